This design comes from an exercise in tuning for small area on the open sky130 flow, not from production work. Only simulation tests tie the RTL to the original design; equivalence was not proved. The runs stand in the order in which they began. Some may have run side by side, so a run need not build on the results above it, and the first need not be the original design. Not every run is shown, and edits may drop behaviour that the tests do not exercise. Power and IR drop assume default switching activity. The clock port is modelled as an ideal driver; clocking choices that lean on that would not hold on a real chip.

**flow/config.mk**
```make
export PLATFORM = sky130hd
export DESIGN_NAME = minhash_scheduler
export DESIGN_NICKNAME = minhash_scheduler
export VERILOG_FILES = /design/flow/design.v
export SDC_FILE = /design/flow/constraint.sdc
export NUM_CORES = 4
export LEC_CHECK = 0
export CAP_MARGIN = 20
export CORE_MARGIN = 2
export CORE_UTILIZATION = 40
export SLEW_MARGIN = 20
```
**flow/constraint.sdc**
```tcl
create_clock -name core_clock -period 5.0 [get_ports {clk}]
set_input_delay 1.0000 -clock core_clock [delete_from_list [all_inputs] [get_ports {clk}]]
set_output_delay 1.0000 -clock core_clock [all_outputs]
set_load 0.01 [all_outputs]
```
**flow/design.v**
```verilog
`timescale 1ns/1ps
`default_nettype none
package minhash_pkg;
   localparam int NUM_HASH = 16;
   localparam int COEF_W   = 32;
   localparam int SIM_W    = 5;
   localparam int IDX_W    = 5;
   typedef enum logic [1:0] {
      ST_IDLE  = 2'd0,
      ST_ISSUE = 2'd1,
      ST_WAIT  = 2'd2,
      ST_DONE  = 2'd3
   } state_t;
endpackage
`default_nettype wire
`timescale 1ns/1ps
`default_nettype none
module minhash_coef_table #(
   parameter int NUM_HASH = 16,
   parameter int COEF_W   = 32
) (
   input  logic              clk,
   input  logic              rstN,
   input  logic              wr_en,
   input  logic [4:0]        wr_addr,
   input  logic [COEF_W-1:0] wr_a,
   input  logic [COEF_W-1:0] wr_b,
   input  logic [3:0]        rd_addr,
   output logic [COEF_W-1:0] rd_a,
   output logic [COEF_W-1:0] rd_b
);
   logic [COEF_W-1:0]   mem_a [NUM_HASH];
   logic [COEF_W-1:0]   mem_b [NUM_HASH];
   logic [NUM_HASH-1:0] valid;
   logic [NUM_HASH-1:0] wr_sel;
   logic [NUM_HASH-1:0] rd_sel;
   always_comb begin
      for (int i = 0; i < NUM_HASH; i++) begin
         wr_sel[i] = wr_en && (wr_addr == 5'(i));
         rd_sel[i] = valid[i] && (rd_addr == 4'(i));
      end
   end
   always_ff @(posedge clk) begin
      for (int i = 0; i < NUM_HASH; i++) begin
         if (wr_sel[i]) begin
            mem_a[i] <= wr_a;
            mem_b[i] <= wr_b;
         end
      end
   end
   always_ff @(posedge clk) begin
      if (rstN) valid <= '0;
      else      valid <= valid | wr_sel;
   end
   always_comb begin
      rd_a = '0;
      rd_b = '0;
      for (int i = 0; i < NUM_HASH; i++) begin
         rd_a = rd_a | (mem_a[i] & {COEF_W{rd_sel[i]}});
         rd_b = rd_b | (mem_b[i] & {COEF_W{rd_sel[i]}});
      end
   end
endmodule
`default_nettype wire
`timescale 1ns/1ps
`default_nettype none
module minhash_scheduler #(
   parameter int NUM_HASH = minhash_pkg::NUM_HASH,
   parameter int COEF_W   = minhash_pkg::COEF_W
) (
   input  logic                          clk,
   input  logic                          rstN,
   input  logic                          start,
   input  logic                          coefWrEn,
   input  logic [4:0]                    coefWrAddr,
   input  logic [COEF_W-1:0]             coefWrA,
   input  logic [COEF_W-1:0]             coefWrB,
   output logic [COEF_W-1:0]             randA,
   output logic [COEF_W-1:0]             randB,
   output logic                          hashValid,
   input  logic                          dpReady,
   input  logic                          matchValid,
   input  logic                          matchBit,
   output logic                          busy,
   output logic                          done,
   output logic [minhash_pkg::SIM_W-1:0] jaccardSimilarity
);
   logic [3:0] issue_idx;
   logic [3:0] result_cnt;    
   logic [3:0] match_cnt;     
   logic [4:0] match_next;
   logic       run;
   logic       count_result;
   logic       last_result;
   assign run          = busy && !done;
   assign count_result = run && matchValid;
   assign last_result  = count_result && (result_cnt == 4'd15);
   assign match_next   = {1'b0, match_cnt} + {4'd0, matchBit};
   minhash_coef_table #(
      .NUM_HASH (NUM_HASH),
      .COEF_W   (COEF_W)
   ) u_table (
      .clk     (clk),
      .rstN    (rstN),
      .wr_en   (coefWrEn && !busy),
      .wr_addr (coefWrAddr),
      .wr_a    (coefWrA),
      .wr_b    (coefWrB),
      .rd_addr (issue_idx),
      .rd_a    (randA),
      .rd_b    (randB)
   );
   always_ff @(posedge clk) begin
      if (rstN) begin
         busy              <= 1'b0;
         done              <= 1'b0;
         hashValid         <= 1'b0;
         result_cnt        <= '0;
         match_cnt         <= '0;
         jaccardSimilarity <= '0;
      end else begin
         if (!busy) begin
            if (start) begin
               busy      <= 1'b1;
               hashValid <= 1'b1;
            end
         end else if (done) begin
            busy <= 1'b0;
            done <= 1'b0;
         end else begin
            if (hashValid && dpReady && (issue_idx == 4'd15))
               hashValid <= 1'b0;
            if (count_result) begin
               result_cnt <= result_cnt + 4'd1;
               match_cnt  <= match_next[3:0];
            end
            if (last_result) begin
               hashValid         <= 1'b0;
               done              <= 1'b1;
               match_cnt         <= '0;
               jaccardSimilarity <= match_next;
            end
         end
      end
   end
   always_ff @(posedge clk) begin
      if (!busy)
         issue_idx <= '0;
      else if (hashValid && dpReady)
         issue_idx <= issue_idx + 4'd1;
   end
endmodule
`default_nettype wire
```
**flow/run.sh**
```bash
#!/bin/bash
# synth_recipe.tcl (not shown) runs the flow's synth.tcl, then flattens the netlist and writes it again
# the make line also repeats each setting of config.mk as NAME=value (left out here)
make -C /OpenROAD-flow-scripts/flow DESIGN_CONFIG=/design/flow/config.mk WORK_HOME=/design/flow/orfs CLKGATE_MAP_FILE= SYNTH_SCRIPT=/design/flow/synth_recipe.tcl finish
```
==> results.sh, run 1 <==
export IMPL_routed_wirelength_um=99000
export IMPL_synth_main_ff_cell="edfxtp_1"
export IMPL_r2r_worst_path_cells=5
export IMPL_fmax_mhz=205
export IMPL_first_iter_violations=2121
export IMPL_via_per_inst=5.82
export IMPL_root_buffer="clkbuf_16"
export IMPL_final_core_util_pct=47.6
export IMPL_clockBufferDepth=3
export IMPL_antenna_found_initial=9
export IMPL_netlist_top_cell_by_area="edfxtp_1"
export IMPL_ir_worst_vdd_v=0.000319
export IMPL_placed_cell_area_um2=41900
export IMPL_worst_pin_slew_ns=1.17
export IMPL_syn_avg_cell_area_um2=19.9
export IMPL_nFillCells=7771
export IMPL_slew_viol_final=0
export IMPL_antenna_left=0
export IMPL_yosysSeqAreaShare_pct=82.1
export IMPL_p_leak_nw=14.0
export IMPL_slew_headroom_pct=22.2
export IMPL_track_usage_pct=19.9
export IMPL_fin_nets=2214
export IMPL_end_kind="primary output"
export IMPL_cts_buffers=105
export IMPL_cp_start_kind="flip-flop"
export IMPL_hold_depth=2
export IMPL_drive_gt1_share_pct=14.1
export IMPL_clock_latency_ns=0.67
export IMPL_row_count=113
export IMPL_crit_cells=8
export IMPL_p_per_area_nw_per_um2=391
export IMPL_netlist_instances=1923
export IMPL_drcViolationCount=0
export IMPL_cp_required_ns=4.00
export IMPL_skew_ns=0.0175
export IMPL_async_reset_ff_share_pct=0
export IMPL_cts_tree="built"
export IMPL_dieWidth_um=313
export IMPL_drv_cap=0
export IMPL_routedWlPerCell_um=28.4
export IMPL_period_minus_slack_ns=4.89
export IMPL_path_class="flip-flop to primary output"
export IMPL_synth_edf_count=1024
export IMPL_rsz0062_at_grt="false"
export IMPL_grt_pass1_wl_um=143000
export IMPL_post_cts_setup_buffers=0
export IMPL_cp_buffers_inverters=3
export IMPL_grt_overflow=0
export IMPL_yosysTopAreaCellShare_pct=80.3
export IMPL_status="complete, no violations"
export IMPL_timing_hold_worst_class="flip-flop to flip-flop"
export IMPL_fp_dieH_um=313
export IMPL_path_max_fanout=48
export IMPL_report_final_hold_viol_count=0
export IMPL_place_hpwl_um=54300
export IMPL_setup_tns_ns=0
export IMPL_grt_max_degree=66
export IMPL_arrival_ns=3.89
export IMPL_area_growth_pct=17.9
export IMPL_fin_area_um2=45200
export IMPL_num_vias=20300
export IMPL_worst_path_max_delay_cell="and4_4"
export IMPL_fin_cells=3487
export IMPL_place_inst=3289
export IMPL_htree_levels=3
export IMPL_synth_cell_types=45
export IMPL_ys_ff_latch=1060
export IMPL_cts_sinks=1060
export IMPL_slowest_delay_ns=0.89
export IMPL_setup_viol=0
export IMPL_coreArea_um2=95000
export IMPL_post_route_period_util_pct=97.7
export IMPL_gp_congestion=0.751
export IMPL_yosys_warnings=4
export IMPL_start_util_pct=40.3
export IMPL_mappedNetlistArea_um2=38300
export IMPL_firstDrtPassIters=8
export IMPL_critPathTopFamily="simple AND/OR/NAND/NOR gates"
export IMPL_crit_path_cell_trace="inv_1 > ha_1 > and4_4 > buf_4 > a22o_1 > a221oi_1 > nand4_1 > clkdlybuf4s50_1"
export IMPL_synth_area_top_cells="edfxtp_1 80%, a22o_1 5.8%, a221oi_1 4.5%"
export IMPL_num_io_pins=148
export IMPL_grt_pass1_vias=20700
export IMPL_postCtsHoldBufs=0
export IMPL_clk_pin_slew_ns=0.06
export IMPL_die_area_um2=98300
export IMPL_cts_repair_resized=0
export IMPL_port_buffers=147
export IMPL_syn_nets=2006
[worst min-delay path, delay by kind of cell (launching register included)]
family | cells | cell delay, ns
and+or+nand+nor | 1 | 0.05
DFF | 1 | 0.31
AOI/OAI and AO/OA | 1 | 0.05
[per-layer routing]
layer  global-route usage [%]  wire [um]
met5                        0         38
met4                     4.64       1550
met3                     3.50       6400
met2                     34.5      50600
met1                     26.0      40400
[area by class of cell]
| type | count | area, um^2 | area share [%] |
|---|---|---|---|
| flip-flops and latches | 1060 | 31500 | 69.7 |
| multi-input cells | 734 | 6440 | 14.3 |
| clock buffers | 133 | 2780 | 6.14 |
| repair buffers | 226 | 2350 | 5.20 |
| well taps | 1265 | 1580 | 3.50 |
| clock inverters | 61 | 533 | 1.18 |
| inverters | 4 | 15.0 | 0.0332 |
| diodes | 4 | 10.0 | 0.0222 |
[metrics by stage]
step	total power, mW	worst slack, ns	hold WS [ns]
after CTS	17.8	0.114	0.460
after global routing	18.2	0.00968	0.475
after detailed placement	10.3	0.859	0.450
after floorplan	10.1	-0.612	0.429
final	17.7	0.115	0.458
after global placement	10.3	0.867	0.446
[report_power, final]
group | total, mW | switching [mW] | internal (mW)
Clock | 7.59 | 3.26 | 4.34
Sequential | 9.81 | 0.0170 | 9.79
Combinational | 0.280 | 0.201 | 0.0790
Total | 17.7 | 3.47 | 14.2
[kinds of logic after synthesis]
group / Yosys count / share of synthesized area [%]
adder cells (fa/ha/maj): 7 / 0.229
AND/OR/NAND/NOR: 176 / 2.63
XOR/XNOR: 7 / 0.160
flip-flops: 1060 / 82.1
AO/OA/AOI/OAI: 544 / 13.1
buffers and inverters: 129 / 1.70
[flip-flops by register name (all words and copies together), names as in the netlist, 4 cells and up]
signal,count
issue_idx,4
jaccardSimilarity,5
match_cnt,4
result_cnt,4
u_table.mem_a,512
u_table.mem_b,512
u_table.valid,16
[path summary, 6_finish.rpt]
| path | start | to | slack (ns) |
|---|---|---|---|
| setup / recovery | issue_idx[0]$_SDFFE_PN0P_ | randA[14] | 0.11 |
| hold / removal | jaccardSimilarity[4]$_SDFFE_PP0P_ | jaccardSimilarity[4]$_SDFFE_PP0P_ | 0.46 |
| setup reg to reg | busy$_SDFF_PP0_ | u_table.mem_b[7][19]$_DFFE_PP_ | 2.05 |
| hold reg to reg | jaccardSimilarity[4]$_SDFFE_PP0P_ | jaccardSimilarity[4]$_SDFFE_PP0P_ | 0.46 |
[synth_stat cells (2+ instances only)]
master    instances
edfxtp_1       1024
a22o_1          255
a221oi_1        196
nand4_1          67
a221oi_2         59
buf_2            54
clkbuf_1         45
nor2_1           41
dfxtp_1          36
nand2_1          22
a21oi_1          20
buf_6            12
buf_1            11
and4b_1           8
ha_1              7
nand3_1           7
and4_1            4
inv_1             4
xor2_1            4
a211oi_1          3
a31oi_1           3
nor3_1            3
nor4_1            3
nor4bb_1          3
o21ai_0           3
xnor2_1           3
a22oi_1           2
and3_1            2
buf_4             2
nand2b_1          2
nand3b_1          2
nor2b_1           2
nor3b_1           2
[layout by cell type (no fill, tap or decap), types with 3 or more instances in the layout]
cell,instances
clkbuf_16,107
a211oi_1,3
and4b_4,8
clkinvlp_4,4
xor2_1,4
a21oi_1,20
buf_12,21
clkinv_1,28
nand2_1,22
inv_1,4
a221oi_1,196
bufinv_16,8
a31oi_1,3
xnor2_1,3
diode_2,4
a22o_1,255
nor3_4,4
dfxtp_1,36
o21ai_0,3
inv_6,3
nor4_4,3
nor2_1,32
a221oi_2,59
clkinv_2,14
nand3_1,7
clkbuf_1,26
clkdlybuf4s50_1,146
edfxtp_1,1024
nand4_1,67
buf_4,56
ha_1,7
nor2_4,9
nor4bb_4,3
and4_4,4
==> inputs of run 2 (changes only) <==
--- a/flow/config.mk
+++ b/flow/config.mk
@@ -5,7 +5,8 @@
 export SDC_FILE = /design/flow/constraint.sdc
 export NUM_CORES = 4
 export LEC_CHECK = 0
+export ABC_AREA = 1
 export CAP_MARGIN = 20
 export CORE_MARGIN = 2
-export CORE_UTILIZATION = 40
+export CORE_UTILIZATION = 60
 export SLEW_MARGIN = 20
==> run 2 against run 1 <==
  * Clock skew decreased by 0.0041 ns
  * Core utilization increased by 22 points
  * Largest power group unchanged
  * Non-clock buffer count decreased by 16
  * Hold slack improved by 0.014 ns
  * Worst setup slack improved by 0.44 ns
  * Synthesized cell count increased by 69%
  * Still clean on timing, DRC and antenna
==> results.sh, run 2 <==
export IMPL_status="complete, no violations"
export IMPL_crit_cells=10
export IMPL_postCtsHoldBufs=0
export IMPL_yosysMostFrequentCell="nand2_1"
export IMPL_clock_latency_ns=0.65
export IMPL_r2r_setup_slack_ns=2.05
export IMPL_syn_avg_cell_area_um2=12.5
export IMPL_final_cell_mix="1146 x nand2_1, 1024 x edfxtp_1, 349 x nor2_1"
export IMPL_slowest_delay_ns=0.58
export IMPL_firstDrtPassIters=5
export IMPL_p_sw_mw=3.39
export IMPL_post_route_period_util_pct=88.9
export IMPL_layout_commonest_cell="nand2_1"
export IMPL_dieWidth_um=264
export IMPL_path_common_cell="nand2_1"
export IMPL_synth_main_ff_cell="edfxtp_1"
export IMPL_start_util_pct=60.5
export IMPL_cp_buffers_inverters=3
export IMPL_p_per_area_nw_per_um2=376
export IMPL_antennaDiodeCount=0
export IMPL_yosys_warnings=4
export IMPL_internal_power_mw=14.1
export IMPL_synth_edf_count=1024
export IMPL_critPathCapture="randA[14]"
export IMPL_yosysTopAreaCellShare_pct=75.8
export IMPL_fin_nets=3527
export IMPL_async_reset_ff_share_pct=0
export IMPL_end_kind="primary output"
export IMPL_yosysSeqAreaShare_pct=77.6
export IMPL_path_max_fanout=20
export IMPL_cp_start_kind="flip-flop"
export IMPL_num_vias=25200
export IMPL_setup_viol=0
export IMPL_grt_overflow=0
export IMPL_grt_max_degree=99
export IMPL_rsz0062_at_grt="false"
export IMPL_cts_repair_resized=0
export IMPL_drv_cap=0
export IMPL_skew_ns=0.0134
export IMPL_post_cts_setup_buffers=0
export IMPL_cts_buffers=104
export IMPL_cts_sinks=1060
export IMPL_port_buffers=147
export IMPL_die_area_um2=69700
export IMPL_place_hpwl_um=54700
export IMPL_sw_frac_of_total_pct=19.4
export IMPL_cp_required_ns=4.00
export IMPL_grt_pass1_wl_um=152000
export IMPL_ir_worst_vdd_v=0.000317
export IMPL_pre_cts_ws_ns=1.20
export IMPL_worst_path_max_delay_cell="nor2_4"
export IMPL_p_seq_share_pct=56.0
export IMPL_ys_ff_latch=1060
export IMPL_htree_levels=3
export IMPL_clk_pin_slew_ns=0.06
export IMPL_period_minus_slack_ns=4.45
export IMPL_cts_tree="built"
export IMPL_synth_cell_types=25
export IMPL_slew_viol_final=0
export IMPL_p_clk_share_pct=42.4
export IMPL_drive_gt1_share_pct=6.69
export IMPL_reg2reg_to="u_table.mem_b[14][14]$_DFFE_PP_"
export IMPL_critPathTopFamily="buffers and inverters"
export IMPL_mappedNetlistArea_um2=40600
export IMPL_fin_ws_ns=0.554
export IMPL_report_final_hold_viol_count=0
export IMPL_r2r_worst_path_cells=6
export IMPL_pwr_share_comb_pct=1.6
export IMPL_fmax_mhz=225
export IMPL_first_iter_violations=2554
export IMPL_antenna_left=0
export IMPL_fp_dieH_um=264
export IMPL_num_io_pins=148
export IMPL_path_class="flip-flop to primary output"
export IMPL_netlist_top_cell_by_area="edfxtp_1"
export IMPL_netlist_instances=3255
export IMPL_crit_path_cell_trace="inv_1 > ha_1 > nand2_1 > nor2_4 > buf_4 > nand2_1 > nand4_1 > nor2_1 > nand2_1 > clkdlybuf4s50_1"
export IMPL_root_buffer="clkbuf_16"
export IMPL_gp_congestion=0.849
export IMPL_setup_tns_ns=0
export IMPL_p_leak_nw=17.3
export IMPL_row_count=95
export IMPL_worst_pin_slew_ns=1.03
export IMPL_routed_wirelength_um=100000
export IMPL_area_growth_pct=15.0
export IMPL_rr_startpoint="busy$_SDFF_PP0_"
export IMPL_grt_pass1_vias=24900
export IMPL_synth_commonest_cells="1146 x nand2_1, 1024 x edfxtp_1, 352 x nor2_1"
export IMPL_synth_area_top_cells="edfxtp_1 76%, nand2_1 11%, nand3_1 4.0%"
export IMPL_coreArea_um2=67000
export IMPL_drcViolationCount=0
export IMPL_track_usage_pct=29.3
export IMPL_timing_hold_worst_class="flip-flop to flip-flop"
export IMPL_clockBufferDepth=3
export IMPL_startpoint="issue_idx[1]$_SDFFE_PN0P_"
export IMPL_slew_headroom_pct=31.3
export IMPL_arrival_ns=3.45
export IMPL_routedWlPerCell_um=22.8
export IMPL_via_per_inst=5.73
export IMPL_antenna_found_initial=1
export IMPL_syn_nets=3338
export IMPL_biggestRegsByFlops="u_table.mem_a (512), u_table.mem_b (512), u_table.valid (16)"
export IMPL_nFillCells=4620
run 2: cell type report:
cell class / instances / area (um^2) / share of cell area, %
clock inverter: 54 / 444 / 0.953
inverter: 117 / 454 / 0.974
timing repair buffer: 210 / 2240 / 4.80
clock buffer: 136 / 2790 / 5.97
sequential: 1060 / 31500 / 67.5
tap: 873 / 1090 / 2.34
multi-input combinational: 1951 / 8140 / 17.5
run 2: logic make-up after synthesis:
group | after synthesis | synth area share (%)
buf+inv | 244 | 2.47
compound gates | 33 | 0.410
xor+xnor | 2 | 0.0432
simple gates | 1909 | 19.3
flops | 1060 | 77.6
fa+ha+maj | 7 | 0.216
run 2: how the worst min path moves through the flow:
stage,from,cells after the start,slack (ns),end
6_report,u_table.valid[4]$_SDFF_PP0_,2,0.47,u_table.valid[4]$_SDFF_PP0_
5_1_grt,u_table.valid[14]$_SDFF_PP0_,2,0.49,u_table.valid[14]$_SDFF_PP0_
4_1_cts,u_table.valid[4]$_SDFF_PP0_,2,0.47,u_table.valid[4]$_SDFF_PP0_
3_5_place_dp,u_table.valid[4]$_SDFF_PP0_,2,0.46,u_table.valid[4]$_SDFF_PP0_
3_3_place_gp,result_cnt[0]$_SDFFE_PP0P_,2,0.45,result_cnt[0]$_SDFFE_PP0P_
2_1_floorplan,u_table.valid[10]$_SDFF_PP0_,2,0.43,u_table.valid[10]$_SDFF_PP0_
run 2: metal layers:
metal | global-route usage, % | wire length (um)
met1 | 41.8 | 41800
met4 | 8.83 | 2590
met3 | 4.81 | 8440
met5 | 0 | 12
met2 | 47.1 | 47600
run 2: stage by stage:
stage	cell area [um^2]	std cells	hold slack (ns)	power [mW]	utilization, %
floorplan	40600	3255	0.430	10.0	-
detailed placement	43400	4211	0.457	10.3	64.7
CTS	46600	4401	0.471	17.6	69.6
global placement	43400	4211	0.445	10.3	64.7
global route	46600	4401	0.494	18.0	69.6
finish	46600	4401	0.471	17.5	69.6
run 2: power groups by stage:
stage / Combinational [mW] / Sequential [mW] / Clock, mW
floorplan: 0.0515 / 10.0 / 0
global route: 0.300 / 9.81 / 7.86
CTS: 0.278 / 9.81 / 7.54
finish: 0.278 / 9.81 / 7.44
global placement: 0.267 / 9.99 / 0
detailed placement: 0.277 / 10.0 / 0
run 2: tightest hold or removal path, cell delays in order (launching register included):
cell and delay, ns:
dfxtp_1 0.33, nor2_1 0.05, nor2_1 0.06
==> inputs of run 3 (changes only) <==
--- a/flow/config.mk
+++ b/flow/config.mk
@@ -5,8 +5,10 @@
 export SDC_FILE = /design/flow/constraint.sdc
 export NUM_CORES = 4
 export LEC_CHECK = 0
-export ABC_AREA = 1
 export CAP_MARGIN = 20
 export CORE_MARGIN = 2
 export CORE_UTILIZATION = 60
+export CTS_BUF_LIST = sky130_fd_sc_hd__clkbuf_8
+export CTS_CLUSTER_DIAMETER = 50
+export CTS_CLUSTER_SIZE = 16
 export SLEW_MARGIN = 20
==> run 3 against run 2 <==
  * Still clean on timing, DRC and antenna
  * Worst setup slack lost 0.39 ns
  * Count of clock-buffer cells in the layout shrank 46
  * Sequential cell count is the same
  * Global-route usage shrank 1.2 points
  * Largest power group unchanged
==> results.sh, run 3 <==
export IMPL_status="complete, no violations"
export IMPL_cp_required_ns=4.00
export IMPL_synth_edf_count=1024
export IMPL_gp_congestion=0.779
export IMPL_post_route_period_util_pct=96.7
export IMPL_dieWidth_um=257
export IMPL_cp_start_kind="flip-flop"
export IMPL_grt_max_degree=65
export IMPL_reg2reg_to="u_table.mem_a[11][26]$_DFFE_PP_"
export IMPL_htree_levels=3
export IMPL_routedWlPerCell_um=30.8
export IMPL_yosysTopAreaCellShare_pct=80.3
export IMPL_first_iter_violations=2065
export IMPL_yosysMostFrequentCell="edfxtp_1"
export IMPL_synth_cell_types=45
export IMPL_fp_dieH_um=257
export IMPL_cp_buffers_inverters=3
export IMPL_report_final_hold_viol_count=0
export IMPL_clockBufferDepth=3
export IMPL_path_max_fanout=29
export IMPL_power_mw=14.9
export IMPL_p_leak_nw=13.3
export IMPL_period_minus_slack_ns=4.83
export IMPL_fin_ws_ns=0.166
export IMPL_track_usage_pct=28.1
export IMPL_post_cts_setup_buffers=0
export IMPL_pre_cts_ws_ns=0.895
export IMPL_root_buffer="clkbuf_8"
export IMPL_antenna_left=0
export IMPL_coreArea_um2=63100
export IMPL_fin_nets=2188
export IMPL_fmax_mhz=207
export IMPL_routed_wirelength_um=92600
export IMPL_yosys_warnings=4
export IMPL_setup_viol=0
export IMPL_skew_ns=0.0243
export IMPL_synth_main_ff_cell="edfxtp_1"
export IMPL_num_vias=20100
export IMPL_place_hpwl_um=48700
export IMPL_grt_pass1_vias=19900
export IMPL_row_count=92
export IMPL_ys_ff_latch=1060
export IMPL_crit_path_cell_trace="and4_4 > buf_12 > buf_4 > a221oi_1 > nand4_1 > clkdlybuf4s50_1"
export IMPL_grt_overflow=0
export IMPL_async_reset_ff_share_pct=0
export IMPL_yosysSeqAreaShare_pct=82.1
export IMPL_synth_commonest_cells="1024 x edfxtp_1, 255 x a22o_1, 196 x a221oi_1"
export IMPL_die_area_um2=65900
export IMPL_r2r_worst_path_cells=5
export IMPL_slew_headroom_pct=25.1
export IMPL_nFillCells=4169
export IMPL_arrival_ns=3.83
export IMPL_cts_tree="built"
export IMPL_min_to="jaccardSimilarity[4]$_SDFFE_PP0P_"
export IMPL_hold_start="jaccardSimilarity[4]$_SDFFE_PP0P_"
export IMPL_cts_buffers=88
export IMPL_syn_nets=2006
export IMPL_firstDrtPassIters=5
export IMPL_r2r_setup_slack_ns=2.23
export IMPL_final_cell_mix="1024 x edfxtp_1, 255 x a22o_1, 196 x a221oi_1"
export IMPL_clk_pin_slew_ns=0.09
export IMPL_hold_depth=2
export IMPL_clock_latency_ns=0.71
export IMPL_mappedNetlistArea_um2=38300
export IMPL_biggestRegsByFlops="u_table.mem_a (512), u_table.mem_b (512), u_table.valid (16)"
export IMPL_layout_commonest_cell="edfxtp_1"
export IMPL_synth_area_top_cells="edfxtp_1 80%, a22o_1 5.8%, a221oi_1 4.5%"
export IMPL_start_util_pct=60.7
export IMPL_drcViolationCount=0
export IMPL_timing_hold_worst_class="flip-flop to flip-flop"
export IMPL_postCtsHoldBufs=0
export IMPL_slew_viol_final=0
export IMPL_end_kind="primary output"
export IMPL_syn_avg_cell_area_um2=19.9
export IMPL_via_per_inst=6.66
export IMPL_p_per_area_nw_per_um2=348
export IMPL_area_growth_pct=12.1
export IMPL_ir_worst_vdd_v=0.000246
export IMPL_netlist_top_cell_by_area="edfxtp_1"
export IMPL_drive_gt1_share_pct=13.5
export IMPL_grt_pass1_wl_um=134000
export IMPL_path_class="flip-flop to primary output"
export IMPL_worst_pin_slew_ns=1.12
export IMPL_num_io_pins=148
export IMPL_port_buffers=147
export IMPL_slowest_delay_ns=0.95
export IMPL_netlist_instances=1923
export IMPL_rr_startpoint="busy$_SDFF_PP0_"
export IMPL_rsz0062_at_grt="false"
export IMPL_cts_repair_resized=0
export IMPL_place_inst=2861
export IMPL_critPathTopFamily="buffers and inverters"
export IMPL_whs_ns=0.464
export IMPL_cts_sinks=1060
export IMPL_worst_path_max_delay_cell="dfxtp_1"
export IMPL_fin_cells=3011
export IMPL_drv_cap=0
export IMPL_antenna_found_initial=7
## run 3: cell types whose count changed after synthesis, moves of 14 or more
cell / before / now
a221oi_1: 0 / 196
a221oi_2: 0 / 59
a22o_1: 0 / 255
buf_2: 68 / 54
inv_1: 110 / 4
nand2_1: 1146 / 22
nand3_1: 328 / 7
nor2_1: 352 / 41
## run 3: final cells by class
cell class                      instances  area (um^2)  share of cell area [%]
Inverter                                4         15.0                  0.0350
Clock buffer                           90         1240                    2.88
Clock inverter                         54          488                    1.14
Sequential cell                      1060        31500                    73.3
Antenna cell                            6         15.0                  0.0350
Tap cell                              846         1060                    2.46
Timing Repair Buffer                  217         2220                    5.16
Multi-Input combinational cell        734         6440                    15.0
## run 3: kinds of logic (layout without fill, tap and decap cells)
kind of cell	Yosys count	in the layout	synth area share [%]
other	0	6	0
DFF	1060	1060	82.1
buffers and inverters	129	365	1.70
xor gates and xnor gates	7	7	0.160
AOI/OAI and AO/OA	544	544	13.1
and+or+nand+nor	176	176	2.63
adders and majority gates	7	7	0.229
## run 3: how the worst max path moves through the flow
stage	startpoint	endpoint	depth (start not counted)
3_3_place_gp	issue_idx[2]$_SDFFE_PN0P_	randB[26]	6
2_1_floorplan	coefWrAddr[4]	u_table.mem_a[3][0]$_DFFE_PP_	3
5_1_grt	issue_idx[2]$_SDFFE_PN0P_	randA[17]	6
6_report	issue_idx[2]$_SDFFE_PN0P_	randA[11]	6
3_5_place_dp	issue_idx[2]$_SDFFE_PN0P_	randB[26]	6
4_1_cts	issue_idx[2]$_SDFFE_PN0P_	randB[26]	6
## run 3: metrics by stage
| step | cell area (um^2) | util (%) | setup TNS (ns) |
|---|---|---|---|
| floorplan | 38400 | - | -157.44 |
| global placement | 41200 | 65.3 | 0 |
| detailed placement | 41200 | 65.3 | 0 |
| CTS | 42900 | 68.1 | 0 |
| global route | 42900 | 68.1 | 0 |
| finish | 42900 | 68.1 | 0 |
## run 3: routing by layer
layer	share of wire [%]	vias to the layer above	wire [um]	global-route usage, %
met4	2.6	4	2370	8.16
met2	49	805	45600	46.1
met1	42	10400	38700	39.9
li1	-	8666	-	-
met5	0.030	-	28	0
met3	6.4	156	5900	4.00
## run 3: report_power, final
part           total (mW)  switching [mW]  internal (mW)  leakage (nW)
clock network        4.87            2.82           2.05         0.917
registers            9.79          0.0172           9.78          9.51
logic               0.270           0.193         0.0772          2.85
## run 3: tightest hold or removal path, delay by kind of cell (launching register included)
| family | cells | cell delay [ns] |
|---|---|---|
| AOI/OAI and AO/OA | 1 | 0.05 |
| DFF | 1 | 0.32 |
| and+or+nand+nor | 1 | 0.05 |
==> inputs of run 4 (changes only) <==
--- a/flow/config.mk
+++ b/flow/config.mk
@@ -7,8 +7,8 @@
 export LEC_CHECK = 0
 export CAP_MARGIN = 20
 export CORE_MARGIN = 2
-export CORE_UTILIZATION = 60
-export CTS_BUF_LIST = sky130_fd_sc_hd__clkbuf_8
-export CTS_CLUSTER_DIAMETER = 50
-export CTS_CLUSTER_SIZE = 16
+export CORE_UTILIZATION = 40
+export CTS_BUF_LIST = sky130_fd_sc_hd__clkbuf_16
+export CTS_CLUSTER_DIAMETER = 80
+export CTS_CLUSTER_SIZE = 24
 export SLEW_MARGIN = 20
==> run 4 against run 3 <==
  * Combinational power up 3%
  * Critical endpoint is now randA[14]
  * Final cell count up 12%
  * Total power down 0.68%
  * Design area up 1.1%
  * Routed wire length up 5.2%
  * Fmax up 0.53%
  * Register-to-register slack worse by 0.20 ns
  * Critical path depth up 2
  * Die area up 49%
  * Hold slack worse by 0.0030 ns
  * Non-clock buffer count up 9
==> results.sh, run 4 <==
export IMPL_yosysSeqAreaShare_pct=82.1
export IMPL_worst_pin_slew_ns=1.17
export IMPL_htree_levels=2
export IMPL_routedWlPerCell_um=28.9
export IMPL_routed_wirelength_um=97400
export IMPL_root_buffer="clkbuf_16"
export IMPL_synth_cell_types=45
export IMPL_antenna_left=0
export IMPL_synth_area_top_cells="edfxtp_1 80%, a22o_1 5.8%, a221oi_1 4.5%"
export IMPL_path_max_fanout=48
export IMPL_antenna_found_initial=10
export IMPL_async_reset_ff_share_pct=0
export IMPL_setup_viol=0
export IMPL_clk_pin_slew_ns=0.09
export IMPL_pwr_share_comb_pct=1.9
export IMPL_pre_cts_ws_ns=0.859
export IMPL_syn_avg_cell_area_um2=19.9
export IMPL_whs_ns=0.461
export IMPL_final_cell_mix="1024 x edfxtp_1, 255 x a22o_1, 196 x a221oi_1"
export IMPL_p_leak_nw=13.3
export IMPL_netlist_top_cell_by_area="edfxtp_1"
export IMPL_arrival_ns=3.81
export IMPL_cts_sinks=1060
export IMPL_internal_power_mw=11.9
export IMPL_skew_ns=0.0329
export IMPL_coreArea_um2=95000
export IMPL_cts_repair_resized=0
export IMPL_mappedNetlistArea_um2=38300
export IMPL_grt_overflow=0
export IMPL_post_route_period_util_pct=96.2
export IMPL_first_iter_violations=2127
export IMPL_clock_latency_ns=0.67
export IMPL_grt_pass1_vias=20000
export IMPL_rsz0062_at_grt="false"
export IMPL_yosysTopAreaCellShare_pct=80.3
export IMPL_grt_pass1_wl_um=140000
export IMPL_slew_viol_final=0
export IMPL_p_sw_mw=2.96
export IMPL_end_kind="primary output"
export IMPL_period_minus_slack_ns=4.81
export IMPL_sw_frac_of_total_pct=20.0
export IMPL_cts_tree="built"
export IMPL_track_usage_pct=19.5
export IMPL_r2r_setup_slack_ns=2.03
export IMPL_ys_ff_latch=1060
export IMPL_area_growth_pct=13.4
export IMPL_report_final_hold_viol_count=0
export IMPL_drv_cap=0
export IMPL_yosys_warnings=4
export IMPL_netlist_instances=1923
export IMPL_port_buffers=147
export IMPL_multi_input_area_um2=6440
export IMPL_cp_required_ns=4.00
export IMPL_gp_congestion=0.751
export IMPL_ir_worst_vdd_v=0.000261
export IMPL_drcViolationCount=0
export IMPL_firstDrtPassIters=5
export IMPL_seq_area_um2=31500
export IMPL_postCtsHoldBufs=0
export IMPL_num_io_pins=148
export IMPL_status="complete, no violations"
export IMPL_post_cts_setup_buffers=0
export IMPL_fp_dieH_um=313
export IMPL_syn_nets=2006
export IMPL_dieWidth_um=313
export IMPL_yosysMostFrequentCell="edfxtp_1"
export IMPL_fin_nets=2162
export IMPL_p_clk_share_pct=32.1
export IMPL_place_hpwl_um=54300
export IMPL_biggestRegsByFlops="u_table.mem_a (512), u_table.mem_b (512), u_table.valid (16)"
export IMPL_clockBufferDepth=3
export IMPL_grt_max_degree=66
export IMPL_drive_gt1_share_pct=11.3
export IMPL_slew_headroom_pct=22.3
export IMPL_synth_commonest_cells="1024 x edfxtp_1, 255 x a22o_1, 196 x a221oi_1"
export IMPL_nFillCells=7910
export IMPL_via_per_inst=5.91
export IMPL_synth_main_ff_cell="edfxtp_1"
export IMPL_layout_commonest_cell="edfxtp_1"
export IMPL_start_util_pct=40.3
export IMPL_die_area_um2=98300
export IMPL_p_per_area_nw_per_um2=341
export IMPL_p_seq_share_pct=66.0
export IMPL_path_class="flip-flop to primary output"
export IMPL_num_vias=19900
export IMPL_row_count=113
export IMPL_timing_hold_worst_class="flip-flop to flip-flop"
export IMPL_synth_edf_count=1024
export IMPL_cts_buffers=53
export IMPL_cp_start_kind="flip-flop"
export IMPL_fmax_mhz=208
export IMPL_fin_ws_ns=0.192
run 4: area by class of cell:
type	instances	area share, %
diodes	3	0.0173
clock buffers	54	3.11
clock inverters	27	0.495
inverters	4	0.0346
multi-input cells	734	14.8
flip-flops and latches	1060	72.5
well taps	1265	3.64
repair buffers	226	5.41
run 4: per-layer routing:
metal | GRT usage, % | part of all wire [%]
met1 | 25.7 | 41
met2 | 34.3 | 51
met3 | 3.04 | 6.6
met4 | 3.57 | 1.6
met5 | 0 | 0.062
run 4: final timing paths:
path                                     startpoint                           endpoint  depth (start not counted)
setup / recovery          issue_idx[0]$_SDFFE_PN0P_                          randA[14]                          8
hold / removal    jaccardSimilarity[4]$_SDFFE_PP0P_  jaccardSimilarity[4]$_SDFFE_PP0P_                          2
setup reg to reg                    busy$_SDFF_PP0_     u_table.mem_b[7][19]$_DFFE_PP_                          5
hold reg to reg   jaccardSimilarity[4]$_SDFFE_PP0P_  jaccardSimilarity[4]$_SDFFE_PP0P_                          2
run 4: logic make-up after synthesis:
group	count (synthesis)	synth area share (%)
flip-flops	1060	82.1
AO/OA/AOI/OAI	544	13.1
AND/OR/NAND/NOR	176	2.63
buffers and inverters	129	1.70
XOR/XNOR	7	0.160
adder cells (fa/ha/maj)	7	0.229
run 4: worst max-delay path, stage by stage, from the launching register on:
cell             delay (ns)
dfxtp_1                0.34
inv_1                  0.12
ha_1                   0.30
and4_4                 0.87
buf_4                  0.43
a22o_1                 0.19
a221oi_1               0.07
nand4_1                0.24
clkdlybuf4s50_1        0.56
run 4: power by group through the flow:
stage               sequential [mW]  clock (mW)  combinational, mW
floorplan                      10.0           0             0.0557
global placement               10.0           0              0.267
detailed placement             10.0           0              0.281
CTS                            9.79        4.86              0.281
global route                   9.80        5.16              0.302
finish                         9.79        4.76              0.278
run 4: stage by stage:
stage / power, mW / TNS [ns] / instances / utilization, % / instance area [um^2]
floorplan: 10.1 / -157.44 / 1923 / - / 38400
global placement: 10.3 / 0 / 3287 / 44.0 / 41800
detailed placement: 10.3 / 0 / 3289 / 44.1 / 41900
CTS: 14.9 / 0 / 3370 / 45.7 / 43400
global route: 15.3 / 0 / 3372 / 45.7 / 43400
finish: 14.8 / 0 / 3373 / 45.7 / 43400
==> inputs of run 5 (changes only) <==
==> flow/flow/run.sh (new file) <==
#!/bin/bash
# Standard layout, with two changes: the port buffers are the smallest buffer
# (sky130_fd_sc_hd__buf_1) and the clock tree uses larger sink clusters
# without dummy loads.
set -euo pipefail
bash standard.sh \
  BUFFER_PORTS_ARGS="-buffer_cell sky130_fd_sc_hd__buf_1" \
  CTS_ARGS="-sink_clustering_enable -repair_clock_nets -buf_list sky130_fd_sc_hd__clkbuf_16 -sink_clustering_size 30 -sink_clustering_max_diameter 100 -dont_use_dummy_load" \
  finish > standard_flow.log 2>&1
==> flow/standard.sh (new file) <==
#!/bin/bash
# synth_recipe.tcl (not shown) runs the flow's synth.tcl, then flattens the netlist and writes it again
# the make line also repeats each setting of config.mk as NAME=value (left out here)
make -C /OpenROAD-flow-scripts/flow DESIGN_CONFIG=/design/flow/config.mk WORK_HOME=/design/flow/orfs CLKGATE_MAP_FILE= SYNTH_SCRIPT=/design/flow/synth_recipe.tcl "${@:-finish}"
--- a/flow/config.mk
+++ b/flow/config.mk
@@ -8,7 +8,4 @@
 export CAP_MARGIN = 20
 export CORE_MARGIN = 2
 export CORE_UTILIZATION = 40
-export CTS_BUF_LIST = sky130_fd_sc_hd__clkbuf_16
-export CTS_CLUSTER_DIAMETER = 80
-export CTS_CLUSTER_SIZE = 24
 export SLEW_MARGIN = 20
removed: flow/run.sh
==> run 5 against run 4 <==
  * Design area fell by 3.4%
  * Via count fell by 1.3%
  * Core utilization fell by 1.6 points
  * Critical endpoint is now randB[27]
  * Count of clock-buffer cells in the layout fell by 12
  * Routed wire length fell by 0.88%
  * Sequential power barely moved
==> results.sh, run 5 <==
export IMPL_fin_nets=2136
export IMPL_report_final_hold_viol_count=0
export IMPL_fin_ws_ns=0.558
export IMPL_pre_cts_ws_ns=1.19
export IMPL_drive_gt1_share_pct=9.70
export IMPL_nFillCells=8116
export IMPL_fin_area_um2=42000
export IMPL_path_class="flip-flop to primary output"
export IMPL_fmax_mhz=225
export IMPL_fp_dieH_um=313
export IMPL_dr_max_layer_used="met5"
export IMPL_p_per_area_nw_per_um2=334
export IMPL_yosysMostFrequentCell="edfxtp_1"
export IMPL_synthSimpleGateAreaFrac_pct=2.63
export IMPL_gp_congestion=0.757
export IMPL_yosysTopAreaCellShare_pct=80.3
export IMPL_setup_viol=0
export IMPL_path_common_cell="buf_4"
export IMPL_netlist_instances=1923
export IMPL_start_util_pct=40.3
export IMPL_num_vias=19700
export IMPL_drv_cap=0
export IMPL_via_per_inst=5.92
export IMPL_coreArea_um2=95000
export IMPL_num_io_pins=148
export IMPL_synth_area_top_cells="edfxtp_1 80%, a22o_1 5.8%, a221oi_1 4.5%"
export IMPL_post_route_period_util_pct=88.8
export IMPL_status="complete, no violations"
export IMPL_skew_ns=0.0343
export IMPL_multi_input_area_um2=6440
export IMPL_synthMuxAreaShare_pct=0
export IMPL_synthXorXnorAreaFrac_pct=0.160
export IMPL_synth_cell_types=45
export IMPL_htree_levels=2
export IMPL_place_hpwl_um=52700
export IMPL_worst_pin_slew_ns=1.05
export IMPL_cts_sinks=1060
export IMPL_cts_buffers=42
export IMPL_synth_comb_area_leader="compound AO/OA/AOI/OAI gates"
export IMPL_async_reset_ff_share_pct=0
export IMPL_end_kind="primary output"
export IMPL_syn_avg_cell_area_um2=19.9
export IMPL_wl_met2_um=48600
export IMPL_yosysSeqAreaShare_pct=82.1
export IMPL_netlist_top_cell_by_area="edfxtp_1"
export IMPL_met1_length_um=40000
export IMPL_cp_start_kind="flip-flop"
export IMPL_place_inst=3274
export IMPL_row_count=113
export IMPL_rsz0062_at_grt="false"
export IMPL_clk_pin_slew_ns=0.10
export IMPL_cts_repair_resized=0
export IMPL_port_buffers=147
export IMPL_routed_wirelength_um=96600
export IMPL_timing_hold_worst_class="flip-flop to flip-flop"
export IMPL_grt_pass1_vias=19700
export IMPL_path_max_fanout=35
export IMPL_postCtsHoldBufs=0
export IMPL_cts_tree="built"
export IMPL_first_iter_violations=2146
export IMPL_grt_overflow=0
export IMPL_track_usage_pct=19.3
export IMPL_arrival_ns=3.44
export IMPL_routedWlPerCell_um=29.1
export IMPL_dieWidth_um=313
export IMPL_ir_worst_vdd_v=0.000235
export IMPL_mappedNetlistArea_um2=38300
export IMPL_clockBufferDepth=3
export IMPL_area_growth_pct=9.50
export IMPL_cp_required_ns=4.00
export IMPL_period_minus_slack_ns=4.44
export IMPL_whs_ns=0.461
export IMPL_layout_commonest_cell="edfxtp_1"
export IMPL_synth_main_ff_cell="edfxtp_1"
export IMPL_yosys_warnings=4
export IMPL_firstDrtPassIters=5
export IMPL_crit_path_cell_trace="nor4bb_4 > buf_4 > buf_4 > a22o_1 > a221oi_1 > nand4_1 > buf_1"
export IMPL_final_cell_mix="1024 x edfxtp_1, 255 x a22o_1, 196 x a221oi_1"
export IMPL_synthAdderAreaFrac_pct=0.229
export IMPL_slew_headroom_pct=29.9
export IMPL_die_area_um2=98300
export IMPL_seq_area_um2=31500
export IMPL_grt_max_degree=66
export IMPL_synth_commonest_cells="1024 x edfxtp_1, 255 x a22o_1, 196 x a221oi_1"
export IMPL_syn_nets=2006
export IMPL_ys_ff_latch=1060
export IMPL_post_cts_setup_buffers=0
export IMPL_synth_edf_count=1024
export IMPL_drcViolationCount=0
export IMPL_synth_compound_area_share_pct=13.1
export IMPL_slew_viol_final=0
export IMPL_antenna_found_initial=12
export IMPL_p_leak_nw=12.5
export IMPL_root_buffer="clkbuf_16"
export IMPL_grt_pass1_wl_um=138000
export IMPL_placed_cell_area_um2=40900
export IMPL_clock_latency_ns=0.63
export IMPL_worst_path_max_delay_cell="dfxtp_1"
export IMPL_slowest_delay_ns=0.98
export IMPL_biggestRegsByFlops="u_table.mem_a (512), u_table.mem_b (512), u_table.valid (16)"
export IMPL_antenna_left=0
export IMPL_dr_wl_met3_um=5440
export IMPL_fin_cells=3318
export IMPL_final_core_util_pct=44.2
-- run 5: cell counts after synthesis --
No cell type changed its count.
-- run 5: per-stage QoR --
step / power (mW) / setup TNS, ns
floorplan: 10.1 / -157.44
global placement: 10.2 / 0
detailed placement: 10.2 / 0
CTS: 14.1 / 0
global route: 14.4 / 0
finish: 14.0 / 0
-- run 5: cells by family after synthesis --
logic type / Yosys count
adder cells (fa/ha/maj): 7
flip-flops: 1060
buffers and inverters: 129
AND/OR/NAND/NOR: 176
XOR/XNOR: 7
AO/OA/AOI/OAI: 544
-- run 5: critical path, delay by kind of cell (launching register included) --
kind,cells,cell delay (ns)
DFF,1,0.98
AOI/OAI and AO/OA,2,0.77
buffers and inverters,3,0.76
and+or+nand+nor,2,0.28
-- run 5: cell type report --
class | count | area share, %
clock buffer | 42 | 2.51
tap | 1265 | 3.77
sequential | 1060 | 75.0
timing repair buffer | 211 | 3.30
antenna | 2 | 0.0119
inverter | 4 | 0.0358
multi-input combinational | 734 | 15.4
-- run 5: worst paths after layout --
kind         slack, ns                         startpoint                           endpoint  depth (start not counted)
min               0.46  jaccardSimilarity[1]$_SDFFE_PP0P_  jaccardSimilarity[1]$_SDFFE_PP0P_                          2
max               0.56          issue_idx[2]$_SDFFE_PN0P_                          randB[27]                          7
max reg2reg       2.01                    busy$_SDFF_PP0_     u_table.mem_a[5][22]$_DFFE_PP_                          5
min reg2reg       0.46  jaccardSimilarity[1]$_SDFFE_PP0P_  jaccardSimilarity[1]$_SDFFE_PP0P_                          2
-- run 5: report_power, final --
group          total, mW  switching [mW]  internal (mW)
logic              0.235           0.200         0.0355
clock network       3.99            2.46           1.52
registers           9.79          0.0170           9.78
-- run 5: metal layers --
layer / track usage (%) / vias to the layer above
met5: 0 / -
met1: 25.5 / 10400
met2: 33.4 / 608
met4: 5.07 / 10
met3: 2.94 / 129
li1: - / 8501
==> inputs of run 6 (changes only) <==
--- a/flow/design.v
+++ b/flow/design.v
@@ -52,13 +52,18 @@
       if (rstN) valid <= '0;
       else      valid <= valid | wr_sel;
    end
+   logic [COEF_W-1:0] ga [4];
+   logic [COEF_W-1:0] gb [4];
    always_comb begin
-      rd_a = '0;
-      rd_b = '0;
-      for (int i = 0; i < NUM_HASH; i++) begin
-         rd_a = rd_a | (mem_a[i] & {COEF_W{rd_sel[i]}});
-         rd_b = rd_b | (mem_b[i] & {COEF_W{rd_sel[i]}});
+      for (int g = 0; g < 4; g++) begin
+         ga[g] = '0; gb[g] = '0;
+         for (int e = 0; e < 4; e++) begin
+            ga[g] = ga[g] | (mem_a[4*g+e] & {COEF_W{rd_sel[4*g+e]}});
+            gb[g] = gb[g] | (mem_b[4*g+e] & {COEF_W{rd_sel[4*g+e]}});
+         end
       end
+      rd_a = (ga[0] | ga[1]) | (ga[2] | ga[3]);
+      rd_b = (gb[0] | gb[1]) | (gb[2] | gb[3]);
    end
 endmodule
 `default_nettype wire
==> run 6 against run 5 <==
  * Synthesized area down 1.4%
  * Die area down 1.4%
  * Design area down 1.8%
  * Total power down 0.19%
  * Count of clock-buffer cells in the layout unchanged
  * Critical path depth unchanged
  * Critical path type unchanged
==> results.sh, run 6 <==
export IMPL_antenna_found_initial=8
export IMPL_drcViolationCount=0
export IMPL_cp_buffers_inverters=2
export IMPL_grt_pass1_vias=19900
export IMPL_cp_start_kind="flip-flop"
export IMPL_path_class="flip-flop to primary output"
export IMPL_grt_pass1_wl_um=135000
export IMPL_layout_commonest_cell="edfxtp_1"
export IMPL_first_iter_violations=2386
export IMPL_track_usage_pct=18.8
export IMPL_clock_latency_ns=0.60
export IMPL_placed_cell_area_um2=40100
export IMPL_synthSimpleGateAreaFrac_pct=4.61
export IMPL_yosysTopAreaCellShare_pct=81.4
export IMPL_ir_worst_vdd_v=0.000265
export IMPL_synth_cell_types=40
export IMPL_cts_tree="built"
export IMPL_clk_pin_slew_ns=0.11
export IMPL_synth_comb_area_leader="compound AO/OA/AOI/OAI gates"
export IMPL_fmax_mhz=232
export IMPL_rsz0062_at_grt="false"
export IMPL_netlist_instances=1968
export IMPL_place_hpwl_um=48500
export IMPL_fin_nets=2171
export IMPL_mappedNetlistArea_um2=37800
export IMPL_slowest_delay_ns=0.83
export IMPL_synthMuxAreaShare_pct=0
export IMPL_crit_path_cell_trace="nor2b_1 > and3_2 > buf_12 > a22o_1 > a221oi_1 > nand4b_1 > buf_1"
export IMPL_clockBufferDepth=3
export IMPL_syn_nets=2051
export IMPL_yosysMostFrequentCell="edfxtp_1"
export IMPL_synth_compound_area_share_pct=10.1
export IMPL_post_cts_setup_buffers=0
export IMPL_port_buffers=147
export IMPL_cts_buffers=42
export IMPL_drv_cap=0
export IMPL_die_area_um2=96900
export IMPL_synthAdderAreaFrac_pct=0.232
export IMPL_num_io_pins=148
export IMPL_synth_area_top_cells="edfxtp_1 81%, a22oi_1 5.1%, dfxtp_1 1.9%"
export IMPL_start_util_pct=40.4
export IMPL_final_cell_mix="1024 x edfxtp_1, 256 x a22oi_1, 147 x buf_1"
export IMPL_yosys_warnings=6
export IMPL_worst_pin_slew_ns=1.10
export IMPL_firstDrtPassIters=6
export IMPL_antenna_left=0
export IMPL_htree_levels=2
export IMPL_cp_required_ns=4.00
export IMPL_biggestRegsByFlops="u_table.mem_a (512), u_table.mem_b (512), u_table.valid (16)"
export IMPL_area_growth_pct=9.09
export IMPL_path_max_fanout=37
export IMPL_ys_ff_latch=1060
export IMPL_routed_wirelength_um=92900
export IMPL_routedWlPerCell_um=27.8
export IMPL_coreArea_um2=93500
export IMPL_cts_sinks=1060
export IMPL_dieWidth_um=311
export IMPL_post_route_period_util_pct=86.4
export IMPL_setup_viol=0
export IMPL_cts_repair_resized=0
export IMPL_setup_tns_ns=0
export IMPL_synthXorXnorAreaFrac_pct=0.162
export IMPL_worst_path_max_delay_cell="and3_2"
export IMPL_arrival_ns=3.32
export IMPL_synth_commonest_cells="1024 x edfxtp_1, 256 x a22oi_1, 78 x nand2_1"
export IMPL_slew_viol_final=0
export IMPL_num_vias=19900
export IMPL_root_buffer="clkbuf_16"
export IMPL_timing_hold_worst_class="flip-flop to flip-flop"
export IMPL_gp_congestion=0.742
export IMPL_async_reset_ff_share_pct=0
export IMPL_synth_main_ff_cell="edfxtp_1"
export IMPL_row_count=112
export IMPL_fin_area_um2=41200
export IMPL_end_kind="primary output"
export IMPL_report_final_hold_viol_count=0
export IMPL_via_per_inst=5.94
export IMPL_postCtsHoldBufs=0
export IMPL_syn_avg_cell_area_um2=19.2
export IMPL_critPathTopFamily="simple AND/OR/NAND/NOR gates"
export IMPL_fp_dieH_um=311
export IMPL_p_per_area_nw_per_um2=340
export IMPL_p_leak_nw=12.1
export IMPL_drive_gt1_share_pct=5.99
export IMPL_yosysSeqAreaShare_pct=83.3
export IMPL_grt_max_degree=66
export IMPL_pre_cts_ws_ns=1.25
export IMPL_netlist_top_cell_by_area="edfxtp_1"
export IMPL_grt_overflow=0
export IMPL_synth_edf_count=1024
export IMPL_slew_headroom_pct=26.5
export IMPL_skew_ns=0.0390
export IMPL_period_minus_slack_ns=4.32
export IMPL_fin_ws_ns=0.682
export IMPL_status="complete, no violations"
[run 6: changes by cell type after synthesis, sizes merged, moves of 23 or more]
cell	delta
buf	-29
clkbuf	+23
a222oi	+64
a221oi	-190
a22oi	+254
a22o	-190
nand4b	+61
nand2	+56
[run 6: cell families (layout without fill, tap and decap cells)]
logic type | after synthesis | after routing
simple gates | 303 | 303
other cells | 0 | 3
xor+xnor | 7 | 7
fa+ha+maj | 7 | 7
buf+inv | 122 | 240
flops | 1060 | 1060
compound gates | 469 | 469
[run 6: worst paths after layout]
kind / start / end / slack (ns) / cells past startpoint
min reg2reg: jaccardSimilarity[4]$_SDFFE_PP0P_ / jaccardSimilarity[4]$_SDFFE_PP0P_ / 0.47 / 2
min: jaccardSimilarity[4]$_SDFFE_PP0P_ / jaccardSimilarity[4]$_SDFFE_PP0P_ / 0.47 / 2
max reg2reg: busy$_SDFF_PP0_ / u_table.mem_b[13][13]$_DFFE_PP_ / 1.93 / 4
max: issue_idx[2]$_SDFFE_PN0N_ / randB[27] / 0.68 / 7
[run 6: final cells by class]
class                      count  area, um^2
inverter                       3        11.3
fill                        7945       52300
timing repair buffer         195        1190
tap                         1254        1570
antenna                        3        7.51
clock buffer                  42        1050
sequential                  1060       31500
multi-input combinational    786        5890
[run 6: worst register-to-register path, cell delays in order, from the launching register on]
cell and delay, ns:
dfxtp_1 0.45, nor3b_1 0.36, nand3_1 0.43, nor2_4 0.99, buf_4 0.47
[run 6: report_power, final]
group          total (mW)  switching (mW)  internal [mW]
clock                3.97            2.45           1.52
sequential           9.80          0.0175           9.78
combinational       0.218           0.186         0.0316
total                14.0            2.66           11.3
[run 6: per-layer routing]
| layer | share of wire (%) | wire, um | track usage [%] | vias up |
|---|---|---|---|---|
| li1 | - | - | - | 8515 |
| met1 | 42 | 39100 | 26.3 | 10500 |
| met2 | 48 | 44900 | 31.1 | 768 |
| met3 | 7.8 | 7220 | 3.29 | 98 |
| met4 | 1.7 | 1590 | 3.52 | 12 |
| met5 | 0.087 | 81 | 0 | - |
[run 6: through the flow]
stage	power (mW)	std cells	hold slack [ns]	util [%]
floorplan	10.0	1968	0.432	-
global placement	10.2	3297	0.448	42.9
detailed placement	10.2	3297	0.448	42.9
CTS	14.1	3339	0.468	44.0
global route	14.4	3340	0.496	44.1
finish	14.0	3343	0.468	44.1
==> inputs of run 7 (changes only) <==
--- a/flow/config.mk
+++ b/flow/config.mk
@@ -7,5 +7,5 @@
 export LEC_CHECK = 0
 export CAP_MARGIN = 20
 export CORE_MARGIN = 2
-export CORE_UTILIZATION = 40
+export CORE_UTILIZATION = 55
 export SLEW_MARGIN = 20
==> run 7 against run 6 <==
  * Still clean
  * Synthesized cell count did not move
  * Core utilization grew 16 points
  * Register-to-register slack improved by 0.27 ns
  * Count of clock-buffer cells in the layout down 1
  * Fmax increased by 0.30%
  * Routed wire length down 2.6%
  * First-iteration DRC count decreased by 3.9%
  * Critical path depth stayed put
  * Largest cell class unchanged
  * Highest routed layer unchanged
==> results.sh, run 7 <==
export IMPL_nFillCells=4902
export IMPL_first_iter_violations=2292
export IMPL_drcViolationCount=0
export IMPL_syn_nets=2051
export IMPL_via_per_inst=6.69
export IMPL_grt_pass1_vias=20000
export IMPL_rsz0062_at_grt="false"
export IMPL_report_final_hold_viol_count=0
export IMPL_status="complete, no violations"
export IMPL_min_to="jaccardSimilarity[4]$_SDFFE_PP0P_"
export IMPL_final_core_util_pct=59.6
export IMPL_synth_main_ff_cell="edfxtp_1"
export IMPL_num_vias=19900
export IMPL_cts_tree="built"
export IMPL_layout_commonest_cell="edfxtp_1"
export IMPL_grt_pass1_wl_um=131000
export IMPL_hold_start="match_cnt[3]$_SDFFE_PP0P_"
export IMPL_p_per_area_nw_per_um2=342
export IMPL_hold_depth=2
export IMPL_biggestRegsByFlops="u_table.mem_a (512), u_table.mem_b (512), u_table.valid (16)"
export IMPL_synth_edf_count=1024
export IMPL_coreArea_um2=68200
export IMPL_ys_ff_latch=1060
export IMPL_slew_headroom_pct=28.9
export IMPL_final_cell_mix="1024 x edfxtp_1, 256 x a22oi_1, 147 x buf_1"
export IMPL_fin_ws_ns=0.695
export IMPL_num_io_pins=148
export IMPL_timing_hold_worst_class="flip-flop to flip-flop"
export IMPL_post_route_period_util_pct=86.1
export IMPL_dieWidth_um=266
export IMPL_fmax_mhz=232
export IMPL_htree_levels=2
export IMPL_rr_startpoint="busy$_SDFF_PP0_"
export IMPL_routedWlPerCell_um=30.4
export IMPL_power_mw=13.9
export IMPL_yosysTopAreaCellShare_pct=81.4
export IMPL_path_max_fanout=50
export IMPL_reg2reg_to="u_table.mem_b[15][12]$_DFFE_PP_"
export IMPL_gp_congestion=0.755
export IMPL_pre_cts_ws_ns=1.33
export IMPL_grt_overflow=0
export IMPL_root_buffer="clkbuf_16"
export IMPL_setup_tns_ns=0
export IMPL_setup_viol=0
export IMPL_r2r_setup_slack_ns=2.20
export IMPL_drv_cap=0
export IMPL_path_class="flip-flop to primary output"
export IMPL_arrival_ns=3.31
export IMPL_post_cts_setup_buffers=0
export IMPL_track_usage_pct=25.4
export IMPL_fp_dieH_um=266
export IMPL_start_util_pct=55.3
export IMPL_cts_sinks=1060
export IMPL_synth_commonest_cells="1024 x edfxtp_1, 256 x a22oi_1, 78 x nand2_1"
export IMPL_clock_latency_ns=0.60
export IMPL_antenna_left=0
export IMPL_netlist_top_cell_by_area="edfxtp_1"
export IMPL_slew_viol_final=0
export IMPL_synth_area_top_cells="edfxtp_1 81%, a22oi_1 5.1%, dfxtp_1 1.9%"
export IMPL_worst_pin_slew_ns=1.07
export IMPL_fin_nets=2178
export IMPL_r2r_worst_path_cells=4
export IMPL_synth_cell_types=40
export IMPL_yosysMostFrequentCell="edfxtp_1"
export IMPL_routed_wirelength_um=90500
export IMPL_row_count=96
export IMPL_cts_repair_resized=0
export IMPL_grt_max_degree=66
export IMPL_area_growth_pct=7.77
export IMPL_postCtsHoldBufs=0
export IMPL_yosys_warnings=6
export IMPL_async_reset_ff_share_pct=0
export IMPL_mappedNetlistArea_um2=37800
export IMPL_cp_required_ns=4.00
export IMPL_period_minus_slack_ns=4.31
export IMPL_antenna_found_initial=6
export IMPL_syn_avg_cell_area_um2=19.2
export IMPL_p_leak_nw=12.1
export IMPL_cts_buffers=41
export IMPL_die_area_um2=70800
export IMPL_place_hpwl_um=46600
export IMPL_netlist_instances=1968
export IMPL_firstDrtPassIters=7
export IMPL_yosysSeqAreaShare_pct=83.3
export IMPL_skew_ns=0.0464
export IMPL_end_kind="primary output"
export IMPL_ir_worst_vdd_v=0.000261
export IMPL_clockBufferDepth=3
export IMPL_clk_pin_slew_ns=0.11
export IMPL_port_buffers=147
export IMPL_cp_start_kind="flip-flop"
export IMPL_drive_gt1_share_pct=6.31
[run 7: logic make-up after synthesis]
group                    count (synthesis)  share of synthesized area (%)
flip-flops                            1060                           83.3
AND/OR/NAND/NOR                        303                           4.61
AO/OA/AOI/OAI                          469                           10.1
XOR/XNOR                                 7                          0.162
buffers and inverters                  122                           1.52
adder cells (fa/ha/maj)                  7                          0.232
[run 7: worst max path at each step]
stage	start	slack, ns	depth (start not counted)	to
after floorplan	coefWrAddr[3]	0.28	3	u_table.mem_a[1][0]$_DFFE_PP_
after global placement	issue_idx[0]$_SDFFE_PN0N_	1.42	7	randB[27]
after detailed placement	issue_idx[0]$_SDFFE_PN0N_	1.33	7	randB[24]
after CTS	issue_idx[0]$_SDFFE_PN0N_	0.64	7	randB[24]
after global routing	issue_idx[0]$_SDFFE_PN0N_	0.55	7	randB[27]
final	issue_idx[0]$_SDFFE_PN0N_	0.69	7	randB[29]
[run 7: where the power goes]
part,internal [mW],switching [mW],total [mW]
sequential,9.78,0.0169,9.80
combinational,0.0318,0.187,0.219
clock,1.49,2.41,3.90
[run 7: layout make-up]
class	instances	area (um^2)	area share, %
Tap cell	882	1100	2.71
Clock buffer	41	1030	2.52
Timing Repair Buffer	203	1160	2.85
Sequential cell	1060	31500	77.3
Inverter	3	11.3	0.0277
Multi-Input combinational cell	786	5920	14.5
Antenna cell	2	5.00	0.0123
[run 7: critical path, cell delays in order (launching register included)]
cell	delay [ns]
dfxtp_1	0.44
ha_1	0.27
and4b_4	0.96
buf_4	0.42
a22o_1	0.20
a221oi_1	0.05
nand4b_1	0.16
buf_1	0.17
[run 7: metal layers]
metal  up-vias  share of wire [%]  GRT usage [%]
li1       8525                  -              -
met1     10500                 42           36.6
met2       747                 49           41.3
met3       125                7.4           4.07
met4         8                2.1           6.42
met5         -              0.053              0
[run 7: per-stage QoR]
stage / instances / area (um^2) / hold WS [ns]
after floorplan: 1968 / 37800 / 0.432
after global placement: 2934 / 39700 / 0.454
after detailed placement: 2934 / 39700 / 0.457
after CTS: 2975 / 40700 / 0.464
after global routing: 2977 / 40700 / 0.495
final: 2977 / 40700 / 0.464
==> inputs of run 8 (changes only) <==
--- a/flow/config.mk
+++ b/flow/config.mk
@@ -5,7 +5,7 @@
 export SDC_FILE = /design/flow/constraint.sdc
 export NUM_CORES = 4
 export LEC_CHECK = 0
-export CAP_MARGIN = 20
+export CAP_MARGIN = 5
 export CORE_MARGIN = 2
-export CORE_UTILIZATION = 55
-export SLEW_MARGIN = 20
+export CORE_UTILIZATION = 40
+export SLEW_MARGIN = 5
==> run 8 against run 7 <==
  * Still clean
  * Final cell count is 12% higher
  * Non-clock buffer count is 9 lower
  * Synthesized cell count stayed put
  * Total power rose by 0.54%
  * Via count decreased by 0.40%
  * Sequential share of layout area is 0.87 points lower
  * Worst setup slack got worse by 0.078 ns
  * Design area grew 1.1%
  * Routed wire length up 2.5%
  * Synthesized area unchanged
  * Clock power is 2% higher
  * First-iteration DRC count up 7.4%
==> results.sh, run 8 <==
export IMPL_crit_cells=8
export IMPL_yosysTopAreaCellShare_pct=81.4
export IMPL_biggestRegsByFlops="u_table.mem_a (512), u_table.mem_b (512), u_table.valid (16)"
export IMPL_p_sw_mw=2.66
export IMPL_path_class="flip-flop to primary output"
export IMPL_cp_start_kind="flip-flop"
export IMPL_skew_ns=0.0409
export IMPL_critPathTopFamily="simple AND/OR/NAND/NOR gates"
export IMPL_num_io_pins=148
export IMPL_setup_viol=0
export IMPL_drive_gt1_share_pct=5.95
export IMPL_r2r_worst_path_cells=4
export IMPL_grt_overflow=0
export IMPL_slew_headroom_pct=22.9
export IMPL_syn_avg_cell_area_um2=19.2
export IMPL_via_per_inst=5.94
export IMPL_post_route_period_util_pct=87.7
export IMPL_power_mw=14.0
export IMPL_setup_tns_ns=0
export IMPL_slew_viol_final=0
export IMPL_hold_depth=2
export IMPL_netlist_instances=1968
export IMPL_syn_nets=2051
export IMPL_cp_required_ns=4.00
export IMPL_gp_congestion=0.742
export IMPL_final_cell_mix="1024 x edfxtp_1, 256 x a22oi_1, 147 x buf_1"
export IMPL_grt_pass1_wl_um=135000
export IMPL_p_per_area_nw_per_um2=340
export IMPL_worst_pin_slew_ns=1.16
export IMPL_fin_cells=3340
export IMPL_period_minus_slack_ns=4.38
export IMPL_pwr_share_comb_pct=1.6
export IMPL_crit_path_cell_trace="inv_1 > ha_1 > and3_2 > buf_4 > a22oi_1 > nand4_1 > nand4b_1 > buf_1"
export IMPL_yosys_warnings=6
export IMPL_synth_main_ff_cell="edfxtp_1"
export IMPL_clock_latency_ns=0.60
export IMPL_yosysMostFrequentCell="edfxtp_1"
export IMPL_clockBufferDepth=3
export IMPL_cts_sinks=1060
export IMPL_area_growth_pct=8.99
export IMPL_yosysSeqAreaShare_pct=83.3
export IMPL_p_leak_nw=12.1
export IMPL_postCtsHoldBufs=0
export IMPL_rsz0062_at_grt="false"
export IMPL_fp_dieH_um=311
export IMPL_port_buffers=147
export IMPL_root_buffer="clkbuf_16"
export IMPL_fmax_mhz=228
export IMPL_fin_area_um2=41200
export IMPL_row_count=112
export IMPL_synth_area_top_cells="edfxtp_1 81%, a22oi_1 5.1%, dfxtp_1 1.9%"
export IMPL_path_max_fanout=40
export IMPL_p_seq_share_pct=70.0
export IMPL_async_reset_ff_share_pct=0
export IMPL_first_iter_violations=2461
export IMPL_status="complete, no violations"
export IMPL_final_core_util_pct=44.0
export IMPL_ir_worst_vdd_v=0.000265
export IMPL_antenna_left=0
export IMPL_mappedNetlistArea_um2=37800
export IMPL_routed_wirelength_um=92800
export IMPL_start_util_pct=40.4
export IMPL_routedWlPerCell_um=27.8
export IMPL_whs_ns=0.468
export IMPL_die_area_um2=96900
export IMPL_cts_buffers=42
export IMPL_clk_pin_slew_ns=0.11
export IMPL_arrival_ns=3.38
export IMPL_post_cts_setup_buffers=0
export IMPL_grt_pass1_vias=19900
export IMPL_nFillCells=7951
export IMPL_report_final_hold_viol_count=0
export IMPL_drcViolationCount=0
export IMPL_timing_hold_worst_class="flip-flop to flip-flop"
export IMPL_placed_cell_area_um2=40100
export IMPL_p_clk_share_pct=28.4
export IMPL_place_hpwl_um=48500
export IMPL_antenna_found_initial=8
export IMPL_synth_commonest_cells="1024 x edfxtp_1, 256 x a22oi_1, 78 x nand2_1"
export IMPL_fin_nets=2170
export IMPL_slowest_delay_ns=0.96
export IMPL_coreArea_um2=93500
export IMPL_sw_frac_of_total_pct=19.0
export IMPL_dieWidth_um=311
export IMPL_cp_buffers_inverters=3
export IMPL_htree_levels=2
export IMPL_cts_tree="built"
export IMPL_layout_commonest_cell="edfxtp_1"
export IMPL_grt_max_degree=66
export IMPL_internal_power_mw=11.3
export IMPL_track_usage_pct=18.8
export IMPL_ys_ff_latch=1060
export IMPL_pre_cts_ws_ns=1.25
export IMPL_synth_cell_types=40
export IMPL_firstDrtPassIters=9
export IMPL_num_vias=19800
export IMPL_worst_path_max_delay_cell="and3_2"
export IMPL_synth_edf_count=1024
export IMPL_fin_ws_ns=0.617
export IMPL_netlist_top_cell_by_area="edfxtp_1"
export IMPL_drv_cap=0
export IMPL_cts_repair_resized=0
export IMPL_end_kind="primary output"
export IMPL_place_inst=3297
[run 8: cell count changes in the layout (fill, tap and decap cells not counted), sizes merged]
| cell | change |
|---|---|
| buf | -9 |
| diode | -1 |
| clkbuf | +1 |
[run 8: worst reg2reg max path: cells and delay by family, from the launching register on]
kind          cells  cell delay, ns
buf+inv           1            0.46
flops             1            0.46
simple gates      3            1.77
[run 8: worst paths after layout]
kind	from	to	slack, ns
worst min-delay path	jaccardSimilarity[4]$_SDFFE_PP0P_	jaccardSimilarity[4]$_SDFFE_PP0P_	0.47
worst max register to register	busy$_SDFF_PP0_	u_table.mem_b[13][18]$_DFFE_PP_	1.95
worst max-delay path	issue_idx[0]$_SDFFE_PN0N_	randB[16]	0.62
worst min register to register	jaccardSimilarity[4]$_SDFFE_PP0P_	jaccardSimilarity[4]$_SDFFE_PP0P_	0.47
[run 8: layout make-up]
| cell class | instances | area, um^2 | share of cell area [%] |
|---|---|---|---|
| flip-flops and latches | 1060 | 31500 | 76.5 |
| inverters | 3 | 11.3 | 0.0274 |
| repair buffers | 194 | 1170 | 2.84 |
| multi-input cells | 786 | 5890 | 14.3 |
| well taps | 1254 | 1570 | 3.81 |
| diodes | 1 | 2.50 | 0.00608 |
| clock buffers | 42 | 1050 | 2.55 |
[run 8: power by group through the flow]
stage          clock [mW]  sequential [mW]  combinational, mW
2_1_floorplan           0             10.0             0.0455
4_1_cts              4.08             9.80              0.220
5_1_grt              4.33             9.80              0.242
3_3_place_gp            0             9.99              0.205
6_report             3.98             9.80              0.218
3_5_place_dp            0             10.0              0.220
[run 8: per-layer routing]
layer  global-route usage [%]  vias up  share of wire, %
li1                         -     8505                 -
met1                     26.3    10400                42
met2                     31.1      779                48
met3                     3.29       89               7.6
met4                     3.52       12               1.6
met5                        0        -             0.087
[run 8: cells by family (layout without fill, tap and decap cells)]
group	Yosys count	in the layout	share of synthesized area, %
DFF	1060	1060	83.3
xor gates and xnor gates	7	7	0.162
buffers and inverters	122	239	1.52
and+or+nand+nor	303	303	4.61
AOI/OAI and AO/OA	469	469	10.1
adders and majority gates	7	7	0.232
other	0	1	0
==> inputs of run 9 (changes only) <==
==> flow/flow/run.sh (replaced) <==
#!/bin/bash
# Standard layout with three changes:
#  - synthesis maps logic with an area-recovering ABC script (flow/area.abc)
#    instead of ORFS's speed script; everything else in the synthesis,
#    including synth_recipe.tcl's flatten and rename, is unchanged;
#  - the port buffers are the smallest buffer (sky130_fd_sc_hd__buf_1);
#  - the clock tree uses larger sink clusters without dummy loads.
set -euo pipefail
W=$(pwd)
sed 's#log_cmd abc {\*}$abc_args#log_cmd abc {*}[lreplace $abc_args 1 1 '"$W"'/flow/area.abc]#' \
  "$FLOW_HOME/scripts/synth.tcl" > "$W/flow_synth.tcl"
grep -q 'flow/area.abc' "$W/flow_synth.tcl"
sed "s#\$::env(SCRIPTS_DIR)/synth.tcl#$W/flow_synth.tcl#" synth_recipe.tcl > "$W/flow_synth_recipe.tcl"
grep -q 'flow_synth.tcl' "$W/flow_synth_recipe.tcl"
bash standard.sh \
  SYNTH_SCRIPT="$W/flow_synth_recipe.tcl" \
  BUFFER_PORTS_ARGS="-buffer_cell sky130_fd_sc_hd__buf_1" \
  CTS_ARGS="-sink_clustering_enable -repair_clock_nets -buf_list sky130_fd_sc_hd__clkbuf_16 -sink_clustering_size 30 -sink_clustering_max_diameter 100 -dont_use_dummy_load" \
  finish > standard_flow.log 2>&1
==> flow/flow/area.abc (new file) <==
&get -n
&st
&syn2
&dch
&nf -R 1000
&put
--- a/flow/config.mk
+++ b/flow/config.mk
@@ -5,7 +5,8 @@
 export SDC_FILE = /design/flow/constraint.sdc
 export NUM_CORES = 4
 export LEC_CHECK = 0
-export CAP_MARGIN = 5
+export CAP_MARGIN = 20
 export CORE_MARGIN = 2
 export CORE_UTILIZATION = 40
-export SLEW_MARGIN = 5
+export GPL_TIMING_DRIVEN = 0
+export SLEW_MARGIN = 20
==> run 9 against run 8 <==
  * Die area decreased by 2.1%
  * Sequential power barely moved
  * Global-route usage increased by 1.5 points
  * Sequential share of layout area fell by 2.1 points
  * Highest routed layer unchanged
==> results.sh, run 9 <==
export IMPL_status="complete, no violations"
export IMPL_fin_ws_ns=0.556
export IMPL_coreArea_um2=91700
export IMPL_row_count=111
export IMPL_cp_buffers_inverters=2
export IMPL_syn_avg_cell_area_um2=20.2
export IMPL_drive_gt1_share_pct=7.88
export IMPL_fp_dieH_um=308
export IMPL_grt_max_degree=42
export IMPL_num_io_pins=148
export IMPL_routedWlPerCell_um=29.8
export IMPL_via_per_inst=6.08
export IMPL_post_route_period_util_pct=88.9
export IMPL_dieWidth_um=308
export IMPL_r2r_worst_path_cells=7
export IMPL_syn_nets=1910
export IMPL_worst_pin_slew_ns=0.876
export IMPL_synth_cell_types=27
export IMPL_placed_cell_area_um2=41300
export IMPL_worst_path_max_delay_cell="and3_4"
export IMPL_fmax_mhz=225
export IMPL_slowest_delay_ns=0.76
export IMPL_cp_required_ns=4.00
export IMPL_r2r_setup_slack_ns=2.06
export IMPL_slew_viol_final=0
export IMPL_setup_viol=0
export IMPL_end_kind="primary output"
export IMPL_pre_cts_ws_ns=1.23
export IMPL_yosysMostFrequentCell="edfxtp_1"
export IMPL_cp_start_kind="flip-flop"
export IMPL_ys_ff_latch=1060
export IMPL_skew_ns=0.0513
export IMPL_gp_congestion=0.712
export IMPL_area_growth_pct=14.5
export IMPL_post_cts_setup_buffers=0
export IMPL_num_vias=20000
export IMPL_grt_pass1_vias=20000
export IMPL_p_leak_nw=12.5
export IMPL_biggestRegsByFlops="u_table.mem_a (512), u_table.mem_b (512), u_table.valid (16)"
export IMPL_slew_headroom_pct=41.5
export IMPL_cts_buffers=41
export IMPL_start_util_pct=40.3
export IMPL_timing_hold_worst_class="flip-flop to flip-flop"
export IMPL_firstDrtPassIters=9
export IMPL_cts_repair_resized=0
export IMPL_port_buffers=147
export IMPL_p_per_area_nw_per_um2=330
export IMPL_fin_nets=2192
export IMPL_antenna_found_initial=8
export IMPL_first_iter_violations=3123
export IMPL_postCtsHoldBufs=0
export IMPL_drcViolationCount=0
export IMPL_yosysSeqAreaShare_pct=85.1
export IMPL_hold_depth=2
export IMPL_path_max_fanout=35
export IMPL_hold_start="u_table.valid[15]$_SDFF_PP0_"
export IMPL_place_hpwl_um=59000
export IMPL_synth_commonest_cells="1024 x edfxtp_1, 153 x a222oi_1, 111 x nand2_1"
export IMPL_track_usage_pct=20.3
export IMPL_yosysTopAreaCellShare_pct=83.2
export IMPL_synth_edf_count=1024
export IMPL_cts_tree="built"
export IMPL_root_buffer="clkbuf_16"
export IMPL_arrival_ns=3.44
export IMPL_final_cell_mix="1024 x edfxtp_1, 153 x a222oi_1, 146 x buf_1"
export IMPL_nFillCells=7587
export IMPL_antenna_left=0
export IMPL_die_area_um2=94900
export IMPL_async_reset_ff_share_pct=0
export IMPL_layout_commonest_cell="edfxtp_1"
export IMPL_netlist_instances=1827
export IMPL_rr_startpoint="busy$_SDFF_PP0_"
export IMPL_yosys_warnings=6
export IMPL_rsz0062_at_grt="false"
export IMPL_report_final_hold_viol_count=0
export IMPL_routed_wirelength_um=98000
export IMPL_clock_latency_ns=0.62
export IMPL_setup_tns_ns=0
export IMPL_crit_path_cell_trace="nor2b_1 > and3_4 > buf_16 > a22o_1 > a221oi_1 > and3_1 > nand4_1 > buf_1"
export IMPL_path_class="flip-flop to primary output"
export IMPL_cts_sinks=1060
export IMPL_netlist_top_cell_by_area="edfxtp_1"
export IMPL_drv_cap=0
export IMPL_mappedNetlistArea_um2=37000
export IMPL_ir_worst_vdd_v=0.000257
export IMPL_fin_area_um2=42300
export IMPL_clockBufferDepth=3
export IMPL_min_to="u_table.valid[15]$_SDFF_PP0_"
export IMPL_grt_overflow=0
export IMPL_period_minus_slack_ns=4.44
export IMPL_grt_pass1_wl_um=139000
export IMPL_synth_main_ff_cell="edfxtp_1"
export IMPL_htree_levels=2
export IMPL_reg2reg_to="u_table.mem_a[0][31]$_DFFE_PP_"
export IMPL_clk_pin_slew_ns=0.09
export IMPL_synth_area_top_cells="edfxtp_1 83%, a222oi_1 4.1%, a221oi_1 2.0%"
export IMPL_whs_ns=0.492
export IMPL_critPathTopFamily="simple AND/OR/NAND/NOR gates"
[run 9: worst reg2reg max path: cells and delay by family (launching register included)]
family	cells	cell delay, ns
flip-flops	1	0.38
buffers and inverters	3	0.62
AND/OR/NAND/NOR	4	1.65
[run 9: power by group]
group | total [mW] | internal, mW | switching (mW)
Sequential | 9.79 | 9.78 | 0.0160
Combinational | 0.237 | 0.0482 | 0.189
Clock | 3.92 | 1.49 | 2.43
[run 9: stage by stage]
stage          utilization (%)  instances  total power [mW]
3_3_place_gp              42.6       3160              10.2
6_report                  46.2       3295              13.9
2_1_floorplan                -       1827              10.0
4_1_cts                   46.2       3293              14.0
3_5_place_dp              45.0       3252              10.2
5_1_grt                   46.2       3294              14.3
[run 9: routing by layer]
layer,global-route usage (%),vias to the layer above,part of all wire [%]
met5,0,-,0.057
met2,32.9,1022,48
li1,-,8553,-
met1,28.2,10300,41
met3,3.99,166,9.4
met4,5.15,10,2.4
[run 9: worst max-delay path by stage]
stage                              start                             end  slack, ns  depth (start not counted)
2_1_floorplan              coefWrAddr[4]   u_table.mem_a[1][0]$_DFFE_PP_       0.23                          4
3_3_place_gp               coefWrAddr[4]  u_table.mem_b[6][13]$_DFFE_PP_      -3.86                          5
3_5_place_dp   issue_idx[2]$_SDFFE_PN0N_                        randA[2]       1.23                          8
4_1_cts        issue_idx[2]$_SDFFE_PN0N_                        randA[2]       0.59                          8
5_1_grt        issue_idx[2]$_SDFFE_PN0N_                        randA[2]       0.40                          8
6_report       issue_idx[2]$_SDFFE_PN0N_                        randA[2]       0.56                          8
[run 9: layout make-up]
cell class / count / area (um^2) / area share, %
Antenna cell: 2 / 5.00 / 0.0118
Timing Repair Buffer: 239 / 2610 / 6.18
Tap cell: 1186 / 1480 / 3.51
Multi-Input combinational cell: 764 / 5700 / 13.5
Sequential cell: 1060 / 31500 / 74.4
Clock buffer: 41 / 1030 / 2.42
Inverter: 3 / 11.3 / 0.0266
[run 9: cell families after synthesis]
kind of cell	Yosys count	synth area share, %
flops	1060	85.1
compound gates	402	9.68
simple gates	351	4.82
fa+ha+maj	7	0.237
xor+xnor	4	0.0948
buf+inv	3	0.0305
==> inputs of run 10 (changes only) <==
--- a/flow/config.mk
+++ b/flow/config.mk
@@ -8,5 +8,4 @@
 export CAP_MARGIN = 20
 export CORE_MARGIN = 2
 export CORE_UTILIZATION = 40
-export GPL_TIMING_DRIVEN = 0
 export SLEW_MARGIN = 20
==> run 10 against run 9 <==
  * Largest cell class unchanged
  * Fmax increased by 5.2%
  * Global-route usage decreased by 0.55 points
  * Core utilization decreased by 1.5 points
  * Design area decreased by 3.2%
==> results.sh, run 10 <==
export IMPL_grt_overflow=0
export IMPL_firstDrtPassIters=9
export IMPL_cts_buffers=42
export IMPL_synth_cell_types=27
export IMPL_final_cell_mix="1024 x edfxtp_1, 153 x a222oi_1, 147 x buf_1"
export IMPL_fin_nets=2159
export IMPL_timing_hold_worst_class="flip-flop to flip-flop"
export IMPL_postCtsHoldBufs=0
export IMPL_first_iter_violations=2951
export IMPL_power_mw=14.0
export IMPL_fmax_mhz=237
export IMPL_worst_pin_slew_ns=1.00
export IMPL_hold_start="done$_SDFFE_PP0P_"
export IMPL_htree_levels=2
export IMPL_grt_max_degree=66
export IMPL_clockBufferDepth=3
export IMPL_cts_tree="built"
export IMPL_cp_required_ns=4.00
export IMPL_layout_commonest_cell="edfxtp_1"
export IMPL_setup_viol=0
export IMPL_ir_worst_vdd_v=0.000224
export IMPL_post_cts_setup_buffers=0
export IMPL_place_hpwl_um=50100
export IMPL_track_usage_pct=19.7
export IMPL_netlist_instances=1827
export IMPL_place_inst=3218
export IMPL_slew_headroom_pct=33.1
export IMPL_end_kind="primary output"
export IMPL_hold_depth=2
export IMPL_placed_cell_area_um2=39900
export IMPL_path_max_fanout=31
export IMPL_skew_ns=0.0543
export IMPL_grt_pass1_vias=19900
export IMPL_gp_congestion=0.767
export IMPL_netlist_top_cell_by_area="edfxtp_1"
export IMPL_yosysSeqAreaShare_pct=85.1
export IMPL_fin_area_um2=41000
export IMPL_reg2reg_to="u_table.mem_b[1][17]$_DFFE_PP_"
export IMPL_report_final_hold_viol_count=0
export IMPL_start_util_pct=40.3
export IMPL_antenna_left=0
export IMPL_drive_gt1_share_pct=6.36
export IMPL_num_io_pins=148
export IMPL_cts_sinks=1060
export IMPL_num_vias=20000
export IMPL_status="complete, no violations"
export IMPL_routedWlPerCell_um=29.2
export IMPL_synth_main_ff_cell="edfxtp_1"
export IMPL_clock_latency_ns=0.63
export IMPL_die_area_um2=94900
export IMPL_arrival_ns=3.22
export IMPL_clk_pin_slew_ns=0.11
export IMPL_cp_start_kind="flip-flop"
export IMPL_r2r_setup_slack_ns=2.17
export IMPL_fin_cells=3262
export IMPL_grt_pass1_wl_um=136000
export IMPL_path_class="flip-flop to primary output"
export IMPL_post_route_period_util_pct=84.5
export IMPL_p_leak_nw=12.0
export IMPL_r2r_worst_path_cells=5
export IMPL_slew_viol_final=0
export IMPL_row_count=111
export IMPL_biggestRegsByFlops="u_table.mem_a (512), u_table.mem_b (512), u_table.valid (16)"
export IMPL_fp_dieH_um=308
export IMPL_synth_edf_count=1024
export IMPL_ys_ff_latch=1060
export IMPL_mappedNetlistArea_um2=37000
export IMPL_yosysMostFrequentCell="edfxtp_1"
export IMPL_syn_nets=1910
export IMPL_via_per_inst=6.12
export IMPL_min_to="done$_SDFFE_PP0P_"
export IMPL_rsz0062_at_grt="false"
export IMPL_rr_startpoint="busy$_SDFF_PP0_"
export IMPL_dieWidth_um=308
export IMPL_antenna_found_initial=13
export IMPL_area_growth_pct=10.8
export IMPL_cts_repair_resized=0
export IMPL_period_minus_slack_ns=4.22
export IMPL_p_per_area_nw_per_um2=341
export IMPL_coreArea_um2=91700
export IMPL_final_core_util_pct=44.7
export IMPL_synth_commonest_cells="1024 x edfxtp_1, 153 x a222oi_1, 111 x nand2_1"
export IMPL_drcViolationCount=0
export IMPL_syn_avg_cell_area_um2=20.2
export IMPL_async_reset_ff_share_pct=0
export IMPL_setup_tns_ns=0
export IMPL_synth_area_top_cells="edfxtp_1 83%, a222oi_1 4.1%, a221oi_1 2.0%"
export IMPL_routed_wirelength_um=95200
export IMPL_drv_cap=0
export IMPL_port_buffers=147
export IMPL_yosysTopAreaCellShare_pct=83.2
export IMPL_yosys_warnings=6
export IMPL_root_buffer="clkbuf_16"
-- run 10: cell families after synthesis --
family | share of synthesized area, %
DFF | 85.1
and+or+nand+nor | 4.82
adders and majority gates | 0.237
AOI/OAI and AO/OA | 9.68
buffers and inverters | 0.0305
xor gates and xnor gates | 0.0948
-- run 10: worst max-delay path by stage --
stage                                    endpoint  slack, ns                       from
global placement    u_table.mem_a[9][1]$_DFFE_PP_       1.50                   coefWrEn
finish                                  randB[29]       0.78  issue_idx[2]$_SDFFE_PN0N_
CTS                                     randB[25]       0.74  issue_idx[2]$_SDFFE_PN0N_
detailed placement                      randB[25]       1.45  issue_idx[2]$_SDFFE_PN0N_
global route                            randB[29]       0.59  issue_idx[2]$_SDFFE_PN0N_
floorplan           u_table.mem_a[1][0]$_DFFE_PP_       0.23              coefWrAddr[4]
-- run 10: stage by stage --
step / hold slack (ns) / setup WS, ns
final: 0.492 / 0.776
after global routing: 0.515 / 0.586
after CTS: 0.487 / 0.742
after detailed placement: 0.468 / 1.45
after global placement: 0.473 / 1.50
after floorplan: 0.432 / 0.225
-- run 10: metal layers --
metal	vias up	part of all wire [%]	GRT usage, %
met5	-	0.093	0
met4	14	2.2	4.70
met3	123	9.3	3.97
met2	935	46	31.1
met1	10400	42	28.4
li1	8482	-	-
-- run 10: report_power, final --
part	total (mW)	internal, mW	switching [mW]	leakage, nW
logic	0.222	0.0322	0.190	1.97
clock network	3.97	1.52	2.44	0.518
registers	9.79	9.78	0.0170	9.51
-- run 10: cell type report --
cell class | count | area (um^2)
inverter | 3 | 11.3
clock buffer | 42 | 1050
sequential | 1060 | 31500
multi-input combinational | 764 | 5700
antenna | 2 | 5.00
timing repair buffer | 205 | 1250
tap | 1186 | 1480
fill | 7733 | 50700
-- run 10: critical path, stage by stage (launching register included) --
cell and delay [ns]:
dfxtp_1 0.45, nor2b_1 0.34, and3_4 0.68, buf_4 0.38, a22oi_1 0.10, and4_1 0.24
nand4_1 0.19, buf_1 0.20
==> inputs of run 11 (changes only) <==
--- a/flow/config.mk
+++ b/flow/config.mk
@@ -8,4 +8,5 @@
 export CAP_MARGIN = 20
 export CORE_MARGIN = 2
 export CORE_UTILIZATION = 40
+export PLACE_DENSITY = 0.8
 export SLEW_MARGIN = 20
==> run 11 against run 10 <==
  * Worst setup slack lost 0.23 ns
  * Via count grew 2.1%
  * Largest power group unchanged
  * Core utilization shrank 0.12 points
==> results.sh, run 11 <==
export IMPL_p_leak_nw=11.9
export IMPL_cts_repair_resized=0
export IMPL_fin_area_um2=40900
export IMPL_drcViolationCount=0
export IMPL_synth_area_top_cells="edfxtp_1 83%, a222oi_1 4.1%, a221oi_1 2.0%"
export IMPL_post_cts_setup_buffers=0
export IMPL_die_area_um2=94900
export IMPL_yosys_warnings=6
export IMPL_cp_required_ns=4.00
export IMPL_clk_pin_slew_ns=0.11
export IMPL_internal_power_mw=11.4
export IMPL_rsz0062_at_grt="false"
export IMPL_first_iter_violations=3802
export IMPL_slew_headroom_pct=20.8
export IMPL_synth_edf_count=1024
export IMPL_htree_levels=2
export IMPL_place_hpwl_um=48500
export IMPL_timing_hold_worst_class="flip-flop to flip-flop"
export IMPL_fin_ws_ns=0.551
export IMPL_cts_tree="built"
export IMPL_p_per_area_nw_per_um2=341
export IMPL_root_buffer="clkbuf_16"
export IMPL_final_cell_mix="1024 x edfxtp_1, 153 x a222oi_1, 147 x buf_1"
export IMPL_gp_congestion=0.748
export IMPL_grt_overflow=0
export IMPL_p_seq_share_pct=70.2
export IMPL_fp_dieH_um=308
export IMPL_row_count=111
export IMPL_cts_buffers=43
export IMPL_routedWlPerCell_um=28.1
export IMPL_yosysTopAreaCellShare_pct=83.2
export IMPL_routed_wirelength_um=91500
export IMPL_drive_gt1_share_pct=5.77
export IMPL_coreArea_um2=91700
export IMPL_antenna_left=0
export IMPL_clockBufferDepth=3
export IMPL_syn_avg_cell_area_um2=20.2
export IMPL_final_core_util_pct=44.6
export IMPL_slew_viol_final=0
export IMPL_via_per_inst=6.27
export IMPL_placed_cell_area_um2=39800
export IMPL_skew_ns=0.0773
export IMPL_dieWidth_um=308
export IMPL_biggestRegsByFlops="u_table.mem_a (512), u_table.mem_b (512), u_table.valid (16)"
export IMPL_yosysMostFrequentCell="edfxtp_1"
export IMPL_pre_cts_ws_ns=1.30
export IMPL_num_io_pins=148
export IMPL_yosysSeqAreaShare_pct=85.1
export IMPL_synth_cell_types=27
export IMPL_sw_frac_of_total_pct=18.5
export IMPL_place_inst=3204
export IMPL_setup_viol=0
export IMPL_post_route_period_util_pct=89.0
export IMPL_cp_start_kind="flip-flop"
export IMPL_period_minus_slack_ns=4.45
export IMPL_netlist_top_cell_by_area="edfxtp_1"
export IMPL_grt_pass1_vias=20300
export IMPL_worst_pin_slew_ns=1.19
export IMPL_syn_nets=1910
export IMPL_end_kind="primary output"
export IMPL_num_vias=20400
export IMPL_fmax_mhz=225
export IMPL_path_class="flip-flop to primary output"
export IMPL_area_growth_pct=10.5
export IMPL_p_clk_share_pct=28.2
export IMPL_firstDrtPassIters=9
export IMPL_netlist_instances=1827
export IMPL_grt_pass1_wl_um=131000
export IMPL_start_util_pct=40.3
export IMPL_synth_main_ff_cell="edfxtp_1"
export IMPL_layout_commonest_cell="edfxtp_1"
export IMPL_report_final_hold_viol_count=0
export IMPL_mappedNetlistArea_um2=37000
export IMPL_ir_worst_vdd_v=0.000254
export IMPL_arrival_ns=3.45
export IMPL_fin_nets=2146
export IMPL_cts_sinks=1060
export IMPL_async_reset_ff_share_pct=0
export IMPL_whs_ns=0.488
export IMPL_status="complete, no violations"
export IMPL_drv_cap=0
export IMPL_grt_max_degree=66
export IMPL_p_sw_mw=2.59
export IMPL_clock_latency_ns=0.63
export IMPL_path_max_fanout=52
export IMPL_track_usage_pct=18.7
export IMPL_power_mw=13.9
export IMPL_fin_cells=3252
export IMPL_pwr_share_comb_pct=1.6
export IMPL_antenna_found_initial=21
export IMPL_postCtsHoldBufs=0
export IMPL_setup_tns_ns=0
export IMPL_synth_commonest_cells="1024 x edfxtp_1, 153 x a222oi_1, 111 x nand2_1"
export IMPL_ys_ff_latch=1060
export IMPL_port_buffers=147
-- run 11: cell count changes in the layout (fill, tap and decap cells not counted) --
cell       delta
clkbuf_16     +1
buf_12        -3
diode_2       +3
buf_4        -11
-- run 11: logic make-up after synthesis --
logic type,synth area share (%)
flip-flops,85.1
adder cells (fa/ha/maj),0.237
AND/OR/NAND/NOR,4.82
XOR/XNOR,0.0948
buffers and inverters,0.0305
AO/OA/AOI/OAI,9.68
-- run 11: path summary, 6_finish.rpt --
path	to	slack [ns]	cells past startpoint	from
setup / recovery	randB[17]	0.55	8	issue_idx[2]$_SDFFE_PN0N_
hold reg to reg	u_table.valid[11]$_SDFF_PP0_	0.49	2	u_table.valid[11]$_SDFF_PP0_
hold / removal	u_table.valid[11]$_SDFF_PP0_	0.49	2	u_table.valid[11]$_SDFF_PP0_
setup reg to reg	u_table.mem_a[4][6]$_DFFE_PP_	2.02	5	busy$_SDFF_PP0_
-- run 11: metal layers --
layer | global-route usage (%) | up-vias | routed length (um)
met2 | 31.4 | 1373 | 44500
met4 | 5.30 | 30 | 2100
met5 | 0 | - | 184
met1 | 24.2 | 10300 | 34000
met3 | 4.54 | 187 | 10800
li1 | - | 8460 | -
-- run 11: worst max-delay path, stage by stage (launching register included) --
cell and delay, ns:
dfxtp_1 0.44, nor2b_1 0.34, and3_4 0.93, buf_4 0.40, a22o_1 0.16, a221oi_1 0.04
and3_1 0.25, nand4_1 0.09, buf_1 0.17
-- run 11: power by group through the flow --
stage	Clock (mW)	Combinational, mW	Sequential (mW)
2_1_floorplan	0	0.0438	10.0
3_3_place_gp	0	0.202	9.99
3_5_place_dp	0	0.221	10.0
4_1_cts	3.95	0.221	9.80
5_1_grt	4.22	0.243	9.80
6_report	3.93	0.223	9.80
-- run 11: area by class of cell --
cell class	instances	area (um^2)
Fill cell	7451	50800
Sequential cell	1060	31500
Multi-Input combinational cell	764	5700
Tap cell	1186	1480
Timing Repair Buffer	191	1110
Clock buffer	43	1080
Antenna cell	5	12.5
Inverter	3	11.3
==> inputs of run 12 (changes only) <==
--- a/flow/flow/run.sh
+++ b/flow/flow/run.sh
@@ -16,4 +16,5 @@
   SYNTH_SCRIPT="$W/flow_synth_recipe.tcl" \
   BUFFER_PORTS_ARGS="-buffer_cell sky130_fd_sc_hd__buf_1" \
   CTS_ARGS="-sink_clustering_enable -repair_clock_nets -buf_list sky130_fd_sc_hd__clkbuf_16 -sink_clustering_size 30 -sink_clustering_max_diameter 100 -dont_use_dummy_load" \
+  MATCH_CELL_FOOTPRINT=0 \
   finish > standard_flow.log 2>&1
--- a/flow/config.mk
+++ b/flow/config.mk
@@ -8,5 +8,4 @@
 export CAP_MARGIN = 20
 export CORE_MARGIN = 2
 export CORE_UTILIZATION = 40
-export PLACE_DENSITY = 0.8
 export SLEW_MARGIN = 20
==> run 12 against run 11 <==
  * Still clean
  * Largest cell class unchanged
  * Highest routed layer unchanged
  * Final cell count grew 0.31%
  * Clock power is 1% higher
  * Total power up 0.25%
  * Combinational power about the same
  * Hold slack improved by 0.0038 ns
  * Critical path type unchanged
  * Fmax is 5.3% higher
==> results.sh, run 12 <==
export IMPL_r2r_setup_slack_ns=2.17
export IMPL_grt_max_degree=66
export IMPL_slew_viol_final=0
export IMPL_seq_area_um2=31500
export IMPL_skew_ns=0.0543
export IMPL_path_max_fanout=31
export IMPL_end_kind="primary output"
export IMPL_fin_area_um2=41000
export IMPL_clk_pin_slew_ns=0.11
export IMPL_fin_cells=3262
export IMPL_final_cell_mix="1024 x edfxtp_1, 153 x a222oi_1, 147 x buf_1"
export IMPL_num_io_pins=148
export IMPL_rsz0062_at_grt="false"
export IMPL_syn_avg_cell_area_um2=20.2
export IMPL_syn_nets=1910
export IMPL_p_leak_nw=12.0
export IMPL_antenna_left=0
export IMPL_post_cts_setup_buffers=0
export IMPL_min_to="done$_SDFFE_PP0P_"
export IMPL_first_iter_violations=2951
export IMPL_layout_commonest_cell="edfxtp_1"
export IMPL_synth_commonest_cells="1024 x edfxtp_1, 153 x a222oi_1, 111 x nand2_1"
export IMPL_path_class="flip-flop to primary output"
export IMPL_synth_comb_area_leader="compound AO/OA/AOI/OAI gates"
export IMPL_slew_headroom_pct=33.1
export IMPL_r2r_worst_path_cells=5
export IMPL_drive_gt1_share_pct=6.36
export IMPL_period_minus_slack_ns=4.22
export IMPL_yosysSeqAreaShare_pct=85.1
export IMPL_synthXorXnorAreaFrac_pct=0.0948
export IMPL_setup_tns_ns=0
export IMPL_drcViolationCount=0
export IMPL_synth_cell_types=27
export IMPL_cp_required_ns=4.00
export IMPL_worst_path_max_delay_cell="and3_4"
export IMPL_gp_congestion=0.767
export IMPL_netlist_top_cell_by_area="edfxtp_1"
export IMPL_place_inst=3218
export IMPL_postCtsHoldBufs=0
export IMPL_grt_pass1_wl_um=136000
export IMPL_status="complete, no violations"
export IMPL_cp_start_kind="flip-flop"
export IMPL_routed_wirelength_um=95200
export IMPL_clockBufferDepth=3
export IMPL_slowest_delay_ns=0.68
export IMPL_ys_ff_latch=1060
export IMPL_arrival_ns=3.22
export IMPL_synth_compound_area_share_pct=9.68
export IMPL_timing_hold_worst_class="flip-flop to flip-flop"
export IMPL_synth_area_top_cells="edfxtp_1 83%, a222oi_1 4.1%, a221oi_1 2.0%"
export IMPL_clock_latency_ns=0.63
export IMPL_cts_buffers=42
export IMPL_firstDrtPassIters=9
export IMPL_cts_repair_resized=0
export IMPL_worst_pin_slew_ns=1.00
export IMPL_fin_nets=2159
export IMPL_report_final_hold_viol_count=0
export IMPL_start_util_pct=40.3
export IMPL_grt_pass1_vias=19900
export IMPL_dieWidth_um=308
export IMPL_grt_overflow=0
export IMPL_track_usage_pct=19.7
export IMPL_multi_input_area_um2=5700
export IMPL_die_area_um2=94900
export IMPL_synth_main_ff_cell="edfxtp_1"
export IMPL_root_buffer="clkbuf_16"
export IMPL_nFillCells=7733
export IMPL_area_growth_pct=10.8
export IMPL_placed_cell_area_um2=39900
export IMPL_mappedNetlistArea_um2=37000
export IMPL_htree_levels=2
export IMPL_hold_depth=2
export IMPL_coreArea_um2=91700
export IMPL_row_count=111
export IMPL_yosysMostFrequentCell="edfxtp_1"
export IMPL_port_buffers=147
export IMPL_drv_cap=0
export IMPL_cts_tree="built"
export IMPL_yosys_warnings=6
export IMPL_synthSimpleGateAreaFrac_pct=4.82
export IMPL_synth_edf_count=1024
export IMPL_cts_sinks=1060
export IMPL_place_hpwl_um=50100
export IMPL_via_per_inst=6.12
export IMPL_antenna_found_initial=13
export IMPL_routedWlPerCell_um=29.2
export IMPL_biggestRegsByFlops="u_table.mem_a (512), u_table.mem_b (512), u_table.valid (16)"
export IMPL_ir_worst_vdd_v=0.000224
export IMPL_crit_path_cell_trace="nor2b_1 > and3_4 > buf_4 > a22oi_1 > and4_1 > nand4_1 > buf_1"
export IMPL_num_vias=20000
export IMPL_post_route_period_util_pct=84.5
export IMPL_yosysTopAreaCellShare_pct=83.2
export IMPL_synthAdderAreaFrac_pct=0.237
export IMPL_rr_startpoint="busy$_SDFF_PP0_"
export IMPL_fp_dieH_um=308
export IMPL_reg2reg_to="u_table.mem_b[1][17]$_DFFE_PP_"
export IMPL_fmax_mhz=237
export IMPL_hold_start="done$_SDFFE_PP0P_"
export IMPL_p_per_area_nw_per_um2=341
export IMPL_synthMuxAreaShare_pct=0
export IMPL_netlist_instances=1827
export IMPL_setup_viol=0
export IMPL_power_mw=14.0
export IMPL_async_reset_ff_share_pct=0
[run 12: worst max-delay path: cells and delay by family, from the launching register on]
kind            cells  cell delay, ns
compound gates      1            0.10
buf+inv             2            0.58
simple gates        4            1.45
flops               1            0.45
[run 12: how the worst max path moves through the flow]
stage / startpoint / end / slack, ns / cells after the start
2_1_floorplan: coefWrAddr[4] / u_table.mem_a[1][0]$_DFFE_PP_ / 0.23 / 4
3_3_place_gp: coefWrEn / u_table.mem_a[9][1]$_DFFE_PP_ / 1.50 / 5
3_5_place_dp: issue_idx[2]$_SDFFE_PN0N_ / randB[25] / 1.45 / 8
4_1_cts: issue_idx[2]$_SDFFE_PN0N_ / randB[25] / 0.74 / 8
5_1_grt: issue_idx[2]$_SDFFE_PN0N_ / randB[29] / 0.59 / 7
6_report: issue_idx[2]$_SDFFE_PN0N_ / randB[29] / 0.78 / 7
[run 12: cells by family (layout without fill, tap and decap cells)]
family | Yosys count | count (layout)
other cells | 0 | 2
flops | 1060 | 1060
fa+ha+maj | 7 | 7
buf+inv | 3 | 250
xor+xnor | 4 | 4
simple gates | 351 | 351
compound gates | 402 | 402
[run 12: cell type report]
cell class | count | share of cell area (%)
Timing Repair Buffer | 205 | 3.05
Sequential cell | 1060 | 76.8
Clock buffer | 42 | 2.57
Tap cell | 1186 | 3.62
Antenna cell | 2 | 0.0122
Multi-Input combinational cell | 764 | 13.9
Inverter | 3 | 0.0275
[run 12: metrics by stage]
step	setup WS (ns)	utilization (%)	hold slack (ns)
4_1_cts	0.742	44.7	0.487
2_1_floorplan	0.225	-	0.432
6_report	0.776	44.7	0.492
3_3_place_gp	1.50	43.5	0.473
5_1_grt	0.586	44.7	0.515
3_5_place_dp	1.45	43.5	0.468
[run 12: power breakdown]
group	internal, mW	leakage, nW	total [mW]	switching [mW]
clock	1.52	0.518	3.97	2.44
combinational	0.0322	1.97	0.222	0.190
sequential	9.78	9.51	9.79	0.0170
[run 12: routing by layer]
layer	share of wire (%)	up-vias	global-route usage, %
met5	0.093	-	0
met4	2.2	14	4.70
met3	9.3	123	3.97
met2	46	935	31.1
met1	42	10400	28.4
li1	-	8482	-
==> inputs of run 13 (changes only) <==
--- a/flow/flow/run.sh
+++ b/flow/flow/run.sh
@@ -16,5 +16,4 @@
   SYNTH_SCRIPT="$W/flow_synth_recipe.tcl" \
   BUFFER_PORTS_ARGS="-buffer_cell sky130_fd_sc_hd__buf_1" \
   CTS_ARGS="-sink_clustering_enable -repair_clock_nets -buf_list sky130_fd_sc_hd__clkbuf_16 -sink_clustering_size 30 -sink_clustering_max_diameter 100 -dont_use_dummy_load" \
-  MATCH_CELL_FOOTPRINT=0 \
   finish > standard_flow.log 2>&1
--- a/flow/config.mk
+++ b/flow/config.mk
@@ -8,4 +8,5 @@
 export CAP_MARGIN = 20
 export CORE_MARGIN = 2
 export CORE_UTILIZATION = 40
+export PLACE_DENSITY = 0.9
 export SLEW_MARGIN = 20
==> run 13 against run 12 <==
  * Still clean on timing, DRC and antenna
  * Synthesized cell count unchanged
  * Sequential share of layout area down 0.15 points
  * Hold slack lost 0.0038 ns
  * Clock power rose by 1%
  * Sequential cell count is the same
  * Fmax down 3.8%
  * Worst setup slack got worse by 0.17 ns
  * Synthesized area is the same
  * Critical path depth did not move
  * Die area unchanged
  * Final cell count rose by 0.15%
==> results.sh, run 13 <==
export IMPL_status="complete, no violations"
export IMPL_rsz0062_at_grt="false"
export IMPL_first_iter_violations=3936
export IMPL_biggestRegsByFlops="u_table.mem_a (512), u_table.mem_b (512), u_table.valid (16)"
export IMPL_root_buffer="clkbuf_16"
export IMPL_synth_edf_count=1024
export IMPL_cts_sinks=1060
export IMPL_yosysTopAreaCellShare_pct=83.2
export IMPL_netlist_top_cell_by_area="edfxtp_1"
export IMPL_yosys_warnings=6
export IMPL_end_kind="primary output"
export IMPL_port_buffers=147
export IMPL_hold_start="u_table.valid[9]$_SDFF_PP0_"
export IMPL_drive_gt1_share_pct=6.50
export IMPL_row_count=111
export IMPL_setup_tns_ns=0
export IMPL_area_growth_pct=11.1
export IMPL_pwr_share_comb_pct=1.6
export IMPL_antenna_left=0
export IMPL_final_cell_mix="1024 x edfxtp_1, 153 x a222oi_1, 147 x buf_1"
export IMPL_num_vias=21000
export IMPL_ys_ff_latch=1060
export IMPL_p_clk_share_pct=28.6
export IMPL_setup_viol=0
export IMPL_clk_pin_slew_ns=0.11
export IMPL_path_max_fanout=33
export IMPL_fin_nets=2162
export IMPL_slew_viol_final=0
export IMPL_track_usage_pct=19.5
export IMPL_cp_required_ns=4.00
export IMPL_num_io_pins=148
export IMPL_routedWlPerCell_um=29.3
export IMPL_cts_buffers=44
export IMPL_arrival_ns=3.39
export IMPL_netlist_instances=1827
export IMPL_r2r_setup_slack_ns=2.02
export IMPL_postCtsHoldBufs=0
export IMPL_period_minus_slack_ns=4.39
export IMPL_grt_max_degree=66
export IMPL_yosysMostFrequentCell="edfxtp_1"
export IMPL_worst_pin_slew_ns=1.07
export IMPL_coreArea_um2=91700
export IMPL_mappedNetlistArea_um2=37000
export IMPL_rr_startpoint="busy$_SDFF_PP0_"
export IMPL_fin_area_um2=41100
export IMPL_slew_headroom_pct=28.9
export IMPL_clock_latency_ns=0.63
export IMPL_syn_nets=1910
export IMPL_path_class="flip-flop to primary output"
export IMPL_p_sw_mw=2.64
export IMPL_dieWidth_um=308
export IMPL_start_util_pct=40.3
export IMPL_fmax_mhz=228
export IMPL_via_per_inst=6.42
export IMPL_antenna_found_initial=21
export IMPL_yosysSeqAreaShare_pct=85.1
export IMPL_p_seq_share_pct=69.8
export IMPL_die_area_um2=94900
export IMPL_ir_worst_vdd_v=0.000243
export IMPL_placed_cell_area_um2=39900
export IMPL_layout_commonest_cell="edfxtp_1"
export IMPL_sw_frac_of_total_pct=18.8
export IMPL_place_hpwl_um=50000
export IMPL_syn_avg_cell_area_um2=20.2
export IMPL_htree_levels=2
export IMPL_grt_pass1_vias=20700
export IMPL_fp_dieH_um=308
export IMPL_power_mw=14.0
export IMPL_synth_main_ff_cell="edfxtp_1"
export IMPL_synth_cell_types=27
export IMPL_synth_commonest_cells="1024 x edfxtp_1, 153 x a222oi_1, 111 x nand2_1"
export IMPL_synth_area_top_cells="edfxtp_1 83%, a222oi_1 4.1%, a221oi_1 2.0%"
export IMPL_clockBufferDepth=3
export IMPL_drcViolationCount=0
export IMPL_async_reset_ff_share_pct=0
export IMPL_routed_wirelength_um=95800
export IMPL_timing_hold_worst_class="flip-flop to flip-flop"
export IMPL_firstDrtPassIters=9
export IMPL_grt_pass1_wl_um=136000
export IMPL_p_per_area_nw_per_um2=342
export IMPL_whs_ns=0.488
export IMPL_internal_power_mw=11.4
export IMPL_report_final_hold_viol_count=0
export IMPL_cp_start_kind="flip-flop"
export IMPL_drv_cap=0
export IMPL_cts_repair_resized=0
export IMPL_cts_tree="built"
export IMPL_skew_ns=0.0729
export IMPL_grt_overflow=0
export IMPL_gp_congestion=0.741
export IMPL_post_cts_setup_buffers=0
export IMPL_startpoint="issue_idx[2]$_SDFFE_PN0N_"
export IMPL_p_leak_nw=12.1
export IMPL_post_route_period_util_pct=87.8
export IMPL_nFillCells=7447
[run 13: final cells by class]
class                      count  area, um^2  share of cell area, %
tap                         1186        1480                   3.61
sequential                  1060       31500                   76.7
clock buffer                  44        1100                   2.68
inverter                       3        11.3                 0.0274
antenna                        4        10.0                 0.0244
timing repair buffer         206        1330                   3.25
multi-input combinational    764        5640                   13.7
[run 13: per-stage QoR]
step,utilization (%),cells,setup WS (ns)
detailed placement,43.5,3217,1.23
floorplan,-,1827,0.225
global route,44.8,3267,0.446
CTS,44.7,3261,0.571
global placement,43.5,3217,1.25
finish,44.8,3267,0.609
[run 13: final timing paths]
check                                         to  cells after the start
setup / recovery                        randA[8]                      7
hold / removal       u_table.valid[9]$_SDFF_PP0_                      2
setup reg to reg  u_table.mem_a[1][20]$_DFFE_PP_                      5
hold reg to reg      u_table.valid[9]$_SDFF_PP0_                      2
[run 13: logic make-up after synthesis]
group / Yosys count / share of synthesized area, %
compound gates: 402 / 9.68
xor+xnor: 4 / 0.0948
fa+ha+maj: 7 / 0.237
flops: 1060 / 85.1
buf+inv: 3 / 0.0305
simple gates: 351 / 4.82
[run 13: routing by layer]
layer / vias up / share of wire [%] / track usage, %
met1: 10600 / 36 / 25.7
met4: 32 / 3.6 / 7.31
met3: 243 / 13 / 4.63
met5: - / 0.21 / 0
li1: 8492 / - / -
met2: 1619 / 47 / 31.6
[run 13: worst max-delay path, cell delays in order, from the launching register on]
cell and delay (ns):
dfxtp_1 0.44, nor2b_1 0.29, and3_2 0.95, buf_4 0.41, a22oi_1 0.09, and4_1 0.24, nand4_1 0.09, buf_1 0.29
[run 13: power by group through the flow]
| stage | combinational [mW] | clock [mW] | sequential (mW) |
|---|---|---|---|
| 2_1_floorplan | 0.0438 | 0 | 10.0 |
| 3_3_place_gp | 0.202 | 0 | 9.99 |
| 3_5_place_dp | 0.218 | 0 | 10.0 |
| 4_1_cts | 0.218 | 4.05 | 9.80 |
| 5_1_grt | 0.242 | 4.29 | 9.80 |
| 6_report | 0.222 | 4.02 | 9.80 |
==> inputs of run 14 (changes only) <==
--- a/flow/flow/run.sh
+++ b/flow/flow/run.sh
@@ -15,5 +15,5 @@
 bash standard.sh \
   SYNTH_SCRIPT="$W/flow_synth_recipe.tcl" \
   BUFFER_PORTS_ARGS="-buffer_cell sky130_fd_sc_hd__buf_1" \
-  CTS_ARGS="-sink_clustering_enable -repair_clock_nets -buf_list sky130_fd_sc_hd__clkbuf_16 -sink_clustering_size 30 -sink_clustering_max_diameter 100 -dont_use_dummy_load" \
+  CTS_ARGS="-sink_clustering_enable -repair_clock_nets -buf_list sky130_fd_sc_hd__clkbuf_16 -sink_clustering_size 34 -sink_clustering_max_diameter 90 -dont_use_dummy_load" \
   finish > standard_flow.log 2>&1
--- a/flow/config.mk
+++ b/flow/config.mk
@@ -8,5 +8,5 @@
 export CAP_MARGIN = 20
 export CORE_MARGIN = 2
 export CORE_UTILIZATION = 40
-export PLACE_DENSITY = 0.9
+export PLACE_DENSITY = 0.8
 export SLEW_MARGIN = 20
==> run 14 against run 13 <==
  * Still clean on timing, DRC and antenna
  * Sequential share of layout area grew 0.51 points
  * Worst setup slack better by 0.042 ns
  * Via count decreased by 3.1%
  * Global-route usage is 0.92 points lower
  * Synthesized area is the same
  * Final cell count decreased by 0.58%
  * Critical path type unchanged
  * Largest cell class unchanged
==> results.sh, run 14 <==
export IMPL_drcViolationCount=0
export IMPL_syn_avg_cell_area_um2=20.2
export IMPL_worst_pin_slew_ns=1.16
export IMPL_post_cts_setup_buffers=0
export IMPL_antenna_found_initial=24
export IMPL_cts_tree="built"
export IMPL_ys_ff_latch=1060
export IMPL_cp_required_ns=4.00
export IMPL_setup_viol=0
export IMPL_yosysSeqAreaShare_pct=85.1
export IMPL_whs_ns=0.488
export IMPL_end_kind="primary output"
export IMPL_synth_area_top_cells="edfxtp_1 83%, a222oi_1 4.1%, a221oi_1 2.0%"
export IMPL_min_to="done$_SDFFE_PP0P_"
export IMPL_timing_hold_worst_class="flip-flop to flip-flop"
export IMPL_coreArea_um2=91700
export IMPL_cts_sinks=1060
export IMPL_via_per_inst=6.26
export IMPL_cts_repair_resized=0
export IMPL_grt_overflow=0
export IMPL_internal_power_mw=11.3
export IMPL_synthMuxAreaShare_pct=0
export IMPL_fin_ws_ns=0.651
export IMPL_num_vias=20300
export IMPL_period_minus_slack_ns=4.35
export IMPL_cp_start_kind="flip-flop"
export IMPL_synthAdderAreaFrac_pct=0.237
export IMPL_clk_pin_slew_ns=0.08
export IMPL_synth_edf_count=1024
export IMPL_hold_start="done$_SDFFE_PP0P_"
export IMPL_slew_viol_final=0
export IMPL_firstDrtPassIters=9
export IMPL_die_area_um2=94900
export IMPL_post_route_period_util_pct=87.0
export IMPL_netlist_top_cell_by_area="edfxtp_1"
export IMPL_clockBufferDepth=3
export IMPL_fp_dieH_um=308
export IMPL_reg2reg_to="u_table.mem_b[13][5]$_DFFE_PP_"
export IMPL_sw_frac_of_total_pct=18.5
export IMPL_yosys_warnings=6
export IMPL_setup_tns_ns=0
export IMPL_nFillCells=7460
export IMPL_grt_max_degree=66
export IMPL_synthSimpleGateAreaFrac_pct=4.82
export IMPL_r2r_worst_path_cells=4
export IMPL_synth_cell_types=27
export IMPL_row_count=111
export IMPL_path_class="flip-flop to primary output"
export IMPL_syn_nets=1910
export IMPL_dieWidth_um=308
export IMPL_hold_depth=2
export IMPL_routedWlPerCell_um=28.0
export IMPL_cts_buffers=40
export IMPL_biggestRegsByFlops="u_table.mem_a (512), u_table.mem_b (512), u_table.valid (16)"
export IMPL_drive_gt1_share_pct=5.64
export IMPL_num_io_pins=148
export IMPL_status="complete, no violations"
export IMPL_slew_headroom_pct=22.5
export IMPL_htree_levels=2
export IMPL_final_cell_mix="1024 x edfxtp_1, 153 x a222oi_1, 147 x buf_1"
export IMPL_synth_main_ff_cell="edfxtp_1"
export IMPL_grt_pass1_vias=20300
export IMPL_pre_cts_ws_ns=1.30
export IMPL_synth_comb_area_leader="compound AO/OA/AOI/OAI gates"
export IMPL_gp_congestion=0.748
export IMPL_r2r_setup_slack_ns=2.02
export IMPL_arrival_ns=3.35
export IMPL_area_growth_pct=10.3
export IMPL_mappedNetlistArea_um2=37000
export IMPL_synth_commonest_cells="1024 x edfxtp_1, 153 x a222oi_1, 111 x nand2_1"
export IMPL_synth_compound_area_share_pct=9.68
export IMPL_p_leak_nw=11.9
export IMPL_path_max_fanout=52
export IMPL_grt_pass1_wl_um=131000
export IMPL_rsz0062_at_grt="false"
export IMPL_root_buffer="clkbuf_16"
export IMPL_placed_cell_area_um2=39800
export IMPL_fin_area_um2=40800
export IMPL_clock_latency_ns=0.62
export IMPL_report_final_hold_viol_count=0
export IMPL_track_usage_pct=18.6
export IMPL_synthXorXnorAreaFrac_pct=0.0948
export IMPL_layout_commonest_cell="edfxtp_1"
export IMPL_ir_worst_vdd_v=0.000227
export IMPL_place_hpwl_um=48500
export IMPL_yosysMostFrequentCell="edfxtp_1"
export IMPL_start_util_pct=40.3
export IMPL_fin_nets=2143
export IMPL_p_seq_share_pct=70.9
export IMPL_p_sw_mw=2.56
export IMPL_fmax_mhz=230
export IMPL_routed_wirelength_um=91000
export IMPL_postCtsHoldBufs=0
export IMPL_async_reset_ff_share_pct=0
export IMPL_port_buffers=147
export IMPL_antenna_left=0
export IMPL_yosysTopAreaCellShare_pct=83.2
export IMPL_p_per_area_nw_per_um2=339
export IMPL_drv_cap=0
export IMPL_first_iter_violations=3663
export IMPL_skew_ns=0.0941
export IMPL_pwr_share_comb_pct=1.6
export IMPL_rr_startpoint="busy$_SDFF_PP0_"
export IMPL_p_clk_share_pct=27.5
export IMPL_netlist_instances=1827
-- run 14: cell counts after synthesis --
Identical to the previous run, type by type.
-- run 14: layout make-up --
| cell class | instances | area, um^2 | share of cell area, % |
|---|---|---|---|
| flip-flops and latches | 1060 | 31500 | 77.2 |
| multi-input cells | 764 | 5700 | 14.0 |
| well taps | 1186 | 1480 | 3.64 |
| repair buffers | 191 | 1110 | 2.72 |
| clock buffers | 40 | 1000 | 2.45 |
| inverters | 3 | 11.3 | 0.0276 |
| diodes | 4 | 10.0 | 0.0245 |
-- run 14: stage by stage --
| step | total power, mW | std cells | utilization (%) |
|---|---|---|---|
| after global placement | 10.2 | 3204 | 43.4 |
| after global routing | 14.1 | 3246 | 44.5 |
| final | 13.8 | 3248 | 44.5 |
| after detailed placement | 10.2 | 3204 | 43.4 |
| after floorplan | 10.0 | 1827 | - |
| after CTS | 13.8 | 3244 | 44.5 |
-- run 14: power by group through the flow --
stage | sequential (mW) | combinational (mW) | clock, mW
6_report | 9.80 | 0.223 | 3.80
5_1_grt | 9.80 | 0.244 | 4.08
4_1_cts | 9.80 | 0.221 | 3.81
3_5_place_dp | 10.0 | 0.221 | 0
3_3_place_gp | 9.99 | 0.202 | 0
2_1_floorplan | 10.0 | 0.0438 | 0
-- run 14: routing by layer --
metal	share of wire, %	track usage, %	vias to the layer above	routed length, um
li1	-	-	8452	-
met1	37	23.9	10300	34000
met2	49	31.4	1372	44200
met3	11	4.67	178	10500
met4	2.3	5.16	38	2100
met5	0.27	0	-	245
-- run 14: cell families (layout without fill, tap and decap cells) --
logic type                 count (synthesis)  count (layout)
DFF                                     1060            1060
AOI/OAI and AO/OA                        402             402
and+or+nand+nor                          351             351
adders and majority gates                  7               7
xor gates and xnor gates                   4               4
buffers and inverters                      3             234
other                                      0               4
-- run 14: how the worst max path moves through the flow --
stage                     slack, ns                       from                            end
final                          0.65  issue_idx[2]$_SDFFE_PN0N_                      randB[17]
after global routing           0.54  issue_idx[2]$_SDFFE_PN0N_                      randB[17]
after CTS                      0.65  issue_idx[0]$_SDFFE_PN0N_                      randA[18]
after detailed placement       1.30  issue_idx[2]$_SDFFE_PN0N_                      randB[17]
after global placement         1.37  issue_idx[2]$_SDFFE_PN0N_                       randA[2]
after floorplan                0.23              coefWrAddr[4]  u_table.mem_a[1][0]$_DFFE_PP_
-- run 14: worst max-delay path, cell delays in order (launching register included) --
cell and delay [ns]:
dfxtp_1 0.43, nor2b_1 0.31, and3_4 0.90, buf_4 0.41
a22o_1 0.17, a221oi_1 0.04, and3_1 0.25, nand4_1 0.09
buf_1 0.17
==> inputs of run 15 (changes only) <==
--- a/flow/config.mk
+++ b/flow/config.mk
@@ -8,5 +8,6 @@
 export CAP_MARGIN = 20
 export CORE_MARGIN = 2
 export CORE_UTILIZATION = 40
+export GPL_ROUTABILITY_DRIVEN = 0
 export PLACE_DENSITY = 0.8
 export SLEW_MARGIN = 20
==> run 15 against run 14 <==
  * Still clean
  * Fmax unchanged
  * Core utilization unchanged
  * Combinational power about the same
  * Critical path depth unchanged
  * Routed wire length unchanged
  * Design area did not move
  * Largest cell class unchanged
  * Highest routed layer unchanged
==> results.sh, run 15 <==
export IMPL_status="complete, no violations"
export IMPL_synthXorXnorAreaFrac_pct=0.0948
export IMPL_end_kind="primary output"
export IMPL_yosys_warnings=6
export IMPL_dieWidth_um=308
export IMPL_firstDrtPassIters=9
export IMPL_cp_start_kind="flip-flop"
export IMPL_area_growth_pct=10.3
export IMPL_synth_cell_types=27
export IMPL_hold_start="done$_SDFFE_PP0P_"
export IMPL_antenna_found_initial=24
export IMPL_setup_viol=0
export IMPL_synth_edf_count=1024
export IMPL_num_io_pins=148
export IMPL_path_class="flip-flop to primary output"
export IMPL_postCtsHoldBufs=0
export IMPL_min_to="done$_SDFFE_PP0P_"
export IMPL_r2r_worst_path_cells=4
export IMPL_synthSimpleGateAreaFrac_pct=4.82
export IMPL_fin_cells=3248
export IMPL_placed_cell_area_um2=39800
export IMPL_rsz0062_at_grt="false"
export IMPL_port_buffers=147
export IMPL_worst_pin_slew_ns=1.16
export IMPL_cts_buffers=40
export IMPL_netlist_top_cell_by_area="edfxtp_1"
export IMPL_async_reset_ff_share_pct=0
export IMPL_start_util_pct=40.3
export IMPL_netlist_instances=1827
export IMPL_coreArea_um2=91700
export IMPL_cts_repair_resized=0
export IMPL_p_per_area_nw_per_um2=339
export IMPL_place_hpwl_um=48500
export IMPL_clockBufferDepth=3
export IMPL_yosysMostFrequentCell="edfxtp_1"
export IMPL_grt_max_degree=66
export IMPL_track_usage_pct=18.6
export IMPL_post_cts_setup_buffers=0
export IMPL_fin_nets=2143
export IMPL_grt_pass1_wl_um=131000
export IMPL_fin_area_um2=40800
export IMPL_report_final_hold_viol_count=0
export IMPL_synth_main_ff_cell="edfxtp_1"
export IMPL_place_inst=3204
export IMPL_arrival_ns=3.35
export IMPL_p_leak_nw=11.9
export IMPL_root_buffer="clkbuf_16"
export IMPL_skew_ns=0.0941
export IMPL_mappedNetlistArea_um2=37000
export IMPL_slew_viol_final=0
export IMPL_setup_tns_ns=0
export IMPL_synth_area_top_cells="edfxtp_1 83%, a222oi_1 4.1%, a221oi_1 2.0%"
export IMPL_drv_cap=0
export IMPL_die_area_um2=94900
export IMPL_clock_latency_ns=0.62
export IMPL_cp_required_ns=4.00
export IMPL_drive_gt1_share_pct=5.64
export IMPL_synth_compound_area_share_pct=9.68
export IMPL_rr_startpoint="busy$_SDFF_PP0_"
export IMPL_synthAdderAreaFrac_pct=0.237
export IMPL_hold_depth=2
export IMPL_cts_sinks=1060
export IMPL_syn_nets=1910
export IMPL_r2r_setup_slack_ns=2.02
export IMPL_drcViolationCount=0
export IMPL_biggestRegsByFlops="u_table.mem_a (512), u_table.mem_b (512), u_table.valid (16)"
export IMPL_whs_ns=0.488
export IMPL_syn_avg_cell_area_um2=20.2
export IMPL_routed_wirelength_um=91000
export IMPL_post_route_period_util_pct=87.0
export IMPL_yosysSeqAreaShare_pct=85.1
export IMPL_antenna_left=0
export IMPL_row_count=111
export IMPL_clk_pin_slew_ns=0.08
export IMPL_htree_levels=2
export IMPL_num_vias=20300
export IMPL_fp_dieH_um=308
export IMPL_grt_overflow=0
export IMPL_power_mw=13.8
export IMPL_period_minus_slack_ns=4.35
export IMPL_synth_comb_area_leader="compound AO/OA/AOI/OAI gates"
export IMPL_yosysTopAreaCellShare_pct=83.2
export IMPL_ys_ff_latch=1060
export IMPL_fmax_mhz=230
export IMPL_first_iter_violations=3663
export IMPL_via_per_inst=6.26
export IMPL_timing_hold_worst_class="flip-flop to flip-flop"
export IMPL_grt_pass1_vias=20300
export IMPL_slew_headroom_pct=22.5
export IMPL_synthMuxAreaShare_pct=0
export IMPL_synth_commonest_cells="1024 x edfxtp_1, 153 x a222oi_1, 111 x nand2_1"
export IMPL_ir_worst_vdd_v=0.000227
export IMPL_reg2reg_to="u_table.mem_b[13][5]$_DFFE_PP_"
export IMPL_cts_tree="built"
export IMPL_layout_commonest_cell="edfxtp_1"
export IMPL_path_max_fanout=52
export IMPL_routedWlPerCell_um=28.0
export IMPL_final_cell_mix="1024 x edfxtp_1, 153 x a222oi_1, 147 x buf_1"
run 15: cell counts after synthesis:
No cell type changed its count.
run 15: cells by family (layout without fill, tap and decap cells):
group,count (synthesis),in the layout
and+or+nand+nor,351,351
adders and majority gates,7,7
other,0,4
xor gates and xnor gates,4,4
AOI/OAI and AO/OA,402,402
DFF,1060,1060
buffers and inverters,3,234
run 15: worst max path at each step:
stage	cells past startpoint	end	startpoint	slack [ns]
after floorplan	4	u_table.mem_a[1][0]$_DFFE_PP_	coefWrAddr[4]	0.23
after global routing	8	randB[17]	issue_idx[2]$_SDFFE_PN0N_	0.54
after global placement	8	randA[2]	issue_idx[2]$_SDFFE_PN0N_	1.37
final	8	randB[17]	issue_idx[2]$_SDFFE_PN0N_	0.65
after detailed placement	8	randB[17]	issue_idx[2]$_SDFFE_PN0N_	1.30
after CTS	7	randA[18]	issue_idx[0]$_SDFFE_PN0N_	0.65
run 15: report_power, final:
part / internal (mW) / switching, mW / total [mW] / leakage, nW
Clock: 1.45 / 2.35 / 3.80 / 0.493
Combinational: 0.0328 / 0.190 / 0.223 / 1.88
Sequential: 9.78 / 0.0183 / 9.80 / 9.51
Total: 11.3 / 2.56 / 13.8 / 11.9
run 15: routing by layer:
metal / wire length [um] / vias up / GRT usage [%]
met5: 245 / - / 0
met4: 2100 / 38 / 5.16
met3: 10500 / 178 / 4.67
met2: 44200 / 1372 / 31.4
met1: 34000 / 10300 / 23.9
li1: - / 8452 / -
run 15: cell type report:
type	count	area, um^2
Antenna cell	4	10.0
Clock buffer	40	1000
Fill cell	7460	50900
Inverter	3	11.3
Multi-Input combinational cell	764	5700
Sequential cell	1060	31500
Tap cell	1186	1480
Timing Repair Buffer	191	1110
run 15: worst max-delay path, stage by stage (launching register included):
cell	delay, ns
dfxtp_1	0.43
nor2b_1	0.31
and3_4	0.90
buf_4	0.41
a22o_1	0.17
a221oi_1	0.04
and3_1	0.25
nand4_1	0.09
buf_1	0.17
run 15: per-stage QoR:
stage	setup WS (ns)	util [%]
2_1_floorplan	0.225	-
3_3_place_gp	1.37	43.4
3_5_place_dp	1.30	43.4
4_1_cts	0.652	44.5
5_1_grt	0.539	44.5
6_report	0.651	44.5
==> inputs of run 16 (changes only) <==
--- a/flow/config.mk
+++ b/flow/config.mk
@@ -7,7 +7,6 @@
 export LEC_CHECK = 0
 export CAP_MARGIN = 20
 export CORE_MARGIN = 2
-export CORE_UTILIZATION = 40
-export GPL_ROUTABILITY_DRIVEN = 0
+export CORE_UTILIZATION = 60
 export PLACE_DENSITY = 0.8
 export SLEW_MARGIN = 20
==> run 16 against run 15 <==
  * Clock skew down 0.030 ns
  * Final cell count decreased by 12%
  * Synthesized area unchanged
  * Largest power group unchanged
  * Sequential share of layout area is 1.1 points higher
  * Worst setup slack worse by 0.19 ns
  * Still clean
  * Critical path type unchanged
  * Design area fell by 1.3%
  * Register-to-register slack about the same
  * Via count increased by 1.2%
  * Global-route usage is 9.2 points higher
==> results.sh, run 16 <==
export IMPL_synth_commonest_cells="1024 x edfxtp_1, 153 x a222oi_1, 111 x nand2_1"
export IMPL_grt_max_degree=66
export IMPL_antenna_found_initial=5
export IMPL_drive_gt1_share_pct=5.82
export IMPL_antenna_left=0
export IMPL_die_area_um2=63600
export IMPL_layout_commonest_cell="edfxtp_1"
export IMPL_row_count=90
export IMPL_cp_start_kind="flip-flop"
export IMPL_cts_repair_resized=0
export IMPL_worst_pin_slew_ns=1.19
export IMPL_mappedNetlistArea_um2=37000
export IMPL_yosysSeqAreaShare_pct=85.1
export IMPL_syn_avg_cell_area_um2=20.2
export IMPL_setup_tns_ns=0
export IMPL_nFillCells=3762
export IMPL_fin_ws_ns=0.465
export IMPL_grt_busiest_layer="met2"
export IMPL_skew_ns=0.0639
export IMPL_place_hpwl_um=46100
export IMPL_netlist_top_cell_by_area="edfxtp_1"
export IMPL_routed_wirelength_um=88700
export IMPL_root_buffer="clkbuf_16"
export IMPL_report_final_hold_viol_count=0
export IMPL_grt_pass1_vias=20500
export IMPL_port_buffers=147
export IMPL_drcViolationCount=0
export IMPL_rsz0062_at_grt="false"
export IMPL_num_vias=20600
export IMPL_syn_nets=1910
export IMPL_synth_area_top_cells="edfxtp_1 83%, a222oi_1 4.1%, a221oi_1 2.0%"
export IMPL_ir_worst_vdd_v=0.000222
export IMPL_setup_viol=0
export IMPL_synth_main_ff_cell="edfxtp_1"
export IMPL_fp_dieH_um=252
export IMPL_slew_headroom_pct=20.8
export IMPL_post_route_period_util_pct=90.7
export IMPL_ys_ff_latch=1060
export IMPL_num_io_pins=148
export IMPL_async_reset_ff_share_pct=0
export IMPL_cts_buffers=38
export IMPL_use_met3_pct=5.82
export IMPL_coreArea_um2=60600
export IMPL_pre_cts_ws_ns=1.16
export IMPL_clockBufferDepth=3
export IMPL_gp_congestion=0.789
export IMPL_firstDrtPassIters=9
export IMPL_path_class="flip-flop to primary output"
export IMPL_cp_required_ns=4.00
export IMPL_grt_overflow=0
export IMPL_via_per_inst=7.23
export IMPL_p_leak_nw=11.9
export IMPL_grt_use_met1_pct=38.4
export IMPL_yosysTopAreaCellShare_pct=83.2
export IMPL_area_growth_pct=8.84
export IMPL_drv_cap=0
export IMPL_yosysMostFrequentCell="edfxtp_1"
export IMPL_biggestRegsByFlops="u_table.mem_a (512), u_table.mem_b (512), u_table.valid (16)"
export IMPL_first_iter_violations=3855
export IMPL_fmax_mhz=221
export IMPL_grt_pass1_wl_um=129000
export IMPL_timing_hold_worst_class="flip-flop to flip-flop"
export IMPL_final_core_util_pct=66.4
export IMPL_end_kind="primary output"
export IMPL_clock_latency_ns=0.61
export IMPL_arrival_ns=3.53
export IMPL_yosys_warnings=6
export IMPL_postCtsHoldBufs=0
export IMPL_synth_cell_types=27
export IMPL_netlist_instances=1827
export IMPL_met2_usage_pct=45.2
export IMPL_path_max_fanout=35
export IMPL_cts_sinks=1060
export IMPL_clk_pin_slew_ns=0.12
export IMPL_start_util_pct=61.0
export IMPL_synth_edf_count=1024
export IMPL_track_usage_pct=27.8
export IMPL_post_cts_setup_buffers=0
export IMPL_fin_nets=2147
export IMPL_p_per_area_nw_per_um2=341
export IMPL_status="complete, no violations"
export IMPL_final_cell_mix="1024 x edfxtp_1, 153 x a222oi_1, 147 x buf_1"
export IMPL_dieWidth_um=252
export IMPL_cts_tree="built"
export IMPL_routedWlPerCell_um=31.2
export IMPL_slew_viol_final=0
export IMPL_period_minus_slack_ns=4.53
export IMPL_htree_levels=2
## run 16: cell counts after synthesis
Identical to the previous run, type by type.
## run 16: power by group
| part | switching (mW) | total [mW] | internal [mW] |
|---|---|---|---|
| registers | 0.0181 | 9.80 | 9.78 |
| logic | 0.186 | 0.217 | 0.0312 |
| clock network | 2.34 | 3.72 | 1.38 |
## run 16: per-layer routing
metal / wire [um] / share of wire (%) / up-vias
met5: 35 / 0.039 / -
met4: 2750 / 3.1 / 6
met3: 11800 / 13 / 199
met2: 42500 / 48 / 1623
met1: 31600 / 36 / 10300
li1: - / - / 8457
## run 16: cells by family after synthesis
| family | synth area share [%] |
|---|---|
| xor+xnor | 0.0948 |
| compound gates | 9.68 |
| fa+ha+maj | 0.237 |
| buf+inv | 0.0305 |
| flops | 85.1 |
| simple gates | 4.82 |
## run 16: critical path, stage by stage (launching register included)
cell and delay (ns):
dfxtp_1 0.43, and2_0 0.30, and3_2 0.96, buf_4 0.45
a222oi_1 0.16, and3_1 0.26, nand4_1 0.17, buf_1 0.19
## run 16: final timing paths
kind | cells after the start | slack (ns) | start | to
max | 7 | 0.47 | issue_idx[2]$_SDFFE_PN0N_ | randB[16]
min | 2 | 0.49 | done$_SDFFE_PP0P_ | done$_SDFFE_PP0P_
max reg2reg | 4 | 2.02 | busy$_SDFF_PP0_ | u_table.mem_b[11][11]$_DFFE_PP_
min reg2reg | 2 | 0.49 | done$_SDFFE_PP0P_ | done$_SDFFE_PP0P_
## run 16: metrics by stage
stage	std cells	total power, mW	hold WS (ns)	area, um^2
after floorplan	1827	10.0	0.432	37000
after global placement	2806	10.2	0.447	39300
after detailed placement	2806	10.2	0.465	39300
after CTS	2844	13.7	0.484	40200
after global routing	2846	14.0	0.497	40200
final	2846	13.7	0.487	40200
## run 16: cell type report
type                       count  area (um^2)  area share, %
tap                          782          978           2.43
inverter                       3         11.3         0.0280
sequential                  1060        31500           78.2
antenna                        2         5.00         0.0124
clock buffer                  38          951           2.36
timing repair buffer         197         1150           2.86
multi-input combinational    764         5670           14.1
==> inputs of run 17 (changes only) <==
--- a/flow/flow/run.sh
+++ b/flow/flow/run.sh
@@ -4,7 +4,8 @@
 #    instead of ORFS's speed script; everything else in the synthesis,
 #    including synth_recipe.tcl's flatten and rename, is unchanged;
 #  - the port buffers are the smallest buffer (sky130_fd_sc_hd__buf_1);
-#  - the clock tree uses larger sink clusters without dummy loads.
+#  - the clock tree uses larger sink clusters without dummy loads;
+#  - placement-time repair may not use buf_8, buf_12 or buf_16.
 set -euo pipefail
 W=$(pwd)
 sed 's#log_cmd abc {\*}$abc_args#log_cmd abc {*}[lreplace $abc_args 1 1 '"$W"'/flow/area.abc]#' \
@@ -16,4 +17,6 @@
   SYNTH_SCRIPT="$W/flow_synth_recipe.tcl" \
   BUFFER_PORTS_ARGS="-buffer_cell sky130_fd_sc_hd__buf_1" \
   CTS_ARGS="-sink_clustering_enable -repair_clock_nets -buf_list sky130_fd_sc_hd__clkbuf_16 -sink_clustering_size 34 -sink_clustering_max_diameter 90 -dont_use_dummy_load" \
+  PRE_GLOBAL_PLACE_TCL="$W/flow/no_big_buf.tcl" \
+  PRE_RESIZE_TCL="$W/flow/no_big_buf.tcl" \
   finish > standard_flow.log 2>&1
==> flow/flow/no_big_buf.tcl (new file) <==
# Keep placement-time repair to the smaller buffers.
set_dont_use [get_lib_cells {sky130_fd_sc_hd__buf_8 sky130_fd_sc_hd__buf_12 sky130_fd_sc_hd__buf_16}]
--- a/flow/config.mk
+++ b/flow/config.mk
@@ -7,6 +7,6 @@
 export LEC_CHECK = 0
 export CAP_MARGIN = 20
 export CORE_MARGIN = 2
-export CORE_UTILIZATION = 60
+export CORE_UTILIZATION = 40
 export PLACE_DENSITY = 0.8
 export SLEW_MARGIN = 20
==> run 17 against run 16 <==
  * Count of clock-buffer cells in the layout grew 2
  * Worst setup slack gained 0.13 ns
  * Synthesized area is the same
  * Global-route usage shrank 9.3 points
  * Sequential power is essentially flat
  * Clock power grew 3%
  * Non-clock buffer count grew 47
  * Hold slack lost 0.0084 ns
  * Largest power group unchanged
  * Die area grew 49%
  * Routed wire length grew 1.7%
  * Total power grew 0.84%
  * Largest cell class unchanged
==> results.sh, run 17 <==
export IMPL_status="complete, no violations"
export IMPL_coreArea_um2=91700
export IMPL_async_reset_ff_share_pct=0
export IMPL_netlist_instances=1827
export IMPL_synth_main_ff_cell="edfxtp_1"
export IMPL_via_per_inst=6.20
export IMPL_path_max_fanout=47
export IMPL_dieWidth_um=308
export IMPL_p_per_area_nw_per_um2=340
export IMPL_antenna_left=0
export IMPL_area_growth_pct=10.1
export IMPL_yosysTopAreaCellShare_pct=83.2
export IMPL_synth_compound_area_share_pct=9.68
export IMPL_first_iter_violations=3442
export IMPL_timing_hold_worst_class="flip-flop to flip-flop"
export IMPL_root_buffer="clkbuf_16"
export IMPL_routed_wirelength_um=90100
export IMPL_startpoint="issue_idx[2]$_SDFFE_PN0N_"
export IMPL_drive_gt1_share_pct=8.01
export IMPL_synthAdderAreaFrac_pct=0.237
export IMPL_power_mw=13.9
export IMPL_ys_ff_latch=1060
export IMPL_setup_tns_ns=0
export IMPL_mappedNetlistArea_um2=37000
export IMPL_rr_startpoint="busy$_SDFF_PP0_"
export IMPL_drcViolationCount=0
export IMPL_place_hpwl_um=54700
export IMPL_die_area_um2=94900
export IMPL_cts_buffers=40
export IMPL_cp_required_ns=4.00
export IMPL_yosysMostFrequentCell="edfxtp_1"
export IMPL_synthSimpleGateAreaFrac_pct=4.82
export IMPL_ir_worst_vdd_v=0.000231
export IMPL_pre_cts_ws_ns=1.01
export IMPL_cp_start_kind="flip-flop"
export IMPL_fin_ws_ns=0.594
export IMPL_dr_max_layer_used="met5"
export IMPL_setup_viol=0
export IMPL_cts_sinks=1060
export IMPL_synth_area_top_cells="edfxtp_1 83%, a222oi_1 4.1%, a221oi_1 2.0%"
export IMPL_whs_ns=0.478
export IMPL_end_kind="primary output"
export IMPL_start_util_pct=40.3
export IMPL_p_leak_nw=12.1
export IMPL_path_class="flip-flop to primary output"
export IMPL_cts_tree="built"
export IMPL_synth_commonest_cells="1024 x edfxtp_1, 153 x a222oi_1, 111 x nand2_1"
export IMPL_layout_commonest_cell="edfxtp_1"
export IMPL_firstDrtPassIters=7
export IMPL_synth_edf_count=1024
export IMPL_cts_repair_resized=0
export IMPL_fmax_mhz=227
export IMPL_fin_nets=2196
export IMPL_clockBufferDepth=3
export IMPL_nFillCells=7508
export IMPL_num_vias=20500
export IMPL_netlist_top_cell_by_area="edfxtp_1"
export IMPL_grt_max_degree=65
export IMPL_worst_pin_slew_ns=1.06
export IMPL_slew_headroom_pct=29.1
export IMPL_gp_congestion=0.811
export IMPL_syn_avg_cell_area_um2=20.2
export IMPL_met1_length_um=33300
export IMPL_synthMuxAreaShare_pct=0
export IMPL_synthXorXnorAreaFrac_pct=0.0948
export IMPL_postCtsHoldBufs=0
export IMPL_final_cell_mix="1024 x edfxtp_1, 153 x a222oi_1, 147 x buf_1"
export IMPL_port_buffers=147
export IMPL_post_cts_setup_buffers=0
export IMPL_grt_pass1_wl_um=131000
export IMPL_antenna_found_initial=16
export IMPL_track_usage_pct=18.5
export IMPL_wl_met2_um=44100
export IMPL_drv_cap=0
export IMPL_biggestRegsByFlops="u_table.mem_a (512), u_table.mem_b (512), u_table.valid (16)"
export IMPL_clock_latency_ns=0.63
export IMPL_synth_cell_types=27
export IMPL_yosys_warnings=6
export IMPL_slew_viol_final=0
export IMPL_routedWlPerCell_um=27.3
export IMPL_report_final_hold_viol_count=0
export IMPL_dr_wl_met3_um=10100
export IMPL_hold_start="busy$_SDFF_PP0_"
export IMPL_period_minus_slack_ns=4.41
export IMPL_syn_nets=1910
export IMPL_synth_comb_area_leader="compound AO/OA/AOI/OAI gates"
export IMPL_num_io_pins=148
export IMPL_fp_dieH_um=308
export IMPL_r2r_setup_slack_ns=1.52
export IMPL_grt_pass1_vias=20200
export IMPL_clk_pin_slew_ns=0.11
export IMPL_grt_overflow=0
export IMPL_post_route_period_util_pct=88.1
export IMPL_row_count=111
export IMPL_skew_ns=0.114
export IMPL_rsz0062_at_grt="false"
export IMPL_yosysSeqAreaShare_pct=85.1
export IMPL_htree_levels=2
export IMPL_arrival_ns=3.41
## run 17: critical path, stage by stage, from the launching register on
cell,delay (ns)
dfxtp_1,0.43
nor2b_1,0.40
and3_4,0.70
buf_2,0.51
a222oi_1,0.15
and3_1,0.25
nand4_1,0.19
buf_1,0.19
## run 17: area by class of cell
cell class	count	area, um^2	share of cell area, %
multi-input cells	764	5700	14.0
diodes	3	7.51	0.0184
repair buffers	244	1040	2.55
inverters	3	11.3	0.0277
flip-flops and latches	1060	31500	77.3
clock buffers	40	1000	2.46
well taps	1186	1480	3.65
## run 17: worst paths after layout
check	endpoint	cells after the start
max	randA[22]	7
min	issue_idx[0]$_SDFFE_PN0N_	2
max reg2reg	u_table.mem_a[10][8]$_DFFE_PP_	4
min reg2reg	issue_idx[0]$_SDFFE_PN0N_	2
## run 17: cells by family after synthesis
family / after synthesis
and+or+nand+nor: 351
DFF: 1060
AOI/OAI and AO/OA: 402
adders and majority gates: 7
buffers and inverters: 3
xor gates and xnor gates: 4
## run 17: power by group
| part | total, mW | switching, mW | internal, mW |
|---|---|---|---|
| registers | 9.80 | 0.0188 | 9.78 |
| logic | 0.229 | 0.199 | 0.0300 |
| clock network | 3.82 | 2.37 | 1.45 |
## run 17: through the flow
step                cells  instance area (um^2)  util, %
floorplan            1827                 37000        -
global placement     3257                 39700     43.3
detailed placement   3257                 39700     43.3
CTS                  3297                 40700     44.4
global route         3299                 40700     44.4
finish               3300                 40700     44.4
## run 17: layer usage
| metal | GRT usage, % | vias up |
|---|---|---|
| met4 | 5.24 | 28 |
| met3 | 4.42 | 182 |
| met1 | 24.2 | 10400 |
| met2 | 30.8 | 1287 |
| li1 | - | 8549 |
| met5 | 0 | - |

==> what the ideal ports hide <==
In the flow no input, the clock included, has a driving cell. The finished layouts below were timed again as built, in two steps.
Step 1 (the two cells are an assumption about what drives the block):
set clk [get_ports {clk}]
set_driving_cell -lib_cell sky130_fd_sc_hd__clkbuf_16 $clk
set_driving_cell -lib_cell sky130_fd_sc_hd__buf_2 [delete_from_list [all_inputs] $clk]
Step 2, shift: input delay + t, output delay - t, t = (earliest + latest rising clock arrival at the registers) / 2. This alone moves slack from input paths to output paths.
a / b / c = ideal ports / drivers / drivers and shift; a / b = the first two.
| run | t (ns) | slack for setup (ns) | clock arrival spread, ns | worst register clock-pin slew, ns | pins driven straight from the clock port |
|---|---|---|---|---|---|
| run 1 | 0.733 | 0.115 / 0.046 / 0.779 | 0.026 / 0.026 | 0.06 / 0.06 | 1 |
| run 2 | 0.712 | 0.554 / 0.487 / 1.199 | 0.020 / 0.020 | 0.06 / 0.06 | 1 |
| run 3 | 0.755 | 0.166 / 0.103 / 0.858 | 0.042 / 0.042 | 0.10 / 0.10 | 1 |
| run 4 | 0.714 | 0.192 / 0.124 / 0.838 | 0.038 / 0.039 | 0.10 / 0.10 | 1 |
| run 5 | 0.667 | 0.558 / 0.493 / 1.160 | 0.059 / 0.060 | 0.11 / 0.11 | 1 |
| run 6 | 0.659 | 0.682 / 0.616 / 1.276 | 0.064 / 0.063 | 0.11 / 0.11 | 1 |
| run 7 | 0.658 | 0.695 / 0.624 / 1.282 | 0.067 / 0.068 | 0.11 / 0.11 | 1 |
| run 8 | 0.659 | 0.617 / 0.551 / 1.210 | 0.064 / 0.064 | 0.11 / 0.11 | 1 |
| run 9 | 0.660 | 0.556 / 0.491 / 1.152 | 0.055 / 0.055 | 0.12 / 0.12 | 1 |
| run 10 | 0.650 | 0.776 / 0.712 / 1.362 | 0.081 / 0.081 | 0.11 / 0.11 | 1 |
| run 11 | 0.641 | 0.551 / 0.489 / 1.130 | 0.092 / 0.091 | 0.11 / 0.11 | 1 |
| run 12 | 0.650 | 0.776 / 0.712 / 1.362 | 0.081 / 0.081 | 0.11 / 0.11 | 1 |
| run 13 | 0.649 | 0.609 / 0.545 / 1.195 | 0.087 / 0.087 | 0.11 / 0.11 | 1 |
| run 14 | 0.631 | 0.651 / 0.589 / 1.220 | 0.106 / 0.106 | 0.12 / 0.12 | 1 |
| run 15 | 0.631 | 0.651 / 0.589 / 1.220 | 0.106 / 0.106 | 0.12 / 0.12 | 1 |
| run 16 | 0.644 | 0.465 / 0.404 / 1.048 | 0.081 / 0.080 | 0.12 / 0.12 | 1 |
| run 17 | 0.637 | 0.594 / 0.534 / 0.812 | 0.117 / 0.116 | 0.12 / 0.12 | 1 |
After both steps every run listed still meets setup and hold.
